Context: an optimization exercise on an open-source flow, tuned for small area, a short achievable clock period and few clock cycles per item. The choices shown serve that exercise and are no tape-out recipe.
RTL that was checked went through simulation tests only; none was proved equivalent to the original.
The runs stand in the order in which they began. Some may have run side by side, so a run need not build on the results above it, and the first need not be the original design.
The series may have gaps, and a smaller design here may also do less where the tests do not look.
Only the layout flow was run in runs 2 to 4, 14, 18 and 19; the RTL was not checked for function there.

--- flow/design.v ---
package seq_operator_pkg;
    localparam int MAX_WIDTH = 128;
    localparam int IDX_W     = $clog2(MAX_WIDTH);
    localparam logic [MAX_WIDTH-1:0] MAX_ONE  = {{(MAX_WIDTH-1){1'b0}}, 1'b1};
    localparam logic [MAX_WIDTH-1:0] MAX_ZERO = {MAX_WIDTH{1'b0}};
    localparam logic [MAX_WIDTH-1:0] MAX_ONES = {MAX_WIDTH{1'b1}};
    typedef enum logic [3:0] {
        OP_ADD  = 4'd0,
        OP_SUB  = 4'd1,
        OP_MUL  = 4'd2,
        OP_DIV  = 4'd3,
        OP_MOD  = 4'd4,
        OP_AND  = 4'd5,
        OP_OR   = 4'd6,
        OP_XOR  = 4'd7,
        OP_XNOR = 4'd8,
        OP_SHL  = 4'd9,
        OP_SHR  = 4'd10,
        OP_ASHR = 4'd11,
        OP_RAND = 4'd12,
        OP_ROR  = 4'd13,
        OP_RXOR = 4'd14,
        OP_LT   = 4'd15
    } op_e;
    typedef enum logic [1:0] {
        ST_IDLE   = 2'd0,
        ST_DIVIDE = 2'd1,
        ST_FIXUP  = 2'd2,
        ST_DONE   = 2'd3
    } state_e;
    function automatic logic [seq_operator_pkg::MAX_WIDTH-1:0] eval_op(
        input op_e                  op,
        input logic                 sgn,
        input logic [seq_operator_pkg::MAX_WIDTH-1:0] a,
        input logic [seq_operator_pkg::MAX_WIDTH-1:0] b,
        input int unsigned          width
    );
        logic [seq_operator_pkg::MAX_WIDTH-1:0] mask;
        logic [seq_operator_pkg::MAX_WIDTH-1:0] res;
        logic [seq_operator_pkg::IDX_W-1:0]     msb_idx;
        logic                 a_msb;
        logic                 b_msb;
        logic                 fill;
        logic                 lt;
        logic                 big_shift;
        msb_idx = seq_operator_pkg::IDX_W'(width - 32'd1);
        if (width >= seq_operator_pkg::MAX_WIDTH) begin
            mask = seq_operator_pkg::MAX_ONES;
        end else begin
            mask = (seq_operator_pkg::MAX_ONE << width) - seq_operator_pkg::MAX_ONE;
        end
        a_msb     = a[msb_idx];
        b_msb     = b[msb_idx];
        fill      = sgn & a_msb;
        big_shift = (b >= seq_operator_pkg::MAX_WIDTH'(width));
        if (sgn && (a_msb != b_msb)) begin
            lt = a_msb;
        end else begin
            lt = (a < b);
        end
        case (op)
            seq_operator_pkg::OP_ADD:  res = a + b;
            seq_operator_pkg::OP_SUB:  res = a - b;
            seq_operator_pkg::OP_MUL:  res = a * b;
            seq_operator_pkg::OP_AND:  res = a & b;
            seq_operator_pkg::OP_OR:   res = a | b;
            seq_operator_pkg::OP_XOR:  res = a ^ b;
            seq_operator_pkg::OP_XNOR: res = ~(a ^ b);
            seq_operator_pkg::OP_SHL:  res = big_shift ? seq_operator_pkg::MAX_ZERO : (a << b);
            seq_operator_pkg::OP_SHR:  res = big_shift ? seq_operator_pkg::MAX_ZERO : (a >> b);
            seq_operator_pkg::OP_ASHR: begin
                if (big_shift) begin
                    res = fill ? mask : seq_operator_pkg::MAX_ZERO;
                end else begin
                    res = (a >> b) | (fill ? (mask & ~(mask >> b)) : seq_operator_pkg::MAX_ZERO);
                end
            end
            seq_operator_pkg::OP_RAND: res = {{(seq_operator_pkg::MAX_WIDTH-1){1'b0}}, (a == mask)};
            seq_operator_pkg::OP_ROR:  res = {{(seq_operator_pkg::MAX_WIDTH-1){1'b0}}, (a != seq_operator_pkg::MAX_ZERO)};
            seq_operator_pkg::OP_RXOR: res = {{(seq_operator_pkg::MAX_WIDTH-1){1'b0}}, ^a};
            seq_operator_pkg::OP_LT:   res = {{(seq_operator_pkg::MAX_WIDTH-1){1'b0}}, lt};
            default: res = seq_operator_pkg::MAX_ZERO;
        endcase
        eval_op = res & mask;
    endfunction
endpackage
module serial_divider #(
    parameter int WIDTH = 32
) (
    input  logic             clk,
    input  logic             rst,
    input  logic             i_start,
    input  logic [WIDTH-1:0] i_dividend,
    input  logic [WIDTH-1:0] i_divisor,
    output logic             o_last,
    output logic [WIDTH-1:0] o_quotient,
    output logic [WIDTH-1:0] o_remainder
);
    localparam int CW = (WIDTH > 2) ? $clog2(WIDTH) : 1;
    logic             r_busy;
    logic [CW-1:0]    r_cnt;
    logic [WIDTH-1:0] r_quo;
    logic [WIDTH-1:0] r_rem;
    logic [WIDTH-1:0] r_dvs;
    logic [WIDTH:0]   w_shift;
    logic [WIDTH:0]   w_diff;
    logic             w_fits;
    assign w_shift = {r_rem, r_quo[WIDTH-1]};
    assign w_diff  = w_shift - {1'b0, r_dvs};
    assign w_fits  = ~w_diff[WIDTH];
    always_ff @(posedge clk or posedge rst) begin
        if (rst) begin
            r_busy <= 1'b0;
            r_cnt  <= {CW{1'b0}};
            r_quo  <= {WIDTH{1'b0}};
            r_rem  <= {WIDTH{1'b0}};
            r_dvs  <= {WIDTH{1'b0}};
        end else if (i_start) begin
            r_busy <= 1'b1;
            r_cnt  <= CW'(WIDTH - 1);
            r_quo  <= i_dividend;
            r_rem  <= {WIDTH{1'b0}};
            r_dvs  <= i_divisor;
        end else if (r_busy) begin
            r_quo  <= {r_quo[WIDTH-2:0], w_fits};
            r_rem  <= w_fits ? w_diff[WIDTH-1:0] : w_shift[WIDTH-1:0];
            r_cnt  <= r_cnt - {{(CW-1){1'b0}}, 1'b1};
            r_busy <= (r_cnt != {CW{1'b0}});
        end else begin
            r_busy <= r_busy;
        end
    end
    assign o_last      = r_busy & (r_cnt == {CW{1'b0}});
    assign o_quotient  = r_quo;
    assign o_remainder = r_rem;
endmodule
module seq_operator_unit #(
    parameter int WIDTH = 32
) (
    input  logic             clk,
    input  logic             rst,
    input  logic             in_valid,
    output logic             in_ready,
    input  logic [3:0]       op,
    input  logic             is_signed,
    input  logic [WIDTH-1:0] a,
    input  logic [WIDTH-1:0] b,
    output logic             out_valid,
    input  logic             out_ready,
    output logic [WIDTH-1:0] result,
    output logic             div_by_zero
);
    localparam logic [WIDTH-1:0] ONE_W  = {{(WIDTH-1){1'b0}}, 1'b1};
    localparam logic [WIDTH-1:0] ZERO_W = {WIDTH{1'b0}};
    localparam logic [WIDTH-1:0] ONES_W = {WIDTH{1'b1}};
    seq_operator_pkg::state_e           r_state;
    seq_operator_pkg::state_e           w_next_state;
    seq_operator_pkg::op_e              r_op;
    logic             r_signed;
    logic [WIDTH-1:0] r_a;
    logic [WIDTH-1:0] r_b;
    logic             r_neg_q;
    logic             r_neg_r;
    logic [WIDTH-1:0] r_result;
    logic             r_dbz;
    logic             w_accept;
    logic             w_is_div_in;
    logic             w_div_start;
    logic             w_a_neg;
    logic             w_b_neg;
    logic [WIDTH-1:0] w_a_mag;
    logic [WIDTH-1:0] w_b_mag;
    logic             w_div_last;
    logic [WIDTH-1:0] w_div_quo;
    logic [WIDTH-1:0] w_div_rem;
    logic [WIDTH-1:0] w_eval;
    logic [WIDTH-1:0] w_fix_result;
    logic             w_fix_dbz;
    assign w_accept    = in_valid & (r_state == seq_operator_pkg::ST_IDLE);
    assign w_is_div_in = (op == seq_operator_pkg::OP_DIV) | (op == seq_operator_pkg::OP_MOD);
    assign w_div_start = w_accept & w_is_div_in & (b != ZERO_W);
    assign w_a_neg = is_signed & a[WIDTH-1];
    assign w_b_neg = is_signed & b[WIDTH-1];
    assign w_a_mag = w_a_neg ? ((~a) + ONE_W) : a;
    assign w_b_mag = w_b_neg ? ((~b) + ONE_W) : b;
    serial_divider #(
        .WIDTH (WIDTH)
    ) u_divider (
        .clk         (clk),
        .rst         (rst),
        .i_start     (w_div_start),
        .i_dividend  (w_a_mag),
        .i_divisor   (w_b_mag),
        .o_last      (w_div_last),
        .o_quotient  (w_div_quo),
        .o_remainder (w_div_rem)
    );
    assign w_eval = WIDTH'(seq_operator_pkg::eval_op(r_op, r_signed, seq_operator_pkg::MAX_WIDTH'(r_a), seq_operator_pkg::MAX_WIDTH'(r_b), WIDTH));
    always_comb begin
        w_fix_result = ZERO_W;
        w_fix_dbz    = 1'b0;
        if ((r_op == seq_operator_pkg::OP_DIV) || (r_op == seq_operator_pkg::OP_MOD)) begin
            if (r_b == ZERO_W) begin
                w_fix_dbz    = 1'b1;
                w_fix_result = (r_op == seq_operator_pkg::OP_DIV) ? ONES_W : r_a;
            end else if (r_op == seq_operator_pkg::OP_DIV) begin
                w_fix_result = r_neg_q ? ((~w_div_quo) + ONE_W) : w_div_quo;
            end else begin
                w_fix_result = r_neg_r ? ((~w_div_rem) + ONE_W) : w_div_rem;
            end
        end else begin
            w_fix_result = w_eval;
        end
    end
    always_comb begin
        w_next_state = r_state;
        case (r_state)
            seq_operator_pkg::ST_IDLE: begin
                if (w_div_start) begin
                    w_next_state = seq_operator_pkg::ST_DIVIDE;
                end else if (w_accept) begin
                    w_next_state = seq_operator_pkg::ST_FIXUP;
                end else begin
                    w_next_state = seq_operator_pkg::ST_IDLE;
                end
            end
            seq_operator_pkg::ST_DIVIDE: begin
                if (w_div_last) begin
                    w_next_state = seq_operator_pkg::ST_FIXUP;
                end else begin
                    w_next_state = seq_operator_pkg::ST_DIVIDE;
                end
            end
            seq_operator_pkg::ST_FIXUP: w_next_state = seq_operator_pkg::ST_DONE;
            seq_operator_pkg::ST_DONE: begin
                if (out_ready) begin
                    w_next_state = seq_operator_pkg::ST_IDLE;
                end else begin
                    w_next_state = seq_operator_pkg::ST_DONE;
                end
            end
            default: w_next_state = seq_operator_pkg::ST_IDLE;
        endcase
    end
    always_ff @(posedge clk or posedge rst) begin
        if (rst) begin
            r_state <= seq_operator_pkg::ST_IDLE;
        end else begin
            r_state <= w_next_state;
        end
    end
    always_ff @(posedge clk or posedge rst) begin
        if (rst) begin
            r_op     <= seq_operator_pkg::OP_ADD;
            r_signed <= 1'b0;
            r_a      <= ZERO_W;
            r_b      <= ZERO_W;
            r_neg_q  <= 1'b0;
            r_neg_r  <= 1'b0;
        end else if (w_accept) begin
            r_op     <= seq_operator_pkg::op_e'(op);
            r_signed <= is_signed;
            r_a      <= a;
            r_b      <= b;
            r_neg_q  <= w_a_neg ^ w_b_neg;
            r_neg_r  <= w_a_neg;
        end else begin
            r_op     <= r_op;
        end
    end
    always_ff @(posedge clk or posedge rst) begin
        if (rst) begin
            r_result <= ZERO_W;
            r_dbz    <= 1'b0;
        end else if (r_state == seq_operator_pkg::ST_FIXUP) begin
            r_result <= w_fix_result;
            r_dbz    <= w_fix_dbz;
        end else begin
            r_result <= r_result;
        end
    end
    assign in_ready    = (r_state == seq_operator_pkg::ST_IDLE);
    assign out_valid   = (r_state == seq_operator_pkg::ST_DONE);
    assign result      = r_result;
    assign div_by_zero = r_dbz;
endmodule
--- flow/run.sh ---
#!/bin/bash
# synth_recipe.tcl (not shown) runs the flow's synth.tcl, then flattens the netlist and writes it again
# the make line also repeats each setting of config.mk as NAME=value (left out here)
make -C /OpenROAD-flow-scripts/flow DESIGN_CONFIG=/design/flow/config.mk WORK_HOME=/design/flow/orfs CLKGATE_MAP_FILE= SYNTH_SCRIPT=/design/flow/synth_recipe.tcl finish
--- flow/config.mk ---
export PLATFORM = sky130hd
export DESIGN_NAME = seq_operator_unit
export DESIGN_NICKNAME = seq_operator_unit
export VERILOG_FILES = /design/flow/design.v
export SDC_FILE = /design/flow/constraint.sdc
export NUM_CORES = 4
export LEC_CHECK = 0
export CAP_MARGIN = 20
export CORE_MARGIN = 2
export CORE_UTILIZATION = 40
export SLEW_MARGIN = 20
--- flow/constraint.sdc ---
create_clock -name core_clock -period 9.5 [get_ports {clk}]
set_input_delay 1.9000 -clock core_clock [delete_from_list [all_inputs] [get_ports {clk}]]
set_output_delay 1.9000 -clock core_clock [all_outputs]
set_load 0.01 [all_outputs]
==> results of run 1 <==
==> area by class of cell <==
type	count	share of cell area
multi-input cells	3752	0.713
flip-flops and latches	208	0.127
inverters	537	0.0493
repair buffers	225	0.0476
well taps	1254	0.0382
clock buffers	37	0.0196
clock inverters	13	0.00463
diodes	3	0.000183
==> state kept, by name, indices dropped and copies added, names as in the netlist <==
name	count
r_b	32
r_signed	1
r_state	2
r_result	32
r_neg_q	1
u_divider.r_quo	32
u_divider.r_cnt	5
u_divider.r_rem	32
u_divider.r_dvs	32
r_op	4
r_dbz	1
r_neg_r	1
u_divider.r_busy	1
r_a	32
==> cells by family (layout without fill, tap and decap cells) <==
family,Yosys count,count (layout),synth area share
multiplexers,108,108,0.0331
buffers and inverters,840,812,0.0855
AND/OR/NAND/NOR,1529,1529,0.174
other,0,3,0
AO/OA/AOI/OAI,1157,1157,0.194
flip-flops,208,208,0.138
adder cells (fa/ha/maj),699,699,0.314
XOR/XNOR,259,259,0.0607
==> through the flow <==
step | util | instance area, um2 | worst slack, ns | std cells
5_1_grt | 0.440 | 41100 | 0.863 | 6026
4_1_cts | 0.440 | 41000 | 1.36 | 6025
3_5_place_dp | 0.429 | 40100 | 1.38 | 5975
3_3_place_gp | 0.429 | 40100 | 1.37 | 5975
2_1_floorplan | - | 37700 | 1.56 | 4800
6_report | 0.440 | 41100 | 1.14 | 6029
==> Yosys cell counts (30+ instances only) <==
cell type / n / area (um2)
dfrtp_1: 208 / 5200
nor2_1: 565 / 2120
o211ai_1: 30 / 225
mux2i_1: 84 / 841
buf_2: 37 / 185
o21ai_0: 357 / 1790
xnor2_1: 157 / 1380
nand3_1: 56 / 280
a21oi_1: 267 / 1340
o22ai_1: 44 / 275
nor3_1: 68 / 340
xor2_1: 101 / 885
clkbuf_1: 220 / 826
a31oi_1: 54 / 338
o31ai_1: 49 / 368
nand2_1: 618 / 2320
a21o_1: 31 / 233
ha_1: 288 / 3600
a211oi_1: 61 / 458
buf_1: 42 / 158
inv_1: 519 / 1950
fa_1: 411 / 8230
==> critical path, stage by stage (launching register included) <==
cell      delay [ns]
dfrtp_1         0.57
clkinv_1        0.78
nor2_1          0.39
fa_1            0.46
fa_1            0.40
fa_1            0.50
inv_1           0.05
fa_1            0.47
inv_1           0.05
fa_1            0.45
ha_1            0.30
fa_1            0.50
fa_1            0.44
ha_1            0.37
a211oi_1        0.32
nand2_1         0.09
nor4bb_1        0.60
nor2_1          0.09
a221oi_1        0.41
o211ai_1        0.25
a41oi_1         0.38
xnor2_1         0.19
nand2_1         0.08
a31oi_1         0.17
==> how the worst max path moves through the flow <==
| stage | depth (start not counted) | end | slack [ns] | from |
|---|---|---|---|---|
| detailed placement | 23 | r_result[31] | 1.38 | r_b[9] |
| floorplan | 29 | r_result[30] | 1.56 | r_b[2] |
| global route | 23 | r_result[31] | 0.86 | r_b[9] |
| CTS | 21 | r_result[30] | 1.36 | r_a[18] |
| global placement | 21 | r_result[30] | 1.37 | r_a[18] |
| finish | 23 | r_result[31] | 1.14 | r_b[11] |
==> metal layers <==
metal | up-vias | track usage | share of wire
met5 | - | 0 | 0.00043
li1 | 16000 | - | -
met3 | 602 | 0.0812 | 0.10
met2 | 2274 | 0.559 | 0.43
met4 | 6 | 0.236 | 0.079
met1 | 18600 | 0.479 | 0.39
==> reports/metrics.cfg, run 1 <==
[layout]
fill_cells = 9610
layout.nets = 5524
area_growth_pct = 9.06
multi_input_area_um2 = 29300
layout-drive-gt1-share = 0.0553
final_common_cell = nand2_1
regArea_um2 = 5220
final_cell_mix = nand2_1 (616), nor2_1 (563), inv_1 (517)

[sta]
tightest_slew_ns = 1.32
finalSetupViolations = 0
relSlewSlack = 0.110
drv_slew = 0
max_freq_mhz = 120
whs_ns = 0.483
hold_violations = 0
period_minus_slack_ns = 8.36
skew_ns = 0.0753
rsz0062_at_grt = false
setup_tns_ns = 0
fin_crit_sh = 0.880

[clock_network]
root_buffer = clkbuf_16
post_cts_buffers = 0
htreeDepth = 1
cts_made_buffers = 28
cts_hold_buf = 0
cts_tree = done
cts_resized = 0
clock_path_buffers = 3
cts.reportedPaths.clkPinSlew_ns = 0.07
numClockSinks = 208
insertion_delay_ns = 0.65

[floorplanning]
fp.dieH_um = 311
start_util = 0.404
ioPinCount = 108
coreArea_um2 = 93300
die_w_um = 311
row_count = 112
die_area_um2 = 96600

[synth]
syn-num-nets = 5572
synth_top_flop_cell = dfrtp_1
ys_ff_latch = 208
avgSynthCellArea_um2 = 7.85
syn_area_um2 = 37700
ys_seq_area_frac = 0.138
async_flop_share = 1.00
synth_edf_count = 0
ys_types = 96
syn_inst = 4800
ys_warn_count = 2

[critical_path]
rr_worst_depth = 23
path_class = flop to flop
rrSetupSlack_ns = 1.14
crit_fanout = 18
rr_startpoint = r_b[11]
critical_path_arrival_ns = 8.94
startpoint_type = flop
timing.rr.end = r_result[31]
critical_path_required_ns = 10.08
end_kind = flop

[global_routing]
grt_start_max_net_pins = 103
antenna_found_initial = 9
overflow = 0
grt_pass1_wl_mm = 262
grt_pass1_vias = 36200
grt_use_total = 0.370

[place]
io_buffer_count = 107
hpwl_mm = 139
gp_congestion = 1.06

[run_status]
status = no timing/DRC/antenna violations

[job]
maxCapViolCount = 0

[drt]
firstDrtPassIters = 8
num_vias = 37500
drt-total-wl_mm = 182
drc_errors = 0
initialDrtViolationCount = 4697
vias_per_cell = 6.22
ant_nets = 0
wl_per_cell_um = 30.3

[min_path]
hold_class = flop to flop
worstHoldStart = u_divider.r_dvs[29]
holdPathStages = 2
holdPathEnd = u_divider.r_dvs[29]

Testbench counts, summed over its fixed seeds: cycles 20,672, items 3,200.
Power of run 1 is not shown: default switching activity piles up to over one toggle a cycle in this logic, so the estimate is an artifact.
==> inputs of run 2 (changes only) <==
==> flow/design.v (replaced) <==
module seq_operator_unit (
    input  logic        clk,
    input  logic        rst,
    input  logic        in_valid,
    output logic        in_ready,
    input  logic [3:0]  op,
    input  logic        is_signed,
    input  logic [31:0] a,
    input  logic [31:0] b,
    output logic        out_valid,
    input  logic        out_ready,
    output logic [31:0] result,
    output logic        div_by_zero
);
    localparam int K = 8;
    localparam logic [3:0] OP_ADD  = 4'd0,  OP_SUB  = 4'd1,  OP_MUL  = 4'd2,  OP_DIV  = 4'd3,
                           OP_MOD  = 4'd4,  OP_AND  = 4'd5,  OP_OR   = 4'd6,  OP_XOR  = 4'd7,
                           OP_XNOR = 4'd8,  OP_SHL  = 4'd9,  OP_SHR  = 4'd10, OP_ASHR = 4'd11,
                           OP_RAND = 4'd12, OP_ROR  = 4'd13, OP_RXOR = 4'd14, OP_LT   = 4'd15;
    localparam logic [2:0] S_EXEC  = 3'd0,   
                           S_MUL   = 3'd1,   
                           S_ALIGN = 3'd2,   
                           S_ITER  = 3'd3,   
                           S_FIX   = 3'd4;   
    logic        xv;
    logic [2:0]  xst;
    logic [3:0]  xop;
    logic        xsg;
    logic [31:0] r1, r2, r3;
    logic        negq, negr;
    logic [4:0]  cnt;
    logic        yv, zv;
    logic [31:0] yres, zres;
    logic        ydz, zdz;
    wire is_div = (xop == OP_DIV) || (xop == OP_MOD);
    wire is_mul = (xop == OP_MUL);
    wire        do_sub = (xst == S_ITER) || (xop == OP_SUB) || (xop == OP_LT);
    wire [32:0] addsum = {1'b0, r1} + {1'b0, r2 ^ {32{do_sub}}} + {32'd0, do_sub};
    wire        borrow = ~addsum[32];
    wire        lt     = (xsg && (r1[31] != r2[31])) ? r1[31] : borrow;
    function automatic logic [31:0] rev32(input logic [31:0] v);
        for (int i = 0; i < 32; i++) rev32[i] = v[31-i];
    endfunction
    wire        big_sh = |r2[31:5];
    wire        sh_l   = (xop == OP_SHL);
    wire        fill   = (xop == OP_ASHR) && xsg && r1[31];
    wire [31:0] sh_in  = sh_l ? rev32(r1) : r1;
    wire [63:0] sh_w   = {{32{fill}}, sh_in} >> r2[4:0];
    wire [31:0] sh_r   = big_sh ? {32{fill}} : sh_w[31:0];
    wire [31:0] sh_out = sh_l ? rev32(sh_r) : sh_r;
    logic [31:0] alu_res;
    always_comb begin
        case (xop)
            OP_ADD, OP_SUB: alu_res = addsum[31:0];
            OP_AND:  alu_res = r1 & r2;
            OP_OR:   alu_res = r1 | r2;
            OP_XOR:  alu_res = r1 ^ r2;
            OP_XNOR: alu_res = ~(r1 ^ r2);
            OP_SHL, OP_SHR, OP_ASHR: alu_res = sh_out;
            OP_RAND: alu_res = {31'd0, &r1};
            OP_ROR:  alu_res = {31'd0, |r1};
            OP_RXOR: alu_res = {31'd0, ^r1};
            OP_LT:   alu_res = {31'd0, lt};
            default: alu_res = 32'd0;
        endcase
    end
    logic [31:0] mul_sum;
    always_comb begin
        mul_sum = r3;
        for (int i = 0; i < K; i++) mul_sum = mul_sum + ((r1 << i) & {32{r2[i]}});
    end
    wire mul_last = (r2[31:K] == '0);
    wire        b_zero = (r2 == 32'd0);
    wire [31:0] r1_neg = -r1;
    wire [31:0] r2_neg = -r2;
    wire [31:0] fix_in = (xop == OP_DIV) ? r3 : r1;
    wire [31:0] fix_neg = -fix_in;
    function automatic logic [5:0] lzc32(input logic [31:0] v);
        lzc32 = 6'd32;
        for (int i = 0; i < 32; i++) if (v[i]) lzc32 = 6'(31 - i);
    endfunction
    wire [5:0]  lz1 = lzc32(r1);
    wire [5:0]  lz2 = lzc32(r2);
    wire [6:0]  dsh = {1'b0, lz2} - {1'b0, lz1};
    wire        q_zero = dsh[6];                  
    wire [31:0] r2_al = r2 << (q_zero ? 5'd0 : dsh[4:0]);
    wire        ge      = ~borrow;                
    wire [31:0] rem_nx  = ge ? addsum[31:0] : r1;
    wire [31:0] quo_nx  = {r3[30:0], ge};
    wire        need_fix = (xop == OP_DIV) ? negq : negr;
    logic        x_finish;
    logic [31:0] x_res;
    logic        x_dz;
    always_comb begin
        x_finish = 1'b0;
        x_res    = alu_res;
        x_dz     = 1'b0;
        case (xst)
            S_EXEC: begin
                if (is_mul) begin
                    x_finish = mul_last;
                    x_res    = mul_sum;
                end else if (is_div) begin
                    x_finish = b_zero;
                    x_res    = (xop == OP_DIV) ? 32'hFFFF_FFFF : r1;
                    x_dz     = 1'b1;
                end else begin
                    x_finish = 1'b1;
                end
            end
            S_MUL: begin
                x_finish = mul_last;
                x_res    = mul_sum;
            end
            S_ITER: begin
                x_finish = (cnt == 5'd0) && !need_fix;
                x_res    = (xop == OP_DIV) ? quo_nx : rem_nx;
            end
            S_FIX: begin
                x_finish = 1'b1;
                x_res    = fix_neg;
            end
            default: ;
        endcase
    end
    wire x_done = xv && x_finish && !zv;
    assign in_ready = !xv || x_done;
    always_ff @(posedge clk or posedge rst) begin
        if (rst) begin
            xv  <= 1'b0;
            xst <= S_EXEC;
        end else if (in_ready) begin
            xv  <= in_valid;
            xst <= S_EXEC;
        end else if (!x_finish) begin
            case (xst)
                S_EXEC:  xst <= is_mul ? S_MUL : S_ALIGN;
                S_MUL:   xst <= S_MUL;
                S_ALIGN: xst <= S_ITER;
                S_ITER:  xst <= (cnt == 5'd0) ? S_FIX : S_ITER;
                default: xst <= xst;
            endcase
        end
    end
    always_ff @(posedge clk) begin
        if (in_ready) begin
            xop <= op;
            xsg <= is_signed;
            r1  <= a;
            r2  <= b;
            r3  <= 32'd0;
        end else if (!x_finish) begin
            case (xst)
                S_EXEC, S_MUL: begin
                    if (is_mul) begin
                        r1 <= r1 << K;
                        r2 <= r2 >> K;
                        r3 <= mul_sum;
                    end else begin
                        r1   <= (xsg && r1[31]) ? r1_neg : r1;
                        r2   <= (xsg && r2[31]) ? r2_neg : r2;
                        negq <= xsg && (r1[31] ^ r2[31]);
                        negr <= xsg && r1[31];
                    end
                end
                S_ALIGN: begin
                    r2  <= r2_al;
                    r3  <= 32'd0;
                    cnt <= q_zero ? 5'd0 : dsh[4:0];
                end
                S_ITER: begin
                    r1  <= rem_nx;
                    r2  <= r2 >> 1;
                    r3  <= quo_nx;
                    cnt <= cnt - 5'd1;
                end
                default: ;
            endcase
        end
    end
    wire push   = x_done;
    wire y_load = !yv || out_ready;
    always_ff @(posedge clk or posedge rst) begin
        if (rst) begin
            yv <= 1'b0;
            zv <= 1'b0;
        end else if (y_load) begin
            yv <= zv || push;
            zv <= 1'b0;
        end else if (push) begin
            zv <= 1'b1;
        end
    end
    always_ff @(posedge clk) begin
        if (y_load) begin
            yres <= zv ? zres : x_res;
            ydz  <= zv ? zdz  : x_dz;
        end else if (push) begin
            zres <= x_res;
            zdz  <= x_dz;
        end
    end
    assign out_valid   = yv;
    assign result      = yres;
    assign div_by_zero = ydz;
endmodule
==> run 2 against run 1 <==
- largest cell class unchanged
- final area decreased by 18%
- synthesized area down 19%
- still clean on timing, DRC and antenna
- critical path depth is 3 higher
- non-clock buffer count increased by 30
- sequential share of layout area up 2.3 points
==> reports/metrics.cfg, run 2 <==
[run_status]
status = no timing/DRC/antenna violations

[global_routing]
overflow = 0
grt_pass1_wl_mm = 226
grt_pass1_vias = 30500
grt_use_total = 0.399
grt_start_max_net_pins = 70
antenna_found_initial = 10

[critical_path]
path_class = flop to flop
critical_path_required_ns = 9.78
critical_path_arrival_ns = 8.20
startpoint_type = flop
end_kind = flop
crit_fanout = 26

[drt]
firstDrtPassIters = 8
num_vias = 32700
vias_per_cell = 6.81
drc_errors = 0
drt-total-wl_mm = 159
ant_nets = 0
wl_per_cell_um = 33.1
initialDrtViolationCount = 5494

[floorplanning]
die_w_um = 281
start_util = 0.404
fp.dieH_um = 281
die_area_um2 = 78700
coreArea_um2 = 75800
row_count = 101
ioPinCount = 108

[clock_network]
cts_resized = 0
htreeDepth = 4
numClockSinks = 180
clock_path_buffers = 2
root_buffer = clkbuf_16
cts_hold_buf = 0
cts_made_buffers = 17
cts.reportedPaths.clkPinSlew_ns = 0.09
insertion_delay_ns = 0.54
post_cts_buffers = 0
cts_tree = done

[synth]
ys_ff_latch = 180
avgSynthCellArea_um2 = 7.97
yosysMostFrequentCell = nor2_1
synth_top_area_frac = 0.139
ys_warn_count = 1
synth_top_flop_cell = edfxtp_1
yosys-top-cells-area = edfxtp_1 (14%), fa_1 (12%), ha_1 (7.4%), mux4_2 (5.9%), nor2_1 (5.9%)
ys_seq_area_frac = 0.165
syn_inst = 3841
async_flop_share = 0.0333
yosysTopAreaCell = edfxtp_1
ys_types = 95
syn_area_um2 = 30600
syn-num-nets = 4283
synth_edf_count = 142
synth_common_cells = nor2_1 (480), nand2_1 (382), inv_1 (289)

[job]
maxCapViolCount = 0

[sta]
hold_violations = 0
drv_slew = 0
fin_crit_sh = 0.834
skew_ns = 0.0333
setup_tns_ns = 0
rsz0062_at_grt = false
finalSetupViolations = 0
max_freq_mhz = 126
tightest_slew_ns = 1.37
period_minus_slack_ns = 7.92
relSlewSlack = 0.0859

[layout]
final_common_cell = nor2_1
layout-drive-gt1-share = 0.0928
area_growth_pct = 9.85
final_cell_mix = nor2_1 (479), nand2_1 (380), inv_1 (289)
layout.nets = 4245

[place]
gp_congestion = 1.07
io_buffer_count = 107
hpwl_mm = 117

[min_path]
hold_class = flop to flop

[run 2: layout make-up]
cell class / instances / area, um2
sequential: 180 / 5060
clock buffer: 18 / 439
tap: 978 / 1220
antenna: 1 / 2.50
clock inverter: 14 / 183
multi-input combinational: 3034 / 23300
timing repair buffer: 255 / 2210
fill: 7795 / 42200
inverter: 315 / 1180
[run 2: stage by stage]
stage | utilization | cell area, um2 | hold slack, ns | cells | setup slack [ns]
final | 0.443 | 33600 | 0.548 | 4795 | 1.58
after global routing | 0.443 | 33600 | 0.563 | 4794 | 1.20
after CTS | 0.442 | 33600 | 0.545 | 4791 | 1.81
after detailed placement | 0.434 | 32900 | 0.519 | 4759 | 1.82
after global placement | 0.434 | 32900 | 0.513 | 4759 | 1.87
after floorplan | - | 30600 | 0.498 | 3841 | 2.18
[run 2: per-layer routing]
| metal | wire (um) | vias to the layer above | GRT usage |
|---|---|---|---|
| met2 | 64500 | 2576 | 0.566 |
| li1 | - | 13700 | - |
| met3 | 22100 | 647 | 0.135 |
| met5 | 104 | - | 0.000625 |
| met4 | 12300 | 16 | 0.256 |
| met1 | 59700 | 15800 | 0.517 |
[run 2: worst max-delay path, stage by stage (launching register included)]
cell and delay [ns]:
edfxtp_1 0.87, clkinv_1 0.62, ha_1 0.47, inv_1 0.09, ha_1 0.16, inv_1 0.04
o21ai_0 0.15, a211oi_1 0.11, o21ai_0 0.29, nand2_1 0.10, a211oi_1 0.44, o311ai_0 0.19
a211oi_1 0.29, o31ai_1 0.15, inv_1 0.11, fa_1 0.24, nor2b_1 0.06, o21ai_0 0.19
a21boi_0 0.16, o21ai_1 0.70, a21o_1 0.40, buf_4 0.41, mux4_2 0.55, mux2i_1 0.32
o221ai_1 0.22, a211oi_1 0.28, nor2_1 0.08
[run 2: path summary, 6_finish.rpt]
check                          from        to  slack (ns)  cells past startpoint
min in group asynchronous       rst    xst[0]        1.61                      2
setup reg to reg              r1[1]    r2[26]        1.58                     26
setup / recovery              r1[1]    r2[26]        1.58                     26
hold reg to reg            zres[24]  yres[24]        0.55                      2
hold / removal             zres[24]  yres[24]        0.55                      2
max in group asynchronous       rst        zv        7.63                      2
[run 2: cells by family after synthesis]
family	synth area share
flip-flops	0.165
AO/OA/AOI/OAI	0.226
buffers and inverters	0.0785
adder cells (fa/ha/maj)	0.197
multiplexers	0.101
XOR/XNOR	0.0541
AND/OR/NAND/NOR	0.179
Power of run 2 is left out for the same reason.
==> inputs of run 3 (changes only) <==
--- a/flow/design.v
+++ b/flow/design.v
@@ -19,9 +19,8 @@
                            OP_RAND = 4'd12, OP_ROR  = 4'd13, OP_RXOR = 4'd14, OP_LT   = 4'd15;
-    localparam logic [2:0] S_EXEC  = 3'd0,   
-                           S_MUL   = 3'd1,   
-                           S_ALIGN = 3'd2,   
-                           S_ITER  = 3'd3,   
-                           S_FIX   = 3'd4;   
+    localparam logic [1:0] S_EXEC = 2'd0,   
+                           S_MUL  = 2'd1,   
+                           S_ITER = 2'd2,   
+                           S_FIX  = 2'd3;   
     logic        xv;
-    logic [2:0]  xst;
+    logic [1:0]  xst;
     logic [3:0]  xop;
@@ -32,3 +31,3 @@
     logic        yv, zv;
-    logic [31:0] yres, zres;
+    logic [31:0] yres;
     logic        ydz, zdz;
@@ -36,3 +35,3 @@
     wire is_mul = (xop == OP_MUL);
-    wire        do_sub = (xst == S_ITER) || (xop == OP_SUB) || (xop == OP_LT);
+    wire        do_sub = (xst == S_ITER) || (xst == S_FIX) || (xop == OP_SUB) || (xop == OP_LT);
     wire [32:0] addsum = {1'b0, r1} + {1'b0, r2 ^ {32{do_sub}}} + {32'd0, do_sub};
@@ -72,7 +71,7 @@
     wire mul_last = (r2[31:K] == '0);
-    wire        b_zero = (r2 == 32'd0);
-    wire [31:0] r1_neg = -r1;
-    wire [31:0] r2_neg = -r2;
-    wire [31:0] fix_in = (xop == OP_DIV) ? r3 : r1;
-    wire [31:0] fix_neg = -fix_in;
+    wire in_div  = (op == OP_DIV) || (op == OP_MOD);
+    wire in_bnz  = (b != 32'd0);
+    wire a_neg   = in_div && is_signed && a[31] && in_bnz;
+    wire b_neg   = in_div && is_signed && b[31];
+    wire b_zero = (r2 == 32'd0);
     function automatic logic [5:0] lzc32(input logic [31:0] v);
@@ -85,7 +84,9 @@
     wire        q_zero = dsh[6];                  
-    wire [31:0] r2_al = r2 << (q_zero ? 5'd0 : dsh[4:0]);
-    wire        ge      = ~borrow;                
-    wire [31:0] rem_nx  = ge ? addsum[31:0] : r1;
-    wire [31:0] quo_nx  = {r3[30:0], ge};
-    wire        need_fix = (xop == OP_DIV) ? negq : negr;
+    wire [4:0]  d_amt  = q_zero ? 5'd0 : dsh[4:0];
+    wire [31:0] r2_al  = r2 << d_amt;
+    wire        ge       = ~borrow;               
+    wire [31:0] rem_nx   = ge ? addsum[31:0] : r1;
+    wire [31:0] quo_nx   = {r3[30:0], ge};
+    wire        is_divop = (xop == OP_DIV);
+    wire        need_fix = is_divop ? negq : negr;
     logic        x_finish;
@@ -104,3 +105,3 @@
                     x_finish = b_zero;
-                    x_res    = (xop == OP_DIV) ? 32'hFFFF_FFFF : r1;
+                    x_res    = is_divop ? 32'hFFFF_FFFF : r1;
                     x_dz     = 1'b1;
@@ -116,9 +117,8 @@
                 x_finish = (cnt == 5'd0) && !need_fix;
-                x_res    = (xop == OP_DIV) ? quo_nx : rem_nx;
-            end
-            S_FIX: begin
+                x_res    = is_divop ? quo_nx : rem_nx;
+            end
+            default: begin
                 x_finish = 1'b1;
-                x_res    = fix_neg;
-            end
-            default: ;
+                x_res    = addsum[31:0];
+            end
         endcase
@@ -126,3 +126,6 @@
     wire x_done = xv && x_finish && !zv;
+    wire x_step = xv && !x_finish && !zv;
     assign in_ready = !xv || x_done;
+    wire push   = x_done;
+    wire y_load = !yv || out_ready;
     always_ff @(posedge clk or posedge rst) begin
@@ -134,7 +137,5 @@
             xst <= S_EXEC;
-        end else if (!x_finish) begin
+        end else if (x_step) begin
             case (xst)
-                S_EXEC:  xst <= is_mul ? S_MUL : S_ALIGN;
-                S_MUL:   xst <= S_MUL;
-                S_ALIGN: xst <= S_ITER;
+                S_EXEC:  xst <= is_mul ? S_MUL : S_ITER;
                 S_ITER:  xst <= (cnt == 5'd0) ? S_FIX : S_ITER;
@@ -146,8 +147,9 @@
         if (in_ready) begin
-            xop <= op;
-            xsg <= is_signed;
-            r1  <= a;
-            r2  <= b;
-            r3  <= 32'd0;
-        end else if (!x_finish) begin
+            xop  <= op;
+            xsg  <= is_signed;
+            r1   <= a_neg ? -a : a;
+            r2   <= b_neg ? -b : b;
+            negq <= a_neg ^ b_neg;
+            negr <= a_neg;
+        end else if (x_step) begin
             case (xst)
@@ -157,19 +159,15 @@
                         r2 <= r2 >> K;
-                        r3 <= mul_sum;
                     end else begin
-                        r1   <= (xsg && r1[31]) ? r1_neg : r1;
-                        r2   <= (xsg && r2[31]) ? r2_neg : r2;
-                        negq <= xsg && (r1[31] ^ r2[31]);
-                        negr <= xsg && r1[31];
+                        r2  <= r2_al;
+                        cnt <= d_amt;
                     end
                 end
-                S_ALIGN: begin
-                    r2  <= r2_al;
-                    r3  <= 32'd0;
-                    cnt <= q_zero ? 5'd0 : dsh[4:0];
-                end
                 S_ITER: begin
-                    r1  <= rem_nx;
-                    r2  <= r2 >> 1;
-                    r3  <= quo_nx;
+                    if (cnt == 5'd0) begin
+                        r1 <= 32'd0;
+                        r2 <= is_divop ? quo_nx : rem_nx;
+                    end else begin
+                        r1 <= rem_nx;
+                        r2 <= r2 >> 1;
+                    end
                     cnt <= cnt - 5'd1;
@@ -180,4 +178,13 @@
     end
-    wire push   = x_done;
-    wire y_load = !yv || out_ready;
+    always_ff @(posedge clk) begin
+        if (push && !y_load) begin
+            r3  <= x_res;
+            zdz <= x_dz;
+        end else if (zv ? y_load : in_ready) begin
+            r3 <= 32'd0;
+        end else if (x_step) begin
+            if (xst == S_ITER) r3 <= quo_nx;
+            else if (is_mul)   r3 <= mul_sum;
+        end
+    end
     always_ff @(posedge clk or posedge rst) begin
@@ -195,7 +202,4 @@
         if (y_load) begin
-            yres <= zv ? zres : x_res;
-            ydz  <= zv ? zdz  : x_dz;
-        end else if (push) begin
-            zres <= x_res;
-            zdz  <= x_dz;
+            yres <= zv ? r3  : x_res;
+            ydz  <= zv ? zdz : x_dz;
         end
--- a/flow/config.mk
+++ b/flow/config.mk
@@ -7,2 +7,3 @@
 export LEC_CHECK = 0
+export ABC_CLOCK_PERIOD_IN_PS = 4500
 export CAP_MARGIN = 20
@@ -10,2 +11,3 @@
 export CORE_UTILIZATION = 40
+export SETUP_SLACK_MARGIN = 5
 export SLEW_MARGIN = 20
==> run 3 against run 2 <==
- first-iteration DRC count is 4.2% higher
- critical path depth fell by 4
- flip-flop and latch count is 33 lower
- clock skew fell by 0.0073 ns
- utilization grew 13 points
- worst setup slack better by 1.9 ns
- synthesized cell count shrank 9.1%
- critical path type unchanged
==> reports/metrics.cfg, run 3 <==
[synth]
synth_top_flop_cell = edfxtp_1
yosys-top-cells-area = edfxtp_1 (15%), fa_1 (14%), ha_1 (7.9%), nor2_1 (5.2%), nand2_1 (5.0%)
synth_top_area_frac = 0.154
synth_edf_count = 142
syn_area_um2 = 27700
syn_inst = 3493
async_flop_share = 0.0340
yosysMostFrequentCell = nor2_1
yosysTopAreaCell = edfxtp_1
ys_ff_latch = 147
ys_seq_area_frac = 0.158
syn-num-nets = 3930
ys_warn_count = 1
synth_common_cells = nor2_1 (381), nand2_1 (373), inv_1 (290)
ys_types = 84
avgSynthCellArea_um2 = 7.94

[clock_network]
htreeDepth = 4
cts_tree = done
cts_made_buffers = 17
root_buffer = clkbuf_16
insertion_delay_ns = 0.53
numClockSinks = 147
clock_path_buffers = 2
cts_hold_buf = 0
cts.reportedPaths.clkPinSlew_ns = 0.09

[critical_path]
slowest_delay_ns = 0.55
crit_slowest_cell = edfxtp_1
path_class = flop to flop
critical_path_required_ns = 9.73
startpoint_type = flop
critical_path_arrival_ns = 6.21
rrSetupSlack_ns = 3.53
crit_family = adder cells
path_cells = inv_4, buf_4, buf_12, buf_16, nor2_1, fa_1, inv_1, fa_1, fa_1, inv_1, fa_1, ha_4, a21o_1, a21o_1, a21oi_1, o21a_1, a31oi_4, xor2_2, buf_4, a221oi_2, o31ai_2, o22ai_1
end_kind = flop
crit_buf_inv = 7
crit_top_cell = fa_1
crit_fanout = 6

[global_routing]
grt_start_max_net_pins = 54
antenna_found_initial = 10
grt_pass1_wl_mm = 238
grt_use_total = 0.476
grt_pass1_vias = 30900
overflow = 0

[floorplanning]
fp.dieH_um = 267
ioPinCount = 108
row_count = 96
coreArea_um2 = 68600
die_area_um2 = 71400
die_w_um = 267
start_util = 0.404

[drt]
drc_errors = 0
firstDrtPassIters = 14
initialDrtViolationCount = 5723
ant_nets = 0
wl_per_cell_um = 36.9
drt-total-wl_mm = 178
vias_per_cell = 7.06
num_vias = 34100

[sta]
finalSetupViolations = 0
hold_violations = 0
drv_slew = 0
relSlewSlack = 0.106
setup_tns_ns = 0
rsz0062_at_grt = true
tightest_slew_ns = 1.34
fin_crit_sh = 0.629
skew_ns = 0.0260
period_minus_slack_ns = 5.97
max_freq_mhz = 167

[place]
hpwl_mm = 121
gp_congestion = 1.09
io_buffer_count = 107

[min_path]
hold_class = flop to flop

[layout]
final_common_cell = buf_4
layout.nets = 4309
final_cell_mix = buf_4 (344), nand2_1 (341), nor2_1 (333)
fill_cells = 6048
largestRegisters = r1: 32 flops, r3: 32 flops, yres: 32 flops
area_growth_pct = 42.0
regArea_um2 = 4390
layout-drive-gt1-share = 0.322
multi_input_area_um2 = 25600

[job]
maxCapViolCount = 0

[run_status]
status = no timing/DRC/antenna violations

run 3: cell types whose count changed after synthesis, moves of 18 or more:
cell / change
nand3_1: -19
a31oi_1: -29
o21ai_0: -19
dfxtp_1: -32
nor3_1: -36
xnor2_1: -52
clkbuf_1: -37
xor2_1: +28
a21oi_1: +18
a211oi_1: -24
o22ai_1: +60
nor2_1: -99
mux4_2: -29
run 3: stage by stage:
stage	instance area, um2	utilization	std cells	hold WS [ns]	worst slack [ns]
finish	39400	0.574	4823	0.634	3.53
floorplan	28600	-	3493	0.525	3.91
global route	39400	0.574	4817	0.648	3.49
CTS	36000	0.525	4660	0.623	3.72
global placement	30600	0.447	4407	0.627	2.62
detailed placement	30700	0.447	4409	0.624	2.53
run 3: final timing paths:
path                         from  endpoint  cells past startpoint
setup / recovery            r2[4]    r3[31]                     22
min in group asynchronous     rst        xv                      2
hold reg to reg            cnt[0]    cnt[0]                      1
setup reg to reg            r2[4]    r3[31]                     22
max in group asynchronous     rst        zv                      2
hold / removal             cnt[0]    cnt[0]                      1
run 3: layout make-up:
class	instances	share of cell area
multi-input cells	2775	0.649
repair buffers	615	0.159
flip-flops and latches	147	0.111
inverters	314	0.0345
well taps	931	0.0296
clock buffers	18	0.0109
clock inverters	14	0.00461
repair inverters	2	0.000445
diodes	7	0.000445
run 3: kinds of logic after synthesis:
kind of cell | synth area share
simple gates | 0.164
compound gates | 0.246
buf+inv | 0.0780
fa+ha+maj | 0.215
mux | 0.0854
xor+xnor | 0.0521
flops | 0.158
run 3: layer usage:
metal,wire (um),up-vias,global-route usage,share of wire
li1,-,13400,-,-
met4,18500,10,0.351,0.10
met3,28400,1006,0.212,0.16
met5,168,-,0.0166,0.00095
met1,62000,16400,0.585,0.35
met2,68600,3235,0.651,0.39
run 3: timing repair:
action | in CTS | in global routing
cloned | 19 | 8
resized for setup | 579 | 419
setup endpoints to repair | 215 | 194
setup buffers | 200 | 148
pin swaps | 178 | 204
run 3: worst reg2reg max path: stages, from the launching register on:
cell and delay (ns):
edfxtp_1 0.55, inv_4 0.13, buf_4 0.13, buf_12 0.14, buf_16 0.15, nor2_1 0.07
fa_1 0.53, inv_1 0.05, fa_1 0.51, fa_1 0.52, inv_1 0.06, fa_1 0.52
ha_4 0.23, a21o_1 0.16, a21o_1 0.17, a21oi_1 0.26, o21a_1 0.35, a31oi_4 0.15
xor2_2 0.21, buf_4 0.17, a221oi_2 0.07, o31ai_2 0.42, o22ai_1 0.14
Power of run 3 is left out for the same reason.
==> inputs of run 4 (changes only) <==
==> flow/design.v (replaced) <==
module seq_operator_unit (
    input  logic        clk,
    input  logic        rst,
    input  logic        in_valid,
    output logic        in_ready,
    input  logic [3:0]  op,
    input  logic        is_signed,
    input  logic [31:0] a,
    input  logic [31:0] b,
    output logic        out_valid,
    input  logic        out_ready,
    output logic [31:0] result,
    output logic        div_by_zero
);
    localparam logic [3:0] OP_ADD  = 4'd0,  OP_SUB  = 4'd1,  OP_MUL  = 4'd2,  OP_DIV  = 4'd3,
                           OP_MOD  = 4'd4,  OP_AND  = 4'd5,  OP_OR   = 4'd6,  OP_XOR  = 4'd7,
                           OP_XNOR = 4'd8,  OP_SHL  = 4'd9,  OP_SHR  = 4'd10, OP_ASHR = 4'd11,
                           OP_RAND = 4'd12, OP_ROR  = 4'd13, OP_RXOR = 4'd14, OP_LT   = 4'd15;
    localparam logic [1:0] S_EXEC = 2'd0,   
                           S_MUL  = 2'd1,   
                           S_ITER = 2'd2,   
                           S_FIX  = 2'd3;   
    logic        xv;
    logic [1:0]  xst;
    logic [3:0]  xop;
    logic        xsg;
    logic        xsub;      
    logic        fin;       
    logic [31:0] r1, r2, r3;
    logic [7:0]  mb;        
    logic        negq, negr;
    logic [4:0]  cnt;
    logic [6:0]  dd;        
    logic        yv, zv;
    logic [31:0] yres;
    logic        ydz, zdz;
    function automatic logic [31:0] rev32(input logic [31:0] v);
        for (int i = 0; i < 32; i++) rev32[i] = v[31-i];
    endfunction
    function automatic logic [5:0] lzc32(input logic [31:0] v);
        lzc32 = 6'd32;
        for (int i = 0; i < 32; i++) if (v[i]) lzc32 = 6'(31 - i);
    endfunction
    function automatic logic [5:0] lz_mag(input logic [31:0] v, input logic neg);
        logic [31:0] t;
        logic        p2;
        t  = neg ? ~v : v;
        p2 = ((v[30:0] & ~v[31:1]) == 31'd0);
        lz_mag = lzc32(t) - {5'd0, neg && p2};
    endfunction
    wire is_div   = (xop == OP_DIV) || (xop == OP_MOD);
    wire is_divop = (xop == OP_DIV);
    wire is_mul   = (xop == OP_MUL);
    wire        do_sub = xsub;
    wire [32:0] addsum = {1'b0, r1} + {1'b0, r2 ^ {32{do_sub}}} + {32'd0, do_sub};
    wire        borrow = ~addsum[32];
    wire        lt     = (xsg && (r1[31] != r2[31])) ? r1[31] : borrow;
    wire        q_zero  = dd[6];
    wire [4:0]  d_amt   = q_zero ? 5'd0 : dd[4:0];
    wire        al_mode = (xst == S_EXEC) && is_div;
    wire        big_sh  = !al_mode && (|r2[31:5]);
    wire        sh_l    = (xop == OP_SHL) || al_mode;
    wire        fill    = (xop == OP_ASHR) && xsg && r1[31];
    wire [31:0] sh_src  = al_mode ? r2 : r1;
    wire [4:0]  sh_amt  = al_mode ? d_amt : r2[4:0];
    wire [31:0] sh_in   = sh_l ? rev32(sh_src) : sh_src;
    wire [63:0] sh_w    = {{32{fill}}, sh_in} >> sh_amt;
    wire [31:0] sh_r    = big_sh ? {32{fill}} : sh_w[31:0];
    wire [31:0] sh_out  = sh_l ? rev32(sh_r) : sh_r;
    logic [31:0] alu_res;
    always_comb begin
        case (xop)
            OP_ADD, OP_SUB: alu_res = addsum[31:0];
            OP_AND:  alu_res = r1 & r2;
            OP_OR:   alu_res = r1 | r2;
            OP_XOR:  alu_res = r1 ^ r2;
            OP_XNOR: alu_res = ~(r1 ^ r2);
            OP_SHL, OP_SHR, OP_ASHR: alu_res = sh_out;
            OP_RAND: alu_res = {31'd0, &r1};
            OP_ROR:  alu_res = {31'd0, |r1};
            OP_RXOR: alu_res = {31'd0, ^r1};
            OP_LT:   alu_res = {31'd0, lt};
            default: alu_res = 32'd0;
        endcase
    end
    logic [31:0] mul_sum;
    always_comb begin
        mul_sum = r3;
        for (int i = 0; i < 8; i++) mul_sum = mul_sum + ((r1 << i) & {32{mb[i]}});
    end
    wire in_div  = (op == OP_DIV) || (op == OP_MOD);
    wire in_mul  = (op == OP_MUL);
    wire in_bnz  = (b != 32'd0);
    wire a_sg    = is_signed && a[31];
    wire b_sg    = is_signed && b[31];
    wire a_neg   = in_div && a_sg && in_bnz;
    wire b_neg   = in_div && b_sg;
    wire [6:0] in_dd = {1'b0, lz_mag(b, b_sg)} - {1'b0, lz_mag(a, a_sg)};
    wire        b_zero   = (r2 == 32'd0);
    wire        ge       = ~borrow;               
    wire [31:0] rem_nx   = ge ? addsum[31:0] : r1;
    wire        last1    = (cnt == 5'd0);
    wire        it_last  = last1;
    wire [31:0] quo_nx   = {r3[30:0], ge};
    wire [31:0] rem_fin  = rem_nx;
    wire        need_fix = is_divop ? negq : negr;
    logic [31:0] x_oth;
    logic        x_dz;
    always_comb begin
        x_oth = alu_res;
        x_dz  = 1'b0;
        case (xst)
            S_EXEC: begin
                if (is_div) begin
                    x_oth = is_divop ? 32'hFFFF_FFFF : r1;
                    x_dz  = 1'b1;
                end
            end
            S_ITER:  x_oth = is_divop ? quo_nx : rem_fin;
            S_FIX:   x_oth = addsum[31:0];
            default: ;
        endcase
    end
    wire [31:0] x_res = is_mul ? mul_sum : x_oth;
    wire in_fin = in_mul ? (b[31:8] == 24'd0) : (in_div ? !in_bnz : 1'b1);
    logic fin_nx;
    always_comb begin
        case (xst)
            S_EXEC, S_MUL: fin_nx = is_mul ? (r2[31:16] == 16'd0) : ((d_amt == 5'd0) && !need_fix);
            S_ITER:        fin_nx = it_last || ((cnt == 5'd1) && !need_fix);
            default:       fin_nx = 1'b1;
        endcase
    end
    wire x_done = xv && fin && !zv;
    wire x_step = xv && !fin && !zv;
    assign in_ready = !xv || x_done;
    wire push   = x_done;
    wire y_load = !yv || out_ready;
    always_ff @(posedge clk or posedge rst) begin
        if (rst) begin
            xv  <= 1'b0;
            xst <= S_EXEC;
            fin <= 1'b0;
        end else if (in_ready) begin
            xv  <= in_valid;
            xst <= S_EXEC;
            fin <= in_fin;
        end else if (x_step) begin
            fin <= fin_nx;
            case (xst)
                S_EXEC:  xst <= is_mul ? S_MUL : S_ITER;
                S_ITER:  xst <= it_last ? S_FIX : S_ITER;
                default: xst <= xst;
            endcase
        end
    end
    always_ff @(posedge clk) begin
        if (in_ready) begin
            xop  <= op;
            xsg  <= is_signed;
            xsub <= (op == OP_SUB) || (op == OP_LT) || in_div;
            r1   <= a_neg ? -a : a;
            r2   <= b_neg ? -b : b;
            mb   <= b[7:0];
            dd   <= in_dd;
            negq <= a_neg ^ b_neg;
            negr <= a_neg;
        end else if (x_step) begin
            case (xst)
                S_EXEC, S_MUL: begin
                    if (is_mul) begin
                        r1 <= r1 << 8;
                        r2 <= r2 >> 8;
                        mb <= r2[15:8];
                    end else begin
                        r2  <= sh_out;
                        cnt <= d_amt;
                    end
                end
                S_ITER: begin
                    if (it_last) begin
                        r1 <= 32'd0;
                        r2 <= is_divop ? quo_nx : rem_fin;
                    end else begin
                        r1 <= rem_nx;
                        r2 <= r2 >> 1;
                    end
                    cnt <= cnt - 5'd1;
                end
                default: ;
            endcase
        end
    end
    wire r3_mul = is_mul && xv && !zv && !(fin && y_load);
    logic [31:0] r3_oth;
    always_comb begin
        r3_oth = r3;
        if (push && !y_load)           r3_oth = x_oth;
        else if (zv ? y_load : in_ready) r3_oth = 32'd0;
        else if (x_step && xst == S_ITER) r3_oth = quo_nx;
    end
    always_ff @(posedge clk) begin
        r3 <= r3_mul ? mul_sum : r3_oth;
        if (push && !y_load) zdz <= x_dz;
    end
    always_ff @(posedge clk or posedge rst) begin
        if (rst) begin
            yv <= 1'b0;
            zv <= 1'b0;
        end else if (y_load) begin
            yv <= zv || push;
            zv <= 1'b0;
        end else if (push) begin
            zv <= 1'b1;
        end
    end
    wire y_mul = is_mul && !zv;
    always_ff @(posedge clk) begin
        if (y_load) begin
            yres <= y_mul ? mul_sum : (zv ? r3 : x_oth);
            ydz  <= zv ? zdz : x_dz;
        end
    end
    assign out_valid   = yv;
    assign result      = yres;
    assign div_by_zero = ydz;
endmodule
--- a/flow/config.mk
+++ b/flow/config.mk
@@ -7,3 +7,2 @@
 export LEC_CHECK = 0
-export ABC_CLOCK_PERIOD_IN_PS = 4500
 export CAP_MARGIN = 20
==> run 4 against run 3 <==
- non-clock buffer count decreased by 239
- flip-flop and latch count increased by 16
- still clean on timing, DRC and antenna
- global-route usage decreased by 13 points
- worst setup slack improved by 0.12 ns
- critical endpoint is now yres[31]
- highest routed layer unchanged
- hold slack got worse by 0.022 ns
- sequential share of layout area increased by 2.8 points
- synthesized area increased by 1.9%
- critical path depth increased by 4
- first-iteration DRC count decreased by 29%
==> reports/metrics.cfg, run 4 <==
[min_path]
hold_class = flop to flop
holdPathStages = 2
holdPathEnd = yres[31]
worstHoldStart = r3[31]

[floorplanning]
start_util = 0.403
die_area_um2 = 72800
coreArea_um2 = 70000
row_count = 97
fp.dieH_um = 270
ioPinCount = 108
die_w_um = 270

[critical_path]
timing.rr.end = yres[31]
critical_path_required_ns = 9.77
startpoint_type = flop
rrSetupSlack_ns = 3.64
path_depth = 26
crit_slowest_cell = fa_1
crit_fanout = 6
crit_buf_inv = 4
critical_path_arrival_ns = 6.13
rr_startpoint = mb[2]
path_class = flop to flop
end_kind = flop
crit_family = adder cells
startpoint = mb[2]
slowest_delay_ns = 0.53
rr_worst_depth = 26

[drt]
drt-total-wl_mm = 131
drc_errors = 0
vias_per_cell = 6.35
initialDrtViolationCount = 4091
wl_per_cell_um = 27.9
ant_nets = 0
num_vias = 29900
firstDrtPassIters = 6

[global_routing]
grt_use_total = 0.344
antenna_found_initial = 7
grt_pass1_vias = 27400
grt_start_max_net_pins = 63
grt_pass1_wl_mm = 186
overflow = 0

[synth]
yosysMostFrequentCell = nand2_1
async_flop_share = 0.0368
avgSynthCellArea_um2 = 7.78
synth_top_area_frac = 0.167
syn-num-nets = 4072
synth_common_cells = nand2_1 (388), a21oi_1 (327), inv_1 (323)
yosysTopAreaCell = edfxtp_1
ys_types = 84
ys_seq_area_frac = 0.172
ys_warn_count = 1
synth_top_flop_cell = edfxtp_1
synth_edf_count = 157
syn_area_um2 = 28200
yosys-top-cells-area = edfxtp_1 (17%), fa_1 (13%), ha_1 (7.9%), a21oi_1 (5.8%), nand2_1 (5.2%)
syn_inst = 3631
ys_ff_latch = 163

[clock_network]
cts_hold_buf = 0
clock_path_buffers = 2
numClockSinks = 163
insertion_delay_ns = 0.52
cts.reportedPaths.clkPinSlew_ns = 0.09
root_buffer = clkbuf_16
cts_tree = done
htreeDepth = 4
cts_made_buffers = 17

[sta]
rsz0062_at_grt = true
hold_violations = 0
setup_tns_ns = 0
drv_slew = 0
tightest_slew_ns = 1.13
skew_ns = 0.0250
fin_crit_sh = 0.617
relSlewSlack = 0.241
max_freq_mhz = 171
period_minus_slack_ns = 5.86
finalSetupViolations = 0

[run_status]
status = no timing/DRC/antenna violations

[place]
gp_congestion = 1.05
hpwl_mm = 91.8
io_buffer_count = 107

[layout]
layout-drive-gt1-share = 0.200
area_growth_pct = 23.7
fill_cells = 6806
layout.nets = 4191
final_cell_mix = nand2_1 (377), inv_1 (310), nor2_1 (255)
final_common_cell = nand2_1
regArea_um2 = 4870
multi_input_area_um2 = 23300

[job]
maxCapViolCount = 0

==> run 4: cell types whose count changed in the layout (fill, tap and decap cells not counted), moves of 40 or more <==
cell and change:
and2_1 +137, buf_4 -137, a21oi_1 +85, nor2_1 -78, buf_6 -58, mux2i_1 +55
mux4_2 -49, xor2_1 +49, inv_1 +43, o21ai_0 +43, o22ai_1 -40
==> run 4: worst max path at each step <==
stage,to,slack [ns]
after floorplan,yres[30],4.01
after global placement,dd[6],2.79
after detailed placement,dd[6],2.85
after CTS,yres[30],3.59
after global routing,yres[31],3.41
final,yres[31],3.64
==> run 4: stage by stage <==
stage               area, um2  hold WS [ns]  instances  worst slack (ns)  utilization
global route            34900         0.676       4703              3.41        0.499
finish                  35000         0.612       4706              3.64        0.499
CTS                     32900         0.609       4613              3.59        0.470
floorplan               28600         0.500       3631              4.01            -
global placement        30300         0.587       4483              2.79        0.433
detailed placement      30300         0.590       4483              2.85        0.433
==> run 4: routing by layer <==
metal  wire, um  global-route usage  vias to the layer above
met4       9890               0.207                        8
met5         86                   0                        -
met1      50800               0.447                    14300
li1           -                   -                    12900
met2      54400               0.504                     2092
met3      16200               0.100                      534
==> run 4: logic make-up after synthesis <==
family	Yosys count	synth area share
compound gates	1042	0.231
xor+xnor	190	0.0589
fa+ha+maj	368	0.213
buf+inv	609	0.0840
flops	163	0.172
mux	164	0.0606
simple gates	1095	0.180
==> run 4: worst register-to-register path, cell delays in order, from the launching register on <==
cell and delay, ns:
edfxtp_1 0.39, buf_6 0.16, buf_12 0.15, and2_4 0.16
fa_1 0.48, inv_2 0.05, fa_1 0.49, fa_1 0.49
inv_1 0.05, fa_1 0.53, ha_4 0.21, a21o_1 0.17
a21o_1 0.18, a21o_1 0.23, nor4_4 0.18, a21oi_2 0.09
nor2_1 0.13, o21ai_2 0.10, nand4_1 0.09, o211ai_1 0.13
o21a_1 0.23, a31o_2 0.26, a21o_1 0.18, a21oi_2 0.16
xnor2_2 0.09, mux2i_1 0.15, o21ai_1 0.08
==> run 4: layout make-up <==
type / count / share of cell area
Sequential cell: 163 / 0.139
Clock buffer: 17 / 0.0122
Tap cell: 940 / 0.0336
Timing Repair inverter: 2 / 0.000465
Multi-Input combinational cell: 2863 / 0.666
Clock inverter: 15 / 0.00562
Timing Repair Buffer: 376 / 0.106
Antenna cell: 3 / 0.000215
Inverter: 327 / 0.0360
==> run 4: what timing repair did <==
item / 4_1_cts / 5_1_grt
setup buffers: 87 / 82
cloned: 11 / 7
setup endpoints to repair: 135 / 120
hold endpoints to repair: 0 / 0
pin swaps: 89 / 109
gates resized for setup: 338 / 283
Power of run 4 is left out for the same reason.
==> inputs of run 5 (changes only) <==
--- a/flow/design.v
+++ b/flow/design.v
@@ -29,4 +29,6 @@
     logic [31:0] r1, r2, r3;
+    logic [31:0] rc;        
     logic [7:0]  mb;        
     logic        negq, negr;
+    logic        fdz;       
     logic [4:0]  cnt;
@@ -39,5 +41,27 @@
     endfunction
-    function automatic logic [5:0] lzc32(input logic [31:0] v);
-        lzc32 = 6'd32;
-        for (int i = 0; i < 32; i++) if (v[i]) lzc32 = 6'(31 - i);
+    function automatic logic [5:0] lzc32(input logic [31:0] x);
+        logic [15:0] z1; logic [15:0] c1;
+        logic [7:0]  z2; logic [7:0][1:0] c2;
+        logic [3:0]  z3; logic [3:0][2:0] c3;
+        logic [1:0]  z4; logic [1:0][3:0] c4;
+        logic        z5; logic [4:0] c5;
+        for (int g = 0; g < 16; g++) begin
+            z1[g] = ~(x[2*g+1] | x[2*g]);
+            c1[g] = ~x[2*g+1];
+        end
+        for (int g = 0; g < 8; g++) begin
+            z2[g] = z1[2*g+1] & z1[2*g];
+            c2[g] = z1[2*g+1] ? {1'b1, c1[2*g]} : {1'b0, c1[2*g+1]};
+        end
+        for (int g = 0; g < 4; g++) begin
+            z3[g] = z2[2*g+1] & z2[2*g];
+            c3[g] = z2[2*g+1] ? {1'b1, c2[2*g]} : {1'b0, c2[2*g+1]};
+        end
+        for (int g = 0; g < 2; g++) begin
+            z4[g] = z3[2*g+1] & z3[2*g];
+            c4[g] = z3[2*g+1] ? {1'b1, c3[2*g]} : {1'b0, c3[2*g+1]};
+        end
+        z5 = z4[1] & z4[0];
+        c5 = z4[1] ? {1'b1, c4[0]} : {1'b0, c4[1]};
+        lzc32 = z5 ? 6'd32 : {1'b0, c5};
     endfunction
@@ -85,7 +109,24 @@
     end
-    logic [31:0] mul_sum;
-    always_comb begin
-        mul_sum = r3;
-        for (int i = 0; i < 8; i++) mul_sum = mul_sum + ((r1 << i) & {32{mb[i]}});
-    end
+    function automatic logic [63:0] csa(input logic [31:0] x, input logic [31:0] y, input logic [31:0] z);
+        csa = {((x & y) | (z & (x ^ y))) << 1, x ^ y ^ z};
+    endfunction
+    logic [31:0] ms, mc;
+    always_comb begin
+        logic [31:0] o [0:9];
+        logic [63:0] t0, t1, t2, t3, t4, t5, t6, t7;
+        for (int i = 0; i < 8; i++) o[i] = (r1 << i) & {32{mb[i]}};
+        o[8] = r3;
+        o[9] = rc;
+        t0 = csa(o[0], o[1], o[2]);
+        t1 = csa(o[3], o[4], o[5]);
+        t2 = csa(o[6], o[7], o[8]);
+        t3 = csa(t0[31:0], t0[63:32], t1[31:0]);
+        t4 = csa(t1[63:32], t2[31:0], t2[63:32]);
+        t5 = csa(t3[31:0], t3[63:32], t4[31:0]);
+        t6 = csa(t5[31:0], t5[63:32], t4[63:32]);
+        t7 = csa(t6[31:0], t6[63:32], o[9]);
+        ms = t7[31:0];
+        mc = t7[63:32];
+    end
+    wire mul_last = (r2[31:8] == 24'd0);
     wire in_div  = (op == OP_DIV) || (op == OP_MOD);
@@ -95,3 +136,3 @@
     wire b_sg    = is_signed && b[31];
-    wire a_neg   = in_div && a_sg && in_bnz;
+    wire a_neg   = in_div && a_sg;
     wire b_neg   = in_div && b_sg;
@@ -119,3 +160,6 @@
             S_ITER:  x_oth = is_divop ? quo_nx : rem_fin;
-            S_FIX:   x_oth = addsum[31:0];
+            S_FIX: begin
+                x_oth = addsum[31:0];
+                x_dz  = fdz;
+            end
             default: ;
@@ -123,4 +167,3 @@
     end
-    wire [31:0] x_res = is_mul ? mul_sum : x_oth;
-    wire in_fin = in_mul ? (b[31:8] == 24'd0) : (in_div ? !in_bnz : 1'b1);
+    wire in_fin = in_mul ? 1'b0 : (in_div ? (!in_bnz && !((op == OP_MOD) && a_sg)) : 1'b1);
     logic fin_nx;
@@ -128,3 +171,3 @@
         case (xst)
-            S_EXEC, S_MUL: fin_nx = is_mul ? (r2[31:16] == 16'd0) : ((d_amt == 5'd0) && !need_fix);
+            S_EXEC, S_MUL: fin_nx = is_mul ? mul_last : (b_zero || ((d_amt == 5'd0) && !need_fix));
             S_ITER:        fin_nx = it_last || ((cnt == 5'd1) && !need_fix);
@@ -150,3 +193,3 @@
             case (xst)
-                S_EXEC:  xst <= is_mul ? S_MUL : S_ITER;
+                S_EXEC, S_MUL: xst <= is_mul ? (mul_last ? S_FIX : S_MUL) : (b_zero ? S_FIX : S_ITER);
                 S_ITER:  xst <= it_last ? S_FIX : S_ITER;
@@ -164,2 +207,3 @@
             mb   <= b[7:0];
+            rc   <= 32'd0;
             dd   <= in_dd;
@@ -167,2 +211,3 @@
             negr <= a_neg;
+            fdz  <= 1'b0;
         end else if (x_step) begin
@@ -171,5 +216,15 @@
                     if (is_mul) begin
-                        r1 <= r1 << 8;
-                        r2 <= r2 >> 8;
-                        mb <= r2[15:8];
+                        if (mul_last) begin
+                            r1 <= ms;
+                            r2 <= mc;
+                        end else begin
+                            r1 <= r1 << 8;
+                            r2 <= r2 >> 8;
+                            mb <= r2[15:8];
+                        end
+                        rc <= mc;
+                    end else if (b_zero) begin
+                        r1  <= 32'd0;
+                        r2  <= r1;
+                        fdz <= 1'b1;
                     end else begin
@@ -193,13 +248,12 @@
     end
-    wire r3_mul = is_mul && xv && !zv && !(fin && y_load);
-    logic [31:0] r3_oth;
-    always_comb begin
-        r3_oth = r3;
-        if (push && !y_load)           r3_oth = x_oth;
-        else if (zv ? y_load : in_ready) r3_oth = 32'd0;
-        else if (x_step && xst == S_ITER) r3_oth = quo_nx;
-    end
     always_ff @(posedge clk) begin
-        r3 <= r3_mul ? mul_sum : r3_oth;
-        if (push && !y_load) zdz <= x_dz;
+        if (push && !y_load) begin
+            r3  <= x_oth;
+            zdz <= x_dz;
+        end else if (zv ? y_load : in_ready) begin
+            r3 <= 32'd0;
+        end else if (x_step) begin
+            if (xst == S_ITER) r3 <= quo_nx;
+            else if (is_mul)   r3 <= ms;
+        end
     end
@@ -216,6 +270,5 @@
     end
-    wire y_mul = is_mul && !zv;
     always_ff @(posedge clk) begin
         if (y_load) begin
-            yres <= y_mul ? mul_sum : (zv ? r3 : x_oth);
+            yres <= zv ? r3 : x_oth;
             ydz  <= zv ? zdz : x_dz;
==> run 5 against run 4 <==
- sequential share of layout area grew 1.5 points
- clock-buffer cell count is the same
- flip-flop and latch count grew 30
- highest routed layer unchanged
- fmax is 26% higher
- die area increased by 4.7%
- final cell count grew 1.9%
==> reports/metrics.cfg, run 5 <==
[run_status]
status = no timing/DRC/antenna violations

[synth]
synth_top_area_frac = 0.159
ys_ff_latch = 193
yosysTopAreaCell = edfxtp_1
ys_types = 102
avgSynthCellArea_um2 = 8.02
ys_warn_count = 2
syn-num-nets = 4138
synth_edf_count = 157
yosysMostFrequentCell = nand2_1
yosys-top-cells-area = edfxtp_1 (16%), fa_1 (14%), ha_1 (6.8%), mux2i_1 (6.2%), nand2_1 (6.1%)
async_flop_share = 0.0311
synth_common_cells = nand2_1 (478), a21oi_1 (329), inv_1 (300)
synth_top_flop_cell = edfxtp_1
ys_seq_area_frac = 0.185
syn_inst = 3691
syn_area_um2 = 29600

[job]
maxCapViolCount = 0

[drt]
vias_per_cell = 6.85
wl_per_cell_um = 36.2
drc_errors = 0
drt-total-wl_mm = 173
initialDrtViolationCount = 5209
num_vias = 32800
ant_nets = 0
firstDrtPassIters = 27

[critical_path]
crit_fanout = 13
end_kind = flop
startpoint_type = flop
critical_path_arrival_ns = 4.93
path_class = flop to flop
rr_worst_depth = 16
critical_path_required_ns = 9.77

[clock_network]
clock_path_buffers = 2
cts_made_buffers = 17
insertion_delay_ns = 0.54
cts_tree = done
cts.reportedPaths.clkPinSlew_ns = 0.09
numClockSinks = 193
htreeDepth = 4
root_buffer = clkbuf_16

[layout]
fill_cells = 7239
utilization = 0.484
area_growth_pct = 19.6
regArea_um2 = 5470
final_cell_mix = nand2_1 (462), a21oi_1 (302), inv_1 (294)
layout-drive-gt1-share = 0.180
multi_input_area_um2 = 23600
layout.nets = 4260
final_common_cell = nand2_1

[sta]
fin_crit_sh = 0.490
period_minus_slack_ns = 4.65
finalSetupViolations = 0
tightest_slew_ns = 1.27
setup_tns_ns = 0
relSlewSlack = 0.150
drv_slew = 0
max_freq_mhz = 215
hold_violations = 0
skew_ns = 0.0223
rsz0062_at_grt = true

[min_path]
holdPathStages = 2
hold_class = flop to flop

[global_routing]
antenna_found_initial = 12
grt_use_total = 0.442
grt_pass1_wl_mm = 239
grt_pass1_vias = 30700
grt_start_max_net_pins = 63
overflow = 0

[floorplanning]
fp.dieH_um = 276
ioPinCount = 108
die_area_um2 = 76200
die_w_um = 276
start_util = 0.405
coreArea_um2 = 73100
row_count = 99

[place]
hpwl_mm = 128
io_buffer_count = 107
gp_congestion = 1.10

[run 5: repair_timing]
item	in CTS	in global routing
resized for setup	284	287
gates cloned	5	3
endpoints found under the setup margin	167	148
setup buffers	76	64
hold buffers	0	0
pin swaps	30	71
[run 5: worst paths after layout]
path / from / end / slack, ns
max in group asynchronous: rst / xst[0] / 7.70
max reg2reg: xsub / yres[15] / 4.85
min reg2reg: rc[31] / rc[31] / 0.49
min in group asynchronous: rst / yv / 1.59
min: rc[31] / rc[31] / 0.49
max: xsub / yres[15] / 4.85
[run 5: metal layers]
layer	part of all wire	GRT usage	wire length [um]	up-vias
li1	-	-	-	13400
met1	0.37	0.548	63800	16000
met2	0.41	0.634	70600	2727
met3	0.14	0.165	24200	749
met4	0.085	0.304	14700	8
met5	0.00036	0	63	-
[run 5: cell type report]
class,instances,area share
tap,959,0.0339
inverter,301,0.0321
multi-input combinational,2926,0.668
antenna,9,0.000636
timing repair buffer,374,0.0936
sequential,193,0.154
clock buffer,17,0.0120
clock inverter,15,0.00534
[run 5: cells by family (layout without fill, tap and decap cells)]
family	after synthesis	after routing	share of synthesized area
AND/OR/NAND/NOR	1124	1126	0.173
multiplexers	225	225	0.0798
adder cells (fa/ha/maj)	374	374	0.212
other	0	9	0
XOR/XNOR	160	160	0.0473
AO/OA/AOI/OAI	1040	1041	0.227
flip-flops	193	193	0.185
buffers and inverters	575	707	0.0761
[run 5: through the flow]
step | setup slack [ns] | instance area [um2] | hold slack (ns) | std cells
after detailed placement | 3.40 | 31900 | 0.472 | 4604
final | 4.85 | 35400 | 0.487 | 4794
after floorplan | 4.82 | 29700 | 0.437 | 3691
after CTS | 4.95 | 33900 | 0.486 | 4717
after global placement | 3.37 | 31900 | 0.452 | 4604
after global routing | 4.86 | 35400 | 0.507 | 4785
[run 5: worst max-delay path: stages, from the launching register on]
cell and delay (ns):
edfxtp_1 0.50, buf_12 0.22, xor2_1 0.18, ha_1 0.48
nand2_1 0.24, nor2_1 0.37, a21oi_1 0.21, and3_1 0.26
a211o_4 0.41, nand2b_4 0.17, buf_12 0.13, buf_16 0.16
mux2i_4 0.26, a21oi_1 0.11, a221o_1 0.38, a22oi_1 0.17
o21ai_1 0.12
Testbench counts for the RTL of run 5, summed over its fixed seeds: cycles 6,480, items 3,200.
Power of run 5 is left out for the same reason.
==> inputs of run 6 (changes only) <==
--- a/flow/design.v
+++ b/flow/design.v
@@ -31,2 +31,3 @@
     logic [7:0]  mb;        
+    logic        bprev;     
     logic        negq, negr;
@@ -114,19 +115,26 @@
     always_comb begin
-        logic [31:0] o [0:9];
-        logic [63:0] t0, t1, t2, t3, t4, t5, t6, t7;
-        for (int i = 0; i < 8; i++) o[i] = (r1 << i) & {32{mb[i]}};
-        o[8] = r3;
-        o[9] = rc;
-        t0 = csa(o[0], o[1], o[2]);
-        t1 = csa(o[3], o[4], o[5]);
-        t2 = csa(o[6], o[7], o[8]);
-        t3 = csa(t0[31:0], t0[63:32], t1[31:0]);
-        t4 = csa(t1[63:32], t2[31:0], t2[63:32]);
-        t5 = csa(t3[31:0], t3[63:32], t4[31:0]);
-        t6 = csa(t5[31:0], t5[63:32], t4[63:32]);
-        t7 = csa(t6[31:0], t6[63:32], o[9]);
-        ms = t7[31:0];
-        mc = t7[63:32];
-    end
-    wire mul_last = (r2[31:8] == 24'd0);
+        logic [8:0]  bb;
+        logic [31:0] row [0:3];
+        logic [31:0] corr;
+        logic [63:0] t0, t1, t2, t3, t4;
+        bb   = {mb, bprev};
+        corr = '0;
+        for (int i = 0; i < 4; i++) begin
+            logic d0, d1, d2, neg, one, two;
+            d0 = bb[2*i]; d1 = bb[2*i+1]; d2 = bb[2*i+2];
+            neg = d2 & ~(d1 & d0);
+            one = d1 ^ d0;
+            two = (d2 & ~d1 & ~d0) | (~d2 & d1 & d0);
+            row[i] = ((({32{one}} & r1) | ({32{two}} & (r1 << 1))) ^ {32{neg}}) << (2*i);
+            corr[2*i] = neg;
+        end
+        t0 = csa(row[0], row[1], row[2]);
+        t1 = csa(row[3], corr, r3);
+        t2 = csa(t0[31:0], t0[63:32], t1[31:0]);
+        t3 = csa(t2[31:0], t2[63:32], t1[63:32]);
+        t4 = csa(t3[31:0], t3[63:32], rc);
+        ms = t4[31:0];
+        mc = t4[63:32];
+    end
+    wire mul_last = (r2[31:7] == 25'd0) || (r2[31:7] == '1);
     wire in_div  = (op == OP_DIV) || (op == OP_MOD);
@@ -207,2 +215,3 @@
             mb   <= b[7:0];
+            bprev <= 1'b0;
             rc   <= 32'd0;
@@ -220,5 +229,6 @@
                         end else begin
-                            r1 <= r1 << 8;
-                            r2 <= r2 >> 8;
-                            mb <= r2[15:8];
+                            r1    <= r1 << 8;
+                            r2    <= {{8{r2[31]}}, r2[31:8]};
+                            mb    <= r2[15:8];
+                            bprev <= r2[7];
                         end
==> run 6 against run 5 <==
- clock-buffer cell count unchanged
- worst setup slack worse by 0.054 ns
- highest routed layer unchanged
- die area down 3.2%
- hold slack worse by 0.0025 ns
- first-iteration DRC count up 17%
- routed wire length down 2.7%
- critical endpoint is now r2[27]
- largest cell class unchanged
==> reports/metrics.cfg, run 6 <==
[clock_network]
insertion_delay_ns = 0.52
cts.reportedPaths.clkPinSlew_ns = 0.10
clock_path_buffers = 2
numClockSinks = 194
root_buffer = clkbuf_16
cts_tree = done
cts_hold_buf = 0
cts_made_buffers = 17
htreeDepth = 4

[critical_path]
critical_path_arrival_ns = 4.97
path_class = flop to flop
startpoint = r2[9]
rrSetupSlack_ns = 4.79
timing.rr.end = r2[27]
crit_buf_inv = 2
rr_startpoint = r2[9]
rr_worst_depth = 12
crit_family = simple AND/OR/NAND/NOR gates
critical_path_required_ns = 9.76
crit_slowest_cell = and3_1
path_cells = nor4_1, nand4_1, nor3_1, buf_4, and3_1, nor2_1, buf_4, nand2_1, nor2_1, a221o_1, o21ai_1, a21oi_1
end_kind = flop
crit_fanout = 15
startpoint_type = flop
slowest_delay_ns = 0.90

[synth]
async_flop_share = 0.0309
ys_warn_count = 2
synth_common_cells = nand2_1 (375), a21oi_1 (342), nor2_1 (255)
syn_area_um2 = 28600
yosysTopAreaCell = edfxtp_1
ys_seq_area_frac = 0.192
syn_inst = 3631
synth_edf_count = 157
yosysMostFrequentCell = nand2_1
yosys-top-cells-area = edfxtp_1 (16%), ha_1 (8.1%), fa_1 (7.8%), a21oi_1 (6.0%), xnor2_1 (5.1%)
synth_top_area_frac = 0.165
ys_types = 89
avgSynthCellArea_um2 = 7.89
syn-num-nets = 4001
synth_top_flop_cell = edfxtp_1
ys_ff_latch = 194

[floorplanning]
die_w_um = 272
coreArea_um2 = 71100
ioPinCount = 108
die_area_um2 = 73700
start_util = 0.403
fp.dieH_um = 272
row_count = 98

[sta]
fin_crit_sh = 0.496
tightest_slew_ns = 1.39
period_minus_slack_ns = 4.71
setup_tns_ns = 0
finalSetupViolations = 0
relSlewSlack = 0.0655
drv_slew = 0
rsz0062_at_grt = true
skew_ns = 0.0160
whs_ns = 0.485
hold_violations = 0
max_freq_mhz = 212

[min_path]
holdPathStages = 2
worstHoldStart = rc[20]
hold_class = flop to flop
holdPathEnd = rc[20]

[global_routing]
overflow = 0
grt_use_total = 0.438
grt_pass1_vias = 30200
grt_start_max_net_pins = 76
antenna_found_initial = 13
grt_pass1_wl_mm = 231

[layout]
layout-drive-gt1-share = 0.205
regArea_um2 = 5490
final_cell_mix = nand2_1 (357), a21oi_1 (303), nor2_1 (234)
utilization = 0.492
layout.nets = 4078
area_growth_pct = 22.3
fill_cells = 6928
multi_input_area_um2 = 23200
fin_area_um2 = 35000
final_common_cell = nand2_1

[drt]
drt-total-wl_mm = 169
vias_per_cell = 7.12
wl_per_cell_um = 36.0
initialDrtViolationCount = 6070
num_vias = 33300
firstDrtPassIters = 14
drc_errors = 0
ant_nets = 0

[place]
io_buffer_count = 107
hpwl_mm = 120
place_area_um2 = 30900
gp_congestion = 1.14

[run_status]
status = no timing/DRC/antenna violations

[job]
maxCapViolCount = 0

==> run 6: changes by cell type after synthesis, moves of 25 or more <==
cell	delta
inv_1	-54
nand2_1	-103
ha_1	+25
xnor2_1	+79
mux2i_1	-49
fa_1	-102
a22oi_1	+112
and2_1	-74
xor2_1	+30
==> run 6: how the worst max path moves through the flow <==
stage | depth (start not counted) | slack [ns] | to
floorplan | 15 | 4.73 | dd[6]
global placement | 18 | 3.44 | dd[6]
detailed placement | 19 | 3.38 | dd[6]
CTS | 16 | 4.90 | r2[14]
global route | 18 | 4.79 | r2[14]
finish | 12 | 4.79 | r2[27]
==> run 6: worst min-delay path, delay by kind of cell (launching register included) <==
kind / cells / cell delay [ns]
simple gates: 1 / 0.06
compound gates: 1 / 0.05
flops: 1 / 0.34
==> run 6: stage by stage <==
stage | worst slack [ns] | std cells
floorplan | 4.73 | 3631
global route | 4.79 | 4675
global placement | 3.44 | 4506
detailed placement | 3.38 | 4507
finish | 4.79 | 4682
CTS | 4.90 | 4600
==> run 6: what timing repair did <==
action,4_1_cts,5_1_grt
gates cloned,8,11
gates resized for setup,393,281
hold endpoints to repair,0,0
endpoints found under the setup margin,139,120
setup buffers,53,60
pin swaps,53,130
==> run 6: final cells by class <==
type	instances	share of cell area
diodes	11	0.000786
well taps	950	0.0339
flip-flops and latches	194	0.157
repair buffers	351	0.0972
clock inverters	15	0.00632
inverters	252	0.0287
multi-input cells	2890	0.664
repair inverters	2	0.000572
clock buffers	17	0.0121
==> run 6: kinds of logic (layout without fill, tap and decap cells) <==
logic type | after synthesis | count (layout) | synth area share
xor gates and xnor gates | 269 | 269 | 0.0823
and+or+nand+nor | 945 | 950 | 0.149
adders and majority gates | 297 | 297 | 0.159
AOI/OAI and AO/OA | 1192 | 1192 | 0.278
buffers and inverters | 552 | 637 | 0.0739
muxes | 182 | 182 | 0.0661
DFF | 194 | 194 | 0.192
other | 0 | 11 | 0
==> run 6: routing by layer <==
| layer | GRT usage | share of wire | wire length (um) | up-vias |
|---|---|---|---|---|
| met3 | 0.212 | 0.16 | 27600 | 927 |
| met4 | 0.305 | 0.099 | 16700 | 12 |
| met1 | 0.534 | 0.36 | 60300 | 15900 |
| li1 | - | - | - | 13500 |
| met5 | 0.0469 | 0.0013 | 214 | - |
| met2 | 0.596 | 0.38 | 63900 | 3044 |
Testbench counts for the RTL of run 6, summed over its fixed seeds: cycles 6,474, items 3,200.
Power of run 6 is left out for the same reason.
==> inputs of run 7 (changes only) <==
--- a/flow/config.mk
+++ b/flow/config.mk
@@ -8,2 +8,3 @@
 export CAP_MARGIN = 20
+export CELL_PAD_IN_SITES_DETAIL_PLACEMENT = 1
 export CORE_MARGIN = 2
==> run 7 against run 6 <==
- sequential share of layout area is 0.056 points lower
- flip-flop and latch count stayed put
- global-route usage is 2.0 points higher
- critical path type unchanged
- utilization is 0.19 points higher
- final cell count is 0.43% higher
- synthesized cell count stayed put
- register-to-register slack worse by 0.02 ns
- routed wire length is 6.5% higher
- largest cell class unchanged
- via count is 3.6% higher
- final area is 0.38% higher
==> reports/metrics.cfg, run 7 <==
[global_routing]
overflow = 0
grt_start_max_net_pins = 76
antenna_found_initial = 12
grt_pass1_vias = 32300
grt_pass1_wl_mm = 243
grt_use_total = 0.458

[critical_path]
crit_slowest_cell = edfxtp_1
path_class = flop to flop
startpoint_type = flop
crit_fanout = 17
path_cells = xor2_1, ha_1, and4_1, and3_1, a221oi_4, nand3_4, nand2_1, buf_4, a21oi_1, o21ai_0, nand2_1, a32oi_1
critical_path_required_ns = 9.80
slowest_delay_ns = 0.90
crit_top_cell = nand2_1
critical_path_arrival_ns = 5.03
end_kind = flop

[place]
place_area_um2 = 30900
hpwl_mm = 126
gp_congestion = 1.14
dp_slack_ns = 3.33
io_buffer_count = 107
dpl.cell_count = 4507

[clock_network]
numClockSinks = 194
root_buffer = clkbuf_16
insertion_delay_ns = 0.53
cts_hold_buf = 0
cts_tree = done
clock_path_buffers = 2
cts.reportedPaths.clkPinSlew_ns = 0.10
htreeDepth = 4
cts_made_buffers = 17

[drt]
drt-total-wl_mm = 180
vias_per_cell = 7.34
initialDrtViolationCount = 5737
wl_per_cell_um = 38.2
drc_errors = 0
firstDrtPassIters = 9
ant_nets = 0
num_vias = 34500

[layout]
layout.nets = 4096
fin_area_um2 = 35200
fin_cells = 4702
layout-drive-gt1-share = 0.211
fill_cells = 8369
final_common_cell = nand2_1
area_growth_pct = 22.8
multi_input_area_um2 = 23300
regArea_um2 = 5490
final_cell_mix = nand2_1 (358), a21oi_1 (302), inv_1 (234)

[synth]
synth_xor_area_frac = 0.0823
ys_seq_area_frac = 0.192
ys_warn_count = 2
synth_top_flop_cell = edfxtp_1
yosys-top-cells-area = edfxtp_1 (16%), ha_1 (8.1%), fa_1 (7.8%), a21oi_1 (6.0%), xnor2_1 (5.1%)
avgSynthCellArea_um2 = 7.89
synth_edf_count = 157
yosysMostFrequentCell = nand2_1
syn_inst = 3631
synthAdderAreaFrac = 0.159
synth_top_area_frac = 0.165
ys_types = 89
synth.mux.area_fraction = 0.0661
synth_common_cells = nand2_1 (375), a21oi_1 (342), nor2_1 (255)
synth_simple_gate_area_frac = 0.149
yosysTopAreaCell = edfxtp_1
synth_comb_area_leader = compound AO/OA/AOI/OAI gates
syn-num-nets = 4001
async_flop_share = 0.0309
synth-compound-area-share = 0.278
syn_area_um2 = 28600
ys_ff_latch = 194

[sta]
worst_slack_ns = 4.77
skew_ns = 0.0253
hold_violations = 0
relSlewSlack = 0.115
fin_crit_sh = 0.498
tightest_slew_ns = 1.32
period_minus_slack_ns = 4.73
finalSetupViolations = 0
rsz0062_at_grt = true
drv_slew = 0
setup_tns_ns = 0
max_freq_mhz = 211

[min_path]
hold_class = flop to flop

[floorplanning]
coreArea_um2 = 71100
die_area_um2 = 73700
fp.dieH_um = 272
die_w_um = 272
start_util = 0.403
row_count = 98
ioPinCount = 108

[run_status]
status = no timing/DRC/antenna violations

[job]
maxCapViolCount = 0

-- run 7: cell counts after synthesis --
No cell type changed its count.
-- run 7: stage by stage --
stage	hold WS (ns)	utilization
finish	0.479	0.494
global route	0.510	0.494
CTS	0.487	0.466
detailed placement	0.472	0.434
global placement	0.453	0.434
floorplan	0.437	-
-- run 7: final timing paths --
path	from	end	slack [ns]	cells past startpoint
setup / recovery	r2[26]	r2[1]	4.77	12
hold / removal	rc[7]	rc[7]	0.48	2
setup reg to reg	r2[26]	r2[1]	4.77	12
hold reg to reg	rc[7]	rc[7]	0.48	2
max in group asynchronous	rst	xst[0]	7.56	2
min in group asynchronous	rst	xv	1.67	2
-- run 7: kinds of logic after synthesis --
group,count (synthesis)
and+or+nand+nor,945
xor gates and xnor gates,269
buffers and inverters,552
adders and majority gates,297
DFF,194
muxes,182
AOI/OAI and AO/OA,1192
-- run 7: layout make-up --
class                      count  share of cell area
sequential                   194               0.156
multi-input combinational   2891               0.663
antenna                       13            0.000925
timing repair inverter         3            0.000641
clock buffer                  18              0.0122
tap                          950              0.0338
inverter                     252              0.0286
clock inverter                14             0.00541
timing repair buffer         367              0.0992
-- run 7: what timing repair did --
| item | CTS | global route |
|---|---|---|
| endpoints found under the setup margin | 145 | 126 |
| gates resized for setup | 409 | 302 |
| setup buffers | 47 | 82 |
| gates cloned | 9 | 12 |
| pin swaps | 34 | 115 |
-- run 7: metal layers --
layer	part of all wire	track usage	vias to the layer above	routed length, um
li1	-	-	13500	-
met1	0.35	0.551	16900	63600
met2	0.40	0.643	3062	71500
met3	0.15	0.209	1016	27400
met4	0.094	0.329	18	17000
met5	0.0016	0	-	287
-- run 7: worst max-delay path, delay by kind of cell (launching register included) --
family / cells / cell delay [ns]
flops: 1 / 0.90
compound gates: 4 / 1.48
fa+ha+maj: 1 / 0.42
buf+inv: 1 / 0.27
simple gates: 5 / 1.26
xor+xnor: 1 / 0.15
Power of run 7 is left out for the same reason.
==> inputs of run 8 (changes only) <==
--- a/flow/design.v
+++ b/flow/design.v
@@ -31,3 +31,2 @@
     logic [7:0]  mb;        
-    logic        bprev;     
     logic        negq, negr;
@@ -115,26 +114,19 @@
     always_comb begin
-        logic [8:0]  bb;
-        logic [31:0] row [0:3];
-        logic [31:0] corr;
-        logic [63:0] t0, t1, t2, t3, t4;
-        bb   = {mb, bprev};
-        corr = '0;
-        for (int i = 0; i < 4; i++) begin
-            logic d0, d1, d2, neg, one, two;
-            d0 = bb[2*i]; d1 = bb[2*i+1]; d2 = bb[2*i+2];
-            neg = d2 & ~(d1 & d0);
-            one = d1 ^ d0;
-            two = (d2 & ~d1 & ~d0) | (~d2 & d1 & d0);
-            row[i] = ((({32{one}} & r1) | ({32{two}} & (r1 << 1))) ^ {32{neg}}) << (2*i);
-            corr[2*i] = neg;
-        end
-        t0 = csa(row[0], row[1], row[2]);
-        t1 = csa(row[3], corr, r3);
-        t2 = csa(t0[31:0], t0[63:32], t1[31:0]);
-        t3 = csa(t2[31:0], t2[63:32], t1[63:32]);
-        t4 = csa(t3[31:0], t3[63:32], rc);
-        ms = t4[31:0];
-        mc = t4[63:32];
-    end
-    wire mul_last = (r2[31:7] == 25'd0) || (r2[31:7] == '1);
+        logic [31:0] o [0:9];
+        logic [63:0] t0, t1, t2, t3, t4, t5, t6, t7;
+        for (int i = 0; i < 8; i++) o[i] = (r1 << i) & {32{mb[i]}};
+        o[8] = r3;
+        o[9] = rc;
+        t0 = csa(o[0], o[1], o[2]);
+        t1 = csa(o[3], o[4], o[5]);
+        t2 = csa(o[6], o[7], o[8]);
+        t3 = csa(t0[31:0], t0[63:32], t1[31:0]);
+        t4 = csa(t1[63:32], t2[31:0], t2[63:32]);
+        t5 = csa(t3[31:0], t3[63:32], t4[31:0]);
+        t6 = csa(t5[31:0], t5[63:32], t4[63:32]);
+        t7 = csa(t6[31:0], t6[63:32], o[9]);
+        ms = t7[31:0];
+        mc = t7[63:32];
+    end
+    wire mul_last = (r2[31:8] == 24'd0);
     wire in_div  = (op == OP_DIV) || (op == OP_MOD);
@@ -215,3 +207,2 @@
             mb   <= b[7:0];
-            bprev <= 1'b0;
             rc   <= 32'd0;
@@ -229,6 +220,5 @@
                         end else begin
-                            r1    <= r1 << 8;
-                            r2    <= {{8{r2[31]}}, r2[31:8]};
-                            mb    <= r2[15:8];
-                            bprev <= r2[7];
+                            r1 <= r1 << 8;
+                            r2 <= r2 >> 8;
+                            mb <= r2[15:8];
                         end
--- a/flow/config.mk
+++ b/flow/config.mk
@@ -13 +13,2 @@
 export SLEW_MARGIN = 20
+export TNS_END_PERCENT = 5
==> run 8 against run 7 <==
- still clean
- via count decreased by 3.9%
- clock skew fell by 0.0048 ns
- final area is 1.6% lower
- critical path depth rose by 4
- worst setup slack got worse by 0.019 ns
- clock-buffer cell count up 4
- first-iteration DRC count shrank 17%
- non-clock buffer count shrank 34
- highest routed layer unchanged
==> reports/metrics.cfg, run 8 <==
[critical_path]
critical_path_arrival_ns = 5.04
rr_worst_depth = 16
critical_path_required_ns = 9.79
crit_fanout = 16
rr_startpoint = xsub
startpoint_type = flop
timing.rr.end = yres[11]
rrSetupSlack_ns = 4.75
path_class = flop to flop
end_kind = flop

[layout]
layout-drive-gt1-share = 0.149
layout.nets = 4217
final_cell_mix = nand2_1 (467), a21oi_1 (304), inv_1 (295)
final_common_cell = nand2_1
area_growth_pct = 16.9
utilization = 0.473

[floorplanning]
coreArea_um2 = 73100
fp.dieH_um = 276
die_area_um2 = 76200
ioPinCount = 108
start_util = 0.405
die_w_um = 276
row_count = 99

[clock_network]
numClockSinks = 193
cts_tree = done
htreeDepth = 4
cts.reportedPaths.clkPinSlew_ns = 0.09
root_buffer = clkbuf_16
cts_hold_buf = 0
insertion_delay_ns = 0.54
cts_made_buffers = 17
clock_path_buffers = 2

[synth]
ys_types = 102
yosysMostFrequentCell = nand2_1
synth_common_cells = nand2_1 (478), a21oi_1 (329), inv_1 (300)
yosysTopAreaCell = edfxtp_1
syn-num-nets = 4138
async_flop_share = 0.0311
ys_seq_area_frac = 0.185
syn_inst = 3691
yosys-top-cells-area = edfxtp_1 (16%), fa_1 (14%), ha_1 (6.8%), mux2i_1 (6.2%), nand2_1 (6.1%)
ys_warn_count = 2
avgSynthCellArea_um2 = 8.02
ys_ff_latch = 193
synth_top_flop_cell = edfxtp_1
syn_area_um2 = 29600
synth_edf_count = 157
synth_top_area_frac = 0.159

[min_path]
holdPathEnd = rc[4]
hold_class = flop to flop
holdPathStages = 2
worstHoldStart = rc[4]

[global_routing]
overflow = 0
grt_use_total = 0.452
antenna_found_initial = 19
grt_pass1_wl_mm = 246
grt_start_max_net_pins = 58
grt_pass1_vias = 32300

[sta]
max_freq_mhz = 211
fin_crit_sh = 0.500
relSlewSlack = 0.182
finalSetupViolations = 0
skew_ns = 0.0205
drv_slew = 0
period_minus_slack_ns = 4.75
hold_violations = 0
worst_slack_ns = 4.75
rsz0062_at_grt = true
tightest_slew_ns = 1.22
setup_tns_ns = 0

[job]
maxCapViolCount = 0

[drt]
initialDrtViolationCount = 4776
ant_nets = 0
num_vias = 33200
drt-total-wl_mm = 178
wl_per_cell_um = 37.4
drc_errors = 0
firstDrtPassIters = 26
vias_per_cell = 6.98

[place]
hpwl_mm = 131
io_buffer_count = 107
gp_congestion = 1.13
dp_slack_ns = 3.28

[run_status]
status = no timing/DRC/antenna violations

[run 8: timing repair]
action | in CTS | in global routing
setup buffers | 57 | 40
endpoints found under the setup margin | 167 | 120
pin swaps | 24 | 25
gates resized for setup | 298 | 142
cloned | 2 | 3
endpoints found under the hold margin | 0 | 0
[run 8: critical path: stages (launching register included)]
cell       delay, ns
edfxtp_1        0.47
buf_12          0.19
clkbuf_16       0.21
xor2_1          0.18
ha_1            0.41
o211ai_1        0.12
a21o_1          0.25
a21oi_4         0.26
o311ai_1        0.13
buf_4           0.20
a211o_4         0.37
nand2b_4        0.23
clkbuf_16       0.25
mux2i_2         0.46
o21ai_0         0.29
a222oi_1        0.38
inv_1           0.08
[run 8: per-stage QoR]
step           cell area (um2)  cells  hold slack, ns
2_1_floorplan            29700   3691           0.437
3_3_place_gp             31900   4608           0.450
3_5_place_dp             31900   4608           0.469
4_1_cts                  33600   4699           0.480
5_1_grt                  34600   4742           0.505
6_report                 34600   4750           0.484
[run 8: cell type report]
cell class                      count  area [um2]
Fill cell                        8698       38500
Multi-Input combinational cell   2924       23200
Sequential cell                   193        5470
Timing Repair Buffer              333        3020
Tap cell                          959        1200
Inverter                          301        1140
Clock buffer                       22         485
Clock inverter                     10        98.8
Antenna cell                        8        20.0
[run 8: kinds of logic after synthesis]
group	share of synthesized area
AND/OR/NAND/NOR	0.173
AO/OA/AOI/OAI	0.227
buffers and inverters	0.0761
adder cells (fa/ha/maj)	0.212
multiplexers	0.0798
flip-flops	0.185
XOR/XNOR	0.0473
[run 8: worst max-delay path by stage]
stage,from,to,slack (ns),cells past startpoint
detailed placement,b[31],dd[6],3.28,16
floorplan,out_ready,r3[0],4.62,3
finish,xsub,yres[11],4.75,16
global placement,b[31],dd[6],3.38,16
global route,xsub,yres[0],4.73,16
CTS,mb[7],r2[26],4.90,14
[run 8: metal layers]
layer / global-route usage / routed length [um]
met1: 0.540 / 63800
met2: 0.662 / 72900
met3: 0.177 / 24000
met4: 0.321 / 16800
met5: 0.00625 / 169
Testbench counts for the RTL of run 8, summed over its fixed seeds: cycles 6,480, items 3,200.
Power of run 8 is left out for the same reason.
==> inputs of run 9 (changes only) <==
--- a/flow/design.v
+++ b/flow/design.v
@@ -31,2 +31,3 @@
     logic [7:0]  mb;        
+    logic        bprev;     
     logic        negq, negr;
@@ -114,19 +115,26 @@
     always_comb begin
-        logic [31:0] o [0:9];
-        logic [63:0] t0, t1, t2, t3, t4, t5, t6, t7;
-        for (int i = 0; i < 8; i++) o[i] = (r1 << i) & {32{mb[i]}};
-        o[8] = r3;
-        o[9] = rc;
-        t0 = csa(o[0], o[1], o[2]);
-        t1 = csa(o[3], o[4], o[5]);
-        t2 = csa(o[6], o[7], o[8]);
-        t3 = csa(t0[31:0], t0[63:32], t1[31:0]);
-        t4 = csa(t1[63:32], t2[31:0], t2[63:32]);
-        t5 = csa(t3[31:0], t3[63:32], t4[31:0]);
-        t6 = csa(t5[31:0], t5[63:32], t4[63:32]);
-        t7 = csa(t6[31:0], t6[63:32], o[9]);
-        ms = t7[31:0];
-        mc = t7[63:32];
-    end
-    wire mul_last = (r2[31:8] == 24'd0);
+        logic [8:0]  bb;
+        logic [31:0] row [0:3];
+        logic [31:0] corr;
+        logic [63:0] t0, t1, t2, t3, t4;
+        bb   = {mb, bprev};
+        corr = '0;
+        for (int i = 0; i < 4; i++) begin
+            logic d0, d1, d2, neg, one, two;
+            d0 = bb[2*i]; d1 = bb[2*i+1]; d2 = bb[2*i+2];
+            neg = d2 & ~(d1 & d0);
+            one = d1 ^ d0;
+            two = (d2 & ~d1 & ~d0) | (~d2 & d1 & d0);
+            row[i] = ((({32{one}} & r1) | ({32{two}} & (r1 << 1))) ^ {32{neg}}) << (2*i);
+            corr[2*i] = neg;
+        end
+        t0 = csa(row[0], row[1], row[2]);
+        t1 = csa(row[3], corr, r3);
+        t2 = csa(t0[31:0], t0[63:32], t1[31:0]);
+        t3 = csa(t2[31:0], t2[63:32], t1[63:32]);
+        t4 = csa(t3[31:0], t3[63:32], rc);
+        ms = t4[31:0];
+        mc = t4[63:32];
+    end
+    wire mul_last = (r2[31:7] == 25'd0) || (r2[31:7] == '1);
     wire in_div  = (op == OP_DIV) || (op == OP_MOD);
@@ -207,2 +215,3 @@
             mb   <= b[7:0];
+            bprev <= 1'b0;
             rc   <= 32'd0;
@@ -220,5 +229,6 @@
                         end else begin
-                            r1 <= r1 << 8;
-                            r2 <= r2 >> 8;
-                            mb <= r2[15:8];
+                            r1    <= r1 << 8;
+                            r2    <= {{8{r2[31]}}, r2[31:8]};
+                            mb    <= r2[15:8];
+                            bprev <= r2[7];
                         end
--- a/flow/config.mk
+++ b/flow/config.mk
@@ -7,2 +7,3 @@
 export LEC_CHECK = 0
+export ABC_AREA = 1
 export CAP_MARGIN = 20
@@ -13,2 +14 @@
 export SLEW_MARGIN = 20
-export TNS_END_PERCENT = 5
==> run 9 against run 8 <==
- still clean
- via count is 7.7% higher
- fmax hardly changed
- worst setup slack worse by 0.0028 ns
- critical path type unchanged
==> reports/metrics.cfg, run 9 <==
[drt]
initialDrtViolationCount = 4832
num_vias = 35700
wl_per_cell_um = 33.9
vias_per_cell = 6.61
drc_errors = 0
ant_nets = 0
drt-total-wl_mm = 183
firstDrtPassIters = 7

[clock_network]
cts_hold_buf = 0
root_buffer = clkbuf_16
cts_made_buffers = 17
cts.reportedPaths.clkPinSlew_ns = 0.09
clock_path_buffers = 2
cts_tree = done
htreeDepth = 4
insertion_delay_ns = 0.52
numClockSinks = 194

[critical_path]
end_kind = flop
critical_path_required_ns = 9.87
critical_path_arrival_ns = 5.12
crit_top_cell = nand2_1
startpoint_type = flop
timing.rr.end = r2[27]
startpoint = r2[8]
crit_slowest_cell = edfxtp_1
slowest_delay_ns = 0.82
path_class = flop to flop
rr_worst_depth = 14
path_cells = inv_1, nand4_1, nor3_2, nand3_1, nand2_1, nor2_2, inv_2, nor2_1, inv_1, o211ai_1, nand2_1, nand3_1, nand2_1, nand2_1
rr_startpoint = r2[8]
crit_fanout = 10
rrSetupSlack_ns = 4.75

[synth]
syn-num-nets = 4701
ys_warn_count = 2
yosysTopAreaCell = edfxtp_1
synth_common_cells = nand2_1 (1092), nand3_1 (513), inv_1 (464)
ys_seq_area_frac = 0.190
synth_top_area_frac = 0.163
syn_inst = 4331
synth_top_flop_cell = edfxtp_1
yosys-top-cells-area = edfxtp_1 (16%), nand2_1 (14%), nand3_1 (8.9%), ha_1 (8.0%), fa_1 (7.8%)
async_flop_share = 0.0309
syn_area_um2 = 28900
synth_edf_count = 157
avgSynthCellArea_um2 = 6.68
ys_types = 70
yosysMostFrequentCell = nand2_1
ys_ff_latch = 194

[floorplanning]
row_count = 98
coreArea_um2 = 71500
start_util = 0.405
fp.dieH_um = 273
die_area_um2 = 74500
ioPinCount = 108
die_w_um = 273

[sta]
hold_violations = 0
setup_tns_ns = 0
rsz0062_at_grt = true
finalSetupViolations = 0
skew_ns = 0.0198
fin_crit_sh = 0.500
period_minus_slack_ns = 4.75
tightest_slew_ns = 1.23
max_freq_mhz = 210
relSlewSlack = 0.180
drv_slew = 0

[layout]
area_growth_pct = 17.5
final_cell_mix = nand2_1 (1080), nand3_1 (509), inv_1 (413)
layout-drive-gt1-share = 0.148
layout.nets = 4805
final_common_cell = nand2_1
fill_cells = 9254

[global_routing]
antenna_found_initial = 9
overflow = 0
grt_use_total = 0.475
grt_pass1_vias = 34600
grt_pass1_wl_mm = 253
grt_start_max_net_pins = 60

[min_path]
hold_class = flop to flop
worstHoldStart = fdz
holdPathEnd = fdz
holdPathStages = 2

[place]
io_buffer_count = 107
hpwl_mm = 133
gp_congestion = 1.07

[job]
maxCapViolCount = 0

[run_status]
status = no timing/DRC/antenna violations

==> run 9: kinds of logic (layout without fill, tap and decap cells) <==
logic type,after synthesis,in the layout,synth area share
and+or+nand+nor,2051,2057,0.309
AOI/OAI and AO/OA,813,813,0.170
buffers and inverters,736,847,0.101
adders and majority gates,297,297,0.158
xor gates and xnor gates,238,238,0.0721
DFF,194,194,0.190
muxes,2,2,0.000692
other,0,9,0
==> run 9: how the worst max path moves through the flow <==
stage | end | slack [ns] | cells past startpoint
after CTS | r1[14] | 4.88 | 13
after global routing | r2[8] | 4.75 | 19
final | r2[27] | 4.75 | 14
after global placement | dd[3] | 3.39 | 20
after detailed placement | dd[6] | 3.33 | 18
after floorplan | dd[6] | 5.00 | 18
==> run 9: per-layer routing <==
metal | global-route usage | wire (um) | share of wire | vias up
li1 | - | - | - | 14800
met4 | 0.370 | 17500 | 0.095 | 6
met3 | 0.159 | 22100 | 0.12 | 794
met1 | 0.568 | 66800 | 0.36 | 17600
met2 | 0.701 | 76800 | 0.42 | 2542
met5 | 0 | 198 | 0.0011 | -
==> run 9: timing repair <==
item                                    CTS  global route
gates cloned                             12             7
gates resized for setup                 246           249
pin swaps                                34            61
setup buffers                            60            59
endpoints found under the setup margin  144           126
==> run 9: critical path: cells and delay by family, from the launching register on <==
kind | cells | cell delay, ns
AOI/OAI and AO/OA | 1 | 0.12
buffers and inverters | 3 | 0.87
DFF | 1 | 0.82
and+or+nand+nor | 10 | 2.77
==> run 9: area by class of cell <==
class,instances,area (um2),share of cell area
Antenna cell,9,22.5,0.000662
Timing Repair Buffer,318,2850,0.0839
Clock inverter,15,196,0.00578
Timing Repair inverter,6,41.3,0.00121
Sequential cell,194,5490,0.161
Multi-Input combinational cell,3407,21800,0.642
Tap cell,950,1190,0.0350
Inverter,491,1970,0.0580
Clock buffer,17,425,0.0125
==> run 9: through the flow <==
step,area (um2),std cells,hold slack [ns],setup WS (ns),utilization
after CTS,32800,5332,0.468,4.88,0.459
final,34000,5407,0.465,4.75,0.476
after global placement,31000,5228,0.441,3.39,0.433
after global routing,34000,5398,0.490,4.75,0.475
after floorplan,29100,4331,0.430,5.00,-
after detailed placement,31000,5228,0.454,3.33,0.433
Testbench counts for the RTL of run 9, summed over its fixed seeds: cycles 6,474, items 3,200.
Power of run 9 is left out for the same reason.
==> inputs of run 10 (changes only) <==
--- a/flow/design.v
+++ b/flow/design.v
@@ -31,3 +31,2 @@
     logic [7:0]  mb;        
-    logic        bprev;     
     logic        negq, negr;
@@ -115,26 +114,19 @@
     always_comb begin
-        logic [8:0]  bb;
-        logic [31:0] row [0:3];
-        logic [31:0] corr;
-        logic [63:0] t0, t1, t2, t3, t4;
-        bb   = {mb, bprev};
-        corr = '0;
-        for (int i = 0; i < 4; i++) begin
-            logic d0, d1, d2, neg, one, two;
-            d0 = bb[2*i]; d1 = bb[2*i+1]; d2 = bb[2*i+2];
-            neg = d2 & ~(d1 & d0);
-            one = d1 ^ d0;
-            two = (d2 & ~d1 & ~d0) | (~d2 & d1 & d0);
-            row[i] = ((({32{one}} & r1) | ({32{two}} & (r1 << 1))) ^ {32{neg}}) << (2*i);
-            corr[2*i] = neg;
-        end
-        t0 = csa(row[0], row[1], row[2]);
-        t1 = csa(row[3], corr, r3);
-        t2 = csa(t0[31:0], t0[63:32], t1[31:0]);
-        t3 = csa(t2[31:0], t2[63:32], t1[63:32]);
-        t4 = csa(t3[31:0], t3[63:32], rc);
-        ms = t4[31:0];
-        mc = t4[63:32];
-    end
-    wire mul_last = (r2[31:7] == 25'd0) || (r2[31:7] == '1);
+        logic [31:0] o [0:9];
+        logic [63:0] t0, t1, t2, t3, t4, t5, t6, t7;
+        for (int i = 0; i < 8; i++) o[i] = (r1 << i) & {32{mb[i]}};
+        o[8] = r3;
+        o[9] = rc;
+        t0 = csa(o[0], o[1], o[2]);
+        t1 = csa(o[3], o[4], o[5]);
+        t2 = csa(o[6], o[7], o[8]);
+        t3 = csa(t0[31:0], t0[63:32], t1[31:0]);
+        t4 = csa(t1[63:32], t2[31:0], t2[63:32]);
+        t5 = csa(t3[31:0], t3[63:32], t4[31:0]);
+        t6 = csa(t5[31:0], t5[63:32], t4[63:32]);
+        t7 = csa(t6[31:0], t6[63:32], o[9]);
+        ms = t7[31:0];
+        mc = t7[63:32];
+    end
+    wire mul_last = (r2[31:8] == 24'd0);
     wire in_div  = (op == OP_DIV) || (op == OP_MOD);
@@ -215,3 +207,2 @@
             mb   <= b[7:0];
-            bprev <= 1'b0;
             rc   <= 32'd0;
@@ -229,6 +220,5 @@
                         end else begin
-                            r1    <= r1 << 8;
-                            r2    <= {{8{r2[31]}}, r2[31:8]};
-                            mb    <= r2[15:8];
-                            bprev <= r2[7];
+                            r1 <= r1 << 8;
+                            r2 <= r2 >> 8;
+                            mb <= r2[15:8];
                         end
==> run 10 against run 9 <==
- final cell count rose by 4.0%
- sequential share of layout area fell by 0.39 points
- clock skew fell by 0.0019 ns
- synthesized cell count rose by 5.2%
- first-iteration DRC count fell by 19%
- still clean on timing, DRC and antenna
- flip-flop and latch count fell by 1
- non-clock buffer count fell by 25
- routed wire length fell by 9.4%
- global-route usage fell by 5.7 points
- via count fell by 1.7%
- critical path type is now primary input to flop
- fmax rose by 3.5%
==> reports/metrics.cfg, run 10 <==
[synth]
syn-num-nets = 5003
ys_seq_area_frac = 0.182
yosys-top-cells-area = nand2_1 (17%), edfxtp_1 (16%), fa_1 (14%), nand3_1 (7.7%), inv_1 (7.6%)
async_flop_share = 0.0311
avgSynthCellArea_um2 = 6.59
yosysTopAreaCell = nand2_1
ys_ff_latch = 193
synth_top_flop_cell = edfxtp_1
ys_types = 71
syn_area_um2 = 30000
synth_common_cells = nand2_1 (1370), inv_1 (612), nand3_1 (464)
synth_top_area_frac = 0.171
synth_edf_count = 157
syn_inst = 4556
yosysMostFrequentCell = nand2_1
ys_warn_count = 2

[sta]
skew_ns = 0.0179
drv_slew = 0
max_freq_mhz = 218
rsz0062_at_grt = true
fin_crit_sh = 0.483
tightest_slew_ns = 1.27
finalSetupViolations = 0
hold_violations = 0
setup_tns_ns = 0
relSlewSlack = 0.146
period_minus_slack_ns = 4.59

[layout]
layout-drive-gt1-share = 0.111
utilization = 0.466
layout.nets = 5078
final_cell_mix = nand2_1 (1346), inv_1 (575), nand3_1 (457)
area_growth_pct = 15.5
final_common_cell = nand2_1

[clock_network]
htreeDepth = 4
cts_made_buffers = 17
cts_hold_buf = 0
insertion_delay_ns = 0.55
cts.reportedPaths.clkPinSlew_ns = 0.09
numClockSinks = 193
clock_path_buffers = 2
cts_tree = done
root_buffer = clkbuf_16

[place]
hpwl_mm = 122
gp_congestion = 1.07
io_buffer_count = 107

[drt]
ant_nets = 0
vias_per_cell = 6.25
initialDrtViolationCount = 3897
num_vias = 35100
wl_per_cell_um = 29.6
drt-total-wl_mm = 166
drc_errors = 0
firstDrtPassIters = 5

[floorplanning]
start_util = 0.404
ioPinCount = 108
die_area_um2 = 77300
row_count = 100
fp.dieH_um = 278
coreArea_um2 = 74400
die_w_um = 278

[critical_path]
path_class = primary input to flop
crit_fanout = 8
critical_path_required_ns = 9.80
end_kind = flop
startpoint_type = primary input
critical_path_arrival_ns = 4.90

[global_routing]
grt_pass1_vias = 34400
grt_pass1_wl_mm = 236
grt_use_total = 0.418
grt_start_max_net_pins = 57
antenna_found_initial = 9
overflow = 0

[run_status]
status = no timing/DRC/antenna violations

[min_path]
hold_class = flop to flop

[job]
maxCapViolCount = 0

run 10: changes by cell type in the layout (fill, tap and decap cells not counted), sizes merged, moves of 23 or more:
cell / delta
fa: +102
nand2: +269
nand3: -53
o21ai: +56
ha: -25
a21oi: +49
clkbuf: -23
xor2: -120
o22ai: -125
buf: -24
inv: +156
run 10: cell type report:
class / instances / area, um2
Clock inverter: 15 / 189
Sequential cell: 193 / 5470
Antenna cell: 8 / 20.0
Inverter: 624 / 2390
Fill cell: 9619 / 39700
Clock buffer: 17 / 425
Timing Repair Buffer: 293 / 2760
Multi-Input combinational cell: 3496 / 22200
Timing Repair inverter: 6 / 51.3
Tap cell: 969 / 1210
run 10: what timing repair did:
action                     4_1_cts  5_1_grt
gates resized for setup        180      213
setup buffers                   49       56
pin swaps                       24       59
setup endpoints to repair      138      123
gates cloned                     6        6
run 10: metal layers:
metal  up-vias  global-route usage  routed length, um
met1     17300               0.510              61500
met4         6               0.313              15600
met5         -                   0                 35
met2      2104               0.633              70600
li1      15000                   -                  -
met3       718               0.112              18500
run 10: metrics by stage:
stage / instance area, um2 / cells / hold WS (ns) / setup slack (ns)
global placement: 32000 / 5463 / 0.442 / 3.18
detailed placement: 32000 / 5463 / 0.454 / 3.11
CTS: 33500 / 5550 / 0.467 / 4.90
floorplan: 30100 / 4556 / 0.430 / 4.80
finish: 34700 / 5621 / 0.472 / 4.91
global route: 34700 / 5619 / 0.496 / 4.83
run 10: worst paths after layout:
kind | start | slack [ns] | cells after the start | endpoint
max in group asynchronous | rst | 7.49 | 2 | zv
worst max register to register | r2[10] | 4.93 | 17 | yres[25]
min in group asynchronous | rst | 1.80 | 2 | xst[0]
worst min-delay path | fdz | 0.47 | 2 | fdz
worst max-delay path | is_signed | 4.91 | 20 | dd[6]
worst min register to register | fdz | 0.47 | 2 | fdz
run 10: kinds of logic (layout without fill, tap and decap cells):
| kind of cell | after synthesis | count (layout) | share of synthesized area |
|---|---|---|---|
| AOI/OAI and AO/OA | 759 | 759 | 0.147 |
| xor gates and xnor gates | 111 | 111 | 0.0324 |
| adders and majority gates | 374 | 374 | 0.209 |
| buffers and inverters | 870 | 955 | 0.114 |
| DFF | 193 | 193 | 0.182 |
| muxes | 2 | 2 | 0.000666 |
| other | 0 | 8 | 0 |
| and+or+nand+nor | 2247 | 2250 | 0.316 |
run 10: worst max-delay path, stage by stage:
cell	delay, ns
buf_12	0.12
buf_12	0.12
nand2_8	0.12
inv_16	0.05
buf_8	0.14
nand2_4	0.06
a21oi_4	0.06
nand2_2	0.10
inv_2	0.05
a221oi_2	0.24
o211ai_1	0.19
a221oi_2	0.32
nand2_2	0.11
ha_4	0.28
inv_2	0.04
ha_4	0.16
fa_2	0.41
o21ai_2	0.19
a21o_1	0.16
a21oi_2	0.05
Testbench counts for the RTL of run 10, summed over its fixed seeds: cycles 6,480, items 3,200.
Power of run 10 is left out for the same reason.
==> inputs of run 11 (changes only) <==
--- a/flow/design.v
+++ b/flow/design.v
@@ -27,2 +27,3 @@
     logic        xsub;      
+    logic        bn;        
     logic        fin;       
@@ -155,4 +156,4 @@
                 if (is_div) begin
-                    x_oth = is_divop ? 32'hFFFF_FFFF : r1;
-                    x_dz  = 1'b1;
+                    x_oth = b_zero ? (is_divop ? 32'hFFFF_FFFF : r1) : (is_divop ? quo_nx : rem_fin);
+                    x_dz  = b_zero;
                 end
@@ -171,3 +172,3 @@
         case (xst)
-            S_EXEC, S_MUL: fin_nx = is_mul ? mul_last : (b_zero || ((d_amt == 5'd0) && !need_fix));
+            S_EXEC, S_MUL: fin_nx = is_mul ? mul_last : (b_zero || no_align || ((d_amt == 5'd0) && !need_fix));
             S_ITER:        fin_nx = it_last || ((cnt == 5'd1) && !need_fix);
@@ -176,4 +177,6 @@
     end
-    wire x_done = xv && fin && !zv;
-    wire x_step = xv && !fin && !zv;
+    wire no_align = dd[6] || (dd == 7'd0);
+    wire x_fin  = fin || ((xst == S_EXEC) && is_div && no_align && !need_fix);
+    wire x_done = xv && x_fin && !zv;
+    wire x_step = xv && !x_fin && !zv;
     assign in_ready = !xv || x_done;
@@ -193,3 +196,3 @@
             case (xst)
-                S_EXEC, S_MUL: xst <= is_mul ? (mul_last ? S_FIX : S_MUL) : (b_zero ? S_FIX : S_ITER);
+                S_EXEC, S_MUL: xst <= is_mul ? (mul_last ? S_FIX : S_MUL) : ((b_zero || no_align) ? S_FIX : S_ITER);
                 S_ITER:  xst <= it_last ? S_FIX : S_ITER;
@@ -203,5 +206,6 @@
             xsg  <= is_signed;
-            xsub <= (op == OP_SUB) || (op == OP_LT) || in_div;
+            xsub <= (op == OP_SUB) || (op == OP_LT) || (in_div && !b_neg);
+            bn   <= b_neg;
             r1   <= a_neg ? -a : a;
-            r2   <= b_neg ? -b : b;
+            r2   <= b;
             mb   <= b[7:0];
@@ -226,5 +230,10 @@
                     end else if (b_zero) begin
-                        r1  <= 32'd0;
-                        r2  <= r1;
-                        fdz <= 1'b1;
+                        r1   <= 32'd0;
+                        r2   <= r1;
+                        fdz  <= 1'b1;
+                        xsub <= 1'b1;
+                    end else if (no_align) begin
+                        r1   <= 32'd0;
+                        r2   <= is_divop ? quo_nx : rem_fin;
+                        xsub <= 1'b1;
                     end else begin
@@ -236,7 +245,8 @@
                     if (it_last) begin
-                        r1 <= 32'd0;
-                        r2 <= is_divop ? quo_nx : rem_fin;
+                        r1   <= 32'd0;
+                        r2   <= is_divop ? quo_nx : rem_fin;
+                        xsub <= 1'b1;
                     end else begin
-                        r1 <= rem_nx;
-                        r2 <= r2 >> 1;
+                        r1   <= rem_nx;
+                        r2   <= {bn, r2[31:1]};
                     end
==> run 11 against run 10 <==
- flip-flop and latch count rose by 2
- synthesized cell count is 3.0% higher
- die area rose by 1.6%
- sequential share of layout area fell by 0.25 points
- clock-buffer cell count is 2 higher
- global-route usage up 2.4 points
- first-iteration DRC count increased by 18%
- via count up 4.6%
- clock skew grew 0.012 ns
- routed wire length rose by 6.8%
- still clean on timing, DRC and antenna
- hold slack lost 0.0073 ns
- synthesized area rose by 1.6%
- critical path type is now flop to flop
==> reports/metrics.cfg, run 11 <==
[global_routing]
antenna_found_initial = 16
grt_pass1_vias = 35700
grt_start_max_net_pins = 77
grt_use_total = 0.442
grt_pass1_wl_mm = 249
overflow = 0

[synth]
ys_seq_area_frac = 0.181
synth_common_cells = nand2_1 (1389), inv_1 (625), nand3_1 (582)
synth_simple_gate_area_frac = 0.320
ys_types = 63
async_flop_share = 0.0308
synth_xor_area_frac = 0.0319
yosysTopAreaCell = nand2_1
synth_edf_count = 159
synthAdderAreaFrac = 0.206
avgSynthCellArea_um2 = 6.50
synth_top_area_frac = 0.171
ys_warn_count = 2
yosysMostFrequentCell = nand2_1
ys_ff_latch = 195
synth-compound-area-share = 0.147
synth_comb_area_leader = simple AND/OR/NAND/NOR gates
syn-num-nets = 5139
synth_top_flop_cell = edfxtp_1
syn_area_um2 = 30500
synth.mux.area_fraction = 0
yosys-top-cells-area = nand2_1 (17%), edfxtp_1 (16%), fa_1 (14%), nand3_1 (9.5%), inv_1 (7.7%)
syn_inst = 4693

[sta]
drv_slew = 0
setup_tns_ns = 0
skew_ns = 0.0298
max_freq_mhz = 217
period_minus_slack_ns = 4.62
relSlewSlack = 0.276
tightest_slew_ns = 1.08
finalSetupViolations = 0
rsz0062_at_grt = true
hold_violations = 0
fin_crit_sh = 0.486

[drt]
firstDrtPassIters = 6
ant_nets = 0
wl_per_cell_um = 30.5
num_vias = 36700
initialDrtViolationCount = 4610
vias_per_cell = 6.31
drc_errors = 0
drt-total-wl_mm = 177

[min_path]
worstHoldStart = rc[31]
holdPathStages = 2
holdPathEnd = rc[31]
hold_class = flop to flop

[layout]
layout.nets = 5267
area_growth_pct = 16.9
final_cell_mix = nand2_1 (1368), inv_1 (591), nand3_1 (574)
utilization = 0.471
layout-drive-gt1-share = 0.117
final_common_cell = nand2_1

[place]
io_buffer_count = 107
hpwl_mm = 130
gp_congestion = 1.10

[floorplanning]
ioPinCount = 108
start_util = 0.403
row_count = 101
fp.dieH_um = 280
die_area_um2 = 78500
coreArea_um2 = 75700
die_w_um = 280

[clock_network]
clock_path_buffers = 2
root_buffer = clkbuf_16
numClockSinks = 195
cts_made_buffers = 17
cts.reportedPaths.clkPinSlew_ns = 0.09
insertion_delay_ns = 0.54
cts_tree = done
htreeDepth = 4

[run_status]
status = no timing/DRC/antenna violations

[critical_path]
end_kind = flop
startpoint_type = flop
timing.rr.end = yres[27]
path_cells = inv_1, nand4_1, nor2_1, nand3_2, nor2_1, nor2_2, nor2_4, buf_4, nand3_1, nand3_1, nand2_1, o211ai_1, nand3_1, nand2_1, nand2_1, nand2_1, nand2_1
crit_fanout = 12
rr_startpoint = r2[15]
crit_slowest_cell = edfxtp_1
crit_top_cell = nand2_1
rrSetupSlack_ns = 4.88
critical_path_arrival_ns = 4.87
rr_worst_depth = 17
path_class = flop to flop
slowest_delay_ns = 0.68
critical_path_required_ns = 9.75

[job]
maxCapViolCount = 0

run 11: cell count changes in the layout (fill, tap and decap cells not counted), moves of 17 or more:
cell	before	now
nor2_1	218	201
nand3_1	457	574
a22oi_1	7	35
nand2_1	1346	1368
a21oi_1	169	206
a221oi_1	33	10
buf_4	149	209
nor3_1	31	14
run 11: worst max-delay path: cells and delay by family, from the launching register on:
kind / cells / cell delay [ns]
simple gates: 14 / 2.69
buf+inv: 2 / 0.63
compound gates: 1 / 0.34
flops: 1 / 0.68
run 11: cell families (layout without fill, tap and decap cells):
group	count (synthesis)	count (layout)
simple gates	2326	2334
buf+inv	899	1032
compound gates	789	789
fa+ha+maj	373	373
flops	195	195
xor+xnor	111	111
other cells	0	4
run 11: metrics by stage:
step           hold WS [ns]  instance area [um2]  std cells  worst slack (ns)
2_1_floorplan         0.435                30600       4693              4.83
3_3_place_gp          0.453                32400       5603              3.16
3_5_place_dp          0.459                32400       5603              3.16
4_1_cts               0.472                34200       5719              4.87
5_1_grt               0.479                35700       5813              4.75
6_report              0.465                35700       5816              4.88
run 11: per-layer routing:
| metal | vias to the layer above | routed length, um | global-route usage |
|---|---|---|---|
| met1 | 18000 | 64400 | 0.526 |
| met4 | 14 | 16500 | 0.317 |
| met5 | - | 158 | 0.00750 |
| li1 | 15500 | - | - |
| met2 | 2435 | 75300 | 0.664 |
| met3 | 771 | 21000 | 0.151 |
run 11: how the worst max path moves through the flow:
stage	startpoint	endpoint	slack [ns]	cells after the start
4_1_cts	xst[0]	in_ready	4.87	10
2_1_floorplan	is_signed	dd[5]	4.83	22
3_3_place_gp	is_signed	dd[5]	3.16	22
6_report	r2[15]	yres[27]	4.88	17
5_1_grt	a[5]	dd[5]	4.75	20
3_5_place_dp	is_signed	dd[5]	3.16	22
run 11: layout make-up:
class	instances	area, um2
clock buffers	19	475
fillers	9879	40000
inverters	641	2470
clock inverters	13	138
repair buffers	357	3190
well taps	978	1220
diodes	4	10.0
flip-flops and latches	195	5530
multi-input cells	3607	22600
repair inverters	2	17.5
run 11: timing repair:
action | in CTS | in global routing
hold buffers | 0 | 0
pin swaps | 39 | 67
cloned | 9 | 5
hold endpoints to repair | 0 | 0
setup buffers | 75 | 84
endpoints found under the setup margin | 215 | 126
resized for setup | 227 | 221
Testbench counts for the RTL of run 11, summed over its fixed seeds: cycles 6,290, items 3,200.
Power of run 11 is left out for the same reason.
==> inputs of run 12 (changes only) <==
--- a/flow/config.mk
+++ b/flow/config.mk
@@ -12,2 +12,3 @@
 export CORE_UTILIZATION = 40
+export PLACE_DENSITY = 0.7
 export SETUP_SLACK_MARGIN = 5
==> run 12 against run 11 <==
- critical path type unchanged
- via count up 5.5%
- die area unchanged
- clock skew shrank 0.0017 ns
- routed wire length up 6.3%
- hold slack better by 0.017 ns
- highest routed layer unchanged
- non-clock buffer count is 3 higher
- now fails the layout checks on max-capacitance violations, max-slew violations
- critical endpoint is now r2[15]
==> reports/metrics.cfg, run 12 <==
[run_status]
status = complete, but fails checks
so.violations = max-capacitance violations, max-slew violations

[critical_path]
critical_path_required_ns = 9.88
rr_worst_depth = 16
startpoint_type = flop
startpoint = r1[10]
crit_fanout = 6
critical_path_arrival_ns = 5.57
rr_startpoint = r1[10]
rrSetupSlack_ns = 4.31
end_kind = flop
endpoint = r2[15]
timing.rr.end = r2[15]
path_class = flop to flop

[synth]
yosys-top-cells-area = nand2_1 (17%), edfxtp_1 (16%), fa_1 (14%), nand3_1 (9.5%), inv_1 (7.7%)
ys_seq_area_frac = 0.181
ys_ff_latch = 195
syn-num-nets = 5139
syn_area_um2 = 30500
synth_top_flop_cell = edfxtp_1
yosysMostFrequentCell = nand2_1
async_flop_share = 0.0308
ys_types = 63
yosysTopAreaCell = nand2_1
synth_common_cells = nand2_1 (1389), inv_1 (625), nand3_1 (582)
syn_inst = 4693
ys_warn_count = 2
avgSynthCellArea_um2 = 6.50
synth_edf_count = 159
synth_top_area_frac = 0.171

[clock_network]
cts_hold_buf = 0
root_buffer = clkbuf_16
insertion_delay_ns = 0.55
cts_made_buffers = 17
numClockSinks = 195
clock_path_buffers = 2
cts.reportedPaths.clkPinSlew_ns = 0.10
cts_tree = done
htreeDepth = 4

[sta]
relSlewSlack = -0.149
setup_tns_ns = 0
finalSetupViolations = 0
skew_ns = 0.0280
max_freq_mhz = 193
rsz0062_at_grt = true
fin_crit_sh = 0.546
period_minus_slack_ns = 5.19
worst_slack_ns = 4.31
tightest_slew_ns = 1.72
drv_slew = 4
hold_violations = 0

[floorplanning]
coreArea_um2 = 75700
ioPinCount = 108
start_util = 0.403
die_w_um = 280
die_area_um2 = 78500
fp.dieH_um = 280
row_count = 101

[layout]
regArea_um2 = 5530
layout-drive-gt1-share = 0.131
fin_area_um2 = 35900
area_growth_pct = 17.5
multi_input_area_um2 = 22800
layout.nets = 5270
fill_cells = 9810
final_common_cell = nand2_1
final_cell_mix = nand2_1 (1360), inv_1 (583), nand3_1 (573)

[global_routing]
overflow = 0
antenna_found_initial = 32
grt_pass1_vias = 37400
grt_use_total = 0.464
grt_start_max_net_pins = 73
grt_pass1_wl_mm = 261

[job]
maxCapViolCount = 1

[place]
io_buffer_count = 107
dp_slack_ns = 3.27
place_area_um2 = 32400
gp_congestion = 1.08
hpwl_mm = 132

[min_path]
worstHoldStart = rc[31]
hold_class = flop to flop

[drt]
drt-total-wl_mm = 189
firstDrtPassIters = 10
initialDrtViolationCount = 5865
ant_nets = 0
drc_errors = 0
wl_per_cell_um = 32.3
vias_per_cell = 6.64
num_vias = 38800

run 12: cell counts after synthesis:
No cell type changed its count.
run 12: metal layers:
metal	wire length (um)	share of wire	global-route usage
met5	578	0.0031	0.0344
met2	76900	0.41	0.672
met3	26200	0.14	0.180
met4	19900	0.11	0.368
met1	65100	0.34	0.543
run 12: cell families after synthesis:
family	count (synthesis)	share of synthesized area
adders and majority gates	373	0.206
buffers and inverters	899	0.115
xor gates and xnor gates	111	0.0319
DFF	195	0.181
and+or+nand+nor	2326	0.320
AOI/OAI and AO/OA	789	0.147
run 12: worst min path at each step:
stage	to	slack [ns]	cells after the start
6_report	rc[31]	0.48	2
3_5_place_dp	rc[4]	0.47	2
5_1_grt	rc[31]	0.49	2
4_1_cts	rc[31]	0.48	2
3_3_place_gp	rc[31]	0.45	2
2_1_floorplan	rc[31]	0.43	2
run 12: per-stage QoR:
| step | instances | utilization | hold slack (ns) |
|---|---|---|---|
| 6_report | 5839 | 0.474 | 0.481 |
| 5_1_grt | 5824 | 0.473 | 0.488 |
| 4_1_cts | 5745 | 0.457 | 0.483 |
| 3_5_place_dp | 5604 | 0.428 | 0.467 |
| 3_3_place_gp | 5604 | 0.428 | 0.446 |
| 2_1_floorplan | 4693 | - | 0.435 |
run 12: critical path: stages, from the launching register on:
cell	delay, ns
edfxtp_1	0.58
buf_4	0.24
buf_4	0.19
ha_1	0.40
a21oi_1	0.28
o21ai_0	0.16
a21oi_1	0.15
nand2_1	0.18
xor2_1	1.35
nand2_1	0.23
nand3_1	0.22
nand3_1	0.15
nand2_1	0.19
o21ai_0	0.18
o21ai_0	0.18
nand2_1	0.16
a22oi_2	0.17
run 12: final cells by class:
cell class	count	share of cell area
Multi-Input combinational cell	3609	0.636
Clock inverter	15	0.00520
Timing Repair Buffer	360	0.0881
Antenna cell	24	0.00167
Clock buffer	17	0.0119
Inverter	641	0.0693
Tap cell	978	0.0341
Sequential cell	195	0.154
run 12: timing repair:
item	4_1_cts	5_1_grt
pin swaps	49	114
gates resized for setup	249	295
endpoints found under the setup margin	254	154
setup buffers	100	66
gates cloned	9	3
Power of run 12 is left out for the same reason.
==> inputs of run 13 (changes only) <==
--- a/flow/design.v
+++ b/flow/design.v
@@ -156,4 +156,4 @@
                 if (is_div) begin
-                    x_oth = b_zero ? (is_divop ? 32'hFFFF_FFFF : r1) : (is_divop ? quo_nx : rem_fin);
-                    x_dz  = b_zero;
+                    x_oth = is_divop ? 32'hFFFF_FFFF : r1;
+                    x_dz  = 1'b1;
                 end
@@ -172,3 +172,3 @@
         case (xst)
-            S_EXEC, S_MUL: fin_nx = is_mul ? mul_last : (b_zero || no_align || ((d_amt == 5'd0) && !need_fix));
+            S_EXEC, S_MUL: fin_nx = is_mul ? mul_last : (b_zero || ((d_amt == 5'd0) && !need_fix));
             S_ITER:        fin_nx = it_last || ((cnt == 5'd1) && !need_fix);
@@ -177,6 +177,4 @@
     end
-    wire no_align = dd[6] || (dd == 7'd0);
-    wire x_fin  = fin || ((xst == S_EXEC) && is_div && no_align && !need_fix);
-    wire x_done = xv && x_fin && !zv;
-    wire x_step = xv && !x_fin && !zv;
+    wire x_done = xv && fin && !zv;
+    wire x_step = xv && !fin && !zv;
     assign in_ready = !xv || x_done;
@@ -196,3 +194,3 @@
             case (xst)
-                S_EXEC, S_MUL: xst <= is_mul ? (mul_last ? S_FIX : S_MUL) : ((b_zero || no_align) ? S_FIX : S_ITER);
+                S_EXEC, S_MUL: xst <= is_mul ? (mul_last ? S_FIX : S_MUL) : (b_zero ? S_FIX : S_ITER);
                 S_ITER:  xst <= it_last ? S_FIX : S_ITER;
@@ -234,6 +232,2 @@
                         xsub <= 1'b1;
-                    end else if (no_align) begin
-                        r1   <= 32'd0;
-                        r2   <= is_divop ? quo_nx : rem_fin;
-                        xsub <= 1'b1;
                     end else begin
--- a/flow/config.mk
+++ b/flow/config.mk
@@ -12,3 +12,2 @@
 export CORE_UTILIZATION = 40
-export PLACE_DENSITY = 0.7
 export SETUP_SLACK_MARGIN = 5
==> run 13 against run 12 <==
- largest cell class unchanged
- critical path type unchanged
- critical path depth down 2
- via count down 14%
- non-clock buffer count down 77
- synthesized area down 4.2%
- fmax up 15%
- the run now finishes clean
- register-to-register slack better by 0.67 ns
==> reports/metrics.cfg, run 13 <==
[run_status]
status = no timing/DRC/antenna violations

[layout]
area_growth_pct = 15.6
final_common_cell = nand2_1
final_cell_mix = nand2_1 (1393), inv_1 (547), nand3_1 (491)
layout.nets = 4917
layout-drive-gt1-share = 0.102

[sta]
drv_slew = 0
rsz0062_at_grt = true
hold_violations = 0
finalSetupViolations = 0
relSlewSlack = 0.200
skew_ns = 0.0335
setup_tns_ns = 0
tightest_slew_ns = 1.19
fin_crit_sh = 0.475
max_freq_mhz = 221
period_minus_slack_ns = 4.52

[global_routing]
grt_use_total = 0.405
grt_start_max_net_pins = 69
grt_pass1_wl_mm = 222
overflow = 0
antenna_found_initial = 4
grt_pass1_vias = 33400

[synth]
yosysMostFrequentCell = nand2_1
syn-num-nets = 4846
ys_seq_area_frac = 0.188
async_flop_share = 0.0309
yosys-top-cells-area = nand2_1 (18%), edfxtp_1 (16%), fa_1 (15%), nand3_1 (8.5%), inv_1 (7.3%)
synth_top_flop_cell = edfxtp_1
synth_edf_count = 158
synth_common_cells = nand2_1 (1411), inv_1 (568), nand3_1 (497)
avgSynthCellArea_um2 = 6.65
yosysTopAreaCell = nand2_1
ys_ff_latch = 194
syn_inst = 4400
ys_types = 59
synth_top_area_frac = 0.181
syn_area_um2 = 29200
ys_warn_count = 2

[critical_path]
critical_path_required_ns = 9.89
crit_fanout = 10
startpoint_type = flop
path_class = flop to flop
rrSetupSlack_ns = 4.98
critical_path_arrival_ns = 4.90
end_kind = flop

[floorplanning]
die_area_um2 = 75300
ioPinCount = 108
coreArea_um2 = 72700
fp.dieH_um = 274
row_count = 99
die_w_um = 274
start_util = 0.402

[clock_network]
cts_made_buffers = 17
numClockSinks = 194
cts.reportedPaths.clkPinSlew_ns = 0.10
insertion_delay_ns = 0.53
clock_path_buffers = 2
htreeDepth = 4
cts_tree = done
root_buffer = clkbuf_16

[drt]
num_vias = 33200
wl_met3_mm = 16.2
drt-total-wl_mm = 155
wl_per_cell_um = 28.5
vias_per_cell = 6.10
maxUsedRoutingLayer = met5
routed-wl-met2_mm = 68.3
initialDrtViolationCount = 3478
firstDrtPassIters = 7
drc_errors = 0
met1_length_mm = 58.7
ant_nets = 0

[place]
hpwl_mm = 116
io_buffer_count = 107
gp_congestion = 1.06

[job]
maxCapViolCount = 0

[min_path]
hold_class = flop to flop

run 13: changes by cell type in the layout (fill, tap and decap cells not counted), moves of 21 or more:
cell / previous run / this run
buf_4: 211 / 140
o21ai_1: 58 / 26
diode_2: 24 / 2
inv_1: 583 / 547
nand2_1: 1360 / 1393
nand3_1: 573 / 491
inv_2: 41 / 20
a21oi_1: 203 / 122
a221oi_1: 9 / 37
o21ai_0: 269 / 222
run 13: path summary, 6_finish.rpt:
path                            cells after the start  start  endpoint
worst max-delay path                               14  r1[7]    r1[12]
worst min-delay path                                1    fdz       fdz
worst max register to register                     14  r1[7]    r1[12]
worst min register to register                      1    fdz       fdz
max in group asynchronous                           2    rst        xv
min in group asynchronous                           2    rst        yv
run 13: per-stage QoR:
stage	instance area, um2	hold WS (ns)	util	std cells	setup slack [ns]
3_5_place_dp	31200	0.469	0.430	5303	3.14
5_1_grt	33800	0.525	0.465	5443	4.87
3_3_place_gp	31200	0.466	0.430	5302	3.23
6_report	33800	0.493	0.465	5445	4.98
4_1_cts	32900	0.488	0.453	5404	4.93
2_1_floorplan	29300	0.440	-	4400	5.00
run 13: final cells by class:
class	count	area (um2)
timing repair buffer	283	2650
clock buffer	18	429
fill	9340	38900
sequential	194	5500
clock inverter	14	145
tap	959	1200
inverter	577	2210
multi-input combinational	3398	21700
antenna	2	5.00
run 13: timing repair:
action / 4_1_cts / 5_1_grt
setup buffers: 62 / 35
endpoints found under the setup margin: 145 / 117
hold buffers: 0 / 0
cloned: 7 / 4
resized for setup: 193 / 176
pin swaps: 36 / 50
run 13: metal layers:
layer / vias to the layer above / track usage
li1: 14400 / -
met4: 4 / 0.252
met2: 1878 / 0.631
met1: 16400 / 0.496
met3: 561 / 0.113
met5: - / 0
run 13: logic make-up (layout without fill, tap and decap cells):
kind of cell,count (synthesis),after routing,share of synthesized area
AO/OA/AOI/OAI,611,611,0.125
AND/OR/NAND/NOR,2272,2279,0.324
other,0,2,0
flip-flops,194,194,0.188
buffers and inverters,815,892,0.108
XOR/XNOR,134,134,0.0401
adder cells (fa/ha/maj),373,373,0.215
multiplexers,1,1,0.000342
run 13: critical path, stage by stage (launching register included):
cell      delay [ns]
edfxtp_1        0.45
buf_12          0.18
nand2_1         0.06
inv_1           0.05
fa_1            0.52
inv_1           0.05
fa_1            0.50
fa_1            0.50
inv_1           0.05
fa_1            0.48
fa_2            0.62
o21ai_0         0.12
o22ai_2         0.46
nand2_1         0.16
o21ai_1         0.13
Testbench counts for the RTL of run 13, summed over its fixed seeds: cycles 6,480, items 3,200.
Power of run 13 is left out for the same reason.
==> inputs of run 14 (changes only) <==
--- a/flow/design.v
+++ b/flow/design.v
@@ -139,3 +139,2 @@
     wire b_neg   = in_div && b_sg;
-    wire [6:0] in_dd = {1'b0, lz_mag(b, b_sg)} - {1'b0, lz_mag(a, a_sg)};
     wire        b_zero   = (r2 == 32'd0);
@@ -168,3 +167,7 @@
     end
-    wire in_fin = in_mul ? 1'b0 : (in_div ? (!in_bnz && !((op == OP_MOD) && a_sg)) : 1'b1);
+    wire [5:0] in_lza = lz_mag(a, a_sg);
+    wire [5:0] in_lzb6 = lz_mag(b, b_sg);
+    wire in_one  = in_div && in_bnz && (in_lzb6 <= in_lza);
+    wire in_nfix = (op == OP_DIV) ? (a_neg ^ b_neg) : a_neg;
+    wire in_fin = in_mul ? 1'b0 : (in_div ? (in_bnz ? (in_one && !in_nfix) : !((op == OP_MOD) && a_sg)) : 1'b1);
     logic fin_nx;
@@ -189,3 +192,3 @@
             xv  <= in_valid;
-            xst <= S_EXEC;
+            xst <= in_one ? S_ITER : S_EXEC;
             fin <= in_fin;
@@ -210,3 +213,4 @@
             rc   <= 32'd0;
-            dd   <= in_dd;
+            dd   <= {1'b0, in_lzb6} - {1'b0, in_lza};
+            cnt  <= 5'd0;
             negq <= a_neg ^ b_neg;
==> run 14 against run 13 <==
- largest cell class unchanged
- critical endpoint is now fin
- synthesized area shrank 0.23%
- final cell count grew 0.62%
- critical path type is now primary input to flop
- still clean on timing, DRC and antenna
- final area grew 1.2%
==> reports/metrics.cfg, run 14 <==
[run_status]
status = no timing/DRC/antenna violations

[layout]
area_growth_pct = 17.3
fin_cells = 5479
layout-drive-gt1-share = 0.130
fin_area_um2 = 34200
utilization = 0.472
final_common_cell = nand2_1
final_cell_mix = nand2_1 (1214), nand3_1 (549), inv_1 (542)
layout.nets = 4947

[floorplanning]
ioPinCount = 108
die_area_um2 = 75100
die_w_um = 274
row_count = 99
fp.dieH_um = 274
start_util = 0.402
coreArea_um2 = 72600

[sta]
tightest_slew_ns = 1.17
period_minus_slack_ns = 4.87
hold_violations = 0
max_freq_mhz = 205
setup_tns_ns = 0
drv_slew = 0
relSlewSlack = 0.214
skew_ns = 0.0186
rsz0062_at_grt = true
fin_crit_sh = 0.512
finalSetupViolations = 0

[drt]
initialDrtViolationCount = 4002
num_vias = 34400
vias_per_cell = 6.28
maxUsedRoutingLayer = met5
met1_length_mm = 57.6
drt-total-wl_mm = 159
drc_errors = 0
wl_met3_mm = 19.2
ant_nets = 0
wl_per_cell_um = 29.1
firstDrtPassIters = 8
routed-wl-met2_mm = 68.8

[place]
io_buffer_count = 107
gp_congestion = 1.10
dpl.cell_count = 5259
hpwl_mm = 115
place_area_um2 = 31300

[critical_path]
critical_path_required_ns = 9.97
crit_fanout = 4
path_cells = dlygate4sd2_1, nor2_2, inv_1, a21oi_2, nand2_1, nor2_2, nand2_2, nor2_4, inv_2, nand4_1, ha_2, ha_4, buf_6, nand3_4, xnor2_2, ha_1, nand2_2, nor2_2, a31oi_4, a2111oi_4, o21ai_1, nand2_1
crit_top_cell = nor2_2
critical_path_arrival_ns = 5.34
slowest_delay_ns = 0.37
rr_startpoint = mb[5]
end_kind = flop
startpoint = a[19]
crit_slowest_cell = a2111oi_4
startpoint_type = primary input
rr_worst_depth = 12
path_class = primary input to flop

[clock_network]
cts_hold_buf = 0
clock_path_buffers = 2
numClockSinks = 194
cts.reportedPaths.clkPinSlew_ns = 0.08
cts_made_buffers = 17
insertion_delay_ns = 0.54
cts_tree = done
htreeDepth = 4
root_buffer = clkbuf_16

[global_routing]
grt_use_total = 0.417
grt_pass1_vias = 34600
overflow = 0
grt_pass1_wl_mm = 229
antenna_found_initial = 10
grt_start_max_net_pins = 67

[synth]
yosysMostFrequentCell = nand2_1
syn-num-nets = 4803
avgSynthCellArea_um2 = 6.70
yosysTopAreaCell = nand2_1
synth_top_flop_cell = edfxtp_1
synth_top_area_frac = 0.159
async_flop_share = 0.0309
syn_area_um2 = 29200
synth_common_cells = nand2_1 (1235), inv_1 (572), nand3_1 (562)
ys_warn_count = 2
ys_ff_latch = 194
yosys-top-cells-area = nand2_1 (16%), edfxtp_1 (16%), fa_1 (15%), nand3_1 (9.6%), inv_1 (7.4%)
syn_inst = 4357
ys_types = 59
synth_edf_count = 153
ys_seq_area_frac = 0.187

[job]
maxCapViolCount = 0

[min_path]
hold_class = flop to flop
holdPathStages = 2
worstHoldStart = fdz

## run 14: cell type report
class / count / area (um2)
Timing Repair inverter: 3 / 27.5
Timing Repair Buffer: 357 / 3070
Inverter: 584 / 2280
Clock inverter: 9 / 60.1
Clock buffer: 23 / 458
Multi-Input combinational cell: 3344 / 21700
Sequential cell: 194 / 5450
Tap cell: 959 / 1200
Antenna cell: 6 / 15.0
Fill cell: 9450 / 38400
## run 14: final timing paths
kind	end	slack, ns
max in group asynchronous	xst[0]	7.64
min	fdz	0.48
max reg2reg	r1[25]	4.83
min in group asynchronous	yv	1.62
max	fin	4.63
min reg2reg	fdz	0.48
## run 14: logic make-up after synthesis
kind of cell    count (synthesis)  synth area share
simple gates                 2162             0.314
mux                             1          0.000343
xor+xnor                      104            0.0312
buf+inv                       826             0.109
fa+ha+maj                     373             0.215
flops                         194             0.187
compound gates                697             0.144
## run 14: what timing repair did
| action | in CTS | in global routing |
|---|---|---|
| pin swaps | 57 | 60 |
| gates resized for setup | 298 | 175 |
| gates cloned | 7 | 4 |
| endpoints found under the hold margin | 0 | 0 |
| setup buffers | 136 | 35 |
| setup endpoints to repair | 128 | 117 |
## run 14: through the flow
step / worst slack (ns) / hold WS [ns]
after floorplan: 4.65 / 0.430
after global placement: 3.22 / 0.440
after detailed placement: 3.13 / 0.461
after CTS: 4.75 / 0.472
after global routing: 4.44 / 0.525
final: 4.63 / 0.476
## run 14: worst max-delay path, delay by kind of cell
family,cells,cell delay [ns]
adder cells (fa/ha/maj),3,0.74
AO/OA/AOI/OAI,4,0.76
AND/OR/NAND/NOR,10,1.19
XOR/XNOR,1,0.16
buffers and inverters,4,0.57
## run 14: layer usage
metal / track usage / vias to the layer above
met3: 0.151 / 662
met5: 0 / -
met4: 0.296 / 10
met1: 0.487 / 17000
met2: 0.633 / 2086
li1: - / 14600
Power of run 14 is left out for the same reason.
==> inputs of run 15 (changes only) <==
--- a/flow/design.v
+++ b/flow/design.v
@@ -32,2 +32,3 @@
     logic [7:0]  mb;        
+    logic        bprev;     
     logic        negq, negr;
@@ -115,19 +116,26 @@
     always_comb begin
-        logic [31:0] o [0:9];
-        logic [63:0] t0, t1, t2, t3, t4, t5, t6, t7;
-        for (int i = 0; i < 8; i++) o[i] = (r1 << i) & {32{mb[i]}};
-        o[8] = r3;
-        o[9] = rc;
-        t0 = csa(o[0], o[1], o[2]);
-        t1 = csa(o[3], o[4], o[5]);
-        t2 = csa(o[6], o[7], o[8]);
-        t3 = csa(t0[31:0], t0[63:32], t1[31:0]);
-        t4 = csa(t1[63:32], t2[31:0], t2[63:32]);
-        t5 = csa(t3[31:0], t3[63:32], t4[31:0]);
-        t6 = csa(t5[31:0], t5[63:32], t4[63:32]);
-        t7 = csa(t6[31:0], t6[63:32], o[9]);
-        ms = t7[31:0];
-        mc = t7[63:32];
-    end
-    wire mul_last = (r2[31:8] == 24'd0);
+        logic [8:0]  bb;
+        logic [31:0] row [0:3];
+        logic [31:0] corr;
+        logic [63:0] t0, t1, t2, t3, t4;
+        bb   = {mb, bprev};
+        corr = '0;
+        for (int i = 0; i < 4; i++) begin
+            logic d0, d1, d2, neg, one, two;
+            d0 = bb[2*i]; d1 = bb[2*i+1]; d2 = bb[2*i+2];
+            neg = d2 & ~(d1 & d0);
+            one = d1 ^ d0;
+            two = (d2 & ~d1 & ~d0) | (~d2 & d1 & d0);
+            row[i] = ((({32{one}} & r1) | ({32{two}} & (r1 << 1))) ^ {32{neg}}) << (2*i);
+            corr[2*i] = neg;
+        end
+        t0 = csa(row[0], row[1], row[2]);
+        t1 = csa(row[3], corr, r3);
+        t2 = csa(t0[31:0], t0[63:32], t1[31:0]);
+        t3 = csa(t2[31:0], t2[63:32], t1[63:32]);
+        t4 = csa(t3[31:0], t3[63:32], rc);
+        ms = t4[31:0];
+        mc = t4[63:32];
+    end
+    wire mul_last = (r2[31:7] == 25'd0) || (r2[31:7] == '1);
     wire in_div  = (op == OP_DIV) || (op == OP_MOD);
@@ -139,2 +147,3 @@
     wire b_neg   = in_div && b_sg;
+    wire [6:0] in_dd = {1'b0, lz_mag(b, b_sg)} - {1'b0, lz_mag(a, a_sg)};
     wire        b_zero   = (r2 == 32'd0);
@@ -167,7 +176,3 @@
     end
-    wire [5:0] in_lza = lz_mag(a, a_sg);
-    wire [5:0] in_lzb6 = lz_mag(b, b_sg);
-    wire in_one  = in_div && in_bnz && (in_lzb6 <= in_lza);
-    wire in_nfix = (op == OP_DIV) ? (a_neg ^ b_neg) : a_neg;
-    wire in_fin = in_mul ? 1'b0 : (in_div ? (in_bnz ? (in_one && !in_nfix) : !((op == OP_MOD) && a_sg)) : 1'b1);
+    wire in_fin = in_mul ? 1'b0 : (in_div ? (!in_bnz && !((op == OP_MOD) && a_sg)) : 1'b1);
     logic fin_nx;
@@ -192,3 +197,3 @@
             xv  <= in_valid;
-            xst <= in_one ? S_ITER : S_EXEC;
+            xst <= S_EXEC;
             fin <= in_fin;
@@ -212,5 +217,5 @@
             mb   <= b[7:0];
+            bprev <= 1'b0;
             rc   <= 32'd0;
-            dd   <= {1'b0, in_lzb6} - {1'b0, in_lza};
-            cnt  <= 5'd0;
+            dd   <= in_dd;
             negq <= a_neg ^ b_neg;
@@ -226,5 +231,6 @@
                         end else begin
-                            r1 <= r1 << 8;
-                            r2 <= r2 >> 8;
-                            mb <= r2[15:8];
+                            r1    <= r1 << 8;
+                            r2    <= {{8{r2[31]}}, r2[31:8]};
+                            mb    <= r2[15:8];
+                            bprev <= r2[7];
                         end
==> run 15 against run 14 <==
- synthesized area is 3.7% lower
- clock-buffer cell count is 6 lower
- final area is 3.2% lower
- highest routed layer unchanged
==> reports/metrics.cfg, run 15 <==
[place]
io_buffer_count = 107
gp_congestion = 1.09
dpl.cell_count = 5131
dp_slack_ns = 3.51
hpwl_mm = 124

[clock_network]
cts_made_buffers = 17
cts_tree = done
cts_hold_buf = 0
cts.reportedPaths.clkPinSlew_ns = 0.10
clock_path_buffers = 2
insertion_delay_ns = 0.55
root_buffer = clkbuf_16
numClockSinks = 195
htreeDepth = 4

[synth]
synth_xor_area_frac = 0.0664
ys_warn_count = 2
syn-num-nets = 4608
ys_ff_latch = 195
async_flop_share = 0.0308
synth_comb_area_leader = simple AND/OR/NAND/NOR gates
avgSynthCellArea_um2 = 6.63
synth.mux.area_fraction = 0.000356
synth_edf_count = 158
syn_area_um2 = 28100
ys_seq_area_frac = 0.196
synth_top_area_frac = 0.169
yosysMostFrequentCell = nand2_1
syn_inst = 4239
ys_types = 61
synth_simple_gate_area_frac = 0.312
synth_top_flop_cell = edfxtp_1
synth-compound-area-share = 0.164
synth_common_cells = nand2_1 (1140), nand3_1 (524), inv_1 (454)
yosys-top-cells-area = edfxtp_1 (17%), nand2_1 (15%), nand3_1 (9.3%), ha_1 (8.2%), fa_1 (8.0%)
yosysTopAreaCell = edfxtp_1
synthAdderAreaFrac = 0.162

[sta]
fin_crit_sh = 0.489
drv_slew = 0
tightest_slew_ns = 1.25
setup_tns_ns = 0
hold_violations = 0
worst_slack_ns = 4.85
max_freq_mhz = 215
period_minus_slack_ns = 4.65
relSlewSlack = 0.157
skew_ns = 0.0316
finalSetupViolations = 0
rsz0062_at_grt = true

[critical_path]
end_kind = flop
startpoint = mb[3]
crit_top_cell = fa_1
startpoint_type = flop
crit_fanout = 29
path_class = flop to flop
slowest_delay_ns = 0.53
critical_path_required_ns = 9.80
critical_path_arrival_ns = 4.94
crit_family = adder cells
rr_startpoint = mb[3]
path_cells = buf_4, o21ai_2, o21ai_4, buf_12, o22ai_1, xor2_1, fa_1, inv_1, fa_1, inv_1, fa_1, fa_1, nand2_2, o221ai_1, a21oi_2, nand3_4, o21ai_4, inv_1
crit_buf_inv = 5
crit_slowest_cell = fa_1

[global_routing]
overflow = 0
antenna_found_initial = 8
grt_start_max_net_pins = 59
grt_pass1_vias = 33300
grt_pass1_wl_mm = 237
grt_use_total = 0.460

[drt]
firstDrtPassIters = 6
ant_nets = 0
wl_met3_mm = 20.2
vias_per_cell = 6.49
met1_length_mm = 62.9
initialDrtViolationCount = 4359
drt-total-wl_mm = 169
routed-wl-met2_mm = 70.1
wl_per_cell_um = 32.0
drc_errors = 0
maxUsedRoutingLayer = met5
num_vias = 34300

[job]
maxCapViolCount = 0

[floorplanning]
row_count = 97
ioPinCount = 108
fp.dieH_um = 269
die_w_um = 269
coreArea_um2 = 69800
start_util = 0.403
die_area_um2 = 72400

[layout]
fin_cells = 5288
layout.nets = 4699
final_cell_mix = nand2_1 (1121), nand3_1 (521), inv_1 (407)
layout-drive-gt1-share = 0.133
area_growth_pct = 17.9
final_common_cell = nand2_1

[min_path]
worstHoldStart = fdz
hold_class = flop to flop

[run_status]
status = no timing/DRC/antenna violations

==> run 15: metal layers <==
metal / track usage / up-vias
li1: - / 14400
met1: 0.563 / 16700
met2: 0.672 / 2419
met3: 0.144 / 757
met4: 0.352 / 8
met5: 0 / -
==> run 15: logic make-up (layout without fill, tap and decap cells) <==
group	after synthesis	after routing
other cells	0	5
mux	1	1
simple gates	2058	2060
flops	195	195
buf+inv	717	819
fa+ha+maj	296	296
xor+xnor	213	213
compound gates	759	759
==> run 15: worst register-to-register path, cell delays in order, from the launching register on <==
cell,delay [ns]
edfxtp_1,0.49
buf_4,0.19
o21ai_2,0.22
o21ai_4,0.10
buf_12,0.18
o22ai_1,0.22
xor2_1,0.13
fa_1,0.53
inv_1,0.05
fa_1,0.47
inv_1,0.05
fa_1,0.46
fa_1,0.42
nand2_2,0.15
o221ai_1,0.16
a21oi_2,0.21
nand3_4,0.18
o21ai_4,0.15
inv_1,0.07
==> run 15: path summary, 6_finish.rpt <==
| kind | endpoint | cells past startpoint | slack (ns) |
|---|---|---|---|
| max | r2[18] | 18 | 4.85 |
| min | fdz | 1 | 0.48 |
| max reg2reg | r2[18] | 18 | 4.85 |
| min reg2reg | fdz | 1 | 0.48 |
| max in group asynchronous | xst[0] | 2 | 7.57 |
| min in group asynchronous | zv | 2 | 1.64 |
==> run 15: final cells by class <==
| type | count | area, um2 |
|---|---|---|
| repair inverters | 2 | 15.0 |
| inverters | 475 | 1900 |
| multi-input cells | 3329 | 21000 |
| well taps | 940 | 1180 |
| diodes | 5 | 12.5 |
| clock buffers | 17 | 425 |
| repair buffers | 310 | 2830 |
| clock inverters | 15 | 230 |
| flip-flops and latches | 195 | 5520 |
| fillers | 9014 | 36600 |
==> run 15: stage by stage <==
stage                     instance area, um2  hold slack [ns]  utilization
after floorplan                        28200            0.440            -
after global placement                 30200            0.453        0.433
after detailed placement               30200            0.456        0.433
after CTS                              32100            0.478        0.461
after global routing                   33100            0.510        0.475
final                                  33200            0.483        0.475
==> run 15: repair_timing <==
item,CTS,global route
setup buffers,70,41
endpoints found under the setup margin,139,120
cloned,6,3
resized for setup,254,215
pin swaps,38,49
Testbench counts for the RTL of run 15, summed over its fixed seeds: cycles 6,474, items 3,200.
Power of run 15 is left out for the same reason.
==> inputs of run 16 (changes only) <==
--- a/flow/design.v
+++ b/flow/design.v
@@ -32,3 +32,2 @@
     logic [7:0]  mb;        
-    logic        bprev;     
     logic        negq, negr;
@@ -116,26 +115,19 @@
     always_comb begin
-        logic [8:0]  bb;
-        logic [31:0] row [0:3];
-        logic [31:0] corr;
-        logic [63:0] t0, t1, t2, t3, t4;
-        bb   = {mb, bprev};
-        corr = '0;
-        for (int i = 0; i < 4; i++) begin
-            logic d0, d1, d2, neg, one, two;
-            d0 = bb[2*i]; d1 = bb[2*i+1]; d2 = bb[2*i+2];
-            neg = d2 & ~(d1 & d0);
-            one = d1 ^ d0;
-            two = (d2 & ~d1 & ~d0) | (~d2 & d1 & d0);
-            row[i] = ((({32{one}} & r1) | ({32{two}} & (r1 << 1))) ^ {32{neg}}) << (2*i);
-            corr[2*i] = neg;
-        end
-        t0 = csa(row[0], row[1], row[2]);
-        t1 = csa(row[3], corr, r3);
-        t2 = csa(t0[31:0], t0[63:32], t1[31:0]);
-        t3 = csa(t2[31:0], t2[63:32], t1[63:32]);
-        t4 = csa(t3[31:0], t3[63:32], rc);
-        ms = t4[31:0];
-        mc = t4[63:32];
-    end
-    wire mul_last = (r2[31:7] == 25'd0) || (r2[31:7] == '1);
+        logic [31:0] o [0:9];
+        logic [63:0] t0, t1, t2, t3, t4, t5, t6, t7;
+        for (int i = 0; i < 8; i++) o[i] = (r1 << i) & {32{mb[i]}};
+        o[8] = r3;
+        o[9] = rc;
+        t0 = csa(o[0], o[1], o[2]);
+        t1 = csa(o[3], o[4], o[5]);
+        t2 = csa(o[6], o[7], o[8]);
+        t3 = csa(t0[31:0], t0[63:32], t1[31:0]);
+        t4 = csa(t1[63:32], t2[31:0], t2[63:32]);
+        t5 = csa(t3[31:0], t3[63:32], t4[31:0]);
+        t6 = csa(t5[31:0], t5[63:32], t4[63:32]);
+        t7 = csa(t6[31:0], t6[63:32], o[9]);
+        ms = t7[31:0];
+        mc = t7[63:32];
+    end
+    wire mul_last = (r2[31:8] == 24'd0);
     wire in_div  = (op == OP_DIV) || (op == OP_MOD);
@@ -217,3 +209,2 @@
             mb   <= b[7:0];
-            bprev <= 1'b0;
             rc   <= 32'd0;
@@ -231,6 +222,5 @@
                         end else begin
-                            r1    <= r1 << 8;
-                            r2    <= {{8{r2[31]}}, r2[31:8]};
-                            mb    <= r2[15:8];
-                            bprev <= r2[7];
+                            r1 <= r1 << 8;
+                            r2 <= r2 >> 8;
+                            mb <= r2[15:8];
                         end
--- a/flow/config.mk
+++ b/flow/config.mk
@@ -11,3 +11,3 @@
 export CORE_MARGIN = 2
-export CORE_UTILIZATION = 40
+export CORE_UTILIZATION = 50
 export SETUP_SLACK_MARGIN = 5
==> run 16 against run 15 <==
- synthesized area increased by 4.0%
- global-route usage is 4.7 points higher
- register-to-register slack lost 0.06 ns
- worst setup slack worse by 0.058 ns
- clock skew fell by 0.0087 ns
- utilization grew 11 points
- critical path depth down 5
- clock-buffer cell count up 3
- flip-flop and latch count is 1 lower
- non-clock buffer count rose by 14
==> reports/metrics.cfg, run 16 <==
[run_status]
status = no timing/DRC/antenna violations

[drt]
drc_errors = 0
drt-total-wl_mm = 162
initialDrtViolationCount = 4820
vias_per_cell = 6.68
ant_nets = 0
num_vias = 35400
wl_per_cell_um = 30.6
firstDrtPassIters = 7

[synth]
async_flop_share = 0.0309
yosysMostFrequentCell = nand2_1
ys_warn_count = 2
synth_top_flop_cell = edfxtp_1
ys_seq_area_frac = 0.188
syn-num-nets = 4846
yosysTopAreaCell = nand2_1
ys_ff_latch = 194
synth_common_cells = nand2_1 (1411), inv_1 (568), nand3_1 (497)
avgSynthCellArea_um2 = 6.65
synth_edf_count = 158
yosys-top-cells-area = nand2_1 (18%), edfxtp_1 (16%), fa_1 (15%), nand3_1 (8.5%), inv_1 (7.3%)
syn_area_um2 = 29200
ys_types = 59
syn_inst = 4400
synth_top_area_frac = 0.181

[critical_path]
critical_path_required_ns = 9.76
end_kind = flop
critical_path_arrival_ns = 4.97
startpoint_type = flop
crit_fanout = 14
path_class = flop to flop

[place]
dp_slack_ns = 3.19
io_buffer_count = 107
hpwl_mm = 112
gp_congestion = 1.10

[sta]
relSlewSlack = 0.215
max_freq_mhz = 213
setup_tns_ns = 0
drv_slew = 0
period_minus_slack_ns = 4.70
tightest_slew_ns = 1.17
skew_ns = 0.0229
fin_crit_sh = 0.495
hold_violations = 0
whs_ns = 0.485
worst_slack_ns = 4.80
finalSetupViolations = 0
rsz0062_at_grt = true

[floorplanning]
die_area_um2 = 60400
fp.dieH_um = 246
die_w_um = 246
coreArea_um2 = 57800
start_util = 0.506
ioPinCount = 108
row_count = 88

[global_routing]
grt_pass1_wl_mm = 224
grt_start_max_net_pins = 70
grt_use_total = 0.507
grt_pass1_vias = 34600
antenna_found_initial = 8
overflow = 0

[layout]
layout.nets = 4955
area_growth_pct = 16.3
final_cell_mix = nand2_1 (1393), inv_1 (544), nand3_1 (489)
layout-drive-gt1-share = 0.113
utilization = 0.588
final_common_cell = nand2_1

[clock_network]
cts_made_buffers = 17
cts.reportedPaths.clkPinSlew_ns = 0.10
htreeDepth = 4
insertion_delay_ns = 0.54
cts_hold_buf = 0
root_buffer = clkbuf_16
numClockSinks = 194
clock_path_buffers = 2
cts_tree = done

[job]
maxCapViolCount = 0

[min_path]
hold_class = flop to flop

## run 16: cell type report
class	count	area (um2)
diodes	4	10.0
clock buffers	20	458
clock inverters	12	161
fillers	7593	23800
inverters	577	2220
multi-input cells	3395	21700
flip-flops and latches	194	5500
well taps	765	957
repair buffers	324	3020
## run 16: metrics by stage
step	cell area, um2	cells
floorplan	29300	4400
global placement	30900	5103
detailed placement	30900	5103
CTS	32700	5224
global route	34000	5287
finish	34000	5291
## run 16: cell families after synthesis
kind of cell	after synthesis	share of synthesized area
AND/OR/NAND/NOR	2272	0.324
buffers and inverters	815	0.108
AO/OA/AOI/OAI	611	0.125
adder cells (fa/ha/maj)	373	0.215
flip-flops	194	0.188
XOR/XNOR	134	0.0401
multiplexers	1	0.000342
## run 16: timing repair
action	in CTS	in global routing
resized for setup	158	227
setup buffers	86	57
cloned	3	5
endpoints found under the setup margin	133	126
pin swaps	25	71
## run 16: critical path: stages, from the launching register on
cell and delay, ns:
edfxtp_1 0.48, buf_4 0.22, clkbuf_16 0.21, nand2_1 0.07, inv_1 0.05, fa_1 0.48, inv_1 0.06, fa_1 0.55
fa_1 0.43, fa_1 0.52, inv_1 0.07, fa_1 0.49, a221oi_2 0.63, a21oi_1 0.16
## run 16: layer usage
metal	global-route usage	part of all wire	wire, um	up-vias
li1	-	-	-	14500
met1	0.587	0.34	55500	17100
met2	0.755	0.42	68100	2821
met3	0.201	0.14	22700	958
met4	0.368	0.095	15400	16
met5	0.0368	0.0026	420	-
## run 16: worst paths after layout
| path | startpoint | to | slack, ns | cells past startpoint |
|---|---|---|---|---|
| worst max register to register | mb[3] | r1[24] | 4.80 | 13 |
| worst min register to register | fdz | fdz | 0.49 | 1 |
| worst max-delay path | mb[3] | r1[24] | 4.80 | 13 |
| worst min-delay path | fdz | fdz | 0.49 | 1 |
| max in group asynchronous | rst | xv | 7.46 | 2 |
| min in group asynchronous | rst | yv | 1.70 | 2 |
Testbench counts for the RTL of run 16, summed over its fixed seeds: cycles 6,480, items 3,200.
Power of run 16 is left out for the same reason.
==> inputs of run 17 (changes only) <==
--- a/flow/design.v
+++ b/flow/design.v
@@ -32,2 +32,3 @@
     logic [7:0]  mb;        
+    logic        bprev;     
     logic        negq, negr;
@@ -115,19 +116,26 @@
     always_comb begin
-        logic [31:0] o [0:9];
-        logic [63:0] t0, t1, t2, t3, t4, t5, t6, t7;
-        for (int i = 0; i < 8; i++) o[i] = (r1 << i) & {32{mb[i]}};
-        o[8] = r3;
-        o[9] = rc;
-        t0 = csa(o[0], o[1], o[2]);
-        t1 = csa(o[3], o[4], o[5]);
-        t2 = csa(o[6], o[7], o[8]);
-        t3 = csa(t0[31:0], t0[63:32], t1[31:0]);
-        t4 = csa(t1[63:32], t2[31:0], t2[63:32]);
-        t5 = csa(t3[31:0], t3[63:32], t4[31:0]);
-        t6 = csa(t5[31:0], t5[63:32], t4[63:32]);
-        t7 = csa(t6[31:0], t6[63:32], o[9]);
-        ms = t7[31:0];
-        mc = t7[63:32];
-    end
-    wire mul_last = (r2[31:8] == 24'd0);
+        logic [8:0]  bb;
+        logic [31:0] row [0:3];
+        logic [31:0] corr;
+        logic [63:0] t0, t1, t2, t3, t4;
+        bb   = {mb, bprev};
+        corr = '0;
+        for (int i = 0; i < 4; i++) begin
+            logic d0, d1, d2, neg, one, two;
+            d0 = bb[2*i]; d1 = bb[2*i+1]; d2 = bb[2*i+2];
+            neg = d2 & ~(d1 & d0);
+            one = d1 ^ d0;
+            two = (d2 & ~d1 & ~d0) | (~d2 & d1 & d0);
+            row[i] = ((({32{one}} & r1) | ({32{two}} & (r1 << 1))) ^ {32{neg}}) << (2*i);
+            corr[2*i] = neg;
+        end
+        t0 = csa(corr, r3, rc);
+        t1 = csa(row[0], row[1], row[2]);
+        t2 = csa(row[3], t0[31:0], t0[63:32]);
+        t3 = csa(t1[31:0], t1[63:32], t2[31:0]);
+        t4 = csa(t3[31:0], t3[63:32], t2[63:32]);
+        ms = t4[31:0];
+        mc = t4[63:32];
+    end
+    wire mul_last = (r2[31:7] == 25'd0) || (r2[31:7] == '1);
     wire in_div  = (op == OP_DIV) || (op == OP_MOD);
@@ -209,2 +217,3 @@
             mb   <= b[7:0];
+            bprev <= 1'b0;
             rc   <= 32'd0;
@@ -222,5 +231,6 @@
                         end else begin
-                            r1 <= r1 << 8;
-                            r2 <= r2 >> 8;
-                            mb <= r2[15:8];
+                            r1    <= r1 << 8;
+                            r2    <= {{8{r2[31]}}, r2[31:8]};
+                            mb    <= r2[15:8];
+                            bprev <= r2[7];
                         end
--- a/flow/config.mk
+++ b/flow/config.mk
@@ -11,3 +11,3 @@
 export CORE_MARGIN = 2
-export CORE_UTILIZATION = 50
+export CORE_UTILIZATION = 40
 export SETUP_SLACK_MARGIN = 5
==> run 17 against run 16 <==
- die area up 20%
- sequential share of layout area up 1.1 points
- via count down 3.2%
- non-clock buffer count down 52
- routed wire length up 7.1%
- flip-flop and latch count up 2
- register-to-register slack better by 0.07 ns
- critical endpoint is now r2[12]
==> reports/metrics.cfg, run 17 <==
[clock_network]
numClockSinks = 196
cts_hold_buf = 0
htreeDepth = 4
root_buffer = clkbuf_16
cts.reportedPaths.clkPinSlew_ns = 0.09
cts_tree = done
cts_made_buffers = 17
clock_path_buffers = 2
insertion_delay_ns = 0.54

[global_routing]
grt_pass1_wl_mm = 241
antenna_found_initial = 9
gr-usage-met2 = 0.670
use_met1 = 0.568
busiest_layer = met2
grt_start_max_net_pins = 58
overflow = 0
globalRouteMet3Util = 0.147
grt_use_total = 0.459
grt_pass1_vias = 33000

[sta]
fin_crit_sh = 0.488
finalSetupViolations = 0
relSlewSlack = 0.216
hold_violations = 0
max_freq_mhz = 216
tightest_slew_ns = 1.17
whs_ns = 0.505
period_minus_slack_ns = 4.64
skew_ns = 0.0265
drv_slew = 0
rsz0062_at_grt = true
setup_tns_ns = 0

[critical_path]
path_class = flop to flop
critical_path_required_ns = 9.76
crit_family = adder cells
critical_path_arrival_ns = 4.90
startpoint_type = flop
path_cells = clkinvlp_4, o22ai_1, xor2_1, fa_1, fa_1, inv_1, fa_1, a221oi_1, nand2_1, nand2_1, nand2_1, nand2_1, o21ai_1
end_kind = flop
path_depth = 13
crit_buf_inv = 2
crit_slowest_cell = edfxtp_1
slowest_delay_ns = 0.70
rr_startpoint = r1[11]
crit_fanout = 14
endpoint = r2[12]
rrSetupSlack_ns = 4.86
rr_worst_depth = 13
startpoint = r1[11]
crit_top_cell = nand2_1
timing.rr.end = r2[12]

[synth]
async_flop_share = 0.0306
ys_warn_count = 2
ys_ff_latch = 196
avgSynthCellArea_um2 = 6.61
synth_top_area_frac = 0.168
synth_edf_count = 158
yosysMostFrequentCell = nand2_1
syn_area_um2 = 28200
synth_top_flop_cell = edfxtp_1
synth_common_cells = nand2_1 (1235), nand3_1 (544), inv_1 (417)
yosys-top-cells-area = edfxtp_1 (17%), nand2_1 (16%), nand3_1 (9.7%), ha_1 (8.2%), fa_1 (8.0%)
syn-num-nets = 4641
yosysTopAreaCell = edfxtp_1
ys_types = 62
ys_seq_area_frac = 0.196
syn_inst = 4269

[layout]
fill_cells = 9168
layout.nets = 4700
area_growth_pct = 13.9
final_common_cell = nand2_1
layout-drive-gt1-share = 0.108
final_cell_mix = nand2_1 (1213), nand3_1 (532), inv_1 (378)

[floorplanning]
row_count = 97
die_area_um2 = 72700
die_w_um = 270
start_util = 0.404
ioPinCount = 108
fp.dieH_um = 270
coreArea_um2 = 69900

[drt]
drc_errors = 0
ant_nets = 0
firstDrtPassIters = 6
initialDrtViolationCount = 4643
num_vias = 34200
wl_per_cell_um = 32.8
drt-total-wl_mm = 174
vias_per_cell = 6.48

[min_path]
hold_class = flop to flop

[place]
io_buffer_count = 107
gp_congestion = 1.11
hpwl_mm = 129

[run_status]
status = no timing/DRC/antenna violations

[job]
maxCapViolCount = 0

[run 17: worst register-to-register path: cells and delay by family, from the launching register on]
kind / cells / cell delay [ns]
AND/OR/NAND/NOR: 4 / 0.55
buffers and inverters: 2 / 0.69
adder cells (fa/ha/maj): 3 / 1.41
AO/OA/AOI/OAI: 3 / 0.83
XOR/XNOR: 1 / 0.20
flip-flops: 1 / 0.70
[run 17: logic make-up (layout without fill, tap and decap cells)]
family | count (synthesis) | in the layout | synth area share
and+or+nand+nor | 2152 | 2160 | 0.324
AOI/OAI and AO/OA | 731 | 731 | 0.158
buffers and inverters | 683 | 747 | 0.0950
adders and majority gates | 299 | 299 | 0.163
xor gates and xnor gates | 207 | 207 | 0.0643
DFF | 196 | 196 | 0.196
muxes | 1 | 1 | 0.000355
other | 0 | 5 | 0
[run 17: worst min-delay path by stage]
stage | start | end | slack (ns) | cells after the start
CTS | fdz | fdz | 0.51 | 1
detailed placement | fdz | fdz | 0.49 | 1
global placement | fdz | fdz | 0.45 | 1
global route | fdz | fdz | 0.53 | 1
floorplan | fdz | fdz | 0.44 | 1
finish | fdz | fdz | 0.51 | 1
[run 17: final cells by class]
type,count,area [um2],share of cell area
clock inverters,15,160,0.00498
clock buffers,17,425,0.0132
well taps,940,1180,0.0366
inverters,441,1780,0.0552
diodes,5,12.5,0.000389
repair inverters,2,12.5,0.000389
repair buffers,272,2310,0.0718
multi-input cells,3398,20700,0.645
flip-flops and latches,196,5540,0.172
[run 17: timing repair]
item	4_1_cts	5_1_grt
cloned	5	7
resized for setup	149	183
pin swaps	18	45
endpoints found under the setup margin	130	100
setup buffers	24	66
[run 17: through the flow]
stage	setup slack (ns)	area, um2	util	instances
CTS	4.93	31200	0.446	5208
finish	4.86	32100	0.460	5286
global placement	3.46	30200	0.432	5147
detailed placement	3.44	30200	0.432	5147
floorplan	4.99	28300	-	4269
global route	4.82	32100	0.460	5281
[run 17: metal layers]
metal,vias to the layer above,routed length [um]
met2,2331,71600
met3,692,20900
met4,10,15300
met5,-,140
li1,14400,-
met1,16800,65600
Testbench counts for the RTL of run 17, summed over its fixed seeds: cycles 6,474, items 3,200.
Power of run 17 is left out for the same reason.
==> inputs of run 18 (changes only) <==
--- a/flow/design.v
+++ b/flow/design.v
@@ -208,2 +208,35 @@
     end
+    wire mul_stp = x_step && is_mul;
+    wire mul_fin = mul_stp && mul_last;
+    logic [31:0] r1_o, r2_o;
+    always_comb begin
+        r1_o = r1;
+        r2_o = r2;
+        if (in_ready) begin
+            r1_o = a_neg ? -a : a;
+            r2_o = b;
+        end else if (mul_stp) begin
+            r1_o = r1 << 8;
+            r2_o = {{8{r2[31]}}, r2[31:8]};
+        end else if (x_step && xst == S_EXEC) begin
+            if (b_zero) begin
+                r1_o = 32'd0;
+                r2_o = r1;
+            end else begin
+                r2_o = sh_out;
+            end
+        end else if (x_step && xst == S_ITER) begin
+            if (it_last) begin
+                r1_o = 32'd0;
+                r2_o = is_divop ? quo_nx : rem_fin;
+            end else begin
+                r1_o = rem_nx;
+                r2_o = {bn, r2[31:1]};
+            end
+        end
+    end
+    always_ff @(posedge clk) begin
+        r1 <= mul_fin ? ms : r1_o;
+        r2 <= mul_fin ? mc : r2_o;
+    end
     always_ff @(posedge clk) begin
@@ -214,4 +247,2 @@
             bn   <= b_neg;
-            r1   <= a_neg ? -a : a;
-            r2   <= b;
             mb   <= b[7:0];
@@ -227,8 +258,3 @@
                     if (is_mul) begin
-                        if (mul_last) begin
-                            r1 <= ms;
-                            r2 <= mc;
-                        end else begin
-                            r1    <= r1 << 8;
-                            r2    <= {{8{r2[31]}}, r2[31:8]};
+                        if (!mul_last) begin
                             mb    <= r2[15:8];
@@ -238,4 +264,2 @@
                     end else if (b_zero) begin
-                        r1   <= 32'd0;
-                        r2   <= r1;
                         fdz  <= 1'b1;
@@ -243,3 +267,2 @@
                     end else begin
-                        r2  <= sh_out;
                         cnt <= d_amt;
@@ -248,10 +271,3 @@
                 S_ITER: begin
-                    if (it_last) begin
-                        r1   <= 32'd0;
-                        r2   <= is_divop ? quo_nx : rem_fin;
-                        xsub <= 1'b1;
-                    end else begin
-                        r1   <= rem_nx;
-                        r2   <= {bn, r2[31:1]};
-                    end
+                    if (it_last) xsub <= 1'b1;
                     cnt <= cnt - 5'd1;
==> run 18 against run 17 <==
- utilization increased by 0.22 points
- final cell count decreased by 0.79%
- clock-buffer cell count increased by 2
- routed wire length decreased by 2.6%
- clock skew decreased by 0.0025 ns
- highest routed layer unchanged
==> reports/metrics.cfg, run 18 <==
[floorplanning]
row_count = 97
start_util = 0.404
coreArea_um2 = 70000
die_w_um = 270
die_area_um2 = 72900
fp.dieH_um = 270
ioPinCount = 108

[global_routing]
globalRouteMet3Util = 0.178
use_met1 = 0.550
grt_pass1_vias = 32900
grt_pass1_wl_mm = 238
grt_start_max_net_pins = 68
overflow = 0
gr-usage-met2 = 0.638
grt_use_total = 0.451
antenna_found_initial = 7
busiest_layer = met2

[synth]
synth_top_area_frac = 0.166
ys_types = 72
ys_warn_count = 2
yosys-top-cells-area = edfxtp_1 (17%), nand2_1 (14%), nand3_1 (8.5%), ha_1 (8.2%), fa_1 (8.0%)
synth_edf_count = 157
yosysMostFrequentCell = nand2_1
syn_inst = 4247
syn_area_um2 = 28300
ys_ff_latch = 196
synth_top_flop_cell = edfxtp_1
yosysTopAreaCell = edfxtp_1
async_flop_share = 0.0306
avgSynthCellArea_um2 = 6.67
synth_common_cells = nand2_1 (1061), nand3_1 (482), inv_1 (419)
ys_seq_area_frac = 0.195
syn-num-nets = 4619

[sta]
hold_violations = 0
max_freq_mhz = 216
drv_slew = 0
period_minus_slack_ns = 4.63
relSlewSlack = 0.154
fin_crit_sh = 0.488
setup_tns_ns = 0
finalSetupViolations = 0
tightest_slew_ns = 1.26
worst_slack_ns = 4.87
rsz0062_at_grt = true
skew_ns = 0.0239

[place]
dp_slack_ns = 3.28
hpwl_mm = 123
io_buffer_count = 107
gp_congestion = 1.08

[critical_path]
crit_fanout = 56
end_kind = flop
rrSetupSlack_ns = 4.87
path_class = flop to flop
critical_path_arrival_ns = 4.99
startpoint_type = flop
critical_path_required_ns = 9.86

[drt]
wl_per_cell_um = 32.2
drc_errors = 0
vias_per_cell = 6.56
ant_nets = 0
initialDrtViolationCount = 4826
drt-total-wl_mm = 169
num_vias = 34400
firstDrtPassIters = 6

[clock_network]
cts_hold_buf = 0
clock_path_buffers = 2
htreeDepth = 4
insertion_delay_ns = 0.53
cts.reportedPaths.clkPinSlew_ns = 0.10
cts_made_buffers = 17
root_buffer = clkbuf_16
cts_tree = done
numClockSinks = 196

[layout]
multi_input_area_um2 = 20900
layout-drive-gt1-share = 0.101
final_cell_mix = nand2_1 (1038), nand3_1 (475), inv_1 (395)
fill_cells = 9103
final_common_cell = nand2_1
regArea_um2 = 5530
utilization = 0.462
layout.nets = 4661
area_growth_pct = 14.2

[run_status]
status = no timing/DRC/antenna violations

[min_path]
hold_class = flop to flop

[job]
maxCapViolCount = 0

[run 18: changes by cell type after synthesis, moves of 10 or more]
cell      delta
nor2_1      +50
o21ai_1     +20
o221ai_1    -11
or2_2       -23
nand3_1     -62
nand2_1    -174
clkbuf_1    +14
a22oi_1     -13
a21oi_1     +68
buf_2       -16
o21ai_0     +81
o22ai_1     -10
nand4_1     +10
[run 18: path summary, 6_finish.rpt]
kind,startpoint,end,cells past startpoint
setup / recovery,r2[15],r2[30],11
hold / removal,fdz,fdz,2
setup reg to reg,r2[15],r2[30],11
hold reg to reg,fdz,fdz,2
max in group asynchronous,rst,xst[0],2
min in group asynchronous,rst,fin,2
[run 18: area by class of cell]
type                       count  area share
sequential                   196       0.171
antenna                        2    0.000155
clock inverter                13     0.00476
inverter                     441      0.0538
timing repair buffer         261      0.0740
tap                          940      0.0364
clock buffer                  19      0.0140
timing repair inverter         4     0.00101
multi-input combinational   3368       0.645
[run 18: repair_timing]
action	4_1_cts	5_1_grt
resized for setup	127	190
pin swaps	25	36
setup buffers	18	50
gates cloned	10	6
setup endpoints to repair	125	112
[run 18: critical path, stage by stage, from the launching register on]
cell	delay [ns]
edfxtp_1	0.94
inv_1	0.44
nor4_1	0.39
nand3_1	0.24
o41ai_4	0.60
buf_4	0.42
nand2_2	0.12
buf_4	0.39
o31ai_1	0.20
buf_4	0.22
a21oi_1	0.19
a21oi_1	0.26
[run 18: metrics by stage]
| stage | std cells | cell area, um2 | hold WS (ns) |
|---|---|---|---|
| after floorplan | 4247 | 28400 | 0.430 |
| after detailed placement | 5123 | 30300 | 0.460 |
| after global routing | 5242 | 32300 | 0.507 |
| final | 5244 | 32300 | 0.475 |
| after global placement | 5123 | 30300 | 0.455 |
| after CTS | 5183 | 31400 | 0.473 |
[run 18: logic make-up after synthesis]
| group | share of synthesized area |
|---|---|
| AND/OR/NAND/NOR | 0.295 |
| AO/OA/AOI/OAI | 0.189 |
| buffers and inverters | 0.0956 |
| adder cells (fa/ha/maj) | 0.162 |
| XOR/XNOR | 0.0631 |
| flip-flops | 0.195 |
| multiplexers | 0.000353 |
[run 18: per-layer routing]
layer	vias to the layer above	share of wire
li1	14500	-
met1	16800	0.37
met2	2387	0.40
met3	749	0.13
met4	10	0.096
met5	-	0.00088
Power of run 18 is left out for the same reason.
==> inputs of run 19 (changes only) <==
--- a/flow/design.v
+++ b/flow/design.v
@@ -31,4 +31,3 @@
     logic [31:0] rc;        
-    logic [7:0]  mb;        
-    logic        bprev;     
+    logic [3:0]  bneg, bone, btwo;   
     logic        negq, negr;
@@ -114,5 +113,13 @@
     endfunction
+    function automatic logic [11:0] booth8(input logic [8:0] bb);    
+        for (int i = 0; i < 4; i++) begin
+            logic d0, d1, d2;
+            d0 = bb[2*i]; d1 = bb[2*i+1]; d2 = bb[2*i+2];
+            booth8[8+i] = d2 & ~(d1 & d0);
+            booth8[4+i] = d1 ^ d0;
+            booth8[i]   = (d2 & ~d1 & ~d0) | (~d2 & d1 & d0);
+        end
+    endfunction
     logic [31:0] ms, mc;
     always_comb begin
-        logic [8:0]  bb;
         logic [31:0] row [0:3];
@@ -120,12 +127,6 @@
         logic [63:0] t0, t1, t2, t3, t4;
-        bb   = {mb, bprev};
         corr = '0;
         for (int i = 0; i < 4; i++) begin
-            logic d0, d1, d2, neg, one, two;
-            d0 = bb[2*i]; d1 = bb[2*i+1]; d2 = bb[2*i+2];
-            neg = d2 & ~(d1 & d0);
-            one = d1 ^ d0;
-            two = (d2 & ~d1 & ~d0) | (~d2 & d1 & d0);
-            row[i] = ((({32{one}} & r1) | ({32{two}} & (r1 << 1))) ^ {32{neg}}) << (2*i);
-            corr[2*i] = neg;
+            row[i] = ((({32{bone[i]}} & r1) | ({32{btwo[i]}} & (r1 << 1))) ^ {32{bneg[i]}}) << (2*i);
+            corr[2*i] = bneg[i];
         end
@@ -208,35 +209,2 @@
     end
-    wire mul_stp = x_step && is_mul;
-    wire mul_fin = mul_stp && mul_last;
-    logic [31:0] r1_o, r2_o;
-    always_comb begin
-        r1_o = r1;
-        r2_o = r2;
-        if (in_ready) begin
-            r1_o = a_neg ? -a : a;
-            r2_o = b;
-        end else if (mul_stp) begin
-            r1_o = r1 << 8;
-            r2_o = {{8{r2[31]}}, r2[31:8]};
-        end else if (x_step && xst == S_EXEC) begin
-            if (b_zero) begin
-                r1_o = 32'd0;
-                r2_o = r1;
-            end else begin
-                r2_o = sh_out;
-            end
-        end else if (x_step && xst == S_ITER) begin
-            if (it_last) begin
-                r1_o = 32'd0;
-                r2_o = is_divop ? quo_nx : rem_fin;
-            end else begin
-                r1_o = rem_nx;
-                r2_o = {bn, r2[31:1]};
-            end
-        end
-    end
-    always_ff @(posedge clk) begin
-        r1 <= mul_fin ? ms : r1_o;
-        r2 <= mul_fin ? mc : r2_o;
-    end
     always_ff @(posedge clk) begin
@@ -247,4 +215,5 @@
             bn   <= b_neg;
-            mb   <= b[7:0];
-            bprev <= 1'b0;
+            r1   <= a_neg ? -a : a;
+            r2   <= b;
+            {bneg, bone, btwo} <= booth8({b[7:0], 1'b0});
             rc   <= 32'd0;
@@ -258,5 +227,9 @@
                     if (is_mul) begin
-                        if (!mul_last) begin
-                            mb    <= r2[15:8];
-                            bprev <= r2[7];
+                        if (mul_last) begin
+                            r1 <= ms;
+                            r2 <= mc;
+                        end else begin
+                            r1    <= r1 << 8;
+                            r2    <= {{8{r2[31]}}, r2[31:8]};
+                            {bneg, bone, btwo} <= booth8(r2[15:7]);
                         end
@@ -264,2 +237,4 @@
                     end else if (b_zero) begin
+                        r1   <= 32'd0;
+                        r2   <= r1;
                         fdz  <= 1'b1;
@@ -267,2 +242,3 @@
                     end else begin
+                        r2  <= sh_out;
                         cnt <= d_amt;
@@ -271,3 +247,10 @@
                 S_ITER: begin
-                    if (it_last) xsub <= 1'b1;
+                    if (it_last) begin
+                        r1   <= 32'd0;
+                        r2   <= is_divop ? quo_nx : rem_fin;
+                        xsub <= 1'b1;
+                    end else begin
+                        r1   <= rem_nx;
+                        r2   <= {bn, r2[31:1]};
+                    end
                     cnt <= cnt - 5'd1;
==> run 19 against run 18 <==
- register-to-register slack is essentially flat
- global-route usage shrank 1.6 points
- still clean
- hold slack lost 0.0092 ns
- worst setup slack lost 0.0029 ns
- final area grew 3.4%
- sequential share of layout area shrank 0.24 points
- fmax is essentially flat
- critical endpoint is now r2[11]
- clock skew grew 0.0030 ns
==> reports/metrics.cfg, run 19 <==
[run_status]
status = no timing/DRC/antenna violations

[floorplanning]
row_count = 98
die_area_um2 = 74300
fp.dieH_um = 273
ioPinCount = 108
die_w_um = 273
start_util = 0.404
coreArea_um2 = 71500

[synth]
synth.mux.area_fraction = 0.000347
ys_types = 69
synth_simple_gate_area_frac = 0.322
yosysMostFrequentCell = nand2_1
ys_ff_latch = 199
async_flop_share = 0.0302
synth-compound-area-share = 0.166
syn_area_um2 = 28900
synth_edf_count = 162
yosysTopAreaCell = edfxtp_1
synth_top_flop_cell = edfxtp_1
yosys-top-cells-area = edfxtp_1 (17%), nand2_1 (16%), nand3_1 (8.8%), ha_1 (8.4%), fa_1 (7.8%)
synthAdderAreaFrac = 0.162
syn-num-nets = 4751
ys_warn_count = 2
ys_seq_area_frac = 0.195
syn_inst = 4372
synth_top_area_frac = 0.169
avgSynthCellArea_um2 = 6.60
synth_comb_area_leader = simple AND/OR/NAND/NOR gates
synth_xor_area_frac = 0.0607
synth_common_cells = nand2_1 (1257), nand3_1 (508), inv_1 (406)

[drt]
wl_met3_mm = 19.5
initialDrtViolationCount = 4901
drc_errors = 0
ant_nets = 0
routed-wl-met2_mm = 68.6
vias_per_cell = 6.44
firstDrtPassIters = 8
maxUsedRoutingLayer = met5
wl_per_cell_um = 30.9
num_vias = 35000
drt-total-wl_mm = 168
met1_length_mm = 63.2

[global_routing]
grt_use_total = 0.435
antenna_found_initial = 12
grt_pass1_wl_mm = 234
overflow = 0
grt_pass1_vias = 33300
grt_start_max_net_pins = 68

[clock_network]
cts.reportedPaths.clkPinSlew_ns = 0.10
cts_hold_buf = 0
htreeDepth = 4
cts_tree = done
insertion_delay_ns = 0.54
clock_path_buffers = 2
numClockSinks = 199
root_buffer = clkbuf_16
cts_made_buffers = 17

[place]
hpwl_mm = 123
gp_congestion = 1.11
io_buffer_count = 107
dpl.cell_count = 5248

[layout]
layout.nets = 4849
layout-drive-gt1-share = 0.123
final_cell_mix = nand2_1 (1245), nand3_1 (502), inv_1 (368)
regArea_um2 = 5640
area_growth_pct = 15.9
fin_cells = 5440
final_common_cell = nand2_1
fill_cells = 9346
multi_input_area_um2 = 21500

[critical_path]
crit_buf_inv = 3
crit_slowest_cell = o31ai_2
rrSetupSlack_ns = 4.86
slowest_delay_ns = 0.60
startpoint_type = flop
path_cells = inv_1, nor4_2, nand3_1, o31ai_2, inv_2, buf_4, o21ai_0, a21oi_1, a21oi_1, nand2_1, nand2_1, nand2_1, nand2_1, nand2_1
crit_fanout = 22
path_depth = 14
critical_path_required_ns = 9.78
path_class = flop to flop
rr_worst_depth = 14
crit_top_cell = nand2_1
crit_family = compound AO/OA/AOI/OAI gates
end_kind = flop
critical_path_arrival_ns = 4.92

[sta]
hold_violations = 0
tightest_slew_ns = 1.27
setup_tns_ns = 0
skew_ns = 0.0269
period_minus_slack_ns = 4.64
fin_crit_sh = 0.488
max_freq_mhz = 216
whs_ns = 0.466
drv_slew = 0
finalSetupViolations = 0
rsz0062_at_grt = true
relSlewSlack = 0.149

[min_path]
holdPathStages = 2
hold_class = flop to flop

[job]
maxCapViolCount = 0

==> run 19: cell count changes after synthesis, moves of 12 or more <==
cell / previous run / this run
nor2_1: 275 / 239
a221oi_1: 31 / 13
o21ai_0: 309 / 281
nand2_1: 1061 / 1257
o21ai_1: 34 / 11
inv_1: 419 / 406
buf_2: 36 / 48
nand3_1: 482 / 508
clkbuf_1: 180 / 149
or2_2: 17 / 37
==> run 19: per-stage QoR <==
| stage | util | setup WS, ns | area [um2] |
|---|---|---|---|
| 2_1_floorplan | - | 4.89 | 29000 |
| 3_3_place_gp | 0.429 | 3.16 | 30700 |
| 3_5_place_dp | 0.429 | 3.04 | 30700 |
| 4_1_cts | 0.449 | 4.84 | 32100 |
| 5_1_grt | 0.468 | 4.68 | 33400 |
| 6_report | 0.468 | 4.86 | 33500 |
==> run 19: repair_timing <==
item                       4_1_cts  5_1_grt
setup endpoints to repair      117      116
gates resized for setup        190      198
setup buffers                   44       92
cloned                           8        8
pin swaps                       28       33
==> run 19: worst reg2reg max path, stage by stage, from the launching register on <==
cell	delay, ns
edfxtp_1	0.53
inv_1	0.30
nor4_2	0.56
nand3_1	0.26
o31ai_2	0.60
inv_2	0.44
buf_4	0.37
o21ai_0	0.56
a21oi_1	0.08
a21oi_1	0.14
nand2_1	0.10
nand2_1	0.08
nand2_1	0.18
nand2_1	0.12
nand2_1	0.05
==> run 19: path summary, 6_finish.rpt <==
kind	start	end
min	fdz	fdz
max reg2reg	r2[26]	r2[11]
min in group asynchronous	rst	xv
max	r2[26]	r2[11]
min reg2reg	fdz	fdz
max in group asynchronous	rst	xst[0]
==> run 19: routing by layer <==
layer | global-route usage | vias up
li1 | - | 14900
met1 | 0.544 | 17000
met2 | 0.626 | 2405
met3 | 0.127 | 748
met4 | 0.341 | 10
met5 | 0 | -
==> run 19: logic make-up after synthesis <==
logic type	after synthesis
muxes	1
DFF	199
AOI/OAI and AO/OA	806
xor gates and xnor gates	200
adders and majority gates	306
and+or+nand+nor	2175
buffers and inverters	685
==> run 19: layout make-up <==
type / instances / area share
Multi-Input combinational cell: 3496 / 0.641
Sequential cell: 199 / 0.168
Timing Repair Buffer: 306 / 0.0798
Inverter: 443 / 0.0539
Tap cell: 950 / 0.0355
Clock buffer: 18 / 0.0131
Clock inverter: 14 / 0.00568
Timing Repair inverter: 7 / 0.00150
Antenna cell: 7 / 0.000524
Power of run 19 is left out for the same reason.

-- static timing again, ports no longer ideal --
Ports are ideal in the flow. The routed layouts listed here were re-timed in OpenROAD. Step 1 (the two cells are an assumption about what drives the block):
set clk [get_ports {clk}]
set_driving_cell -lib_cell sky130_fd_sc_hd__clkbuf_16 $clk
set_driving_cell -lib_cell sky130_fd_sc_hd__buf_2 [delete_from_list [all_inputs] $clk]
Step 2 adds t to the input delays and takes it off the output delays; t is the mean of the earliest and latest rising clock arrival at the registers after step 1. Input paths then give back, and output paths get back, about the clock's delay inside the block. Slacks: ideal ports / drivers / drivers and shift; pairs: ideal ports / drivers.
run	shift t [ns]	slack for setup (ns)	slew at the worst register clock pin (ns)
run 1	0.680	1.137 / 1.137 / 1.137	0.07 / 0.07
run 2	0.593	1.578 / 1.578 / 1.578	0.11 / 0.11
run 3	0.571	3.525 / 3.525 / 3.525	0.09 / 0.09
run 4	0.581	3.643 / 3.643 / 3.643	0.09 / 0.09
run 5	0.599	4.847 / 4.847 / 4.475	0.10 / 0.10
run 6	0.581	4.793 / 4.793 / 4.423	0.10 / 0.10
run 7	0.583	4.770 / 4.770 / 4.404	0.10 / 0.10
run 8	0.597	4.751 / 4.751 / 4.303	0.09 / 0.09
run 9	0.583	4.748 / 4.748 / 4.506	0.10 / 0.10
run 10	0.610	4.907 / 4.930 / 4.320	0.10 / 0.10
run 11	0.588	4.884 / 4.884 / 4.401	0.11 / 0.11
run 12	0.611	4.309 / 4.309 / 4.309	0.11 / 0.11
run 13	0.585	4.983 / 4.983 / 4.490	0.11 / 0.11
run 14	0.589	4.633 / 4.639 / 4.050	0.09 / 0.09
run 15	0.601	4.853 / 4.853 / 4.468	0.12 / 0.12
run 16	0.595	4.796 / 4.796 / 4.361	0.10 / 0.10
run 17	0.587	4.863 / 4.863 / 4.436	0.10 / 0.10
run 18	0.581	4.865 / 4.865 / 4.548	0.10 / 0.10
run 19	0.599	4.863 / 4.863 / 4.480	0.10 / 0.10
The setup slack of run 10, which loses most, moves by +0.023 ns with the drivers and by -0.587 ns with both steps.
